What follows belongs to an exercise in optimizing a design on an open flow for small area, a short achievable clock period and few clock cycles per item; a production flow would make more cautious choices. In this exercise RTL edits were held to simulation tests only and were not proved equivalent to the original. Runs are listed by start time; runs that overlapped did not see each other's results, and the first one shown may already differ from the original design. Not every run is shown, and edits may drop behaviour that the tests do not exercise. Power figures rest on the tool's default switching activity, not on a simulated workload.

File: run.sh
#!/bin/bash
# synth_recipe.tcl (not shown) runs the flow's synth.tcl, then flattens the netlist and writes it again
# the make line also repeats each setting of config.mk as NAME=value (left out here)
make -C /OpenROAD-flow-scripts/flow DESIGN_CONFIG=/design/flow/config.mk WORK_HOME=/design/flow/orfs CLKGATE_MAP_FILE= SYNTH_SCRIPT=/design/flow/synth_recipe.tcl finish
File: config.mk
export PLATFORM = sky130hd
export DESIGN_NAME = router_top
export DESIGN_NICKNAME = router_top
export VERILOG_FILES = /design/flow/design.v
export SDC_FILE = /design/flow/constraint.sdc
export NUM_CORES = 4
export LEC_CHECK = 0
export CAP_MARGIN = 20
export CORE_MARGIN = 2
export CORE_UTILIZATION = 30
export PLACE_DENSITY = 0.4
export SLEW_MARGIN = 20
File: constraint.sdc
create_clock -name core_clock -period 5.0 [get_ports {clk}]
set_input_delay 1.0000 -clock core_clock [delete_from_list [all_inputs] [get_ports {clk}]]
set_output_delay 1.0000 -clock core_clock [all_outputs]
set_load 0.01 [all_outputs]
File: design.v
`timescale 1ns/1ps
package router_pkg;
  localparam int flit_w = 32;
  localparam int coord_w = 2;
  localparam int num_ports = 5;
  localparam int port_n = 0;
  localparam int port_e = 1;
  localparam int port_w = 2;
  localparam int port_s = 3;
  localparam int port_l = 4;
  typedef logic [flit_w-1:0] flit_t;
  typedef logic [num_ports-1:0] port_vec_t;
  localparam int num_stages = 3;
  localparam logic [num_stages*num_ports-1:0] stage_members = {
    5'b11001,    
    5'b00100,    
    5'b00010     
  };
endpackage
`timescale 1ns/1ps
module route_compute #(
  parameter int cur_x = 0,
  parameter int cur_y = 0
) (
  input  router_pkg::flit_t     flit,
  output router_pkg::port_vec_t route
);
  logic [router_pkg::coord_w-1:0] dst_x;
  logic [router_pkg::coord_w-1:0] dst_y;
  logic [router_pkg::coord_w-1:0] here_x;
  logic [router_pkg::coord_w-1:0] here_y;
  assign dst_y = flit[29:28];
  assign dst_x = flit[27:26];
  assign here_x = router_pkg::coord_w'(cur_x);
  assign here_y = router_pkg::coord_w'(cur_y);
  always_comb begin
    route = '0;
    if (dst_x > here_x) begin
      route[router_pkg::port_e] = 1'b1;
    end else if (dst_x < here_x) begin
      route[router_pkg::port_w] = 1'b1;
    end else if (dst_y > here_y) begin
      route[router_pkg::port_s] = 1'b1;
    end else if (dst_y < here_y) begin
      route[router_pkg::port_n] = 1'b1;
    end else begin
      route[router_pkg::port_l] = 1'b1;
    end
  end
endmodule
`timescale 1ns/1ps
module output_arbiter #(
  parameter router_pkg::port_vec_t members = '1
) (
  input  logic                  clk,
  input  logic                  rst,
  input  logic [router_pkg::num_ports-1:0][router_pkg::flit_w-1:0] rx_data,
  input  router_pkg::port_vec_t rx_rts,
  input  router_pkg::port_vec_t req,        
  input  logic [router_pkg::num_ports-1:0][router_pkg::num_ports-1:0] route,   
  output router_pkg::port_vec_t take,       
  output router_pkg::port_vec_t owner,      
  output router_pkg::flit_t     tx_data,    
  output router_pkg::port_vec_t tx_rts,     
  input  router_pkg::port_vec_t tx_dcts
);
  localparam int np = router_pkg::num_ports;
  router_pkg::port_vec_t own;        
  logic                  busy;
  router_pkg::port_vec_t pkt_dest;   
  logic                  ready;
  logic                  load;
  logic                  free;
  router_pkg::flit_t     sel_flit;
  router_pkg::port_vec_t pick_route;
  router_pkg::port_vec_t after;
  router_pkg::port_vec_t req_hi;
  router_pkg::port_vec_t pick;
  assign owner = busy ? own : '0;
  assign ready = ((tx_rts & ~tx_dcts & members) == '0);
  assign take = ready ? (owner & rx_rts) : '0;
  assign load = (take != '0);
  always_comb begin : xbar
    sel_flit = '0;
    pick_route = '0;
    for (int i = 0; i < np; i++) begin
      if (own[i]) begin
        sel_flit = sel_flit | rx_data[i];
      end
      if (pick[i]) begin
        pick_route = pick_route | route[i];
      end
    end
  end
  assign free = !busy || (load && sel_flit[31]);
  always_comb begin
    after[0] = 1'b0;
    for (int p = 1; p < np; p++) begin
      after[p] = after[p-1] | own[p-1];
    end
  end
  assign req_hi = req & after;
  assign pick = (req_hi != '0) ? (req_hi & ~(req_hi - 1'b1)) : (req & ~(req - 1'b1));
  always_ff @(posedge clk) begin
    if (rst) begin
      busy <= 1'b0;
      own  <= router_pkg::port_vec_t'(1) << router_pkg::port_l;
    end else if (free) begin
      busy <= (req != '0);
      if (req != '0) begin
        own      <= pick;
        pkt_dest <= pick_route & members;
      end
    end
  end
  always_ff @(posedge clk) begin
    if (load) begin
      tx_data <= sel_flit;
    end
  end
  always_ff @(posedge clk) begin
    if (rst) begin
      tx_rts <= '0;
    end else if (load) begin
      tx_rts <= pkt_dest;
    end else if (ready) begin
      tx_rts <= '0;
    end
  end
endmodule
`timescale 1ns/1ps
module noc_router #(
  parameter int cur_x = 0,
  parameter int cur_y = 0
) (
  input  logic                            clk,
  input  logic                            rst,
  input  logic [router_pkg::num_ports-1:0][router_pkg::flit_w-1:0] rx_data,
  input  logic [router_pkg::num_ports-1:0] rx_rts,
  output logic [router_pkg::num_ports-1:0] rx_dcts,
  output logic [router_pkg::num_ports-1:0][router_pkg::flit_w-1:0] tx_data,
  output logic [router_pkg::num_ports-1:0] tx_rts,
  input  logic [router_pkg::num_ports-1:0] tx_dcts
);
  localparam int np = router_pkg::num_ports;
  localparam int ns = router_pkg::num_stages;
  logic [np-1:0][np-1:0] route;       
  logic [ns-1:0][np-1:0] st_req;      
  logic [ns-1:0][np-1:0] st_take;     
  logic [ns-1:0][np-1:0] st_owner;    
  logic [ns-1:0][np-1:0] st_rts;      
  logic [ns-1:0][router_pkg::flit_w-1:0] st_data;
  logic [np-1:0]         in_pkt;      
  for (genvar i = 0; i < np; i++) begin : g_in
    route_compute #(
      .cur_x (cur_x),
      .cur_y (cur_y)
    ) i_route_compute (
      .flit  (rx_data[i]),
      .route (route[i])
    );
  end
  always_comb begin : link
    in_pkt  = '0;
    rx_dcts = '0;
    tx_rts  = '0;
    for (int s = 0; s < ns; s++) begin
      in_pkt  = in_pkt | st_owner[s];
      rx_dcts = rx_dcts | st_take[s];
      tx_rts  = tx_rts | st_rts[s];
    end
    for (int s = 0; s < ns; s++) begin
      for (int i = 0; i < np; i++) begin
        st_req[s][i] = rx_rts[i] & !in_pkt[i] & ((route[i] & router_pkg::stage_members[s*np +: np]) != '0);
      end
    end
    for (int o = 0; o < np; o++) begin
      tx_data[o] = '0;
      for (int s = 0; s < ns; s++) begin
        if (router_pkg::stage_members[s*np + o]) begin
          tx_data[o] = st_data[s];
        end
      end
    end
  end
  for (genvar s = 0; s < ns; s++) begin : g_stage
    output_arbiter #(
      .members (router_pkg::stage_members[s*np +: np])
    ) i_output_arbiter (
      .clk     (clk),
      .rst     (rst),
      .rx_data (rx_data),
      .rx_rts  (rx_rts),
      .req     (st_req[s]),
      .route   (route),
      .take    (st_take[s]),
      .owner   (st_owner[s]),
      .tx_data (st_data[s]),
      .tx_rts  (st_rts[s]),
      .tx_dcts (tx_dcts)
    );
  end
endmodule
`timescale 1ns/1ps
module router_top (
  input  logic         clk,
  input  logic         rst,
  input  logic [159:0] rx_data,
  input  logic [4:0]   rx_rts,
  output logic [4:0]   rx_dcts,
  output logic [159:0] tx_data,
  output logic [4:0]   tx_rts,
  input  logic [4:0]   tx_dcts
);
  noc_router #(
    .cur_x (1),
    .cur_y (1)
  ) i_noc_router (
    .clk     (clk),
    .rst     (rst),
    .rx_data (rx_data),
    .rx_rts  (rx_rts),
    .rx_dcts (rx_dcts),
    .tx_data (tx_data),
    .tx_rts  (tx_rts),
    .tx_dcts (tx_dcts)
  );
endmodule
==> flow_summary_export.csv, run 1 <==
group,metric,value,unit
run_status,status,"complete, no violations",
grt,grt_pass1_wl,54.1,mm
floorplan,die_x,163,um
clocking,clk_pin_slew,0.06,ns
clocking,holdBufCountCts,0,
power,ir_drop,186,uV
timing,hold_violations,0,
hold_path,holdPathStages,2,
clocking,cts_setup_buffers,0,
grt,grt_pass1_vias,8230,
yosys,post_synth.cell_area_avg,10.2,um^2
flow_run,maxCapViolations,0,
yosys,synth_comb_area_leader,"compound AO/OA/AOI/OAI gates",
timing,worst_slack,1.22,ns
yosys,netlist_instances,747,
power,total_power,3360,uW
yosys,synth-seq-cells,124,
floorplan,ios,342,
timing,finalSetupViolCount,0,
final_layout,drive_above_1_share,0.0802,
grt,grt_usage,0.276,
routing,vias,8349,
placed_design,portBuffers,341,
setup_path,endpoint_kind,"primary output",
placed_design,hpwl,24.5,mm
clocking,htree_levels,4,
final_layout,multi_input_area,3360,um^2
yosys,synth_edf_count,101,
setup_path,crit_path_max_fanout,6,
yosys,synth-main-ff-cell,"edfxtp_1",
timing,setup_tns,0,ns
yosys,syn_area,7620,um^2
routing,wl_per_cell,28.2,um
final_layout,insertedDiodeCount,0,
clocking,clockBufferDepth,2,
setup_path,startpoint_type,"input port",
final_layout,fillers,2352,
placed_design,place_inst,1308,
routing,drt_wl_total,37.8,mm
yosys,seq_area_frac_synth,0.458,
grt,grt-ovfl-total,0,
yosys,muxShareOfSynthArea,0.00936,
setup_path,regToRegSetupSlack,2.15,ns
timing,period_needed,3.78,ns
power,leakagePower,0.00410,uW
grt,antenna_found_initial,0,
timing,grt_setup_unrepaired,"no",
clocking,ctsResizeCount,0,
setup_path,worstSetupPathType,"in -> out",
timing,worst_pin_slew,0.748,ns
timing,drv_slew,0,
clocking,cts_tree,"done",
setup_path,r2r_cells,8,
placed_design,pre_cts_slack,1.25,ns
yosys,yosys.area_share.xor_xnor,0,
setup_path,crit_arrival,2.78,ns
final_layout,syn_to_final_growth,50.4,%
floorplan,dieHeight,163,um
yosys,post_synth_and_or_nand_nor_area_fraction,0.128,
yosys,synth-adder-area-share,0,
grt,grt_max_degree,43,
clocking,numCtsBuffers,17,
timing,fin_crit_sh,0.755,
power,power.density,293,nW/um^2
floorplan,die-area,26700,um^2
timing,clock.fmax,265,MHz
routing,drt-initial-drc-count,1168,
clocking,clk_latency,0.42,ns
yosys,synthArstFlopShare,0,
setup_path,worstPathRequired,4.00,ns
final_layout,register_area,3510,um^2
routing,drc,0,
floorplan,initial_core_util,0.304,
yosys,synth_compound_gate_area_share,0.300,
routing,ant_nets,0,
routing,firstDrtPassIters,10,
hold_path,hold_class,"reg -> reg",
floorplan,placementRows,58,
clocking,cts_sinks,124,
routing,via_per_inst,6.23,
floorplan,core,25000,um^2
timing,max_slew_margin,0.501,
yosys,yosysWarnings,5,
yosys,synth.distinct_cells,56,
timing,clock_skew,0.0174,ns
final_layout,final-instance-count-excl-fill,1340,
final_layout,final_net_count,1169,
clocking,clock-root-buffer,"clkbuf_16",
placed_design,routabilityCongestion,0.910,
registers in the layout, indices dropped and copies added (netlist names):
name,count
i_noc_router.g_stage.i_output_arbiter.own,15
i_noc_router.g_stage.i_output_arbiter.tx_rts,5
i_noc_router.g_stage.i_output_arbiter.tx_data,96
i_noc_router.g_stage.i_output_arbiter.busy,3
i_noc_router.g_stage.i_output_arbiter.pkt_dest,5
metrics by stage:
step,util,instance area (um^2),hold slack (ns)
final,0.458,11500,0.503
after global routing,0.458,11500,0.537
after CTS,0.458,11500,0.507
after detailed placement,0.435,10900,0.491
after global placement,0.435,10900,0.498
after floorplan,-,7620,0.450
worst paths after layout:
kind / startpoint / end
worst min register to register: flop / flop
worst max-delay path: tx_dcts[0] / rx_dcts[2]
worst min-delay path: flop / flop
worst max register to register: i_noc_router.g_stage[1].i_output_arbiter.own[4]$_SDFFE_PP1P_ / flop
critical path, stage by stage:
cell and delay [ns]:
clkdlybuf4s50_1 0.45, nand2b_1 0.12, o2111a_1 0.33, a222oi_1 0.14, nor2b_1 0.17, clkdlybuf4s50_1 0.56
cell usage after synthesis, types with 4 or more instances:
| library cell | n | area, um^2 |
|---|---|---|
| a31oi_1 | 4 | 25.0 |
| nor2b_1 | 9 | 56.3 |
| buf_4 | 64 | 480 |
| buf_1 | 14 | 52.6 |
| a21boi_1 | 5 | 37.5 |
| nand3_1 | 12 | 60.1 |
| inv_1 | 11 | 41.3 |
| nand4_1 | 5 | 31.3 |
| clkbuf_1 | 42 | 158 |
| o21ai_0 | 6 | 30.0 |
| nor4_1 | 7 | 43.8 |
| a21oi_1 | 20 | 100 |
| dfxtp_1 | 23 | 460 |
| mux2i_1 | 6 | 60.1 |
| nand2_1 | 107 | 402 |
| a21o_1 | 4 | 30.0 |
| nor3_1 | 5 | 25.0 |
| nor2_1 | 27 | 101 |
| buf_2 | 6 | 30.0 |
| a22oi_1 | 106 | 796 |
| edfxtp_1 | 101 | 3030 |
| a222oi_1 | 105 | 1050 |
| nand2b_1 | 5 | 31.3 |
placed cells by master, fill, tap and decap left out, types with 4 or more instances in the layout:
cell	n
a21boi_1	4
nor4_1	7
a21o_1	4
a31oi_1	4
buf_4	19
nor2b_1	9
o21ai_0	6
inv_1	11
clkbuf_16	17
clkinvlp_4	4
nand2_1	107
a22oi_1	106
nor2_1	27
a21oi_1	20
nor3_1	5
nand2b_1	5
clkdlybuf4s50_1	341
mux2i_1	6
dfxtp_1	8
a222oi_1	105
nand3_1	12
dfxtp_2	15
clkinv_2	4
nand4_1	5
edfxtp_1	101
cell families after synthesis:
logic type,Yosys count
compound gates,273
buf+inv,140
flops,124
mux,7
simple gates,203
routing by layer:
metal,GRT usage,part of all wire
met1,0.336,0.38
met2,0.473,0.49
met3,0.0531,0.099
met4,0.122,0.039
met5,0,0
final cells by class:
type / count / share of cell area
Clock buffer: 17 / 0.0371
Clock inverter: 15 / 0.0130
Tap cell: 330 / 0.0360
Multi-Input combinational cell: 483 / 0.294
Inverter: 11 / 0.00360
Timing Repair Buffer: 360 / 0.310
Sequential cell: 124 / 0.306
where the power goes:
| group | internal (uW) | switching (uW) | total (uW) |
|---|---|---|---|
| registers | 1230 | 56.3 | 1290 |
| clock network | 731 | 487 | 1220 |
| logic | 406 | 450 | 856 |
Testbench counts, summed over its fixed seeds: cycles 5,996, flits 10,803.
==> inputs of run 2 (changes only) <==
--- a/design.v
+++ b/design.v
@@ -10,10 +10,9 @@
   localparam int port_l = 4;
   typedef logic [flit_w-1:0] flit_t;
   typedef logic [num_ports-1:0] port_vec_t;
-  localparam int num_stages = 3;
+  localparam int num_stages = 2;
   localparam logic [num_stages*num_ports-1:0] stage_members = {
-    5'b11001,    
-    5'b00100,    
+    5'b11101,    
     5'b00010     
   };
 endpackage
==> run 2 against run 1 <==
  * Still clean on timing, DRC and antenna
  * Combinational power down 11%
  * Clock power is 49% lower
  * Synthesized cell count decreased by 22%
  * Cell area fell by 23%
  * Count of clock-buffer cells in the layout fell by 8
  * Routed wire length down 30%
  * Worst hold slack worse by 0.012 ns
  * Register-to-register slack got worse by 0.08 ns
  * Critical path type unchanged
  * Largest power group unchanged
  * Highest routed layer unchanged
==> flow_summary_export.csv, run 2 <==
group,metric,value,unit
clocking,cts_sinks,86,
placed_design,pre_cts_slack,0.921,ns
yosys,yosys-top-cells-count,"97 x buf_4, 81 x nand2_1, 80 x a22oi_1",
yosys,synth_edf_count,69,
floorplan,dieHeight,142,um
setup_path,crit_arrival,3.08,ns
yosys,syn_area,5720,um^2
setup_path,worstPathRequired,4.00,ns
routing,drc,0,
setup_path,r2r-start,"i_noc_router.g_stage[1].i_output_arbiter.own[2]$_SDFFE_PP0P_",
floorplan,ios,342,
timing,period_needed,4.08,ns
final_layout,drive_above_1_share,0.0470,
clocking,clk_latency,0.34,ns
timing,worst_pin_slew,1.09,ns
grt,grt_pass1_wl,37.2,mm
setup_path,rr_endpoint,"i_noc_router.g_stage[1].i_output_arbiter.own[0]$_SDFFE_PP0P_",
yosys,yosysWarnings,4,
final_layout,final_net_count,975,
setup_path,cp-startpoint,"tx_dcts[0]",
grt,antenna_found_initial,2,
final_layout,largest_reg_flops,64,
grt,grt_pass1_vias,5809,
setup_path,worstSetupPathType,"in -> out",
grt,grt-ovfl-total,0,
yosys,netlist_instances,585,
yosys,post_synth.cell_area_avg,9.78,um^2
routing,via_per_inst,5.79,
final_layout,syn_to_final_growth,54.7,%
timing,worst_slack,0.918,ns
power,ir_drop,167,uV
floorplan,die-area,20200,um^2
yosys,synth_top_area_share,0.362,
setup_path,startpoint_type,"input port",
routing,drt-initial-drc-count,801,
routing,drt_wl_total,26.3,mm
final_layout,regMostFlops,"i_noc_router.g_stage.i_output_arbiter.tx_data",
placed_design,routabilityCongestion,0.852,
final_layout,final_area,8850,um^2
clocking,cts_setup_buffers,0,
floorplan,placementRows,50,
placed_design,hpwl,17.9,mm
setup_path,regToRegSetupSlack,2.07,ns
clocking,holdBufCountCts,0,
clocking,numCtsBuffers,9,
placed_design,portBuffers,341,
power,power.density,266,nW/um^2
clocking,htree_levels,3,
placed_design,placed_area,8580,um^2
routing,vias,6041,
yosys,synth-main-ff-cell,"edfxtp_1",
hold_path,hold_class,"reg -> reg",
yosys,synthArstFlopShare,0,
yosys,synth.distinct_cells,53,
power,leakagePower,0.00318,uW
timing,clock_skew,0.00907,ns
final_layout,final_cell_mix,"341 x clkdlybuf4s50_1, 81 x nand2_1, 80 x a22oi_1, 69 x edfxtp_1, 66 x a222oi_1",
setup_path,crit_path_max_fanout,7,
timing,clock.fmax,245,MHz
setup_path,endpoint_kind,"primary output",
yosys,synth-seq-cells,86,
yosys,seq_area_frac_synth,0.422,
clocking,clock-root-buffer,"clkbuf_16",
yosys,yosys.area.top_type,"edfxtp_1",
floorplan,initial_core_util,0.306,
timing,setup_tns,0,ns
final_layout,reg_top3,"i_noc_router.g_stage.i_output_arbiter.tx_data: 64 flops, i_noc_router.g_stage.i_output_arbiter.own: 10 flops",
timing,fin_crit_sh,0.816,
grt,grt_max_degree,41,
grt,grt_usage,0.246,
clocking,clk_pin_slew,0.06,ns
routing,firstDrtPassIters,8,
yosys,synthTopCellsByArea,"edfxtp_1 36%, buf_4 13%, a222oi_1 12%",
final_layout,final_common_cell,"clkdlybuf4s50_1",
final_layout,fillers,1727,
setup_path,crit_end,"rx_dcts[1]",
routing,wl_per_cell,25.2,um
flow_run,maxCapViolations,0,
timing,max_slew_margin,0.275,
clocking,ctsResizeCount,0,
clocking,clockBufferDepth,2,
timing,fin_hold_ws,0.491,ns
floorplan,die_x,142,um
timing,drv_slew,0,
setup_path,r2r_cells,6,
timing,hold_violations,0,
clocking,cts_tree,"done",
routing,ant_nets,0,
timing,finalSetupViolCount,0,
floorplan,core,18700,um^2
run_status,status,"complete, no violations",
timing,grt_setup_unrepaired,"no",
yosys,yosysMostFrequentCell,"buf_4",
-- run 2: how the worst min path moves through the flow --
| stage | startpoint | to | slack (ns) | cells after the start |
|---|---|---|---|---|
| after floorplan | flop | flop | 0.45 | 2 |
| after global placement | flop | flop | 0.48 | 2 |
| after detailed placement | flop | flop | 0.49 | 2 |
| after CTS | flop | flop | 0.50 | 2 |
| after global routing | flop | flop | 0.53 | 2 |
| final | flop | flop | 0.49 | 2 |
-- run 2: where the power goes --
part | switching [uW] | internal (uW) | leakage [uW] | total [uW]
logic | 338 | 420 | 0.00227 | 759
clock network | 286 | 332 | 0.000126 | 618
registers | 110 | 870 | 0.000787 | 980
total | 734 | 1620 | 0.00318 | 2360
-- run 2: logic make-up after synthesis --
group / share of synthesized area
and+or+nand+nor: 0.130
AOI/OAI and AO/OA: 0.272
buffers and inverters: 0.168
muxes: 0.00875
DFF: 0.422
-- run 2: stage by stage --
step	utilization	power, uW	std cells
6_report	0.473	2360	1044
4_1_cts	0.473	2370	1042
3_3_place_gp	0.458	1750	1026
2_1_floorplan	-	1340	585
3_5_place_dp	0.458	1750	1026
5_1_grt	0.473	2460	1043
-- run 2: metal layers --
metal	global-route usage	up-vias	wire (um)
met2	0.441	351	13600
met1	0.298	2971	10100
li1	-	2689	-
met3	0.0485	30	2170
met5	0	-	0
met4	0.0711	0	499
-- run 2: critical path, cell delays in order --
cell,delay [ns]
clkdlybuf4s50_1,0.45
nand2b_1,0.09
o2111ai_1,0.30
nor2_1,0.40
a22oi_1,0.14
nor2b_1,0.15
clkdlybuf4s50_1,0.55
-- run 2: layout make-up --
type	instances	area (um^2)	share of cell area
timing repair buffer	347	3460	0.391
sequential	86	2420	0.274
multi-input combinational	348	2360	0.267
tap	234	293	0.0331
clock buffer	9	225	0.0255
clock inverter	7	41.3	0.00467
inverter	11	41.3	0.00467
antenna	2	5.00	0.000566
Testbench counts for the RTL of run 2, summed over its fixed seeds: cycles 6,621, flits 10,803.
==> inputs of run 3 (changes only) <==
--- a/config.mk
+++ b/config.mk
@@ -9,4 +9,5 @@
 export CORE_MARGIN = 2
 export CORE_UTILIZATION = 30
 export PLACE_DENSITY = 0.4
+export SETUP_SLACK_MARGIN = 2.4
 export SLEW_MARGIN = 20
==> run 3 against run 2 <==
  * Still clean on timing, DRC and antenna
  * Die area did not move
  * Combinational power rose by 0.9%
  * Clock power up 12%
  * Maximum frequency is 42% higher
  * Sequential power rose by 1%
  * Utilization grew 1.2 points
  * Flip-flop and latch count unchanged
  * Clock skew shrank 0.0015 ns
  * Non-clock buffer count increased by 8
  * Worst hold slack gained 0.019 ns
  * Critical endpoint is now rx_dcts[3]
  * Largest power group unchanged
==> flow_summary_export.csv, run 3 <==
group,metric,value,unit
run_status,status,"complete, no violations",
yosys,post_synth.cell_area_avg,9.78,um^2
grt,grt_pass1_vias,6028,
grt,grt_max_degree,43,
floorplan,placementRows,50,
floorplan,die-area,20200,um^2
clocking,clock-root-buffer,"clkbuf_16",
setup_path,worstPathRequired,4.00,ns
setup_path,max_stage_delay,0.18,ns
setup_path,path_buf_inv,2,
clocking,cts_sinks,86,
final_layout,syn_to_final_growth,58.7,%
yosys,synth-seq-cells,86,
flow_run,maxCapViolations,0,
grt,grt_pass1_wl,37.1,mm
final_layout,largest_reg_flops,64,
grt,antenna_found_initial,1,
timing,drv_slew,0,
yosys,seq_area_frac_synth,0.422,
timing,fin_crit_sh,0.576,
yosys,netlist_instances,585,
setup_path,crit_slowest_cell,"nor2_4",
clocking,clk_latency,0.34,ns
clocking,holdBufCountCts,0,
setup_path,crit_arrival,1.88,ns
timing,clock.fmax,347,MHz
final_layout,final_common_cell,"clkdlybuf4s50_1",
placed_design,hpwl,17.5,mm
final_layout,regMostFlops,"i_noc_router.g_stage.i_output_arbiter.tx_data",
grt,grt_usage,0.243,
power,leakagePower,0.00334,uW
routing,via_per_inst,5.78,
final_layout,fillers,1741,
power,ir_drop,160,uV
setup_path,crit_path_max_fanout,5,
timing,clock_skew,0.00755,ns
timing,hold_violations,0,
final_layout,multi_input_area,2530,um^2
clocking,clk_pin_slew,0.07,ns
yosys,synth.distinct_cells,53,
yosys,yosys.area.top_type,"edfxtp_1",
clocking,numCtsBuffers,9,
timing,grt_setup_unrepaired,"yes",
timing,max_slew_margin,0.454,
yosys,synthTopCellsByArea,"edfxtp_1 36%, buf_4 13%, a222oi_1 12%",
floorplan,dieHeight,142,um
power,power.density,270,nW/um^2
setup_path,worstSetupPathType,"in -> out",
yosys,synthArstFlopShare,0,
setup_path,crit_chain,"buf_6, nand2b_4, o2111ai_4, nor2_4, a22oi_1, nor2b_1, buf_2",
grt,grt-ovfl-total,0,
timing,setup_tns,0,ns
placed_design,portBuffers,341,
yosys,synth-main-ff-cell,"edfxtp_1",
yosys,yosysWarnings,4,
floorplan,core,18700,um^2
setup_path,startpoint_type,"input port",
final_layout,final_cell_mix,"321 x clkdlybuf4s50_1, 80 x nand2_1, 78 x a22oi_1, 69 x edfxtp_1, 66 x a222oi_1",
final_layout,drive_above_1_share,0.100,
floorplan,initial_core_util,0.306,
routing,vias,6080,
yosys,synth_edf_count,69,
yosys,syn_area,5720,um^2
routing,drc,0,
final_layout,final_area,9070,um^2
timing,period_needed,2.88,ns
yosys,synth_top_area_share,0.362,
yosys,yosys-top-cells-count,"97 x buf_4, 81 x nand2_1, 80 x a22oi_1",
routing,firstDrtPassIters,9,
floorplan,die_x,142,um
routing,drt_wl_total,25.7,mm
placed_design,placed_area,8610,um^2
final_layout,reg_top3,"i_noc_router.g_stage.i_output_arbiter.tx_data: 64 flops, i_noc_router.g_stage.i_output_arbiter.own: 10 flops",
setup_path,path_delay_family,"simple AND/OR/NAND/NOR gates",
floorplan,ios,342,
clocking,cts_tree,"done",
clocking,htree_levels,3,
timing,finalSetupViolCount,0,
yosys,yosysMostFrequentCell,"buf_4",
clocking,clockBufferDepth,2,
hold_path,hold_class,"reg -> reg",
placed_design,routabilityCongestion,0.884,
timing,worst_pin_slew,0.816,ns
setup_path,endpoint_kind,"primary output",
routing,ant_nets,0,
final_layout,register_area,2440,um^2
final_layout,final_net_count,983,
routing,wl_per_cell,24.5,um
routing,drt-initial-drc-count,710,
-- run 3: changes by cell type in the layout (fill, tap and decap cells not counted), sizes merged --
cell           change
diode              -1
clkdlybuf4s50     -20
dlygate4sd2        +6
clkbuf             +7
buf               +18
dlymetal6s2s       +1
inv                +1
clkinvlp           -2
clkinv             -3
-- run 3: logic make-up (layout without fill, tap and decap cells) --
kind of cell,Yosys count,in the layout,synth area share
buffers and inverters,151,382,0.168
other,0,1,0
DFF,86,86,0.422
and+or+nand+nor,157,157,0.130
AOI/OAI and AO/OA,186,186,0.272
muxes,5,5,0.00875
-- run 3: tightest hold or removal path, delay by kind of cell (launching register included) --
family / cells / cell delay [ns]
flops: 1 / 0.34
compound gates: 1 / 0.07
simple gates: 1 / 0.07
-- run 3: routing by layer --
layer  up-vias  track usage  wire length, um
met4         0       0.0853              634
li1       2711            -                -
met3        34       0.0451             2150
met2       335        0.427            13000
met5         -            0                0
met1      3000        0.297             9930
-- run 3: repair_timing --
action / in CTS / in global routing
resized for setup: 72 / 14
endpoints found under the setup margin: 55 / 50
pin swaps: 8 / 5
endpoints found under the hold margin: 0 / 0
setup buffers: 8 / 1
cloned: 0 / 0
-- run 3: through the flow --
| stage | total power [uW] | utilization | cells | hold slack (ns) | setup slack, ns |
|---|---|---|---|---|---|
| after global routing | 2550 | 0.485 | 1051 | 0.530 | 2.06 |
| after global placement | 1750 | 0.461 | 1025 | 0.511 | 1.24 |
| after detailed placement | 1760 | 0.461 | 1025 | 0.505 | 1.19 |
| after floorplan | 1350 | - | 585 | 0.449 | 1.64 |
| final | 2450 | 0.485 | 1051 | 0.511 | 2.12 |
| after CTS | 2460 | 0.484 | 1049 | 0.521 | 2.10 |
-- run 3: final cells by class --
| class | instances | area share |
|---|---|---|
| clock inverters | 3 | 0.00248 |
| well taps | 234 | 0.0323 |
| flip-flops and latches | 86 | 0.269 |
| multi-input cells | 348 | 0.279 |
| clock buffers | 13 | 0.0312 |
| inverters | 11 | 0.00455 |
| repair buffers | 355 | 0.381 |
| diodes | 1 | 0.000276 |
-- run 3: worst paths after layout --
check | startpoint | end | slack [ns] | depth (start not counted)
min reg2reg | flop | flop | 0.51 | 2
max reg2reg | i_noc_router.g_stage[1].i_output_arbiter.own[0]$_SDFFE_PP0P_ | i_noc_router.g_stage[1].i_output_arbiter.own[0]$_SDFFE_PP0P_ | 2.54 | 6
max | tx_dcts[0] | rx_dcts[3] | 2.12 | 7
min | flop | flop | 0.51 | 2
-- run 3: where the power goes --
| part | switching [uW] | internal (uW) |
|---|---|---|
| registers | 122 | 869 |
| clock network | 290 | 400 |
| logic | 338 | 428 |
==> inputs of run 4 (changes only) <==
--- a/design.v
+++ b/design.v
@@ -57,8 +57,9 @@
   input  router_pkg::port_vec_t rx_rts,
   input  router_pkg::port_vec_t req,        
   input  logic [router_pkg::num_ports-1:0][router_pkg::num_ports-1:0] route,   
-  output router_pkg::port_vec_t take,       
   output router_pkg::port_vec_t owner,      
+  output router_pkg::port_vec_t take_now,   
+  output logic [router_pkg::num_ports-1:0][router_pkg::num_ports-1:0] take_on,   
   output router_pkg::flit_t     tx_data,    
   output router_pkg::port_vec_t tx_rts,     
   input  router_pkg::port_vec_t tx_dcts
@@ -70,28 +71,35 @@
   logic                  ready;
   logic                  load;
   logic                  free;
+  router_pkg::port_vec_t sel;
   router_pkg::flit_t     sel_flit;
+  logic                  tail;
   router_pkg::port_vec_t pick_route;
   router_pkg::port_vec_t after;
   router_pkg::port_vec_t req_hi;
   router_pkg::port_vec_t pick;
   assign owner = busy ? own : '0;
-  assign ready = ((tx_rts & ~tx_dcts & members) == '0);
-  assign take = ready ? (owner & rx_rts) : '0;
-  assign load = (take != '0);
+  assign ready = ((tx_rts & ~tx_dcts) == '0);
+  assign take_now = (tx_rts == '0) ? owner : '0;
+  always_comb begin
+    for (int i = 0; i < np; i++) begin
+      take_on[i] = owner[i] ? tx_rts : '0;
+    end
+  end
+  assign load = ((owner & rx_rts) != '0) && ready;
+  assign sel = ready ? own : '0;
   always_comb begin : xbar
     sel_flit = '0;
+    tail = 1'b0;
     pick_route = '0;
     for (int i = 0; i < np; i++) begin
-      if (own[i]) begin
-        sel_flit = sel_flit | rx_data[i];
-      end
-      if (pick[i]) begin
-        pick_route = pick_route | route[i];
-      end
-    end
-  end
-  assign free = !busy || (load && sel_flit[31]);
+      sel_flit = sel_flit | ({router_pkg::flit_w{sel[i]}} & rx_data[i]);
+      tail = tail | (own[i] & rx_data[i][31]);
+      pick_route = pick_route | ({np{pick[i]}} & route[i]);
+    end
+    sel_flit = sel_flit | ({router_pkg::flit_w{!ready}} & tx_data);
+  end
+  assign free = !busy || (load && tail);
   always_comb begin
     after[0] = 1'b0;
     for (int p = 1; p < np; p++) begin
@@ -99,7 +107,17 @@
     end
   end
   assign req_hi = req & after;
-  assign pick = (req_hi != '0) ? (req_hi & ~(req_hi - 1'b1)) : (req & ~(req - 1'b1));
+  always_comb begin : rotate
+    logic seen_hi;
+    logic seen;
+    seen_hi = 1'b0;
+    seen = 1'b0;
+    for (int p = 0; p < np; p++) begin
+      pick[p] = (req_hi[p] && !seen_hi) || (req[p] && !seen && req_hi == '0);
+      seen_hi = seen_hi | req_hi[p];
+      seen = seen | req[p];
+    end
+  end
   always_ff @(posedge clk) begin
     if (rst) begin
       busy <= 1'b0;
@@ -113,9 +131,7 @@
     end
   end
   always_ff @(posedge clk) begin
-    if (load) begin
-      tx_data <= sel_flit;
-    end
+    tx_data <= sel_flit;
   end
   always_ff @(posedge clk) begin
     if (rst) begin
@@ -145,7 +161,8 @@
   localparam int ns = router_pkg::num_stages;
   logic [np-1:0][np-1:0] route;       
   logic [ns-1:0][np-1:0] st_req;      
-  logic [ns-1:0][np-1:0] st_take;     
+  logic [ns-1:0][np-1:0] st_take_now;   
+  logic [ns-1:0][np-1:0][np-1:0] st_take_on;   
   logic [ns-1:0][np-1:0] st_owner;    
   logic [ns-1:0][np-1:0] st_rts;      
   logic [ns-1:0][router_pkg::flit_w-1:0] st_data;
@@ -165,7 +182,9 @@
     tx_rts  = '0;
     for (int s = 0; s < ns; s++) begin
       in_pkt  = in_pkt | st_owner[s];
-      rx_dcts = rx_dcts | st_take[s];
+      for (int i = 0; i < np; i++) begin
+        rx_dcts[i] = rx_dcts[i] | st_take_now[s][i] | ((st_take_on[s][i] & tx_dcts) != '0);
+      end
       tx_rts  = tx_rts | st_rts[s];
     end
     for (int s = 0; s < ns; s++) begin
@@ -192,7 +211,8 @@
       .rx_rts  (rx_rts),
       .req     (st_req[s]),
       .route   (route),
-      .take    (st_take[s]),
+      .take_now (st_take_now[s]),
+      .take_on (st_take_on[s]),
       .owner   (st_owner[s]),
       .tx_data (st_data[s]),
       .tx_rts  (st_rts[s]),
==> flow/run.sh (new file) <==
#!/bin/bash
# The standard layout, with the smallest buffer on every port (buffer_ports
# would otherwise pick clkdlybuf4s50_1); repair_timing still resizes any port
# buffer on a path that needs it.
set -euo pipefail
export BUFFER_PORTS_ARGS="-buffer_cell sky130_fd_sc_hd__buf_1"
bash standard.sh > standard_flow.log 2>&1
==> standard.sh (new file) <==
#!/bin/bash
# synth_recipe.tcl (not shown) runs the flow's synth.tcl, then flattens the netlist and writes it again
# the make line also repeats each setting of config.mk as NAME=value (left out here)
make -C /OpenROAD-flow-scripts/flow DESIGN_CONFIG=/design/flow/config.mk WORK_HOME=/design/flow/orfs CLKGATE_MAP_FILE= SYNTH_SCRIPT=/design/flow/synth_recipe.tcl "${@:-finish}"
--- a/config.mk
+++ b/config.mk
@@ -9,5 +9,5 @@
 export CORE_MARGIN = 2
 export CORE_UTILIZATION = 30
 export PLACE_DENSITY = 0.4
-export SETUP_SLACK_MARGIN = 2.4
+export SETUP_SLACK_MARGIN = 2.5
 export SLEW_MARGIN = 20
removed: run.sh
==> run 4 against run 3 <==
  * Worst setup slack better by 0.047 ns
  * Count of clock-buffer cells in the layout is 2 lower
  * Routed wire length decreased by 1.1%
  * Flip-flop and latch count unchanged
  * Cell count is 6.6% higher
  * Sequential power about the same
  * Register-to-register slack gained 0.12 ns
  * Clock skew up 0.0011 ns
==> flow_summary_export.csv, run 4 <==
group,metric,value,unit
run_status,status,"complete, no violations",
hold_path,holdPathStages,2,
yosys,syn_area,5660,um^2
timing,max_slew_margin,0.513,
yosys,synth_edf_count,5,
clocking,numCtsBuffers,9,
timing,worst_slack,2.17,ns
final_layout,final_common_cell,"buf_1",
routing,firstDrtPassIters,9,
clocking,cts_tree,"done",
yosys,post_synth.cell_area_avg,8.47,um^2
yosys,yosys.area.top_type,"dfxtp_1",
routing,ant_nets,0,
placed_design,place_inst,1100,
floorplan,core,18600,um^2
power,p_sw,1030,uW
final_layout,drive_above_1_share,0.0847,
setup_path,crit_chain,"buf_6, a22oi_2, a31oi_4, a32o_2, clkbuf_2",
floorplan,die_x,141,um
final_layout,final_cell_mix,"334 x buf_1, 86 x nor2_1, 73 x a22oi_1, 69 x dfxtp_1, 67 x a222oi_1",
power,total_power,2520,uW
final_layout,fillers,2025,
setup_path,crit_slowest_cell,"a32o_2",
placed_design,routabilityCongestion,0.898,
routing,via_per_inst,5.91,
routing,drt_wl_total,25.5,mm
power,switching_share,0.409,
final_layout,regMostFlops,"i_noc_router.g_stage.i_output_arbiter.tx_data",
setup_path,crit_path_max_fanout,5,
yosys,yosysMostFrequentCell,"buf_4",
grt,grt_pass1_vias,6141,
timing,hold_violations,0,
timing,clock_skew,0.00866,ns
power,power.density,372,nW/um^2
timing,clock.fmax,353,MHz
power,ir_drop,148,uV
routing,drt-initial-drc-count,811,
setup_path,startpoint_type,"input port",
setup_path,r2r_cells,7,
clocking,clock-root-buffer,"clkbuf_16",
grt,grt-ovfl-total,0,
grt,grt_max_degree,62,
grt,antenna_found_initial,0,
final_layout,syn_to_final_growth,19.5,%
power,p_clk_frac,0.248,
final_layout,largest_reg_flops,64,
setup_path,crit_arrival,1.83,ns
yosys,yosysWarnings,4,
final_layout,final-instance-count-excl-fill,1120,
yosys,yosys-top-cells-count,"96 x buf_4, 86 x nor2_1, 81 x dfxtp_1",
final_layout,reg_top3,"i_noc_router.g_stage.i_output_arbiter.tx_data: 64 flops, i_noc_router.g_stage.i_output_arbiter.own: 10 flops",
hold_path,hold_class,"reg -> reg",
hold_path,min_to,"i_noc_router.g_stage[0].i_output_arbiter.tx_data[30]$_DFF_P_",
flow_run,maxCapViolations,0,
placed_design,hpwl,18.3,mm
floorplan,placementRows,50,
timing,finalSetupViolCount,0,
yosys,synthTopCellsByArea,"dfxtp_1 29%, buf_4 13%, a222oi_1 12%",
timing,fin_crit_sh,0.566,
yosys,synth.distinct_cells,54,
routing,drc,0,
placed_design,portBuffers,341,
power,intPower,1490,uW
power,leakagePower,0.00236,uW
routing,wl_per_cell,22.7,um
placed_design,pre_cts_slack,2.03,ns
clocking,clk_pin_slew,0.06,ns
yosys,synth_top_area_share,0.287,
clocking,cts_sinks,86,
timing,period_needed,2.83,ns
timing,grt_setup_unrepaired,"yes",
grt,grt_usage,0.236,
routing,vias,6618,
yosys,seq_area_frac_synth,0.313,
floorplan,die-area,20000,um^2
setup_path,max_stage_delay,0.26,ns
timing,setup_tns,0,ns
clocking,holdBufCountCts,0,
setup_path,worstSetupPathType,"in -> out",
floorplan,ios,342,
yosys,synthArstFlopShare,0,
setup_path,endpoint_kind,"primary output",
clocking,clockBufferDepth,2,
hold_path,min_from,"i_noc_router.g_stage[0].i_output_arbiter.tx_data[30]$_DFF_P_",
timing,drv_slew,0,
setup_path,regToRegSetupSlack,2.66,ns
final_layout,final_net_count,1052,
power,p_seq_frac,0.404,
grt,grt_pass1_wl,36.2,mm
power,p_comb_frac,0.349,
floorplan,initial_core_util,0.305,
setup_path,worstPathRequired,4.00,ns
yosys,synth-seq-cells,86,
clocking,htree_levels,3,
setup_path,r2r-start,"i_noc_router.g_stage[0].i_output_arbiter.busy$_SDFFE_PP0P_",
floorplan,dieHeight,141,um
yosys,synth-main-ff-cell,"dfxtp_1",
yosys,netlist_instances,668,
clocking,clk_latency,0.34,ns
timing,worst_pin_slew,0.729,ns
==> run 4: changes by cell type after synthesis, sizes merged, moves of 4 or more <==
cell	previous run	this run
dfxtp	17	81
nand4b	5	9
nor2b	6	1
edfxtp	69	5
nor2	20	87
a22oi	80	76
nand2	81	25
a32o	0	5
clkbuf	22	39
a31oi	2	65
nor4	4	0
==> run 4: kinds of logic after synthesis <==
kind of cell,share of synthesized area
DFF,0.313
muxes,0.0108
buffers and inverters,0.180
and+or+nand+nor,0.135
AOI/OAI and AO/OA,0.361
==> run 4: metrics by stage <==
step / hold WS (ns) / instance area [um^2] / utilization
2_1_floorplan: 0.459 / 5690 / -
3_3_place_gp: 0.474 / 6370 / 0.343
3_5_place_dp: 0.477 / 6370 / 0.343
4_1_cts: 0.484 / 6690 / 0.360
5_1_grt: 0.510 / 6760 / 0.364
6_report: 0.484 / 6760 / 0.364
==> run 4: cell type report <==
cell class	count	area (um^2)	area share
flip-flops and latches	86	1790	0.265
multi-input cells	417	2930	0.433
repair buffers	357	1450	0.215
well taps	234	293	0.0433
diodes	1	2.50	0.000370
clock buffers	11	233	0.0344
clock inverters	5	26.3	0.00389
inverters	9	33.8	0.00500
==> run 4: how the worst max path moves through the flow <==
stage	startpoint	endpoint	slack (ns)	cells past startpoint
floorplan	tx_dcts[1]	rx_dcts[0]	2.33	4
global placement	tx_dcts[0]	rx_dcts[0]	2.08	5
detailed placement	tx_dcts[0]	rx_dcts[1]	2.03	5
CTS	tx_dcts[2]	rx_dcts[1]	2.18	5
global route	tx_dcts[0]	rx_dcts[0]	2.12	5
finish	tx_dcts[0]	rx_dcts[3]	2.17	5
==> run 4: power groups by stage <==
stage,Combinational [uW],Clock [uW],Sequential (uW)
after floorplan,703,0,999
after global placement,868,0,1020
after detailed placement,858,0,1030
after CTS,869,646,1020
after global routing,949,670,1040
final,878,624,1020
==> run 4: layer usage <==
layer | GRT usage | share of wire | vias to the layer above
met5 | 0 | 0 | -
met4 | 0.0953 | 0.025 | 0
met3 | 0.0489 | 0.094 | 42
met2 | 0.395 | 0.48 | 438
met1 | 0.297 | 0.40 | 3145
li1 | - | - | 2993
==> run 4: critical path: cells and delay by family <==
kind | cells | cell delay, ns
buf+inv | 2 | 0.22
compound gates | 3 | 0.61
==> run 4: repair_timing <==
item,4_1_cts,5_1_grt
endpoints found under the setup margin,7,32
pin swaps,4,9
setup buffers,0,3
gates resized for setup,16,13
Testbench counts for the RTL of run 4, summed over its fixed seeds: cycles 6,621, flits 10,803.
==> inputs of run 5 (changes only) <==
--- a/design.v
+++ b/design.v
@@ -17,6 +17,20 @@
   };
 endpackage
 `timescale 1ns/1ps
+module router_fifo (
+  input  logic [router_pkg::num_ports:0]                           sel,    
+  input  logic [router_pkg::num_ports-1:0][router_pkg::flit_w-1:0] rx_data,
+  input  router_pkg::flit_t                                        held,
+  output router_pkg::flit_t                                        next
+);
+  always_comb begin
+    next = {router_pkg::flit_w{sel[router_pkg::num_ports]}} & held;
+    for (int i = 0; i < router_pkg::num_ports; i++) begin
+      next = next | ({router_pkg::flit_w{sel[i]}} & rx_data[i]);
+    end
+  end
+endmodule
+`timescale 1ns/1ps
 module route_compute #(
   parameter int cur_x = 0,
   parameter int cur_y = 0
@@ -46,6 +60,15 @@
       route[router_pkg::port_l] = 1'b1;
     end
   end
+endmodule
+`timescale 1ns/1ps
+module input_port (
+  input  logic                          take_now,   
+  input  router_pkg::port_vec_t         take_on,    
+  input  router_pkg::port_vec_t         tx_dcts,
+  output logic                          rx_dcts
+);
+  assign rx_dcts = take_now | ((take_on & tx_dcts) != '0);
 endmodule
 `timescale 1ns/1ps
 module output_arbiter #(
@@ -88,16 +111,19 @@
   end
   assign load = ((owner & rx_rts) != '0) && ready;
   assign sel = ready ? own : '0;
-  always_comb begin : xbar
-    sel_flit = '0;
+  router_fifo i_flit_mux (
+    .sel     ({!ready, sel}),
+    .rx_data (rx_data),
+    .held    (tx_data),
+    .next    (sel_flit)
+  );
+  always_comb begin
     tail = 1'b0;
     pick_route = '0;
     for (int i = 0; i < np; i++) begin
-      sel_flit = sel_flit | ({router_pkg::flit_w{sel[i]}} & rx_data[i]);
       tail = tail | (own[i] & rx_data[i][31]);
       pick_route = pick_route | ({np{pick[i]}} & route[i]);
     end
-    sel_flit = sel_flit | ({router_pkg::flit_w{!ready}} & tx_data);
   end
   assign free = !busy || (load && tail);
   always_comb begin
@@ -167,6 +193,8 @@
   logic [ns-1:0][np-1:0] st_rts;      
   logic [ns-1:0][router_pkg::flit_w-1:0] st_data;
   logic [np-1:0]         in_pkt;      
+  logic [np-1:0]         take_now;    
+  logic [np-1:0][np-1:0] take_on;     
   for (genvar i = 0; i < np; i++) begin : g_in
     route_compute #(
       .cur_x (cur_x),
@@ -178,12 +206,14 @@
   end
   always_comb begin : link
     in_pkt  = '0;
-    rx_dcts = '0;
+    take_now = '0;
+    take_on = '0;
     tx_rts  = '0;
     for (int s = 0; s < ns; s++) begin
       in_pkt  = in_pkt | st_owner[s];
+      take_now = take_now | st_take_now[s];
       for (int i = 0; i < np; i++) begin
-        rx_dcts[i] = rx_dcts[i] | st_take_now[s][i] | ((st_take_on[s][i] & tx_dcts) != '0);
+        take_on[i] = take_on[i] | st_take_on[s][i];
       end
       tx_rts  = tx_rts | st_rts[s];
     end
@@ -200,6 +230,14 @@
         end
       end
     end
+  end
+  for (genvar i = 0; i < np; i++) begin : g_dcts
+    input_port i_input_port (
+      .take_now (take_now[i]),
+      .take_on  (take_on[i]),
+      .tx_dcts  (tx_dcts),
+      .rx_dcts  (rx_dcts[i])
+    );
   end
   for (genvar s = 0; s < ns; s++) begin : g_stage
     output_arbiter #(
--- a/config.mk
+++ b/config.mk
@@ -9,5 +9,6 @@
 export CORE_MARGIN = 2
 export CORE_UTILIZATION = 30
 export PLACE_DENSITY = 0.4
-export SETUP_SLACK_MARGIN = 2.5
+export SETUP_SLACK_MARGIN = 2.6
 export SLEW_MARGIN = 20
+export SYNTH_HIERARCHICAL = 1
==> run 5 against run 4 <==
  * Still clean on timing, DRC and antenna
  * Power is 24% higher
  * Worst hold slack better by 0.014 ns
  * Routed wire length is 20% higher
  * Worst setup slack worse by 0.057 ns
  * Synthesized area is 22% higher
  * Critical path depth is 5 higher
  * Combinational power is 48% higher
  * Global-route usage is 0.40 points higher
  * Sequential power is 5% higher
  * Maximum frequency is 2.0% lower
  * Non-clock buffer count is 23 higher
  * Highest routed layer unchanged
==> flow_summary_export.csv, run 5 <==
group,metric,value,unit
clocking,clk_latency,0.35,ns
hold_path,hold_class,"reg -> reg",
grt,grt_pass1_wl,44.2,mm
yosys,yosysMostFrequentCell,"a22oi_1",
yosys,synth_edf_count,5,
timing,hold_violations,0,
setup_path,endpoint_kind,"flop",
floorplan,die_x,156,um
yosys,yosys-top-cells-count,"211 x a22oi_1, 129 x buf_4, 81 x dfxtp_1, 81 x nand3_1, 37 x buf_2",
yosys,synth-main-ff-cell,"dfxtp_1",
final_layout,insertedDiodeCount,0,
placed_design,portBuffers,341,
power,power.density,366,nW/um^2
hold_path,min_from,"i_noc_router.g_stage[0].i_output_arbiter.tx_data[25]$_DFF_P_",
final_layout,drive_above_1_share,0.195,
yosys,synthArstFlopShare,0,
yosys,yosysWarnings,11,
setup_path,startpoint_type,"input port",
final_layout,final_net_count,1252,
placed_design,pre_cts_slack,1.45,ns
routing,ant_nets,0,
yosys,synth_compound_gate_area_share,0.296,
timing,fin_crit_sh,0.578,
setup_path,worstSetupPathType,"in -> reg",
timing,period_needed,2.89,ns
timing,finalSetupViolCount,0,
routing,wl_met3,1.61,mm
routing,drt_wl_total,30.5,mm
routing,top_layer_used,"met4",
grt,grt_usage,0.240,
clocking,htree_levels,3,
final_layout,fillers,2451,
setup_path,crit_arrival,2.97,ns
yosys,syn_area,6920,um^2
placed_design,routabilityCongestion,0.841,
clocking,cts_sinks,86,
clocking,clock-root-buffer,"clkbuf_16",
grt,grt-ovfl-total,0,
clocking,clockBufferDepth,2,
yosys,post_synth_and_or_nand_nor_area_fraction,0.249,
timing,worst_slack,2.11,ns
floorplan,placementRows,55,
grt,antenna_found_initial,0,
final_layout,largest_reg_flops,64,
hold_path,holdPathStages,2,
final_layout,final_cell_mix,"314 x buf_1, 210 x a22oi_1, 79 x nand3_1, 68 x dfxtp_1, 35 x nand2_1",
yosys,synth.distinct_cells,59,
flow_run,maxCapViolations,0,
routing,vias,7602,
yosys,netlist_instances,847,
final_layout,final_area,8540,um^2
setup_path,crit_chain,"buf_12, nor4bb_4, nor4_4, nor4b_2, buf_4, a211oi_2, or2_1, and3_4, a221oi_2, nand3_1",
routing,firstDrtPassIters,5,
setup_path,worstPathRequired,5.09,ns
floorplan,core,22600,um^2
floorplan,initial_core_util,0.306,
yosys,synth-seq-cells,86,
timing,clock_skew,0.0119,ns
yosys,seq_area_frac_synth,0.256,
setup_path,crit_path_max_fanout,8,
timing,setup_tns,0,ns
routing,drc,0,
placed_design,place_inst,1333,
setup_path,r2r_cells,10,
timing,drv_slew,0,
final_layout,reg_top3,"i_noc_router.g_stage.i_output_arbiter.tx_data: 64 flops, i_noc_router.g_stage.i_output_arbiter.own: 10 flops",
floorplan,die-area,24300,um^2
setup_path,max_stage_delay,0.43,ns
timing,max_slew_margin,0.633,
routing,via_per_inst,5.55,
final_layout,syn_to_final_growth,23.3,%
yosys,synth_comb_area_leader,"compound AO/OA/AOI/OAI gates",
routing,wl_per_cell,22.3,um
setup_path,r2r-start,"i_noc_router.g_stage[1].i_output_arbiter.own[3]$_SDFFE_PP0P_",
routing,wl_met1,13.4,mm
grt,grt_max_degree,33,
floorplan,dieHeight,156,um
final_layout,final-instance-count-excl-fill,1369,
hold_path,min_to,"i_noc_router.g_stage[0].i_output_arbiter.tx_data[25]$_DFF_P_",
run_status,status,"complete, no violations",
setup_path,crit_slowest_cell,"nor4bb_4",
clocking,numCtsBuffers,9,
timing,worst_pin_slew,0.550,ns
final_layout,final_common_cell,"buf_1",
final_layout,regMostFlops,"i_noc_router.g_stage.i_output_arbiter.tx_data",
yosys,synth-adder-area-share,0,
placed_design,hpwl,21.8,mm
clocking,clk_pin_slew,0.07,ns
power,ir_drop,130,uV
yosys,muxShareOfSynthArea,0.00434,
yosys,synthTopCellsByArea,"dfxtp_1 23%, a22oi_1 23%, buf_4 14%",
power,leakagePower,0.00330,uW
placed_design,placed_area,7630,um^2
grt,grt_pass1_vias,7259,
floorplan,ios,342,
yosys,yosys.area_share.xor_xnor,0,
setup_path,regToRegSetupSlack,2.61,ns
yosys,synth_top_area_share,0.234,
routing,drt-initial-drc-count,588,
clocking,cts_tree,"done",
yosys,post_synth.cell_area_avg,8.17,um^2
timing,grt_setup_unrepaired,"yes",
routing,wl_met2,15.0,mm
timing,clock.fmax,346,MHz
yosys,yosys.area.top_type,"dfxtp_1",
run 5: cell count changes after synthesis, moves of 33 or more:
cell / change
nor2_1: -62
buf_4: +33
or2_2: +36
a222oi_1: -63
a31oi_1: -59
a22oi_1: +136
nand3_1: +71
run 5: layout make-up:
type	instances	area [um^2]	share of cell area
flip-flops and latches	86	1800	0.211
inverters	12	45.0	0.00527
multi-input cells	591	4290	0.503
well taps	285	357	0.0418
repair buffers	380	1730	0.202
clock buffers	10	250	0.0293
clock inverters	5	65.1	0.00762
run 5: worst max-delay path, delay by kind of cell:
family | cells | cell delay, ns
AO/OA/AOI/OAI | 2 | 0.31
AND/OR/NAND/NOR | 6 | 1.36
buffers and inverters | 2 | 0.30
run 5: routing by layer:
layer	up-vias	global-route usage
met5	-	0
met4	0	0.0690
met3	37	0.0311
met2	346	0.414
met1	3685	0.313
li1	3534	-
run 5: worst max path at each step:
| stage | from | slack, ns | endpoint |
|---|---|---|---|
| 4_1_cts | flop | 2.17 | rx_dcts[4] |
| 5_1_grt | rx_data[123] | 1.99 | flop |
| 3_3_place_gp | rx_data[91] | 1.50 | flop |
| 6_report | rx_data[123] | 2.11 | flop |
| 3_5_place_dp | rx_data[92] | 1.45 | flop |
| 2_1_floorplan | rx_data[92] | 2.00 | flop |
run 5: logic make-up after synthesis:
| family | count (synthesis) |
|---|---|
| AO/OA/AOI/OAI | 275 |
| buffers and inverters | 198 |
| flip-flops | 86 |
| multiplexers | 3 |
| other | 2 |
| AND/OR/NAND/NOR | 283 |
run 5: Yosys stat by module, one instance, submodules excluded, a selection:
| module | flip-flops and latches | cells inside |
|---|---|---|
| router_fifo | 0 | 146 |
| input_port | 0 | 4 |
run 5: report_power, final:
part	switching, uW	internal (uW)	total, uW
registers	211	864	1070
logic	809	488	1300
clock network	333	422	755
total	1350	1770	3130
run 5: what timing repair did:
item / in CTS / in global routing
resized for setup: 98 / 33
hold buffers: 0 / 0
pin swaps: 31 / 24
endpoints found under the setup margin: 88 / 80
setup buffers: 18 / 3
run 5: through the flow:
step	hold WS, ns	power (uW)	util
2_1_floorplan	0.459	2060	-
3_3_place_gp	0.487	2320	0.337
3_5_place_dp	0.488	2300	0.337
4_1_cts	0.505	3110	0.371
5_1_grt	0.528	3320	0.377
6_report	0.498	3130	0.377
Testbench counts for the RTL of run 5, summed over its fixed seeds: cycles 6,621, flits 10,803.
==> inputs of run 6 (changes only) <==
--- a/design.v
+++ b/design.v
@@ -78,8 +78,8 @@
   input  logic                  rst,
   input  logic [router_pkg::num_ports-1:0][router_pkg::flit_w-1:0] rx_data,
   input  router_pkg::port_vec_t rx_rts,
-  input  router_pkg::port_vec_t req,        
   input  logic [router_pkg::num_ports-1:0][router_pkg::num_ports-1:0] route,   
+  input  router_pkg::port_vec_t in_pkt,     
   output router_pkg::port_vec_t owner,      
   output router_pkg::port_vec_t take_now,   
   output logic [router_pkg::num_ports-1:0][router_pkg::num_ports-1:0] take_on,   
@@ -90,23 +90,32 @@
   localparam int np = router_pkg::num_ports;
   router_pkg::port_vec_t own;        
   logic                  busy;
-  router_pkg::port_vec_t pkt_dest;   
+  logic                  first;      
+  logic                  rts;        
+  router_pkg::port_vec_t dest;       
+  router_pkg::port_vec_t req;
+  router_pkg::port_vec_t sel;
+  router_pkg::port_vec_t head_route;
+  router_pkg::flit_t     sel_flit;
   logic                  ready;
   logic                  load;
   logic                  free;
-  router_pkg::port_vec_t sel;
-  router_pkg::flit_t     sel_flit;
   logic                  tail;
-  router_pkg::port_vec_t pick_route;
   router_pkg::port_vec_t after;
   router_pkg::port_vec_t req_hi;
   router_pkg::port_vec_t pick;
+  always_comb begin
+    for (int i = 0; i < np; i++) begin
+      req[i] = rx_rts[i] && !in_pkt[i] && ((route[i] & members) != '0);
+    end
+  end
   assign owner = busy ? own : '0;
-  assign ready = ((tx_rts & ~tx_dcts) == '0);
-  assign take_now = (tx_rts == '0) ? owner : '0;
+  assign tx_rts = rts ? (dest & members) : '0;
+  assign ready = !rts || ((dest & members & tx_dcts) != '0);
+  assign take_now = rts ? '0 : owner;
   always_comb begin
     for (int i = 0; i < np; i++) begin
-      take_on[i] = owner[i] ? tx_rts : '0;
+      take_on[i] = (owner[i] && rts) ? (dest & members) : '0;
     end
   end
   assign load = ((owner & rx_rts) != '0) && ready;
@@ -119,10 +128,10 @@
   );
   always_comb begin
     tail = 1'b0;
-    pick_route = '0;
+    head_route = '0;
     for (int i = 0; i < np; i++) begin
       tail = tail | (own[i] & rx_data[i][31]);
-      pick_route = pick_route | ({np{pick[i]}} & route[i]);
+      head_route = head_route | ({np{own[i]}} & route[i]);
     end
   end
   assign free = !busy || (load && tail);
@@ -146,14 +155,25 @@
   end
   always_ff @(posedge clk) begin
     if (rst) begin
-      busy <= 1'b0;
-      own  <= router_pkg::port_vec_t'(1) << router_pkg::port_l;
-    end else if (free) begin
-      busy <= (req != '0);
-      if (req != '0) begin
-        own      <= pick;
-        pkt_dest <= pick_route & members;
-      end
+      busy  <= 1'b0;
+      first <= 1'b0;
+      own   <= router_pkg::port_vec_t'(1) << router_pkg::port_l;
+    end else begin
+      if (load) begin
+        first <= 1'b0;
+      end
+      if (free) begin
+        busy <= (req != '0);
+        if (req != '0) begin
+          own   <= pick;
+          first <= 1'b1;
+        end
+      end
+    end
+  end
+  always_ff @(posedge clk) begin
+    if (load && first) begin
+      dest <= head_route;
     end
   end
   always_ff @(posedge clk) begin
@@ -161,11 +181,9 @@
   end
   always_ff @(posedge clk) begin
     if (rst) begin
-      tx_rts <= '0;
-    end else if (load) begin
-      tx_rts <= pkt_dest;
+      rts <= 1'b0;
     end else if (ready) begin
-      tx_rts <= '0;
+      rts <= load;
     end
   end
 endmodule
@@ -186,7 +204,6 @@
   localparam int np = router_pkg::num_ports;
   localparam int ns = router_pkg::num_stages;
   logic [np-1:0][np-1:0] route;       
-  logic [ns-1:0][np-1:0] st_req;      
   logic [ns-1:0][np-1:0] st_take_now;   
   logic [ns-1:0][np-1:0][np-1:0] st_take_on;   
   logic [ns-1:0][np-1:0] st_owner;    
@@ -217,11 +234,6 @@
       end
       tx_rts  = tx_rts | st_rts[s];
     end
-    for (int s = 0; s < ns; s++) begin
-      for (int i = 0; i < np; i++) begin
-        st_req[s][i] = rx_rts[i] & !in_pkt[i] & ((route[i] & router_pkg::stage_members[s*np +: np]) != '0);
-      end
-    end
     for (int o = 0; o < np; o++) begin
       tx_data[o] = '0;
       for (int s = 0; s < ns; s++) begin
@@ -247,8 +259,8 @@
       .rst     (rst),
       .rx_data (rx_data),
       .rx_rts  (rx_rts),
-      .req     (st_req[s]),
       .route   (route),
+      .in_pkt  (in_pkt),
       .take_now (st_take_now[s]),
       .take_on (st_take_on[s]),
       .owner   (st_owner[s]),
--- a/config.mk
+++ b/config.mk
@@ -11,4 +11,3 @@
 export PLACE_DENSITY = 0.4
 export SETUP_SLACK_MARGIN = 2.6
 export SLEW_MARGIN = 20
-export SYNTH_HIERARCHICAL = 1
==> run 6 against run 5 <==
  * Still clean
  * Routed wire length fell by 14%
  * Synthesized cell count decreased by 21%
  * Critical path depth down 2
  * Power shrank 19%
  * Combinational power down 39%
  * Worst setup slack worse by 0.19 ns
  * Sequential power shrank 7%
  * Via count decreased by 13%
  * First-iteration DRC count grew 51%
  * Largest power group is now sequential cells
==> flow_summary_export.csv, run 6 <==
group,metric,value,unit
run_status,status,"complete, no violations",
timing,max_slew_margin,0.474,
setup_path,rr_endpoint,"i_noc_router.g_stage[1].i_output_arbiter.own[0]$_SDFFE_PP0P_",
routing,via_per_inst,5.94,
yosys,synthTopCellsByArea,"dfxtp_1 29%, buf_4 14%, a222oi_1 12%",
placed_design,placed_area,6200,um^2
grt,gr-usage-met2,0.444,
hold_path,min_from,"i_noc_router.g_stage[1].i_output_arbiter.first$_SDFF_PP0_",
grt,grt.met1_usage,0.297,
grt,antenna_found_initial,0,
power,total_power,2540,uW
power,leakagePower,0.00235,uW
clocking,clockBufferDepth,2,
final_layout,final_area,6680,um^2
timing,fin_crit_sh,0.616,
grt,grt_pass1_wl,37.8,mm
setup_path,crit_chain,"buf_1, a222oi_1, buf_4, nand3_4, buf_12, nand3_2, o21ai_1, buf_2",
floorplan,die-area,19600,um^2
yosys,synthArstFlopShare,0,
setup_path,crit_slowest_cell,"a222oi_1",
grt,grt_pass1_vias,6530,
timing,clock_skew,0.00758,ns
grt,use_met3,0.0451,
clocking,clock-root-buffer,"clkbuf_16",
timing,clock.fmax,325,MHz
yosys,synth_edf_count,5,
clocking,clk_pin_slew,0.07,ns
setup_path,path_buf_inv,4,
setup_path,crit_path_max_fanout,4,
power,ir_drop,163,uV
floorplan,die_x,140,um
grt,grt_max_degree,65,
setup_path,max_stage_delay,0.29,ns
floorplan,initial_core_util,0.307,
yosys,synth_top_area_share,0.289,
setup_path,worstPathRequired,4.00,ns
power,power.density,380,nW/um^2
floorplan,ios,342,
yosys,synth-main-ff-cell,"dfxtp_1",
routing,drt_wl_total,26.1,mm
final_layout,final_net_count,1052,
final_layout,regMostFlops,"i_noc_router.g_stage.i_output_arbiter.tx_data",
final_layout,reg_top3,"i_noc_router.g_stage.i_output_arbiter.tx_data: 64 flops, i_noc_router.g_stage.i_output_arbiter.own: 10 flops, i_noc_router.g_stage.i_output_arbiter.dest: 5 flops",
setup_path,startpoint_type,"input port",
setup_path,path_delay_family,"buffers and inverters",
routing,wl_per_cell,23.5,um
hold_path,hold_class,"reg -> reg",
final_layout,final_cell_mix,"339 x buf_1, 77 x nor2_1, 70 x dfxtp_1, 67 x a222oi_1, 67 x a22oi_1",
clocking,numCtsBuffers,9,
yosys,muxShareOfSynthArea,0.00384,
yosys,post_synth_and_or_nand_nor_area_fraction,0.144,
clocking,htree_levels,3,
setup_path,worstSetupPathType,"in -> out",
timing,drv_slew,0,
setup_path,cp-startpoint,"tx_dcts[0]",
floorplan,dieHeight,140,um
setup_path,r2r-start,"i_noc_router.g_stage[0].i_output_arbiter.own[0]$_SDFFE_PP0P_",
timing,worst_pin_slew,0.788,ns
timing,period_needed,3.08,ns
routing,firstDrtPassIters,9,
grt,grt_busiest_layer,"met2",
final_layout,drive_above_1_share,0.0678,
timing,setup_tns,0,ns
yosys,netlist_instances,671,
yosys,yosys.area_share.xor_xnor,0,
yosys,seq_area_frac_synth,0.316,
timing,grt_setup_unrepaired,"yes",
clocking,clk_latency,0.35,ns
yosys,syn_area,5540,um^2
yosys,synth-seq-cells,85,
yosys,synth.distinct_cells,52,
grt,grt_usage,0.250,
yosys,synth_compound_gate_area_share,0.348,
setup_path,crit_arrival,2.08,ns
yosys,yosys.area.top_type,"dfxtp_1",
placed_design,portBuffers,341,
routing,ant_nets,0,
final_layout,final_util,0.371,
timing,hold_violations,0,
timing,finalSetupViolCount,0,
hold_path,holdPathStages,2,
floorplan,core,18000,um^2
clocking,cts_tree,"done",
setup_path,r2r_cells,7,
setup_path,regToRegSetupSlack,2.75,ns
final_layout,largest_reg_flops,64,
yosys,synth_comb_area_leader,"compound AO/OA/AOI/OAI gates",
grt,grt-ovfl-total,0,
final_layout,insertedDiodeCount,0,
hold_path,min_to,"i_noc_router.g_stage[1].i_output_arbiter.first$_SDFF_PP0_",
routing,drt-initial-drc-count,887,
setup_path,endpoint_kind,"primary output",
yosys,yosysMostFrequentCell,"buf_4",
yosys,synth-adder-area-share,0,
yosys,yosysWarnings,5,
flow_run,maxCapViolations,0,
clocking,cts_sinks,85,
yosys,post_synth.cell_area_avg,8.26,um^2
routing,vias,6612,
routing,drc,0,
placed_design,hpwl,16.5,mm
yosys,yosys-top-cells-count,"101 x buf_4, 80 x dfxtp_1, 77 x nor2_1",
placed_design,routabilityCongestion,0.891,
final_layout,syn_to_final_growth,20.6,%
floorplan,placementRows,49,
final_layout,final_common_cell,"buf_1",
-- run 6: repair_timing --
item                       4_1_cts  5_1_grt
pin swaps                        1        1
gates resized for setup         11        5
setup endpoints to repair       21       14
hold buffers                     0        0
cloned                           2        0
setup buffers                    4        0
-- run 6: final cells by class --
| class | instances | area (um^2) |
|---|---|---|
| fill | 1974 | 11300 |
| clock buffer | 10 | 239 |
| tap | 229 | 287 |
| timing repair buffer | 356 | 1460 |
| inverter | 12 | 45.0 |
| clock inverter | 6 | 86.3 |
| multi-input combinational | 416 | 2790 |
| sequential | 85 | 1780 |
-- run 6: where the power goes --
part           leakage (uW)  internal [uW]  switching, uW
Sequential         0.000722            814            184
Clock              0.000158            451            305
Combinational       0.00147            296            492
-- run 6: worst max-delay path by stage --
stage            endpoint  cells after the start
2_1_floorplan  rx_dcts[3]                      6
3_3_place_gp   rx_dcts[3]                      7
3_5_place_dp   rx_dcts[3]                      7
4_1_cts        rx_dcts[3]                      8
5_1_grt        rx_dcts[3]                      8
6_report       rx_dcts[3]                      8
-- run 6: kinds of logic (layout without fill, tap and decap cells) --
group / after synthesis / in the layout
AO/OA/AOI/OAI: 246 / 246
buffers and inverters: 170 / 384
AND/OR/NAND/NOR: 168 / 168
flip-flops: 85 / 85
multiplexers: 2 / 2
-- run 6: worst min-delay path, cell delays in order, from the launching register on --
cell and delay (ns):
dfxtp_1 0.31, nand2_1 0.05, a21oi_1 0.05
-- run 6: metal layers --
| metal | up-vias | routed length, um | share of wire |
|---|---|---|---|
| met1 | 3151 | 10100 | 0.39 |
| met3 | 53 | 2450 | 0.094 |
| met2 | 441 | 12900 | 0.49 |
| met4 | 0 | 641 | 0.025 |
| met5 | - | 0 | 0 |
| li1 | 2967 | - | - |
-- run 6: metrics by stage --
stage | setup slack [ns] | instances | hold WS, ns
floorplan | 2.01 | 671 | 0.436
global placement | 1.60 | 1092 | 0.461
detailed placement | 1.59 | 1092 | 0.454
CTS | 1.91 | 1114 | 0.463
global route | 1.82 | 1114 | 0.493
finish | 1.92 | 1114 | 0.459
Testbench counts for the RTL of run 6, summed over its fixed seeds: cycles 6,621, flits 10,803.
==> inputs of run 7 (changes only) <==
--- a/config.mk
+++ b/config.mk
@@ -11,3 +11,4 @@
 export PLACE_DENSITY = 0.4
 export SETUP_SLACK_MARGIN = 2.6
 export SLEW_MARGIN = 20
+export SYNTH_HIERARCHICAL = 1
==> run 7 against run 6 <==
  * Utilization increased by 1.5 points
  * Clock skew increased by 0.0074 ns
  * Synthesized cell count increased by 22%
  * Still clean on timing, DRC and antenna
  * First-iteration DRC count decreased by 33%
  * Register-to-register slack about the same
  * Routed wire length increased by 18%
  * Critical endpoint is now rx_dcts[2]
  * Cell count increased by 22%
==> flow_summary_export.csv, run 7 <==
group,metric,value,unit
setup_path,rr_endpoint,"i_noc_router.g_stage[1].i_output_arbiter.tx_data[30]$_DFF_P_",
timing,max_slew_margin,0.247,
setup_path,endpoint_kind,"primary output",
clocking,clk_pin_slew,0.06,ns
final_layout,largest_reg_flops,64,
timing,finalSetupViolCount,0,
yosys,seq_area_frac_synth,0.262,
yosys,syn_area,6680,um^2
clocking,clockBufferDepth,2,
final_layout,syn_to_final_growth,26.0,%
setup_path,startpoint_type,"input port",
placed_design,hpwl,20.6,mm
final_layout,drive_above_1_share,0.168,
grt,grt_pass1_wl,44.1,mm
floorplan,dieHeight,153,um
setup_path,cp-startpoint,"tx_dcts[2]",
yosys,yosysMostFrequentCell,"a22oi_1",
yosys,yosys.area.top_type,"dfxtp_1",
yosys,yosys.area_share.xor_xnor,0,
grt,grt_pass1_vias,7047,
final_layout,fillers,2397,
routing,ant_nets,0,
power,total_power,2760,uW
timing,clock_skew,0.0150,ns
routing,wl_per_cell,22.7,um
floorplan,ios,342,
clocking,clock-root-buffer,"clkbuf_16",
yosys,netlist_instances,819,
routing,via_per_inst,5.45,
power,leakagePower,0.00326,uW
clocking,clk_latency,0.36,ns
placed_design,pre_cts_slack,1.50,ns
yosys,post_synth_and_or_nand_nor_area_fraction,0.222,
timing,grt_setup_unrepaired,"yes",
final_layout,final_common_cell,"buf_1",
final_layout,final_net_count,1249,
timing,setup_tns,0,ns
setup_path,path_common_cell,"buf_2",
final_layout,final_cell_mix,"322 x buf_1, 201 x a22oi_1, 72 x nand3_1, 68 x dfxtp_1, 45 x nor2_1",
setup_path,crit_slowest_cell,"a22oi_2",
floorplan,die-area,23500,um^2
final_layout,regMostFlops,"i_noc_router.g_stage.i_output_arbiter.tx_data",
setup_path,crit_chain,"buf_2, a22oi_2, nand3_1, buf_2",
clocking,numCtsBuffers,9,
grt,antenna_found_initial,0,
setup_path,r2r-start,"i_noc_router.g_stage[1].i_output_arbiter.dest[2]$_DFFE_PP_",
setup_path,regToRegSetupSlack,2.76,ns
yosys,synth_top_area_share,0.240,
routing,firstDrtPassIters,7,
floorplan,die_x,153,um
yosys,synth-seq-cells,85,
routing,drc,0,
timing,worst_pin_slew,1.12,ns
timing,clock.fmax,381,MHz
setup_path,max_stage_delay,0.22,ns
grt,grt_usage,0.243,
yosys,synth_compound_gate_area_share,0.313,
yosys,synth.distinct_cells,60,
final_layout,insertedDiodeCount,0,
timing,period_needed,2.63,ns
yosys,synth_edf_count,5,
floorplan,core,21800,um^2
setup_path,crit_end,"rx_dcts[2]",
routing,drt_wl_total,30.9,mm
placed_design,placed_area,7300,um^2
routing,drt-initial-drc-count,591,
setup_path,worstPathRequired,4.00,ns
yosys,synthTopCellsByArea,"dfxtp_1 24%, a22oi_1 24%, buf_4 14%",
placed_design,portBuffers,341,
clocking,cts_tree,"done",
grt,grt_max_degree,37,
yosys,post_synth.cell_area_avg,8.16,um^2
power,power.density,328,nW/um^2
floorplan,initial_core_util,0.306,
hold_path,hold_class,"reg -> reg",
placed_design,routabilityCongestion,0.838,
yosys,muxShareOfSynthArea,0.00150,
power,ir_drop,135,uV
hold_path,holdPathStages,2,
flow_run,maxCapViolations,0,
setup_path,r2r_cells,9,
routing,vias,7428,
yosys,yosysWarnings,11,
yosys,synth-main-ff-cell,"dfxtp_1",
yosys,synth-adder-area-share,0,
setup_path,worstSetupPathType,"in -> out",
timing,drv_slew,0,
hold_path,min_from,"i_noc_router.g_stage[0].i_output_arbiter.first$_SDFF_PP0_",
clocking,cts_sinks,85,
timing,hold_violations,0,
floorplan,placementRows,54,
timing,fin_crit_sh,0.525,
timing,worst_slack,2.37,ns
setup_path,crit_arrival,1.63,ns
yosys,synth_comb_area_leader,"compound AO/OA/AOI/OAI gates",
run_status,status,"complete, no violations",
yosys,synthArstFlopShare,0,
final_layout,reg_top3,"i_noc_router.g_stage.i_output_arbiter.tx_data: 64 flops, i_noc_router.g_stage.i_output_arbiter.own: 10 flops, i_noc_router.g_stage.i_output_arbiter.dest: 5 flops",
yosys,yosys-top-cells-count,"211 x a22oi_1, 129 x buf_4, 80 x dfxtp_1",
setup_path,crit_path_max_fanout,6,
final_layout,final_area,8420,um^2
clocking,htree_levels,3,
grt,grt-ovfl-total,0,
==> run 7: changes by cell type after synthesis, sizes merged, moves of 10 or more <==
| cell | previous run | this run |
|---|---|---|
| a22oi | 67 | 211 |
| a31oi | 63 | 1 |
| nand3 | 11 | 73 |
| a222oi | 67 | 10 |
| buf | 118 | 167 |
| or2 | 0 | 42 |
| nor2 | 77 | 47 |
| clkbuf | 40 | 13 |
| and3b | 0 | 10 |
| inv | 12 | 22 |
==> run 7: metrics by stage <==
stage,hold slack (ns),std cells,util
2_1_floorplan,0.442,847,-
3_5_place_dp,0.469,1296,0.335
6_report,0.483,1362,0.386
4_1_cts,0.483,1332,0.368
3_3_place_gp,0.476,1295,0.333
5_1_grt,0.509,1362,0.386
==> run 7: kinds of logic after synthesis <==
family                 count (synthesis)
muxes                                  1
buffers and inverters                202
DFF                                   85
AOI/OAI and AO/OA                    274
other                                  2
and+or+nand+nor                      255
==> run 7: per-module statistics from Yosys (local to each module, per instance), a selection <==
module,area [um^2],cells,times used,flip-flops and latches
input_port,25.0,4,5,0
router_fifo,986,146,2,0
==> run 7: per-layer routing <==
metal  global-route usage  vias up  part of all wire
li1                     -     3471                 -
met1                0.315     3554              0.44
met2                0.411      364              0.48
met3               0.0519       39             0.068
met4               0.0582        0             0.019
met5                    0        -                 0
==> run 7: critical path: cells and delay by family <==
| kind | cells | cell delay, ns |
|---|---|---|
| buffers and inverters | 2 | 0.30 |
| AO/OA/AOI/OAI | 1 | 0.22 |
| AND/OR/NAND/NOR | 1 | 0.11 |
==> run 7: final cells by class <==
type / instances / area, um^2 / share of cell area
Inverter: 22 / 109 / 0.0129
Sequential cell: 85 / 1780 / 0.212
Tap cell: 280 / 350 / 0.0416
Timing Repair Buffer: 394 / 1820 / 0.216
Clock inverter: 5 / 41.3 / 0.00490
Multi-Input combinational cell: 565 / 4060 / 0.483
Clock buffer: 11 / 254 / 0.0302
==> run 7: worst min path at each step <==
stage | endpoint | slack, ns
final | i_noc_router.g_stage[0].i_output_arbiter.first$_SDFF_PP0_ | 0.48
after global routing | i_noc_router.g_stage[0].i_output_arbiter.tx_data[24]$_DFF_P_ | 0.51
after CTS | i_noc_router.g_stage[0].i_output_arbiter.first$_SDFF_PP0_ | 0.48
after detailed placement | i_noc_router.g_stage[1].i_output_arbiter.first$_SDFF_PP0_ | 0.47
after global placement | i_noc_router.g_stage[1].i_output_arbiter.first$_SDFF_PP0_ | 0.48
after floorplan | i_noc_router.g_stage[0].i_output_arbiter.first$_SDFF_PP0_ | 0.44
==> run 7: where the power goes <==
group / switching [uW] / internal (uW) / total, uW
clock network: 319 / 373 / 691
registers: 163 / 823 / 986
logic: 670 / 413 / 1080
==> run 7: repair_timing <==
| item | 4_1_cts | 5_1_grt |
|---|---|---|
| cloned | 1 | 4 |
| setup buffers | 19 | 26 |
| resized for setup | 90 | 33 |
| pin swaps | 40 | 18 |
| setup endpoints to repair | 91 | 78 |
| hold buffers | 0 | 0 |
==> inputs of run 8 (changes only) <==
--- a/design.v
+++ b/design.v
@@ -15,6 +15,15 @@
     5'b11101,    
     5'b00010     
   };
+  function automatic [num_ports-1:0] xy_route(input [flit_w-1:0] f, input [coord_w-1:0] cur_x,
+                                              input [coord_w-1:0] cur_y);
+    xy_route = '0;
+    if (f[27:26] > cur_x) xy_route[port_e] = 1'b1;
+    else if (f[27:26] < cur_x) xy_route[port_w] = 1'b1;
+    else if (f[29:28] > cur_y) xy_route[port_s] = 1'b1;
+    else if (f[29:28] < cur_y) xy_route[port_n] = 1'b1;
+    else xy_route[port_l] = 1'b1;
+  endfunction
 endpackage
 `timescale 1ns/1ps
 module router_fifo (
@@ -23,12 +32,34 @@
   input  router_pkg::flit_t                                        held,
   output router_pkg::flit_t                                        next
 );
-  always_comb begin
-    next = {router_pkg::flit_w{sel[router_pkg::num_ports]}} & held;
-    for (int i = 0; i < router_pkg::num_ports; i++) begin
-      next = next | ({router_pkg::flit_w{sel[i]}} & rx_data[i]);
-    end
-  end
+  router_pkg::flit_t lo_n;
+  router_pkg::flit_t hi_n;
+  flit_aoi3 i_lo (
+    .sel  (sel[2:0]),
+    .a    (rx_data[0]),
+    .b    (rx_data[1]),
+    .c    (rx_data[2]),
+    .y_n  (lo_n)
+  );
+  flit_aoi3 i_hi (
+    .sel  (sel[5:3]),
+    .a    (rx_data[3]),
+    .b    (rx_data[4]),
+    .c    (held),
+    .y_n  (hi_n)
+  );
+  assign next = ~(lo_n & hi_n);
+endmodule
+module flit_aoi3 (
+  input  logic [2:0]        sel,
+  input  router_pkg::flit_t a,
+  input  router_pkg::flit_t b,
+  input  router_pkg::flit_t c,
+  output router_pkg::flit_t y_n
+);
+  assign y_n = ~(({router_pkg::flit_w{sel[0]}} & a) |
+                 ({router_pkg::flit_w{sel[1]}} & b) |
+                 ({router_pkg::flit_w{sel[2]}} & c));
 endmodule
 `timescale 1ns/1ps
 module route_compute #(
@@ -38,28 +69,7 @@
   input  router_pkg::flit_t     flit,
   output router_pkg::port_vec_t route
 );
-  logic [router_pkg::coord_w-1:0] dst_x;
-  logic [router_pkg::coord_w-1:0] dst_y;
-  logic [router_pkg::coord_w-1:0] here_x;
-  logic [router_pkg::coord_w-1:0] here_y;
-  assign dst_y = flit[29:28];
-  assign dst_x = flit[27:26];
-  assign here_x = router_pkg::coord_w'(cur_x);
-  assign here_y = router_pkg::coord_w'(cur_y);
-  always_comb begin
-    route = '0;
-    if (dst_x > here_x) begin
-      route[router_pkg::port_e] = 1'b1;
-    end else if (dst_x < here_x) begin
-      route[router_pkg::port_w] = 1'b1;
-    end else if (dst_y > here_y) begin
-      route[router_pkg::port_s] = 1'b1;
-    end else if (dst_y < here_y) begin
-      route[router_pkg::port_n] = 1'b1;
-    end else begin
-      route[router_pkg::port_l] = 1'b1;
-    end
-  end
+  assign route = router_pkg::xy_route(flit, router_pkg::coord_w'(cur_x), router_pkg::coord_w'(cur_y));
 endmodule
 `timescale 1ns/1ps
 module input_port (
@@ -72,13 +82,14 @@
 endmodule
 `timescale 1ns/1ps
 module output_arbiter #(
+  parameter int cur_x = 0,
+  parameter int cur_y = 0,
   parameter router_pkg::port_vec_t members = '1
 ) (
   input  logic                  clk,
   input  logic                  rst,
   input  logic [router_pkg::num_ports-1:0][router_pkg::flit_w-1:0] rx_data,
   input  router_pkg::port_vec_t rx_rts,
-  input  logic [router_pkg::num_ports-1:0][router_pkg::num_ports-1:0] route,   
   input  router_pkg::port_vec_t in_pkt,     
   output router_pkg::port_vec_t owner,      
   output router_pkg::port_vec_t take_now,   
@@ -88,11 +99,14 @@
   input  router_pkg::port_vec_t tx_dcts
 );
   localparam int np = router_pkg::num_ports;
+  localparam bit one_output = ((members & (members - 1'b1)) == '0);
   router_pkg::port_vec_t own;        
   logic                  busy;
   logic                  first;      
   logic                  rts;        
-  router_pkg::port_vec_t dest;       
+  router_pkg::port_vec_t dest_q;     
+  router_pkg::port_vec_t dest;
+  logic [np-1:0][np-1:0] route;      
   router_pkg::port_vec_t req;
   router_pkg::port_vec_t sel;
   router_pkg::port_vec_t head_route;
@@ -104,18 +118,30 @@
   router_pkg::port_vec_t after;
   router_pkg::port_vec_t req_hi;
   router_pkg::port_vec_t pick;
+  for (genvar i = 0; i < np; i++) begin : g_route
+    route_compute #(
+      .cur_x (cur_x),
+      .cur_y (cur_y)
+    ) i_route_compute (
+      .flit  (rx_data[i]),
+      .route (route[i])
+    );
+  end
   always_comb begin
     for (int i = 0; i < np; i++) begin
-      req[i] = rx_rts[i] && !in_pkt[i] && ((route[i] & members) != '0);
+      req[i] = rx_rts[i] && !in_pkt[i] &&
+               ((router_pkg::xy_route(rx_data[i], router_pkg::coord_w'(cur_x),
+                                      router_pkg::coord_w'(cur_y)) & members) != '0);
     end
   end
+  assign dest = one_output ? members : (dest_q & members);
   assign owner = busy ? own : '0;
-  assign tx_rts = rts ? (dest & members) : '0;
-  assign ready = !rts || ((dest & members & tx_dcts) != '0);
+  assign tx_rts = rts ? dest : '0;
+  assign ready = !rts || ((dest & tx_dcts) != '0);
   assign take_now = rts ? '0 : owner;
   always_comb begin
     for (int i = 0; i < np; i++) begin
-      take_on[i] = (owner[i] && rts) ? (dest & members) : '0;
+      take_on[i] = (owner[i] && rts) ? dest : '0;
     end
   end
   assign load = ((owner & rx_rts) != '0) && ready;
@@ -171,10 +197,14 @@
       end
     end
   end
-  always_ff @(posedge clk) begin
-    if (load && first) begin
-      dest <= head_route;
+  if (!one_output) begin : g_dest
+    always_ff @(posedge clk) begin
+      if (load && first) begin
+        dest_q <= head_route;
+      end
     end
+  end else begin : g_no_dest
+    assign dest_q = members;
   end
   always_ff @(posedge clk) begin
     tx_data <= sel_flit;
@@ -203,42 +233,34 @@
 );
   localparam int np = router_pkg::num_ports;
   localparam int ns = router_pkg::num_stages;
-  logic [np-1:0][np-1:0] route;       
   logic [ns-1:0][np-1:0] st_take_now;   
   logic [ns-1:0][np-1:0][np-1:0] st_take_on;   
-  logic [ns-1:0][np-1:0] st_owner;    
-  logic [ns-1:0][np-1:0] st_rts;      
+  logic [ns-1:0][np-1:0] st_owner;      
+  logic [ns-1:0][np-1:0] st_rts;        
   logic [ns-1:0][router_pkg::flit_w-1:0] st_data;
-  logic [np-1:0]         in_pkt;      
-  logic [np-1:0]         take_now;    
-  logic [np-1:0][np-1:0] take_on;     
-  for (genvar i = 0; i < np; i++) begin : g_in
-    route_compute #(
-      .cur_x (cur_x),
-      .cur_y (cur_y)
-    ) i_route_compute (
-      .flit  (rx_data[i]),
-      .route (route[i])
-    );
-  end
+  logic [np-1:0]         in_pkt;        
+  logic [np-1:0]         take_now;      
+  logic [np-1:0][np-1:0] take_on;       
   always_comb begin : link
-    in_pkt  = '0;
+    in_pkt   = '0;
     take_now = '0;
-    take_on = '0;
-    tx_rts  = '0;
     for (int s = 0; s < ns; s++) begin
-      in_pkt  = in_pkt | st_owner[s];
+      in_pkt   = in_pkt | st_owner[s];
       take_now = take_now | st_take_now[s];
-      for (int i = 0; i < np; i++) begin
-        take_on[i] = take_on[i] | st_take_on[s][i];
-      end
-      tx_rts  = tx_rts | st_rts[s];
     end
     for (int o = 0; o < np; o++) begin
       tx_data[o] = '0;
+      tx_rts[o]  = 1'b0;
+      for (int i = 0; i < np; i++) begin
+        take_on[i][o] = 1'b0;
+      end
       for (int s = 0; s < ns; s++) begin
         if (router_pkg::stage_members[s*np + o]) begin
           tx_data[o] = st_data[s];
+          tx_rts[o]  = st_rts[s][o];
+          for (int i = 0; i < np; i++) begin
+            take_on[i][o] = st_take_on[s][i][o];
+          end
         end
       end
     end
@@ -253,20 +275,21 @@
   end
   for (genvar s = 0; s < ns; s++) begin : g_stage
     output_arbiter #(
+      .cur_x   (cur_x),
+      .cur_y   (cur_y),
       .members (router_pkg::stage_members[s*np +: np])
     ) i_output_arbiter (
-      .clk     (clk),
-      .rst     (rst),
-      .rx_data (rx_data),
-      .rx_rts  (rx_rts),
-      .route   (route),
-      .in_pkt  (in_pkt),
+      .clk      (clk),
+      .rst      (rst),
+      .rx_data  (rx_data),
+      .rx_rts   (rx_rts),
+      .in_pkt   (in_pkt),
+      .owner    (st_owner[s]),
       .take_now (st_take_now[s]),
-      .take_on (st_take_on[s]),
-      .owner   (st_owner[s]),
-      .tx_data (st_data[s]),
-      .tx_rts  (st_rts[s]),
-      .tx_dcts (tx_dcts)
+      .take_on  (st_take_on[s]),
+      .tx_data  (st_data[s]),
+      .tx_rts   (st_rts[s]),
+      .tx_dcts  (tx_dcts)
     );
   end
 endmodule
--- a/config.mk
+++ b/config.mk
@@ -8,7 +8,8 @@
 export CAP_MARGIN = 20
 export CORE_MARGIN = 2
 export CORE_UTILIZATION = 30
+export CTS_BUF_LIST = sky130_fd_sc_hd__clkbuf_8
 export PLACE_DENSITY = 0.4
-export SETUP_SLACK_MARGIN = 2.6
+export SETUP_SLACK_MARGIN = 2.7
 export SLEW_MARGIN = 20
 export SYNTH_HIERARCHICAL = 1
==> run 8 against run 7 <==
  * Still clean on timing, DRC and antenna
  * Sequential share of layout area rose by 3.1 points
  * Synthesized area decreased by 11%
  * Critical endpoint is now rx_dcts[4]
  * Critical path type is now reg -> out
  * First-iteration DRC count up 120%
==> flow_summary_export.csv, run 8 <==
group,metric,value,unit
clocking,htree_levels,3,
grt,grt_max_degree,35,
timing,drv_slew,0,
timing,max_slew_margin,0.407,
floorplan,placementRows,51,
timing,period_needed,2.61,ns
floorplan,die-area,21000,um^2
routing,drt_wl_total,29.6,mm
final_layout,largest_reg_flops,64,
grt,antenna_found_initial,0,
clocking,clk_latency,0.38,ns
floorplan,die_x,145,um
setup_path,endpoint_kind,"primary output",
clocking,clockBufferDepth,2,
yosys,netlist_instances,673,
yosys,syn_area,5950,um^2
placed_design,portBuffers,341,
power,power.density,353,nW/um^2
timing,worst_pin_slew,0.890,ns
grt,grt_usage,0.256,
hold_path,holdPathStages,2,
routing,firstDrtPassIters,11,
timing,fin_crit_sh,0.522,
setup_path,worstPathRequired,4.00,ns
grt,grt_pass1_wl,39.7,mm
timing,clock.fmax,383,MHz
clocking,clock-root-buffer,"clkbuf_8",
final_layout,reg_top3,"i_noc_router.g_stage.i_output_arbiter.tx_data: 64 flops, i_noc_router.g_stage.i_output_arbiter.own: 10 flops, i_noc_router.g_stage.i_output_arbiter.dest_q: 4 flops",
setup_path,startpoint_type,"flop",
final_layout,regMostFlops,"i_noc_router.g_stage.i_output_arbiter.tx_data",
floorplan,dieHeight,145,um
clocking,clk_pin_slew,0.09,ns
final_layout,final_net_count,1092,
timing,clock_skew,0.0144,ns
timing,finalSetupViolCount,0,
grt,grt-ovfl-total,0,
yosys,post_synth.cell_area_avg,8.85,um^2
timing,grt_setup_unrepaired,"yes",
timing,setup_tns,0,ns
placed_design,pre_cts_slack,2.01,ns
power,p_sw,1070,uW
final_layout,final_cell_mix,"328 x buf_1, 137 x a222oi_1, 84 x nand2_1, 65 x dfxtp_1, 38 x nor2_1",
floorplan,ios,342,
setup_path,worstSetupPathType,"reg -> out",
placed_design,hpwl,18.2,mm
routing,ant_nets,0,
hold_path,hold_class,"reg -> reg",
clocking,cts_tree,"done",
yosys,yosysWarnings,10,
floorplan,core,19500,um^2
setup_path,r2r_cells,8,
clocking,numCtsBuffers,9,
final_layout,final_common_cell,"buf_1",
routing,wl_per_cell,24.9,um
grt,grt_pass1_vias,6485,
timing,worst_slack,2.39,ns
flow_run,maxCapViolations,0,
timing,hold_violations,0,
routing,via_per_inst,5.96,
routing,drc,0,
final_layout,insertedDiodeCount,0,
power,switching_share,0.422,
routing,drt-initial-drc-count,1290,
power,intPower,1470,uW
clocking,cts_sinks,83,
power,p_clk_frac,0.226,
power,p_seq_frac,0.378,
clocking,holdBufCountCts,0,
power,leakagePower,0.00274,uW
run_status,status,"complete, no violations",
power,ir_drop,138,uV
power,p_comb_frac,0.397,
final_layout,drive_above_1_share,0.141,
floorplan,initial_core_util,0.306,
setup_path,crit_path_max_fanout,7,
final_layout,syn_to_final_growth,21.1,%
routing,vias,7085,
setup_path,crit_arrival,1.61,ns
placed_design,routabilityCongestion,0.875,
[run 8: power by group through the flow]
stage               clock, uW  sequential (uW)  combinational (uW)
global placement            0              972                 918
CTS                       587              961                 971
finish                    575              961                1010
floorplan                   0              972                 734
detailed placement          0              977                 912
global route              614              982                1100
[run 8: worst paths after layout]
kind,end,start,slack (ns)
setup / recovery,rx_dcts[4],i_noc_router.g_stage[0].i_output_arbiter.busy$_SDFFE_PP0P_,2.39
hold / removal,i_noc_router.g_stage[0].i_output_arbiter.tx_data[31]$_DFF_P_,i_noc_router.g_stage[0].i_output_arbiter.tx_data[31]$_DFF_P_,0.48
setup reg to reg,i_noc_router.g_stage[0].i_output_arbiter.own[0]$_SDFFE_PP0P_,i_noc_router.g_stage[0].i_output_arbiter.busy$_SDFFE_PP0P_,2.73
hold reg to reg,i_noc_router.g_stage[0].i_output_arbiter.tx_data[31]$_DFF_P_,i_noc_router.g_stage[0].i_output_arbiter.tx_data[31]$_DFF_P_,0.48
[run 8: repair_timing]
item                                    CTS  global route
cloned                                    9             3
resized for setup                        60            23
endpoints found under the setup margin   87            55
pin swaps                                13            13
setup buffers                            11            14
[run 8: area by class of cell]
class	count	area, um^2
sequential	83	1750
clock buffer	10	138
inverter	15	57.6
fill	2123	12300
tap	265	332
clock inverter	5	85.1
multi-input combinational	439	3280
timing repair buffer	372	1570
[run 8: worst max-delay path, cell delays in order, from the launching register on]
cell     delay (ns)
dfxtp_4        0.37
and2_4         0.16
nor2b_1        0.12
or2_1          0.23
a21oi_1        0.12
nand3_1        0.08
buf_2          0.15
[run 8: per-layer routing]
metal  global-route usage  wire length [um]
met2                0.452             14600
met1                0.321             11700
met5                    0                 0
met4               0.0777               472
met3               0.0415              2810
[run 8: through the flow]
step	instances	power, uW	area, um^2	util	hold slack (ns)
final	1189	2540	7210	0.370	0.480
after global routing	1189	2700	7210	0.370	0.503
after CTS	1172	2520	7020	0.361	0.479
after detailed placement	1137	1890	6510	0.334	0.455
after global placement	1137	1890	6510	0.334	0.454
after floorplan	673	1710	5970	-	0.510
Testbench counts for the RTL of run 8, summed over its fixed seeds: cycles 6,621, flits 10,803.
==> inputs of run 9 (changes only) <==
--- a/config.mk
+++ b/config.mk
@@ -8,7 +8,6 @@
 export CAP_MARGIN = 20
 export CORE_MARGIN = 2
 export CORE_UTILIZATION = 30
-export CTS_BUF_LIST = sky130_fd_sc_hd__clkbuf_8
 export PLACE_DENSITY = 0.4
 export SETUP_SLACK_MARGIN = 2.7
 export SLEW_MARGIN = 20
==> run 9 against run 8 <==
  * Highest routed layer unchanged
  * Flip-flop and latch count stayed put
  * Register-to-register slack better by 0.03 ns
  * Critical endpoint unchanged
  * Still clean on timing, DRC and antenna
  * Non-clock buffer count decreased by 4
  * Clock skew down 0.0032 ns
  * Global-route usage is 0.47 points higher
  * Sequential share of layout area shrank 0.55 points
  * Die area is the same
  * Via count up 0.69%
==> flow_summary_export.csv, run 9 <==
group,metric,value,unit
run_status,status,"complete, no violations",
placed_design,placed_area,6510,um^2
timing,finalSetupViolCount,0,
setup_path,startpoint_type,"flop",
grt,grt_max_degree,35,
final_layout,final_common_cell,"buf_1",
routing,vias,7134,
power,leakagePower,0.00279,uW
timing,drv_slew,0,
routing,drt-initial-drc-count,1144,
setup_path,regToRegSetupSlack,2.76,ns
power,power.density,368,nW/um^2
final_layout,final_cell_mix,"327 x buf_1, 137 x a222oi_1, 85 x nand2_1, 65 x dfxtp_1, 38 x nor2_1",
final_layout,regMostFlops,"i_noc_router.g_stage.i_output_arbiter.tx_data",
routing,firstDrtPassIters,8,
timing,fin_crit_sh,0.513,
routing,ant_nets,0,
clocking,cts_sinks,83,
timing,worst_pin_slew,0.910,ns
routing,drc,0,
yosys,netlist_instances,673,
clocking,clk_latency,0.36,ns
clocking,numCtsBuffers,9,
final_layout,fillers,2120,
routing,wl_per_cell,25.4,um
clocking,clock-root-buffer,"clkbuf_16",
routing,drt_wl_total,30.1,mm
yosys,syn_area,5950,um^2
grt,grt_pass1_vias,6544,
timing,clock_skew,0.0113,ns
final_layout,insertedDiodeCount,0,
final_layout,multi_input_area,3350,um^2
clocking,clk_pin_slew,0.06,ns
clocking,cts_tree,"done",
clocking,htree_levels,3,
clocking,clockBufferDepth,2,
placed_design,portBuffers,341,
floorplan,initial_core_util,0.306,
placed_design,hpwl,18.2,mm
floorplan,ios,342,
floorplan,dieHeight,145,um
setup_path,crit_arrival,1.57,ns
timing,period_needed,2.57,ns
timing,clock.fmax,390,MHz
floorplan,die-area,21000,um^2
clocking,holdBufCountCts,0,
power,ir_drop,168,uV
timing,grt_setup_unrepaired,"yes",
final_layout,largest_reg_flops,64,
grt,antenna_found_initial,0,
timing,hold_violations,0,
setup_path,crit_path_max_fanout,6,
final_layout,final_net_count,1091,
hold_path,hold_class,"reg -> reg",
yosys,post_synth.cell_area_avg,8.85,um^2
flow_run,maxCapViolations,0,
timing,setup_tns,0,ns
placed_design,routabilityCongestion,0.875,
grt,grt-ovfl-total,0,
floorplan,die_x,145,um
final_layout,syn_to_final_growth,23.5,%
yosys,yosysWarnings,10,
grt,grt_usage,0.261,
setup_path,endpoint_kind,"primary output",
final_layout,drive_above_1_share,0.148,
routing,via_per_inst,6.01,
final_layout,register_area,1750,um^2
timing,max_slew_margin,0.393,
grt,grt_pass1_wl,40.4,mm
power,total_power,2710,uW
floorplan,core,19500,um^2
setup_path,worstSetupPathType,"reg -> out",
setup_path,worstPathRequired,4.00,ns
floorplan,placementRows,51,
final_layout,final_area,7360,um^2
final_layout,reg_top3,"i_noc_router.g_stage.i_output_arbiter.tx_data: 64 flops, i_noc_router.g_stage.i_output_arbiter.own: 10 flops, i_noc_router.g_stage.i_output_arbiter.dest_q: 4 flops",
[run 9: stage by stage]
| stage | std cells | setup WS (ns) | utilization | hold slack [ns] |
|---|---|---|---|---|
| 2_1_floorplan | 673 | 2.60 | - | 0.510 |
| 3_3_place_gp | 1137 | 2.11 | 0.334 | 0.454 |
| 3_5_place_dp | 1137 | 2.01 | 0.334 | 0.455 |
| 4_1_cts | 1176 | 2.41 | 0.369 | 0.472 |
| 5_1_grt | 1188 | 2.35 | 0.378 | 0.497 |
| 6_report | 1188 | 2.43 | 0.378 | 0.470 |
[run 9: layer usage]
metal | track usage | share of wire | vias up | wire (um)
met4 | 0.0925 | 0.021 | 0 | 624
met1 | 0.320 | 0.39 | 3495 | 11700
li1 | - | - | 3134 | -
met2 | 0.464 | 0.50 | 464 | 15000
met5 | 0 | 0 | - | 0
met3 | 0.0395 | 0.094 | 41 | 2840
[run 9: worst paths after layout]
| check | cells after the start | start | endpoint |
|---|---|---|---|
| max | 6 | i_noc_router.g_stage[0].i_output_arbiter.own[4]$_SDFFE_PP1P_ | rx_dcts[4] |
| min | 2 | i_noc_router.g_stage[0].i_output_arbiter.tx_data[31]$_DFF_P_ | i_noc_router.g_stage[0].i_output_arbiter.tx_data[31]$_DFF_P_ |
| max reg2reg | 8 | i_noc_router.g_stage[1].i_output_arbiter.own[1]$_SDFFE_PP0P_ | i_noc_router.g_stage[0].i_output_arbiter.own[0]$_SDFFE_PP0P_ |
| min reg2reg | 2 | i_noc_router.g_stage[0].i_output_arbiter.tx_data[31]$_DFF_P_ | i_noc_router.g_stage[0].i_output_arbiter.tx_data[31]$_DFF_P_ |
[run 9: area by class of cell]
cell class                 instances  share of cell area
sequential                        83               0.237
clock buffer                      11              0.0359
timing repair buffer             368               0.210
inverter                          15             0.00867
clock inverter                     4             0.00748
tap                              265              0.0451
multi-input combinational        442               0.455
[run 9: power breakdown]
part,leakage [uW],internal [uW],switching [uW]
clock,0.000153,432,303
combinational,0.00193,371,637
sequential,0.000707,804,159
[run 9: worst max-delay path, cell delays in order (launching register included)]
cell and delay (ns):
dfxtp_2 0.35, and2_4 0.16, nor2b_1 0.12, or2_1 0.24, a21oi_1 0.12, nand3_1 0.08, buf_2 0.14
[run 9: timing repair]
action / 4_1_cts / 5_1_grt
cloned: 12 / 3
pin swaps: 18 / 45
setup buffers: 12 / 9
resized for setup: 67 / 35
setup endpoints to repair: 87 / 76
==> inputs of run 10 (changes only) <==
--- a/design.v
+++ b/design.v
@@ -106,7 +106,6 @@
   logic                  rts;        
   router_pkg::port_vec_t dest_q;     
   router_pkg::port_vec_t dest;
-  logic [np-1:0][np-1:0] route;      
   router_pkg::port_vec_t req;
   router_pkg::port_vec_t sel;
   router_pkg::port_vec_t head_route;
@@ -118,15 +117,13 @@
   router_pkg::port_vec_t after;
   router_pkg::port_vec_t req_hi;
   router_pkg::port_vec_t pick;
-  for (genvar i = 0; i < np; i++) begin : g_route
-    route_compute #(
-      .cur_x (cur_x),
-      .cur_y (cur_y)
-    ) i_route_compute (
-      .flit  (rx_data[i]),
-      .route (route[i])
-    );
-  end
+  route_compute #(
+    .cur_x (cur_x),
+    .cur_y (cur_y)
+  ) i_route_compute (
+    .flit  (sel_flit),
+    .route (head_route)
+  );
   always_comb begin
     for (int i = 0; i < np; i++) begin
       req[i] = rx_rts[i] && !in_pkt[i] &&
@@ -154,10 +151,8 @@
   );
   always_comb begin
     tail = 1'b0;
-    head_route = '0;
     for (int i = 0; i < np; i++) begin
       tail = tail | (own[i] & rx_data[i][31]);
-      head_route = head_route | ({np{own[i]}} & route[i]);
     end
   end
   assign free = !busy || (load && tail);
--- a/config.mk
+++ b/config.mk
@@ -8,7 +8,8 @@
 export CAP_MARGIN = 20
 export CORE_MARGIN = 2
 export CORE_UTILIZATION = 30
+export CTS_BUF_LIST = sky130_fd_sc_hd__clkbuf_8
 export PLACE_DENSITY = 0.4
-export SETUP_SLACK_MARGIN = 2.7
+export SETUP_SLACK_MARGIN = 2.5
 export SLEW_MARGIN = 20
 export SYNTH_HIERARCHICAL = 1
==> run 10 against run 9 <==
  * Highest routed layer unchanged
  * Routed wire length fell by 8.3%
  * Combinational power fell by 8%
  * Critical endpoint is now rx_dcts[3]
  * Power fell by 14%
  * Clock skew rose by 0.0022 ns
  * Largest cell class unchanged
  * Still clean
==> flow_summary_export.csv, run 10 <==
group,metric,value,unit
placed_design,placed_area,6210,um^2
routing,firstDrtPassIters,10,
final_layout,drive_above_1_share,0.129,
final_layout,final_common_cell,"buf_1",
grt,grt_max_degree,34,
setup_path,crit_arrival,1.69,ns
routing,wl_met2,13.2,mm
final_layout,regMostFlops,"i_noc_router.g_stage.i_output_arbiter.tx_data",
routing,vias,6668,
final_layout,final_net_count,1053,
routing,drt_wl_total,27.6,mm
setup_path,endpoint_kind,"primary output",
power,total_power,2320,uW
timing,hold_violations,0,
grt,grt_pass1_wl,38.5,mm
final_layout,largest_reg_flops,64,
routing,wl_met1,11.2,mm
final_layout,reg_top3,"i_noc_router.g_stage.i_output_arbiter.tx_data: 64 flops, i_noc_router.g_stage.i_output_arbiter.own: 10 flops, i_noc_router.g_stage.i_output_arbiter.dest_q: 4 flops",
clocking,numCtsBuffers,9,
setup_path,startpoint_type,"input port",
final_layout,final_util,0.366,
timing,grt_setup_unrepaired,"yes",
flow_run,maxCapViolations,0,
clocking,clock-root-buffer,"clkbuf_8",
setup_path,worstPathRequired,4.00,ns
clocking,htree_levels,3,
routing,top_layer_used,"met4",
grt,grt-ovfl-total,0,
power,ir_drop,119,uV
final_layout,insertedDiodeCount,0,
floorplan,dieHeight,141,um
routing,drc,0,
routing,wl_met3,2.56,mm
yosys,syn_area,5660,um^2
final_layout,final_area,6830,um^2
floorplan,die-area,20000,um^2
floorplan,ios,342,
clocking,holdBufCountCts,0,
grt,grt_usage,0.254,
placed_design,portBuffers,341,
timing,max_slew_margin,0.444,
setup_path,regToRegSetupSlack,2.51,ns
timing,clock.fmax,372,MHz
setup_path,worstSetupPathType,"in -> out",
timing,finalSetupViolCount,0,
floorplan,placementRows,50,
timing,setup_tns,0,ns
run_status,status,"complete, no violations",
yosys,netlist_instances,636,
clocking,cts_sinks,83,
clocking,cts_tree,"done",
final_layout,final_cell_mix,"334 x buf_1, 133 x a222oi_1, 80 x nand2_1, 65 x dfxtp_1, 36 x nor2_1",
power,power.density,341,nW/um^2
timing,period_needed,2.69,ns
grt,antenna_found_initial,0,
setup_path,crit_path_max_fanout,6,
routing,drt-initial-drc-count,1176,
final_layout,syn_to_final_growth,20.6,%
routing,via_per_inst,5.96,
floorplan,core,18600,um^2
grt,grt_pass1_vias,6144,
power,leakagePower,0.00258,uW
placed_design,routabilityCongestion,0.885,
placed_design,hpwl,17.5,mm
routing,wl_per_cell,24.7,um
floorplan,initial_core_util,0.304,
yosys,yosysWarnings,10,
clocking,clk_latency,0.38,ns
routing,ant_nets,0,
timing,drv_slew,0,
clocking,clk_pin_slew,0.08,ns
timing,worst_pin_slew,0.834,ns
clocking,clockBufferDepth,2,
yosys,post_synth.cell_area_avg,8.90,um^2
floorplan,die_x,141,um
hold_path,hold_class,"reg -> reg",
timing,fin_crit_sh,0.537,
timing,clock_skew,0.0134,ns
==> run 10: cell type report <==
cell class	count	area (um^2)
fill	2050	11800
clock buffer	10	138
timing repair inverter	1	8.76
clock inverter	4	20.0
timing repair buffer	372	1610
sequential	83	1730
inverter	15	72.6
multi-input combinational	399	2950
tap	234	293
==> run 10: repair_timing <==
action / CTS / global route
setup endpoints to repair: 65 / 59
gates cloned: 5 / 3
gates resized for setup: 60 / 16
pin swaps: 20 / 21
setup buffers: 19 / 3
==> run 10: critical path, stage by stage <==
cell and delay [ns]:
buf_1 0.30, a21oi_1 0.13, nand3_1 0.10, buf_1 0.15
==> run 10: metrics by stage <==
| stage | hold slack, ns | std cells | setup WS, ns |
|---|---|---|---|
| after detailed placement | 0.454 | 1074 | 1.49 |
| after global placement | 0.453 | 1074 | 1.58 |
| after floorplan | 0.454 | 636 | 2.17 |
| after CTS | 0.475 | 1112 | 2.30 |
| after global routing | 0.491 | 1118 | 2.20 |
| final | 0.472 | 1118 | 2.31 |
==> run 10: power by group <==
part / internal, uW / total, uW / switching, uW
clock network: 186 / 456 / 270
logic: 348 / 929 / 581
registers: 798 / 940 / 142
==> run 10: path summary, 6_finish.rpt <==
kind / startpoint / end / depth (start not counted)
max: tx_dcts[3] / rx_dcts[3] / 4
min: i_noc_router.g_stage[0].i_output_arbiter.tx_data[10]$_DFF_P_ / i_noc_router.g_stage[0].i_output_arbiter.tx_data[10]$_DFF_P_ / 2
max reg2reg: i_noc_router.g_stage[1].i_output_arbiter.dest_q[4]$_DFFE_PP_ / i_noc_router.g_stage[1].i_output_arbiter.dest_q[4]$_DFFE_PP_ / 7
min reg2reg: i_noc_router.g_stage[0].i_output_arbiter.tx_data[10]$_DFF_P_ / i_noc_router.g_stage[0].i_output_arbiter.tx_data[10]$_DFF_P_ / 2
==> run 10: metal layers <==
metal / up-vias / global-route usage
li1: 2954 / -
met5: - / 0
met3: 35 / 0.0381
met2: 438 / 0.438
met4: 0 / 0.0779
met1: 3241 / 0.327
Testbench counts for the RTL of run 10, summed over its fixed seeds: cycles 6,621, flits 10,803.
==> inputs of run 11 (changes only) <==
--- a/config.mk
+++ b/config.mk
@@ -10,6 +10,6 @@
 export CORE_UTILIZATION = 30
 export CTS_BUF_LIST = sky130_fd_sc_hd__clkbuf_8
 export PLACE_DENSITY = 0.4
-export SETUP_SLACK_MARGIN = 2.5
+export SETUP_SLACK_MARGIN = 2.65
 export SLEW_MARGIN = 20
 export SYNTH_HIERARCHICAL = 1
==> run 11 against run 10 <==
  * Sequential share of layout area is 1.0 points lower
  * Worst setup slack lost 0.069 ns
  * Synthesized cell count did not move
  * Critical path type unchanged
  * Highest routed layer unchanged
  * Utilization increased by 1.5 points
  * Cell area is 4.0% higher
  * Critical path depth up 2
  * Combinational power is 2.5% higher
  * Power is 5.4% higher
  * Global-route usage decreased by 0.41 points
  * First-iteration DRC count grew 2.3%
  * Clock skew is 0.0031 ns lower
  * Worst hold slack better by 0.0041 ns
==> flow_summary_export.csv, run 11 <==
group,metric,value,unit
run_status,status,"complete, no violations",
placed_design,portBuffers,341,
yosys,syn_area,5660,um^2
timing,period_needed,2.75,ns
setup_path,worstPathRequired,4.00,ns
grt,grt_pass1_vias,5988,
placed_design,routabilityCongestion,0.862,
routing,drc,0,
timing,drv_slew,0,
routing,ant_nets,0,
final_layout,fillers,2007,
floorplan,die-area,20000,um^2
timing,fin_hold_ws,0.476,ns
floorplan,dieHeight,141,um
final_layout,regMostFlops,"i_noc_router.g_stage.i_output_arbiter.tx_data",
clocking,clk_pin_slew,0.09,ns
routing,drt_wl_total,27.5,mm
setup_path,crit_arrival,1.75,ns
timing,finalSetupViolCount,0,
final_layout,syn_to_final_growth,25.4,%
final_layout,final_common_cell,"buf_1",
timing,worst_pin_slew,0.857,ns
routing,via_per_inst,5.84,
final_layout,final_cell_mix,"331 x buf_1, 133 x a222oi_1, 78 x nand2_1, 66 x dfxtp_1, 35 x nor2_1",
power,p_comb_frac,0.389,
routing,firstDrtPassIters,9,
floorplan,placementRows,50,
floorplan,initial_core_util,0.304,
timing,setup_tns,0,ns
timing,worst_slack,2.25,ns
hold_path,hold_class,"reg -> reg",
floorplan,die_x,141,um
grt,grt_pass1_wl,37.5,mm
setup_path,r2r_cells,9,
clocking,numCtsBuffers,9,
final_layout,final_net_count,1073,
setup_path,startpoint_type,"input port",
floorplan,ios,342,
timing,fin_crit_sh,0.551,
clocking,cts_sinks,83,
clocking,clockBufferDepth,2,
power,ir_drop,131,uV
power,power.density,345,nW/um^2
power,p_seq_frac,0.383,
final_layout,final_area,7100,um^2
clocking,cts_tree,"done",
power,p_sw,1010,uW
timing,grt_setup_unrepaired,"yes",
power,leakagePower,0.00272,uW
placed_design,hpwl,17.6,mm
grt,grt_usage,0.250,
setup_path,crit_path_max_fanout,4,
power,switching_share,0.411,
routing,wl_per_cell,24.1,um
timing,max_slew_margin,0.429,
power,total_power,2450,uW
setup_path,worstSetupPathType,"in -> out",
clocking,htree_levels,3,
grt,antenna_found_initial,0,
routing,vias,6653,
power,p_clk_frac,0.229,
yosys,yosysWarnings,10,
clocking,clk_latency,0.37,ns
grt,grt_max_degree,34,
clocking,clock-root-buffer,"clkbuf_8",
timing,clock_skew,0.0103,ns
yosys,post_synth.cell_area_avg,8.90,um^2
yosys,netlist_instances,636,
setup_path,endpoint_kind,"primary output",
final_layout,insertedDiodeCount,0,
placed_design,placed_area,6210,um^2
routing,drt-initial-drc-count,1203,
timing,clock.fmax,363,MHz
final_layout,largest_reg_flops,64,
floorplan,core,18600,um^2
hold_path,holdPathStages,2,
timing,hold_violations,0,
grt,grt-ovfl-total,0,
final_layout,drive_above_1_share,0.153,
placed_design,pre_cts_slack,1.25,ns
flow_run,maxCapViolations,0,
power,intPower,1440,uW
final_layout,reg_top3,"i_noc_router.g_stage.i_output_arbiter.tx_data: 64 flops, i_noc_router.g_stage.i_output_arbiter.own: 10 flops, i_noc_router.g_stage.i_output_arbiter.dest_q: 4 flops",
run 11: layer usage:
metal	GRT usage	routed length, um
met2	0.446	13900
met5	0	0
met1	0.312	10700
met4	0.0705	478
met3	0.0385	2400
run 11: worst paths after layout:
kind | start | slack (ns) | end
worst max-delay path | tx_dcts[2] | 2.25 | rx_dcts[3]
worst max register to register | i_noc_router.g_stage[1].i_output_arbiter.dest_q[4]$_DFFE_PP_ | 2.52 | i_noc_router.g_stage[1].i_output_arbiter.dest_q[3]$_DFFE_PP_
worst min register to register | i_noc_router.g_stage[0].i_output_arbiter.tx_data[5]$_DFF_P_ | 0.48 | i_noc_router.g_stage[0].i_output_arbiter.tx_data[5]$_DFF_P_
worst min-delay path | i_noc_router.g_stage[0].i_output_arbiter.tx_data[5]$_DFF_P_ | 0.48 | i_noc_router.g_stage[0].i_output_arbiter.tx_data[5]$_DFF_P_
run 11: layout make-up:
class | instances | area (um^2) | share of cell area
clock inverters | 7 | 92.6 | 0.0130
repair inverters | 1 | 8.76 | 0.00123
multi-input cells | 403 | 3030 | 0.427
inverters | 15 | 68.8 | 0.00969
well taps | 234 | 293 | 0.0412
flip-flops and latches | 83 | 1730 | 0.244
repair buffers | 388 | 1750 | 0.247
clock buffers | 9 | 124 | 0.0174
run 11: repair_timing:
| item | 4_1_cts | 5_1_grt |
|---|---|---|
| setup buffers | 26 | 14 |
| resized for setup | 64 | 30 |
| gates cloned | 9 | 2 |
| endpoints found under the setup margin | 81 | 79 |
| pin swaps | 39 | 42 |
| hold buffers | 0 | 0 |
run 11: worst max-delay path: stages:
cell and delay [ns]:
buf_8 0.10, buf_4 0.13, buf_6 0.12, a22oi_2 0.17, nand3_1 0.09, buf_2 0.15
run 11: power by group through the flow:
stage               Sequential (uW)  Clock, uW  Combinational (uW)
CTS                             937        574                 919
detailed placement              952          0                 853
global route                    954        606                1020
floorplan                       958          0                 673
global placement                948          0                 858
finish                          937        560                 952
run 11: per-stage QoR:
stage,util,std cells
after floorplan,-,636
after global placement,0.333,1073
after detailed placement,0.333,1073
after CTS,0.369,1124
after global routing,0.381,1140
final,0.381,1140
==> inputs of run 12 (changes only) <==
--- a/design.v
+++ b/design.v
@@ -110,6 +110,7 @@
   router_pkg::port_vec_t sel;
   router_pkg::port_vec_t head_route;
   router_pkg::flit_t     sel_flit;
+  router_pkg::flit_t     own_flit;   
   logic                  ready;
   logic                  load;
   logic                  free;
@@ -121,7 +122,7 @@
     .cur_x (cur_x),
     .cur_y (cur_y)
   ) i_route_compute (
-    .flit  (sel_flit),
+    .flit  (own_flit),
     .route (head_route)
   );
   always_comb begin
@@ -150,10 +151,11 @@
     .next    (sel_flit)
   );
   always_comb begin
-    tail = 1'b0;
+    own_flit = '0;
     for (int i = 0; i < np; i++) begin
-      tail = tail | (own[i] & rx_data[i][31]);
+      own_flit[31:26] = own_flit[31:26] | ({6{own[i]}} & rx_data[i][31:26]);
     end
+    tail = own_flit[31];
   end
   assign free = !busy || (load && tail);
   always_comb begin
--- a/config.mk
+++ b/config.mk
@@ -10,6 +10,6 @@
 export CORE_UTILIZATION = 30
 export CTS_BUF_LIST = sky130_fd_sc_hd__clkbuf_8
 export PLACE_DENSITY = 0.4
-export SETUP_SLACK_MARGIN = 2.65
+export SETUP_SLACK_MARGIN = 2.55
 export SLEW_MARGIN = 20
 export SYNTH_HIERARCHICAL = 1
==> run 12 against run 11 <==
  * Synthesized cell count increased by 2.7%
  * Sequential power increased by 0.6%
  * Sequential share of layout area increased by 1.2 points
  * Global-route usage decreased by 1.2 points
  * Maximum frequency increased by 5.5%
  * Largest power group is now sequential cells
==> flow_summary_export.csv, run 12 <==
group,metric,value,unit
grt,grt_pass1_wl,36.7,mm
routing,top_layer_used,"met4",
setup_path,startpoint_type,"flop",
timing,period_needed,2.61,ns
power,p_clk_frac,0.249,
timing,hold_violations,0,
timing,fin_hold_ws,0.473,ns
floorplan,dieHeight,143,um
floorplan,placementRows,50,
floorplan,ios,342,
final_layout,final-instance-count-excl-fill,1119,
run_status,status,"complete, no violations",
timing,fin_crit_sh,0.522,
power,switching_share,0.406,
grt,grt_usage,0.238,
routing,wl_per_cell,23.9,um
routing,wl_met2,13.6,mm
power,power.density,364,nW/um^2
routing,firstDrtPassIters,9,
grt,grt-ovfl-total,0,
routing,vias,6642,
final_layout,final_area,6800,um^2
routing,drt-initial-drc-count,1271,
grt,grt_max_degree,39,
timing,worst_pin_slew,0.876,ns
power,p_seq_frac,0.381,
setup_path,worstPathRequired,4.00,ns
routing,drc,0,
yosys,yosysWarnings,10,
routing,wl_met1,10.6,mm
power,p_sw,1010,uW
floorplan,core,18800,um^2
clocking,clockBufferDepth,2,
grt,antenna_found_initial,0,
floorplan,die-area,20300,um^2
power,p_comb_frac,0.370,
floorplan,die_x,143,um
final_layout,reg_top3,"i_noc_router.g_stage.i_output_arbiter.tx_data: 64 flops, i_noc_router.g_stage.i_output_arbiter.own: 10 flops, i_noc_router.g_stage.i_output_arbiter.dest_q: 4 flops",
timing,drv_slew,0,
routing,ant_nets,0,
placed_design,routabilityCongestion,0.861,
setup_path,crit_path_max_fanout,7,
hold_path,hold_class,"reg -> reg",
timing,clock_skew,0.00892,ns
power,ir_drop,115,uV
yosys,post_synth.cell_area_avg,8.82,um^2
placed_design,hpwl,17.9,mm
final_layout,syn_to_final_growth,18.2,%
flow_run,maxCapViolations,0,
setup_path,endpoint_kind,"primary output",
clocking,clock-root-buffer,"clkbuf_8",
clocking,cts_tree,"done",
final_layout,final_cell_mix,"332 x buf_1, 136 x a222oi_1, 85 x nand2_1, 65 x dfxtp_1, 35 x nor2_1",
setup_path,worstSetupPathType,"reg -> out",
routing,wl_met3,2.26,mm
timing,grt_setup_unrepaired,"yes",
final_layout,final_common_cell,"buf_1",
timing,clock.fmax,383,MHz
routing,drt_wl_total,26.7,mm
clocking,clk_pin_slew,0.09,ns
timing,max_slew_margin,0.416,
clocking,numCtsBuffers,9,
clocking,clk_latency,0.38,ns
final_layout,drive_above_1_share,0.110,
placed_design,portBuffers,341,
placed_design,place_inst,1090,
routing,via_per_inst,5.94,
power,leakagePower,0.00255,uW
grt,grt_pass1_vias,6194,
yosys,netlist_instances,653,
power,intPower,1470,uW
final_layout,insertedDiodeCount,0,
final_layout,final_net_count,1052,
power,total_power,2470,uW
clocking,htree_levels,3,
setup_path,crit_arrival,1.61,ns
yosys,syn_area,5760,um^2
timing,setup_tns,0,ns
placed_design,placed_area,6290,um^2
clocking,cts_sinks,83,
timing,finalSetupViolCount,0,
final_layout,regMostFlops,"i_noc_router.g_stage.i_output_arbiter.tx_data",
floorplan,initial_core_util,0.307,
final_layout,largest_reg_flops,64,
-- run 12: path summary, 6_finish.rpt --
| kind | start | to | slack [ns] | cells after the start |
|---|---|---|---|---|
| hold reg to reg | i_noc_router.g_stage[0].i_output_arbiter.tx_data[5]$_DFF_P_ | i_noc_router.g_stage[0].i_output_arbiter.tx_data[5]$_DFF_P_ | 0.47 | 2 |
| hold / removal | i_noc_router.g_stage[0].i_output_arbiter.tx_data[5]$_DFF_P_ | i_noc_router.g_stage[0].i_output_arbiter.tx_data[5]$_DFF_P_ | 0.47 | 2 |
| setup / recovery | i_noc_router.g_stage[0].i_output_arbiter.busy$_SDFFE_PP0P_ | rx_dcts[0] | 2.39 | 6 |
| setup reg to reg | i_noc_router.g_stage[1].i_output_arbiter.own[1]$_SDFFE_PP0P_ | i_noc_router.g_stage[0].i_output_arbiter.own[4]$_SDFFE_PP1P_ | 2.74 | 8 |
-- run 12: metrics by stage --
| stage | util | setup WS (ns) |
|---|---|---|
| floorplan | - | 2.72 |
| global placement | 0.335 | 1.63 |
| detailed placement | 0.335 | 1.57 |
| CTS | 0.358 | 2.37 |
| global route | 0.363 | 2.30 |
| finish | 0.363 | 2.39 |
-- run 12: what timing repair did --
action / in CTS / in global routing
pin swaps: 3 / 5
setup buffers: 7 / 3
hold buffers: 0 / 0
cloned: 1 / 2
resized for setup: 56 / 15
endpoints found under the hold margin: 0 / 0
endpoints found under the setup margin: 81 / 67
-- run 12: power by group through the flow --
stage | Sequential, uW | Combinational, uW | Clock, uW
final | 943 | 915 | 617
after global routing | 962 | 995 | 656
after detailed placement | 961 | 876 | 0
after global placement | 956 | 883 | 0
after floorplan | 961 | 695 | 0
after CTS | 944 | 905 | 632
-- run 12: cell type report --
class,instances,area [um^2]
sequential,83,1740
timing repair buffer,360,1430
clock inverter,7,116
clock buffer,9,124
multi-input combinational,412,3010
timing repair inverter,1,8.76
fill,2030,12000
tap,234,293
inverter,13,75.1
-- run 12: worst max-delay path, cell delays in order (launching register included) --
cell	delay, ns
dfxtp_4	0.38
and2_1	0.16
nor2b_1	0.12
or2_1	0.23
a21oi_2	0.10
nand3_1	0.09
buf_2	0.15
-- run 12: layer usage --
layer / global-route usage / up-vias
met1: 0.294 / 3226
met5: 0 / -
met3: 0.0390 / 25
met4: 0.0750 / 0
met2: 0.422 / 394
li1: - / 2997
Testbench counts for the RTL of run 12, summed over its fixed seeds: cycles 6,621, flits 10,803.
==> inputs of run 13 (changes only) <==
--- a/config.mk
+++ b/config.mk
@@ -6,6 +6,8 @@
 export NUM_CORES = 4
 export LEC_CHECK = 0
 export CAP_MARGIN = 20
+export CELL_PAD_IN_SITES_DETAIL_PLACEMENT = 1
+export CELL_PAD_IN_SITES_GLOBAL_PLACEMENT = 1
 export CORE_MARGIN = 2
 export CORE_UTILIZATION = 30
 export CTS_BUF_LIST = sky130_fd_sc_hd__clkbuf_8
==> run 13 against run 12 <==
  * Still clean
  * Clock skew is 0.0047 ns higher
  * First-iteration DRC count is 26% lower
  * Die area stayed put
  * Clock power is 26% lower
  * Worst setup slack worse by 0.0091 ns
  * Via count is 2.0% higher
  * Routed wire length is 6.3% higher
  * Synthesized area stayed put
  * Critical path depth stayed put
  * Utilization is 0.080 points lower
  * Critical endpoint unchanged
  * Largest cell class unchanged
  * Largest power group unchanged
==> flow_summary_export.csv, run 13 <==
group,metric,value,unit
grt,grt_usage,0.259,
timing,clock_skew,0.0136,ns
floorplan,core,18800,um^2
timing,period_needed,2.62,ns
final_layout,final_net_count,1056,
routing,via_per_inst,6.04,
setup_path,worstSetupPathType,"reg -> out",
power,p_seq_frac,0.405,
setup_path,path_delay_family,"simple AND/OR/NAND/NOR gates",
floorplan,die_x,143,um
timing,drv_slew,0,
timing,max_slew_margin,0.299,
floorplan,placementRows,50,
final_layout,final_common_cell,"buf_1",
power,power.density,344,nW/um^2
power,p_clk_frac,0.195,
final_layout,drive_above_1_share,0.115,
routing,firstDrtPassIters,9,
yosys,yosysWarnings,10,
timing,fin_hold_ws,0.479,ns
setup_path,max_stage_delay,0.37,ns
power,leakagePower,0.00256,uW
setup_path,startpoint_type,"flop",
clocking,cts_sinks,83,
setup_path,path_buf_inv,1,
timing,hold_violations,0,
timing,finalSetupViolCount,0,
clocking,cts_tree,"done",
clocking,clk_latency,0.39,ns
setup_path,cp-startpoint,"i_noc_router.g_stage[0].i_output_arbiter.busy$_SDFFE_PP0P_",
setup_path,worst-path-stages,6,
run_status,status,"complete, no violations",
power,intPower,1330,uW
timing,clock.fmax,382,MHz
yosys,netlist_instances,653,
setup_path,rr_endpoint,"i_noc_router.g_stage[0].i_output_arbiter.own[0]$_SDFFE_PP0P_",
setup_path,crit_slowest_cell,"dfxtp_4",
timing,fin_crit_sh,0.524,
final_layout,reg_top3,"i_noc_router.g_stage.i_output_arbiter.tx_data: 64 flops, i_noc_router.g_stage.i_output_arbiter.own: 10 flops, i_noc_router.g_stage.i_output_arbiter.dest_q: 4 flops",
grt,grt_pass1_wl,40.0,mm
placed_design,portBuffers,341,
setup_path,r2r-start,"i_noc_router.g_stage[0].i_output_arbiter.busy$_SDFFE_PP0P_",
setup_path,endpoint_kind,"primary output",
setup_path,regToRegSetupSlack,2.74,ns
setup_path,worstPathRequired,4.00,ns
placed_design,routabilityCongestion,0.833,
grt,grt_max_degree,34,
power,switching_share,0.431,
grt,grt_pass1_vias,6579,
setup_path,r2r_cells,8,
clocking,numCtsBuffers,9,
routing,drt_wl_total,28.4,mm
yosys,post_synth.cell_area_avg,8.82,um^2
final_layout,final_cell_mix,"331 x buf_1, 136 x a222oi_1, 85 x nand2_1, 65 x dfxtp_1, 35 x nor2_1",
timing,setup_tns,0,ns
floorplan,initial_core_util,0.307,
setup_path,crit_end,"rx_dcts[0]",
hold_path,hold_class,"reg -> reg",
setup_path,crit_chain,"and2_1, nor2b_1, or2_1, a21oi_2, nand3_1, buf_2",
routing,wl_per_cell,25.3,um
clocking,clk_pin_slew,0.09,ns
floorplan,ios,342,
routing,vias,6772,
routing,ant_nets,0,
power,total_power,2340,uW
flow_run,maxCapViolations,0,
final_layout,final-instance-count-excl-fill,1122,
final_layout,regMostFlops,"i_noc_router.g_stage.i_output_arbiter.tx_data",
clocking,htree_levels,3,
clocking,clock-root-buffer,"clkbuf_8",
setup_path,crit_path_max_fanout,6,
final_layout,final_util,0.362,
timing,grt_setup_unrepaired,"yes",
floorplan,die-area,20300,um^2
placed_design,hpwl,19.6,mm
power,p_sw,1010,uW
power,ir_drop,117,uV
final_layout,largest_reg_flops,64,
final_layout,syn_to_final_growth,17.9,%
timing,worst_pin_slew,1.05,ns
routing,drt-initial-drc-count,942,
floorplan,dieHeight,143,um
setup_path,crit_arrival,1.62,ns
power,p_comb_frac,0.401,
grt,antenna_found_initial,0,
placed_design,place_inst,1090,
routing,drc,0,
final_layout,insertedDiodeCount,0,
clocking,clockBufferDepth,2,
yosys,syn_area,5760,um^2
grt,grt-ovfl-total,0,
run 13: area by class of cell:
cell class	count	area [um^2]
fillers	2361	12000
multi-input cells	412	3040
flip-flops and latches	83	1740
repair buffers	364	1470
well taps	234	293
clock buffers	10	138
inverters	13	75.1
clock inverters	5	23.8
repair inverters	1	8.76
run 13: timing repair:
action | 4_1_cts | 5_1_grt
gates resized for setup | 55 | 23
pin swaps | 3 | 13
setup endpoints to repair | 53 | 44
cloned | 2 | 1
setup buffers | 10 | 4
hold buffers | 0 | 0
hold endpoints to repair | 0 | 0
run 13: tightest hold or removal path, stage by stage, from the launching register on:
cell	delay, ns
dfxtp_1	0.34
a222oi_1	0.06
nand2_1	0.05
run 13: metal layers:
layer	vias to the layer above	routed length (um)	global-route usage
met4	0	521	0.0756
met2	375	14500	0.462
li1	2999	-	-
met3	37	2310	0.0629
met5	-	0	0
met1	3361	11100	0.308
run 13: power groups by stage:
stage	Combinational (uW)	Sequential [uW]	Clock [uW]
after global routing	1020	965	495
after detailed placement	890	961	0
after floorplan	695	961	0
final	937	946	455
after CTS	922	945	470
after global placement	885	954	0
run 13: per-stage QoR:
step	cell area, um^2	setup slack, ns
floorplan	5760	2.72
global placement	6290	1.65
detailed placement	6290	1.55
CTS	6670	2.37
global route	6790	2.30
finish	6790	2.38
run 13: worst min path at each step:
stage                                                                             from                                                           end  slack [ns]  cells past startpoint
after global placement     i_noc_router.g_stage[0].i_output_arbiter.tx_data[3]$_DFF_P_   i_noc_router.g_stage[0].i_output_arbiter.tx_data[3]$_DFF_P_        0.46                      2
final                      i_noc_router.g_stage[0].i_output_arbiter.tx_data[1]$_DFF_P_   i_noc_router.g_stage[0].i_output_arbiter.tx_data[1]$_DFF_P_        0.48                      2
after CTS                  i_noc_router.g_stage[0].i_output_arbiter.tx_data[1]$_DFF_P_   i_noc_router.g_stage[0].i_output_arbiter.tx_data[1]$_DFF_P_        0.48                      2
after detailed placement   i_noc_router.g_stage[0].i_output_arbiter.tx_data[1]$_DFF_P_   i_noc_router.g_stage[0].i_output_arbiter.tx_data[1]$_DFF_P_        0.46                      2
after global routing      i_noc_router.g_stage[0].i_output_arbiter.tx_data[22]$_DFF_P_  i_noc_router.g_stage[0].i_output_arbiter.tx_data[22]$_DFF_P_        0.50                      2
after floorplan              i_noc_router.g_stage[1].i_output_arbiter.first$_SDFF_PP0_     i_noc_router.g_stage[1].i_output_arbiter.first$_SDFF_PP0_        0.45                      2
==> inputs of run 14 (changes only) <==
--- a/design.v
+++ b/design.v
@@ -133,7 +133,8 @@
     end
   end
   assign dest = one_output ? members : (dest_q & members);
-  assign owner = busy ? own : '0;
+  assign owner = own;
+  assign busy = (own != '0);
   assign tx_rts = rts ? dest : '0;
   assign ready = !rts || ((dest & tx_dcts) != '0);
   assign take_now = rts ? '0 : owner;
@@ -178,17 +179,15 @@
   end
   always_ff @(posedge clk) begin
     if (rst) begin
-      busy  <= 1'b0;
       first <= 1'b0;
-      own   <= router_pkg::port_vec_t'(1) << router_pkg::port_l;
+      own   <= '0;
     end else begin
       if (load) begin
         first <= 1'b0;
       end
       if (free) begin
-        busy <= (req != '0);
+        own <= pick;
         if (req != '0) begin
-          own   <= pick;
           first <= 1'b1;
         end
       end
--- a/config.mk
+++ b/config.mk
@@ -6,11 +6,11 @@
 export NUM_CORES = 4
 export LEC_CHECK = 0
 export CAP_MARGIN = 20
-export CELL_PAD_IN_SITES_DETAIL_PLACEMENT = 1
-export CELL_PAD_IN_SITES_GLOBAL_PLACEMENT = 1
 export CORE_MARGIN = 2
 export CORE_UTILIZATION = 30
 export CTS_BUF_LIST = sky130_fd_sc_hd__clkbuf_8
+export CTS_CLUSTER_DIAMETER = 100
+export CTS_CLUSTER_SIZE = 30
 export PLACE_DENSITY = 0.4
 export SETUP_SLACK_MARGIN = 2.55
 export SLEW_MARGIN = 20
==> run 14 against run 13 <==
  * Clock skew up 0.0029 ns
  * Worst setup slack better by 0.060 ns
  * Non-clock buffer count up 17
  * Combinational power up 43%
  * Cell area up 2.3%
  * Clock power up 15%
  * Register-to-register slack about the same
  * Global-route usage down 2.1 points
  * Die area down 0.72%
  * Maximum frequency up 2.4%
  * Critical path type is now in -> out
==> flow_summary_export.csv, run 14 <==
group,metric,value,unit
flow_run,maxCapViolations,0,
setup_path,crit_slowest_cell,"a22oi_2",
clocking,clk_latency,0.37,ns
placed_design,pre_cts_slack,1.67,ns
power,ir_drop,149,uV
grt,grt_pass1_vias,6220,
hold_path,min_to,"i_noc_router.g_stage[0].i_output_arbiter.tx_data[15]$_DFF_P_",
floorplan,die-area,20200,um^2
floorplan,initial_core_util,0.305,
setup_path,r2r_cells,7,
clocking,htree_levels,3,
clocking,numCtsBuffers,9,
timing,hold_violations,0,
timing,clock_skew,0.0165,ns
yosys,yosysWarnings,10,
hold_path,hold_class,"reg -> reg",
final_layout,final_common_cell,"buf_1",
timing,fin_crit_sh,0.512,
timing,finalSetupViolCount,0,
setup_path,endpoint_kind,"primary output",
setup_path,rr_endpoint,"i_noc_router.g_stage[1].i_output_arbiter.tx_data[7]$_DFF_P_",
timing,drv_slew,0,
timing,worst_slack,2.44,ns
final_layout,drive_above_1_share,0.139,
setup_path,path_buf_inv,2,
run_status,status,"complete, no violations",
floorplan,ios,342,
timing,period_needed,2.56,ns
setup_path,r2r-start,"i_noc_router.g_stage[1].i_output_arbiter.dest_q[3]$_DFFE_PP_",
floorplan,dieHeight,142,um
setup_path,regToRegSetupSlack,2.74,ns
routing,drt_wl_total,26.0,mm
clocking,clk_pin_slew,0.09,ns
routing,wl_met2,12.9,mm
clocking,clockBufferDepth,2,
floorplan,die_x,142,um
placed_design,routabilityCongestion,0.825,
grt,grt_usage,0.238,
final_layout,reg_top3,"i_noc_router.g_stage.i_output_arbiter.tx_data: 64 flops, i_noc_router.g_stage.i_output_arbiter.own: 10 flops, i_noc_router.g_stage.i_output_arbiter.dest_q: 4 flops",
clocking,cts_sinks,81,
final_layout,final_cell_mix,"331 x buf_1, 137 x a222oi_1, 82 x nand2_1, 66 x dfxtp_1, 30 x buf_4",
final_layout,syn_to_final_growth,21.5,%
hold_path,min_from,"i_noc_router.g_stage[0].i_output_arbiter.tx_data[15]$_DFF_P_",
floorplan,core,18700,um^2
timing,fin_hold_ws,0.476,ns
grt,antenna_found_initial,1,
final_layout,largest_reg_flops,64,
setup_path,crit_arrival,1.56,ns
yosys,post_synth.cell_area_avg,9.14,um^2
setup_path,startpoint_type,"input port",
yosys,syn_area,5710,um^2
setup_path,worstPathRequired,4.00,ns
final_layout,final_net_count,1040,
placed_design,hpwl,17.2,mm
routing,vias,6588,
timing,grt_setup_unrepaired,"yes",
setup_path,worstSetupPathType,"in -> out",
hold_path,holdPathStages,2,
setup_path,path_delay_family,"buffers and inverters",
power,power.density,420,nW/um^2
power,total_power,2920,uW
timing,clock.fmax,391,MHz
clocking,cts_tree,"done",
setup_path,crit_chain,"buf_12, a22oi_2, nand3_1, buf_2",
timing,worst_pin_slew,0.885,ns
floorplan,placementRows,50,
placed_design,portBuffers,341,
routing,firstDrtPassIters,9,
grt,grt_pass1_wl,37.0,mm
setup_path,cp-startpoint,"tx_dcts[2]",
yosys,netlist_instances,625,
routing,ant_nets,0,
timing,max_slew_margin,0.410,
routing,drc,0,
routing,wl_met3,2.18,mm
setup_path,crit_path_max_fanout,6,
power,leakagePower,0.00268,uW
clocking,clock-root-buffer,"clkbuf_8",
routing,wl_per_cell,23.4,um
routing,drt-initial-drc-count,1005,
setup_path,max_stage_delay,0.19,ns
timing,setup_tns,0,ns
grt,grt_max_degree,34,
routing,via_per_inst,5.94,
final_layout,regMostFlops,"i_noc_router.g_stage.i_output_arbiter.tx_data",
grt,grt-ovfl-total,0,
routing,wl_met1,10.3,mm
routing,top_layer_used,"met5",
run 14: worst max path at each step:
stage	to	slack, ns	depth (start not counted)
2_1_floorplan	i_noc_router.g_stage[1].i_output_arbiter.tx_data[10]$_DFF_P_	2.56	6
3_3_place_gp	i_noc_router.g_stage[1].i_output_arbiter.first$_SDFF_PP0_	1.62	6
3_5_place_dp	i_noc_router.g_stage[1].i_output_arbiter.tx_data[27]$_DFF_P_	1.67	7
4_1_cts	rx_dcts[0]	2.43	4
5_1_grt	rx_dcts[0]	2.41	4
6_report	rx_dcts[0]	2.44	4
run 14: cell type report:
class	count	area, um^2
multi-input cells	390	2990
fillers	2022	11800
well taps	234	293
repair buffers	381	1730
clock buffers	11	151
inverters	5	20.0
diodes	2	5.00
clock inverters	5	53.8
flip-flops and latches	81	1700
run 14: what timing repair did:
item,in CTS,in global routing
cloned,0,2
setup endpoints to repair,47,52
hold buffers,0,0
setup buffers,10,17
gates resized for setup,60,25
pin swaps,11,19
run 14: layer usage:
layer  vias up  track usage
met5         -            0
met4         2       0.0932
met3        41       0.0461
met2       403        0.412
met1      3185        0.292
li1       2957            -
run 14: worst reg2reg max path, stage by stage (launching register included):
cell and delay [ns]:
edfxtp_1 0.50, buf_4 0.20, a222oi_1 0.33, nand3_2 0.24, and2_4 0.24, buf_4 0.21, a222oi_1 0.36, nand2_1 0.10
run 14: report_power, final:
group	total [uW]	switching [uW]	internal (uW)
clock	524	267	257
combinational	1340	813	522
sequential	1060	211	845
total	2920	1290	1620
run 14: through the flow:
step	std cells	instance area (um^2)	utilization
final	1109	6940	0.371
after global routing	1107	6940	0.371
after CTS	1088	6650	0.356
after detailed placement	1062	6220	0.332
after global placement	1062	6220	0.332
after floorplan	625	5710	-
Testbench counts for the RTL of run 14, summed over its fixed seeds: cycles 6,593, flits 10,803.
==> inputs of run 15 (changes only) <==
--- a/design.v
+++ b/design.v
@@ -73,12 +73,12 @@
 endmodule
 `timescale 1ns/1ps
 module input_port (
-  input  logic                          take_now,   
-  input  router_pkg::port_vec_t         take_on,    
-  input  router_pkg::port_vec_t         tx_dcts,
-  output logic                          rx_dcts
+  input  logic [router_pkg::num_stages-1:0] take_now,   
+  input  router_pkg::port_vec_t             take_on,    
+  input  router_pkg::port_vec_t             tx_dcts,
+  output logic                              rx_dcts
 );
-  assign rx_dcts = take_now | ((take_on & tx_dcts) != '0);
+  assign rx_dcts = (take_now != '0) || ((take_on & tx_dcts) != '0);
 endmodule
 `timescale 1ns/1ps
 module output_arbiter #(
@@ -235,14 +235,15 @@
   logic [ns-1:0][np-1:0] st_rts;        
   logic [ns-1:0][router_pkg::flit_w-1:0] st_data;
   logic [np-1:0]         in_pkt;        
-  logic [np-1:0]         take_now;      
+  logic [np-1:0][ns-1:0] take_now;      
   logic [np-1:0][np-1:0] take_on;       
   always_comb begin : link
     in_pkt   = '0;
-    take_now = '0;
     for (int s = 0; s < ns; s++) begin
-      in_pkt   = in_pkt | st_owner[s];
-      take_now = take_now | st_take_now[s];
+      in_pkt = in_pkt | st_owner[s];
+      for (int i = 0; i < np; i++) begin
+        take_now[i][s] = st_take_now[s][i];
+      end
     end
     for (int o = 0; o < np; o++) begin
       tx_data[o] = '0;
==> run 15 against run 14 <==
  * Register-to-register slack got worse by 0.08 ns
  * Still clean on timing, DRC and antenna
  * Routed wire length down 0.18%
  * Die area up 0.11%
  * Clock skew fell by 0.0068 ns
  * Non-clock buffer count down 6
  * Sequential share of layout area down 0.49 points
  * Utilization is 0.47 points higher
  * Cell area up 1.3%
  * Flip-flop and latch count unchanged
==> flow_summary_export.csv, run 15 <==
group,metric,value,unit
clocking,holdBufCountCts,0,
clocking,cts_sinks,81,
routing,wl_per_cell,23.6,um
setup_path,path_buf_inv,2,
power,leakagePower,0.00267,uW
timing,drv_slew,0,
routing,vias,6563,
clocking,htree_levels,3,
clocking,clk_latency,0.39,ns
floorplan,die_x,142,um
timing,grt_setup_unrepaired,"yes",
power,ir_drop,135,uV
grt,grt_usage,0.233,
placed_design,placed_area,6230,um^2
routing,via_per_inst,5.98,
grt,grt_pass1_vias,6044,
clocking,cts_tree,"done",
yosys,syn_area,5720,um^2
final_layout,regMostFlops,"i_noc_router.g_stage.i_output_arbiter.tx_data",
setup_path,crit_arrival,1.57,ns
yosys,yosysWarnings,10,
yosys,netlist_instances,620,
timing,fin_crit_sh,0.514,
final_layout,final_cell_mix,"331 x buf_1, 137 x a222oi_1, 82 x nand2_1, 68 x dfxtp_1, 20 x buf_4",
setup_path,worstPathRequired,4.00,ns
floorplan,initial_core_util,0.306,
timing,finalSetupViolCount,0,
grt,antenna_found_initial,0,
final_layout,final_common_cell,"buf_1",
grt,grt_max_degree,31,
clocking,numCtsBuffers,9,
timing,setup_tns,0,ns
clocking,clk_pin_slew,0.09,ns
routing,drt_wl_total,25.9,mm
floorplan,ios,342,
power,power.density,434,nW/um^2
timing,clock.fmax,389,MHz
floorplan,die-area,20200,um^2
placed_design,portBuffers,341,
final_layout,largest_reg_flops,64,
run_status,status,"complete, no violations",
hold_path,hold_class,"reg -> reg",
floorplan,core,18700,um^2
grt,grt_pass1_wl,35.7,mm
timing,hold_violations,0,
floorplan,placementRows,50,
clocking,clock-root-buffer,"clkbuf_8",
timing,period_needed,2.57,ns
setup_path,crit_chain,"buf_12, a211oi_2, nand3_1, buf_2",
grt,grt-ovfl-total,0,
setup_path,worstSetupPathType,"in -> out",
final_layout,final_net_count,1030,
routing,drt-initial-drc-count,1125,
final_layout,final_area,7030,um^2
placed_design,routabilityCongestion,0.839,
final_layout,syn_to_final_growth,22.9,%
timing,clock_skew,0.00973,ns
final_layout,drive_above_1_share,0.138,
setup_path,max_stage_delay,0.18,ns
routing,ant_nets,0,
setup_path,crit_path_max_fanout,6,
setup_path,path_delay_family,"buffers and inverters",
setup_path,startpoint_type,"input port",
setup_path,endpoint_kind,"primary output",
timing,max_slew_margin,0.452,
routing,firstDrtPassIters,11,
clocking,clockBufferDepth,2,
placed_design,hpwl,18.2,mm
routing,drc,0,
yosys,post_synth.cell_area_avg,9.23,um^2
setup_path,crit_slowest_cell,"a211oi_2",
final_layout,reg_top3,"i_noc_router.g_stage.i_output_arbiter.tx_data: 64 flops, i_noc_router.g_stage.i_output_arbiter.own: 10 flops, i_noc_router.g_stage.i_output_arbiter.dest_q: 4 flops",
floorplan,dieHeight,142,um
flow_run,maxCapViolations,0,
timing,worst_pin_slew,0.822,ns
run 15: per-layer routing:
layer,track usage,share of wire,vias up,wire (um)
met5,0,0,-,0
met4,0.0932,0.027,0,709
met3,0.0501,0.099,48,2570
met2,0.399,0.49,442,12700
met1,0.284,0.38,3141,9950
li1,-,-,2932,-
run 15: cell type report:
| class | count | area [um^2] |
|---|---|---|
| Inverter | 5 | 22.5 |
| Clock inverter | 7 | 141 |
| Tap cell | 234 | 293 |
| Fill cell | 2041 | 11700 |
| Sequential cell | 81 | 1690 |
| Antenna cell | 1 | 2.50 |
| Multi-Input combinational cell | 386 | 3000 |
| Timing Repair Buffer | 375 | 1760 |
| Clock buffer | 9 | 124 |
run 15: timing repair:
| item | in CTS | in global routing |
|---|---|---|
| setup buffers | 3 | 15 |
| endpoints found under the setup margin | 74 | 46 |
| pin swaps | 16 | 29 |
| resized for setup | 51 | 37 |
| gates cloned | 0 | 5 |
run 15: worst paths after layout:
kind	slack [ns]	cells after the start	to	start
min reg2reg	0.48	2	i_noc_router.g_stage[0].i_output_arbiter.tx_data[31]$_DFF_P_	i_noc_router.g_stage[0].i_output_arbiter.tx_data[31]$_DFF_P_
min	0.48	2	i_noc_router.g_stage[0].i_output_arbiter.tx_data[31]$_DFF_P_	i_noc_router.g_stage[0].i_output_arbiter.tx_data[31]$_DFF_P_
max reg2reg	2.66	9	i_noc_router.g_stage[1].i_output_arbiter.tx_data[5]$_DFF_P_	i_noc_router.g_stage[1].i_output_arbiter.dest_q[4]$_DFFE_PP_
max	2.43	4	rx_dcts[0]	tx_dcts[1]
run 15: through the flow:
| step | utilization | instances | power, uW | hold slack (ns) | worst slack [ns] |
|---|---|---|---|---|---|
| floorplan | - | 620 | 2070 | 0.445 | 2.56 |
| global placement | 0.333 | 1058 | 2320 | 0.455 | 1.72 |
| detailed placement | 0.333 | 1058 | 2320 | 0.459 | 1.71 |
| CTS | 0.356 | 1077 | 3010 | 0.481 | 2.41 |
| global route | 0.376 | 1097 | 3240 | 0.501 | 2.39 |
| finish | 0.376 | 1098 | 3050 | 0.476 | 2.43 |
run 15: worst min-delay path, stage by stage, from the launching register on:
cell and delay [ns]:
dfxtp_1 0.34, a222oi_1 0.06, nand2_1 0.06
run 15: power by group:
part / internal, uW / switching (uW) / leakage (uW)
Clock: 383 / 282 / 0.000130
Sequential: 844 / 233 / 0.000675
Combinational: 518 / 792 / 0.00187
Testbench counts for the RTL of run 15, summed over its fixed seeds: cycles 6,593, flits 10,803.
==> inputs of run 16 (changes only) <==
==> flow/run.sh (replaced) <==
#!/bin/bash
# The standard layout, with two changes to how it is built:
# - the smallest buffer on every port (buffer_ports would otherwise pick
#   clkdlybuf4s50_1); repair_timing still resizes any port buffer on a path
#   that needs it;
# - clock tree synthesis with clkbuf_8 for the root and the tree, and no
#   dummy loads.
set -euo pipefail
export BUFFER_PORTS_ARGS="-buffer_cell sky130_fd_sc_hd__buf_1"
export CTS_ARGS="-sink_clustering_enable -repair_clock_nets -buf_list sky130_fd_sc_hd__clkbuf_8 -root_buf sky130_fd_sc_hd__clkbuf_8 -dont_use_dummy_load"
bash standard.sh > standard_flow.log 2>&1
--- a/config.mk
+++ b/config.mk
@@ -8,9 +8,6 @@
 export CAP_MARGIN = 20
 export CORE_MARGIN = 2
 export CORE_UTILIZATION = 30
-export CTS_BUF_LIST = sky130_fd_sc_hd__clkbuf_8
-export CTS_CLUSTER_DIAMETER = 100
-export CTS_CLUSTER_SIZE = 30
 export PLACE_DENSITY = 0.4
 export SETUP_SLACK_MARGIN = 2.55
 export SLEW_MARGIN = 20
==> run 16 against run 15 <==
  * Sequential power about the same
  * Synthesized area unchanged
  * Cell area down 4.6%
  * Critical endpoint is now rx_dcts[2]
  * Cell count down 1.4%
  * Critical path type unchanged
==> flow_summary_export.csv, run 16 <==
group,metric,value,unit
timing,max_slew_margin,0.450,
grt,grt-ovfl-total,0,
setup_path,worstSetupPathType,"in -> out",
yosys,post_synth.cell_area_avg,9.23,um^2
routing,ant_nets,0,
clocking,cts_sinks,81,
setup_path,crit_path_max_fanout,6,
floorplan,dieHeight,142,um
placed_design,portBuffers,341,
clocking,clk_pin_slew,0.07,ns
timing,finalSetupViolCount,0,
setup_path,cp-startpoint,"tx_dcts[1]",
clocking,cts_tree,"done",
grt,antenna_found_initial,0,
setup_path,crit_slowest_cell,"a211oi_2",
floorplan,placementRows,50,
timing,setup_tns,0,ns
floorplan,ios,342,
timing,drv_slew,0,
power,ir_drop,128,uV
routing,vias,6469,
final_layout,drive_above_1_share,0.118,
floorplan,die_x,142,um
floorplan,core,18700,um^2
floorplan,initial_core_util,0.306,
clocking,clk_latency,0.38,ns
setup_path,startpoint_type,"input port",
routing,wl_per_cell,23.5,um
timing,period_needed,2.56,ns
grt,grt_pass1_vias,6015,
grt,grt_max_degree,31,
routing,firstDrtPassIters,10,
setup_path,max_stage_delay,0.20,ns
timing,worst_pin_slew,0.825,ns
yosys,netlist_instances,620,
routing,drt-initial-drc-count,1052,
grt,grt_busiest_layer,"met2",
clocking,numCtsBuffers,9,
hold_path,hold_class,"reg -> reg",
final_layout,final_cell_mix,"331 x buf_1, 137 x a222oi_1, 82 x nand2_1, 69 x dfxtp_1",
timing,fin_crit_sh,0.511,
grt,use_met3,0.0471,
routing,drc,0,
power,power.density,412,nW/um^2
grt,grt_pass1_wl,35.7,mm
power,leakagePower,0.00255,uW
flow_run,maxCapViolations,0,
grt,gr-usage-met2,0.399,
timing,hold_violations,0,
power,total_power,2770,uW
final_layout,largest_reg_flops,64,
timing,fin_hold_ws,0.472,ns
clocking,clock-root-buffer,"clkbuf_8",
setup_path,worstPathRequired,4.00,ns
final_layout,final_common_cell,"buf_1",
setup_path,endpoint_kind,"primary output",
placed_design,hpwl,18.2,mm
final_layout,reg_top3,"i_noc_router.g_stage.i_output_arbiter.tx_data: 64 flops, i_noc_router.g_stage.i_output_arbiter.own: 10 flops, i_noc_router.g_stage.i_output_arbiter.dest_q: 4 flops",
placed_design,routabilityCongestion,0.839,
grt,grt_usage,0.233,
floorplan,die-area,20200,um^2
timing,grt_setup_unrepaired,"yes",
grt,grt.met1_usage,0.286,
yosys,yosysWarnings,10,
final_layout,syn_to_final_growth,17.3,%
timing,clock_skew,0.0226,ns
hold_path,min_from,"i_noc_router.g_stage[0].i_output_arbiter.tx_data[24]$_DFF_P_",
final_layout,insertedDiodeCount,0,
routing,via_per_inst,5.97,
setup_path,crit_chain,"buf_12, a211oi_2, nand3_1, buf_2",
final_layout,regMostFlops,"i_noc_router.g_stage.i_output_arbiter.tx_data",
run_status,status,"complete, no violations",
final_layout,final_net_count,1023,
timing,clock.fmax,391,MHz
setup_path,r2r-start,"i_noc_router.g_stage[1].i_output_arbiter.dest_q[3]$_DFFE_PP_",
clocking,clockBufferDepth,2,
final_layout,final_util,0.359,
setup_path,crit_arrival,1.56,ns
clocking,htree_levels,3,
yosys,syn_area,5720,um^2
routing,drt_wl_total,25.4,mm
run 16: cell count changes in the layout (fill, tap and decap cells not counted), sizes merged:
cell / delta
inv: -1
clkbuf: -4
bufinv: -4
clkinv: -1
clkinvlp: -1
buf: -3
diode: -1
run 16: timing repair:
action | 4_1_cts | 5_1_grt
hold buffers | 0 | 0
pin swaps | 19 | 18
setup buffers | 3 | 12
setup endpoints to repair | 74 | 49
gates cloned | 0 | 1
resized for setup | 53 | 18
run 16: final cells by class:
class	instances	area (um^2)
clock buffer	9	124
sequential	81	1680
tap	234	293
timing repair buffer	368	1620
inverter	5	22.5
fill	2064	12000
multi-input combinational	386	2970
run 16: final timing paths:
check / endpoint / depth (start not counted) / slack (ns)
setup reg to reg: i_noc_router.g_stage[1].i_output_arbiter.tx_data[18]$_DFF_P_ / 8 / 2.76
setup / recovery: rx_dcts[2] / 4 / 2.44
hold reg to reg: i_noc_router.g_stage[0].i_output_arbiter.tx_data[24]$_DFF_P_ / 2 / 0.47
hold / removal: i_noc_router.g_stage[0].i_output_arbiter.tx_data[24]$_DFF_P_ / 2 / 0.47
run 16: worst max-delay path, delay by kind of cell:
kind / cells / cell delay [ns]
buffers and inverters: 2 / 0.26
and+or+nand+nor: 1 / 0.09
AOI/OAI and AO/OA: 1 / 0.20
run 16: metal layers:
layer / routed length, um / share of wire / vias to the layer above
met1: 10000 / 0.39 / 3109
li1: - / - / 2905
met2: 12600 / 0.50 / 415
met3: 2220 / 0.087 / 40
met4: 626 / 0.025 / 0
met5: 0 / 0 / -
run 16: stage by stage:
stage,instance area (um^2),instances,setup slack [ns]
CTS,6530,1070,2.41
global placement,6230,1058,1.72
detailed placement,6230,1058,1.71
finish,6710,1083,2.44
global route,6710,1083,2.40
floorplan,5720,620,2.56
run 16: report_power, final:
| part | switching (uW) | leakage, uW | internal, uW |
|---|---|---|---|
| clock | 241 | 0.0000647 | 162 |
| sequential | 235 | 0.000673 | 844 |
| combinational | 785 | 0.00181 | 500 |
==> inputs of run 17 (changes only) <==
--- a/config.mk
+++ b/config.mk
@@ -9,6 +9,6 @@
 export CORE_MARGIN = 2
 export CORE_UTILIZATION = 30
 export PLACE_DENSITY = 0.4
-export SETUP_SLACK_MARGIN = 2.55
+export SETUP_SLACK_MARGIN = 2.35
 export SLEW_MARGIN = 20
 export SYNTH_HIERARCHICAL = 1
==> run 17 against run 16 <==
  * Still clean on timing, DRC and antenna
  * Register-to-register slack got worse by 0.03 ns
  * Sequential power about the same
  * Sequential share of layout area increased by 0.95 points
  * Power decreased by 1.5%
  * Clock skew increased by 0.0025 ns
  * Flip-flop and latch count unchanged
  * Maximum frequency decreased by 1.9%
  * Worst hold slack improved by 0.00061 ns
  * Utilization decreased by 1.4 points
  * Cell count decreased by 1.4%
  * Die area unchanged
  * Critical path depth unchanged
  * Largest cell class unchanged
  * Largest power group unchanged
==> flow_summary_export.csv, run 17 <==
group,metric,value,unit
floorplan,placementRows,50,
clocking,cts_sinks,81,
final_layout,final_net_count,1008,
grt,grt_pass1_vias,5974,
clocking,clock-root-buffer,"clkbuf_8",
placed_design,pre_cts_slack,1.71,ns
placed_design,routabilityCongestion,0.839,
setup_path,worstSetupPathType,"in -> out",
clocking,clk_pin_slew,0.08,ns
routing,firstDrtPassIters,10,
final_layout,final_common_cell,"buf_1",
timing,fin_hold_ws,0.473,ns
timing,worst_slack,2.39,ns
power,total_power,2720,uW
final_layout,syn_to_final_growth,12.6,%
setup_path,crit_slowest_cell,"a22oi_1",
final_layout,insertedDiodeCount,0,
grt,grt-ovfl-total,0,
clocking,numCtsBuffers,9,
setup_path,crit_chain,"clkbuf_2, a22oi_1, nand3_1, buf_1",
timing,clock.fmax,384,MHz
timing,grt_setup_unrepaired,"yes",
setup_path,max_stage_delay,0.19,ns
setup_path,endpoint_kind,"primary output",
timing,fin_crit_sh,0.521,
final_layout,regMostFlops,"i_noc_router.g_stage.i_output_arbiter.tx_data",
setup_path,r2r_cells,5,
timing,clock_skew,0.0250,ns
hold_path,min_from,"i_noc_router.g_stage[0].i_output_arbiter.tx_data[31]$_DFF_P_",
final_layout,final_cell_mix,"335 x buf_1, 137 x a222oi_1, 82 x nand2_1, 71 x dfxtp_1, 21 x and3_1",
hold_path,holdPathStages,2,
grt,grt_max_degree,31,
grt,antenna_found_initial,0,
setup_path,worstPathRequired,4.00,ns
hold_path,hold_class,"reg -> reg",
setup_path,rr_endpoint,"i_noc_router.g_stage[0].i_output_arbiter.tx_data[25]$_DFF_P_",
timing,setup_tns,0,ns
yosys,post_synth.cell_area_avg,9.23,um^2
floorplan,core,18700,um^2
final_layout,final_util,0.344,
timing,period_needed,2.61,ns
yosys,yosysWarnings,10,
timing,drv_slew,0,
floorplan,die-area,20200,um^2
clocking,clk_latency,0.39,ns
final_layout,drive_above_1_share,0.0767,
setup_path,regToRegSetupSlack,2.73,ns
clocking,cts_tree,"done",
setup_path,crit_path_max_fanout,6,
power,ir_drop,131,uV
yosys,netlist_instances,620,
clocking,clockBufferDepth,2,
routing,drt_wl_total,25.2,mm
yosys,syn_area,5720,um^2
routing,wl_per_cell,23.6,um
setup_path,startpoint_type,"input port",
floorplan,die_x,142,um
timing,finalSetupViolCount,0,
clocking,htree_levels,3,
power,power.density,423,nW/um^2
routing,ant_nets,0,
routing,vias,6381,
routing,drt-initial-drc-count,1135,
floorplan,dieHeight,142,um
power,leakagePower,0.00243,uW
floorplan,initial_core_util,0.306,
flow_run,maxCapViolations,0,
setup_path,r2r-start,"i_noc_router.g_stage[0].i_output_arbiter.rts$_SDFFE_PP0N_",
timing,worst_pin_slew,0.821,ns
timing,max_slew_margin,0.453,
routing,via_per_inst,5.97,
placed_design,hpwl,18.2,mm
timing,hold_violations,0,
floorplan,ios,342,
grt,grt_usage,0.232,
final_layout,largest_reg_flops,64,
placed_design,portBuffers,341,
hold_path,min_to,"i_noc_router.g_stage[0].i_output_arbiter.tx_data[31]$_DFF_P_",
run_status,status,"complete, no violations",
final_layout,reg_top3,"i_noc_router.g_stage.i_output_arbiter.tx_data: 64 flops, i_noc_router.g_stage.i_output_arbiter.own: 10 flops, i_noc_router.g_stage.i_output_arbiter.dest_q: 4 flops",
routing,drc,0,
setup_path,crit_arrival,1.61,ns
grt,grt_pass1_wl,35.6,mm
[run 17: where the power goes]
group          switching [uW]  leakage [uW]  total [uW]  internal, uW
Combinational             777       0.00169        1250           469
Clock                     242     0.0000647         403           162
Sequential                232      0.000672        1080           843
Total                    1250       0.00243        2720          1470
[run 17: layer usage]
| metal | routed length, um | vias up | track usage |
|---|---|---|---|
| li1 | - | 2875 | - |
| met1 | 9820 | 3070 | 0.287 |
| met2 | 12400 | 394 | 0.394 |
| met3 | 2290 | 42 | 0.0471 |
| met4 | 655 | 0 | 0.0937 |
| met5 | 0 | - | 0 |
[run 17: cell type report]
cell class                      count  area [um^2]
Fill cell                        2075        12300
Tap cell                          234          293
Inverter                            5         22.5
Timing Repair Buffer              354         1420
Sequential cell                    81         1670
Clock buffer                        9          124
Multi-Input combinational cell    385         2910
[run 17: what timing repair did]
item,in CTS,in global routing
setup endpoints to repair,38,38
gates cloned,0,0
pin swaps,0,6
gates resized for setup,17,18
hold buffers,0,0
setup buffers,0,1
[run 17: through the flow]
stage	cells	cell area, um^2
global route	1068	6440
floorplan	620	5720
CTS	1067	6380
global placement	1058	6230
finish	1068	6440
detailed placement	1058	6230
[run 17: how the worst max path moves through the flow]
stage	startpoint	to	slack, ns	depth (start not counted)
after floorplan	tx_dcts[0]	i_noc_router.g_stage[1].i_output_arbiter.tx_data[10]$_DFF_P_	2.56	6
after global routing	tx_dcts[2]	rx_dcts[4]	2.34	4
after global placement	tx_dcts[0]	i_noc_router.g_stage[1].i_output_arbiter.tx_data[9]$_DFF_P_	1.72	7
after detailed placement	tx_dcts[0]	i_noc_router.g_stage[1].i_output_arbiter.tx_data[30]$_DFF_P_	1.71	7
after CTS	tx_dcts[0]	i_noc_router.g_stage[1].i_output_arbiter.first$_SDFF_PP0_	2.35	7
final	tx_dcts[2]	rx_dcts[4]	2.39	4
[run 17: worst max-delay path, delay by kind of cell]
kind | cells | cell delay (ns)
AND/OR/NAND/NOR | 1 | 0.13
AO/OA/AOI/OAI | 1 | 0.19
buffers and inverters | 2 | 0.28
==> inputs of run 18 (changes only) <==
--- a/config.mk
+++ b/config.mk
@@ -7,8 +7,8 @@
 export LEC_CHECK = 0
 export CAP_MARGIN = 20
 export CORE_MARGIN = 2
-export CORE_UTILIZATION = 30
-export PLACE_DENSITY = 0.4
+export CORE_UTILIZATION = 45
+export PLACE_DENSITY = 0.55
 export SETUP_SLACK_MARGIN = 2.35
 export SLEW_MARGIN = 20
 export SYNTH_HIERARCHICAL = 1
==> run 18 against run 17 <==
  * Synthesized area unchanged
  * Cell count down 5.7%
  * Cell area shrank 1.7%
  * Register-to-register slack lost 0.05 ns
  * Power down 2.0%
  * Sequential share of layout area rose by 0.38 points
  * Combinational power about the same
  * Worst setup slack lost 0.0041 ns
  * Critical endpoint is now rx_dcts[1]
  * Maximum frequency decreased by 0.16%
  * Critical path depth unchanged
==> flow_summary_export.csv, run 18 <==
group,metric,value,unit
run_status,status,"complete, no violations",
power,intPower,1470,uW
routing,drc,0,
timing,fin_hold_ws,0.470,ns
final_layout,regMostFlops,"i_noc_router.g_stage.i_output_arbiter.tx_data",
clocking,clockBufferDepth,2,
timing,max_slew_margin,0.478,
final_layout,final_cell_mix,"335 x buf_1, 137 x a222oi_1, 82 x nand2_1, 71 x dfxtp_1, 21 x and3_1",
setup_path,startpoint_type,"input port",
grt,antenna_found_initial,0,
floorplan,die-area,13600,um^2
grt,grt_pass1_vias,5869,
power,switching_share,0.451,
timing,setup_tns,0,ns
placed_design,place_inst,996,
final_layout,final_net_count,1009,
setup_path,max_stage_delay,0.21,ns
setup_path,crit_slowest_cell,"a211oi_2",
routing,via_per_inst,6.31,
final_layout,final-instance-count-excl-fill,1007,
final_layout,final_area,6330,um^2
clocking,clock-root-buffer,"clkbuf_8",
timing,clock.fmax,383,MHz
timing,hold_violations,0,
timing,clock_skew,0.0278,ns
floorplan,initial_core_util,0.457,
yosys,post_synth.cell_area_avg,9.23,um^2
timing,drv_slew,0,
setup_path,path_delay_family,"buffers and inverters",
clocking,cts_sinks,81,
routing,vias,6355,
clocking,numCtsBuffers,9,
setup_path,worstSetupPathType,"in -> out",
grt,grt_pass1_wl,31.2,mm
timing,worst_pin_slew,0.783,ns
clocking,clk_latency,0.37,ns
setup_path,worstPathRequired,4.00,ns
power,p_seq_frac,0.399,
power,power.density,422,nW/um^2
timing,finalSetupViolCount,0,
routing,ant_nets,0,
routing,firstDrtPassIters,12,
setup_path,endpoint_kind,"primary output",
final_layout,reg_top3,"i_noc_router.g_stage.i_output_arbiter.tx_data: 64 flops, i_noc_router.g_stage.i_output_arbiter.own: 10 flops, i_noc_router.g_stage.i_output_arbiter.dest_q: 4 flops",
power,ir_drop,165,uV
clocking,clk_pin_slew,0.08,ns
power,p_sw,1200,uW
floorplan,core,12500,um^2
final_layout,largest_reg_flops,64,
floorplan,placementRows,41,
grt,grt_usage,0.296,
final_layout,drive_above_1_share,0.0754,
yosys,syn_area,5720,um^2
hold_path,holdPathStages,2,
placed_design,placed_area,6150,um^2
setup_path,r2r_cells,6,
grt,grt-ovfl-total,0,
flow_run,maxCapViolations,0,
clocking,htree_levels,3,
final_layout,syn_to_final_growth,10.7,%
final_layout,insertedDiodeCount,0,
floorplan,ios,342,
grt,grt_max_degree,33,
floorplan,die_x,117,um
final_layout,final_common_cell,"buf_1",
setup_path,crit_path_max_fanout,6,
routing,drt-initial-drc-count,1366,
hold_path,hold_class,"reg -> reg",
setup_path,path_buf_inv,2,
setup_path,worst-path-stages,4,
setup_path,crit_chain,"buf_4, a211oi_2, nand3_1, buf_1",
routing,wl_per_cell,21.8,um
timing,grt_setup_unrepaired,"yes",
power,leakagePower,0.00242,uW
timing,fin_crit_sh,0.522,
setup_path,crit_arrival,1.61,ns
timing,period_needed,2.61,ns
routing,drt_wl_total,21.9,mm
yosys,yosysWarnings,10,
power,p_comb_frac,0.457,
clocking,cts_tree,"done",
yosys,netlist_instances,620,
placed_design,hpwl,15.3,mm
power,p_clk_frac,0.144,
placed_design,portBuffers,341,
floorplan,dieHeight,117,um
placed_design,routabilityCongestion,0.953,
final_layout,fillers,1262,
## run 18: changes by cell type in the layout (fill, tap and decap cells not counted), sizes merged
| cell | delta |
|---|---|
| buf | +1 |
## run 18: worst register-to-register path, cell delays in order (launching register included)
cell	delay [ns]
edfxtp_1	0.48
a222oi_1	0.45
nand3_2	0.24
and2_4	0.31
buf_4	0.24
a222oi_1	0.37
nand2_1	0.09
## run 18: stage by stage
| stage | power, uW | util | worst slack [ns] |
|---|---|---|---|
| 2_1_floorplan | 2070 | - | 2.56 |
| 3_3_place_gp | 2270 | 0.492 | 1.89 |
| 3_5_place_dp | 2280 | 0.492 | 1.80 |
| 4_1_cts | 2670 | 0.502 | 2.32 |
| 5_1_grt | 2850 | 0.506 | 2.34 |
| 6_report | 2670 | 0.506 | 2.39 |
## run 18: power groups by stage
stage / clock, uW / sequential [uW] / combinational [uW]
CTS: 396 / 1060 / 1210
global route: 414 / 1090 / 1340
floorplan: 0 / 1070 / 1000
global placement: 0 / 1060 / 1210
detailed placement: 0 / 1070 / 1210
finish: 383 / 1070 / 1220
## run 18: what timing repair did
item | 4_1_cts | 5_1_grt
resized for setup | 8 | 14
pin swaps | 0 | 4
setup endpoints to repair | 23 | 37
setup buffers | 0 | 2
hold buffers | 0 | 0
## run 18: area by class of cell
cell class,instances,area [um^2],area share
Clock buffer,9,124,0.0196
Inverter,5,22.5,0.00356
Multi-Input combinational cell,385,2900,0.459
Sequential cell,81,1670,0.264
Tap cell,172,215,0.0340
Timing Repair Buffer,355,1400,0.220
## run 18: final timing paths
kind / slack, ns / end / from
hold reg to reg: 0.47 / i_noc_router.g_stage[0].i_output_arbiter.tx_data[2]$_DFF_P_ / i_noc_router.g_stage[0].i_output_arbiter.tx_data[2]$_DFF_P_
setup / recovery: 2.39 / rx_dcts[1] / tx_dcts[1]
setup reg to reg: 2.68 / i_noc_router.g_stage[1].i_output_arbiter.tx_data[29]$_DFF_P_ / i_noc_router.g_stage[1].i_output_arbiter.dest_q[0]$_DFFE_PP_
hold / removal: 0.47 / i_noc_router.g_stage[0].i_output_arbiter.tx_data[2]$_DFF_P_ / i_noc_router.g_stage[0].i_output_arbiter.tx_data[2]$_DFF_P_
## run 18: metal layers
metal / vias up / GRT usage / wire length, um
met4: 0 / 0.117 / 470
met5: - / 0 / 0
met3: 38 / 0.0649 / 2410
met2: 494 / 0.491 / 10400
met1: 2950 / 0.375 / 8590
li1: 2873 / - / -
==> inputs of run 19 (changes only) <==
--- a/config.mk
+++ b/config.mk
@@ -7,8 +7,8 @@
 export LEC_CHECK = 0
 export CAP_MARGIN = 20
 export CORE_MARGIN = 2
-export CORE_UTILIZATION = 45
-export PLACE_DENSITY = 0.55
-export SETUP_SLACK_MARGIN = 2.35
+export CORE_UTILIZATION = 30
+export PLACE_DENSITY = 0.4
+export SETUP_SLACK_MARGIN = 2.2
 export SLEW_MARGIN = 20
 export SYNTH_HIERARCHICAL = 1
==> run 19 against run 18 <==
  * Still clean on timing, DRC and antenna
  * Power increased by 1.8%
  * Utilization decreased by 16 points
  * Combinational power about the same
  * Die area increased by 48%
  * Global-route usage decreased by 6.4 points
  * Non-clock buffer count unchanged
  * Worst setup slack got worse by 0.047 ns
  * Maximum frequency decreased by 1.8%
  * Highest routed layer unchanged
==> flow_summary_export.csv, run 19 <==
group,metric,value,unit
run_status,status,"complete, no violations",
floorplan,placementRows,50,
yosys,syn_area,5720,um^2
routing,vias,6438,
grt,grt_usage,0.232,
setup_path,crit_path_max_fanout,6,
routing,wl_per_cell,23.6,um
yosys,yosysWarnings,10,
power,ir_drop,128,uV
final_layout,drive_above_1_share,0.0707,
flow_run,maxCapViolations,0,
final_layout,final_util,0.342,
timing,hold_violations,0,
final_layout,final-instance-count-excl-fill,1069,
final_layout,syn_to_final_growth,11.8,%
timing,drv_slew,0,
clocking,cts_sinks,81,
clocking,clock-root-buffer,"clkbuf_8",
placed_design,pre_cts_slack,1.71,ns
clocking,clk_latency,0.38,ns
routing,via_per_inst,6.02,
timing,clock_skew,0.0230,ns
floorplan,die_x,142,um
placed_design,place_inst,1058,
grt,grt_pass1_wl,35.6,mm
timing,fin_hold_ws,0.472,ns
grt,grt_pass1_vias,5976,
clocking,htree_levels,3,
setup_path,crit_arrival,1.66,ns
timing,max_slew_margin,0.437,
final_layout,insertedDiodeCount,0,
clocking,cts_tree,"done",
routing,drc,0,
placed_design,hpwl,18.2,mm
timing,finalSetupViolCount,0,
routing,ant_nets,0,
setup_path,worstPathRequired,4.00,ns
timing,period_needed,2.66,ns
final_layout,fillers,2078,
floorplan,core,18700,um^2
placed_design,routabilityCongestion,0.839,
grt,grt_max_degree,31,
yosys,netlist_instances,620,
routing,drt_wl_total,25.2,mm
floorplan,die-area,20200,um^2
timing,setup_tns,0,ns
floorplan,ios,342,
clocking,holdBufCountCts,0,
routing,drt-initial-drc-count,1075,
clocking,numCtsBuffers,9,
final_layout,reg_top3,"i_noc_router.g_stage.i_output_arbiter.tx_data: 64 flops, i_noc_router.g_stage.i_output_arbiter.own: 10 flops, i_noc_router.g_stage.i_output_arbiter.dest_q: 4 flops",
grt,antenna_found_initial,0,
floorplan,dieHeight,142,um
clocking,clockBufferDepth,2,
routing,firstDrtPassIters,10,
yosys,post_synth.cell_area_avg,9.23,um^2
timing,clock.fmax,376,MHz
power,power.density,425,nW/um^2
final_layout,regMostFlops,"i_noc_router.g_stage.i_output_arbiter.tx_data",
clocking,clk_pin_slew,0.07,ns
power,leakagePower,0.00240,uW
timing,grt_setup_unrepaired,"yes",
setup_path,endpoint_kind,"primary output",
timing,fin_crit_sh,0.532,
hold_path,hold_class,"reg -> reg",
timing,worst_slack,2.34,ns
final_layout,final_net_count,1009,
timing,worst_pin_slew,0.845,ns
setup_path,startpoint_type,"input port",
grt,grt-ovfl-total,0,
final_layout,final_cell_mix,"340 x buf_1, 137 x a222oi_1, 82 x nand2_1, 71 x dfxtp_1, 21 x and3_1",
setup_path,worstSetupPathType,"in -> out",
floorplan,initial_core_util,0.306,
placed_design,portBuffers,341,
final_layout,final_common_cell,"buf_1",
final_layout,largest_reg_flops,64,
run 19: where the power goes:
group	leakage (uW)	internal (uW)	switching [uW]	total, uW
combinational	0.00167	463	776	1240
sequential	0.000672	843	232	1070
clock	0.0000647	162	242	404
run 19: layout make-up:
class / count / area, um^2 / area share
well taps: 234 / 293 / 0.0458
inverters: 5 / 22.5 / 0.00352
flip-flops and latches: 81 / 1670 / 0.261
clock buffers: 9 / 124 / 0.0194
repair buffers: 355 / 1390 / 0.217
multi-input cells: 385 / 2900 / 0.453
run 19: path summary, 6_finish.rpt:
path	from	to	slack (ns)	cells after the start
setup / recovery	tx_dcts[3]	rx_dcts[0]	2.34	4
hold / removal	i_noc_router.g_stage[0].i_output_arbiter.tx_data[24]$_DFF_P_	i_noc_router.g_stage[0].i_output_arbiter.tx_data[24]$_DFF_P_	0.47	2
setup reg to reg	i_noc_router.g_stage[1].i_output_arbiter.dest_q[0]$_DFFE_PP_	i_noc_router.g_stage[1].i_output_arbiter.tx_data[9]$_DFF_P_	2.65	7
hold reg to reg	i_noc_router.g_stage[0].i_output_arbiter.tx_data[24]$_DFF_P_	i_noc_router.g_stage[0].i_output_arbiter.tx_data[24]$_DFF_P_	0.47	2
run 19: per-stage QoR:
| step | total power (uW) | instance area (um^2) |
|---|---|---|
| final | 2720 | 6390 |
| after global placement | 2320 | 6230 |
| after CTS | 2740 | 6360 |
| after detailed placement | 2320 | 6230 |
| after global routing | 2900 | 6390 |
| after floorplan | 2070 | 5720 |
run 19: worst max-delay path: stages:
cell and delay, ns:
buf_1 0.23, a22oi_1 0.14, nand3_1 0.12, buf_1 0.17
run 19: repair_timing:
action | CTS | global route
endpoints found under the setup margin | 37 | 38
resized for setup | 6 | 10
pin swaps | 0 | 1
setup buffers | 0 | 2
run 19: routing by layer:
metal / vias to the layer above / wire, um / GRT usage
li1: 2883 / - / -
met5: - / 0 / 0
met1: 3097 / 10000 / 0.288
met2: 408 / 12300 / 0.394
met3: 50 / 2190 / 0.0471
met4: 0 / 708 / 0.0937
==> inputs of run 20 (changes only) <==
--- a/config.mk
+++ b/config.mk
@@ -7,8 +7,8 @@
 export LEC_CHECK = 0
 export CAP_MARGIN = 20
 export CORE_MARGIN = 2
-export CORE_UTILIZATION = 30
-export PLACE_DENSITY = 0.4
-export SETUP_SLACK_MARGIN = 2.2
+export CORE_UTILIZATION = 45
+export PLACE_DENSITY = 0.55
+export SETUP_SLACK_MARGIN = 2.45
 export SLEW_MARGIN = 20
 export SYNTH_HIERARCHICAL = 1
==> run 20 against run 19 <==
  * Via count shrank 0.23%
  * Cell count shrank 5.6%
  * Utilization grew 17 points
  * Clock skew grew 0.0047 ns
==> flow_summary_export.csv, run 20 <==
group,metric,value,unit
hold_path,hold_class,"reg -> reg",
timing,clock.fmax,388,MHz
floorplan,die_x,117,um
timing,setup_tns,0,ns
grt,grt-ovfl-total,0,
final_layout,insertedDiodeCount,0,
timing,fin_crit_sh,0.515,
routing,vias,6423,
placed_design,portBuffers,341,
final_layout,final_area,6430,um^2
yosys,netlist_instances,620,
setup_path,worstSetupPathType,"in -> out",
final_layout,syn_to_final_growth,12.4,%
floorplan,ios,342,
final_layout,final_cell_mix,"333 x buf_1, 137 x a222oi_1, 82 x nand2_1, 68 x dfxtp_1, 21 x and3_1",
run_status,status,"complete, no violations",
floorplan,initial_core_util,0.457,
setup_path,worstPathRequired,4.00,ns
clocking,cts_sinks,81,
clocking,numCtsBuffers,9,
setup_path,crit_arrival,1.58,ns
floorplan,die-area,13600,um^2
final_layout,largest_reg_flops,64,
flow_run,maxCapViolations,0,
floorplan,core,12500,um^2
clocking,clock-root-buffer,"clkbuf_8",
power,p_clk_frac,0.142,
final_layout,final_net_count,1011,
clocking,clockBufferDepth,2,
routing,via_per_inst,6.37,
final_layout,reg_top3,"i_noc_router.g_stage.i_output_arbiter.tx_data: 64 flops, i_noc_router.g_stage.i_output_arbiter.own: 10 flops, i_noc_router.g_stage.i_output_arbiter.dest_q: 4 flops",
routing,firstDrtPassIters,12,
final_layout,regMostFlops,"i_noc_router.g_stage.i_output_arbiter.tx_data",
floorplan,dieHeight,117,um
final_layout,drive_above_1_share,0.0920,
grt,grt_pass1_vias,5927,
power,ir_drop,164,uV
grt,grt_max_degree,33,
grt,grt_usage,0.298,
timing,drv_slew,0,
timing,hold_violations,0,
power,p_comb_frac,0.460,
routing,drt-initial-drc-count,1341,
routing,drc,0,
routing,drt_wl_total,22.0,mm
setup_path,endpoint_kind,"primary output",
setup_path,crit_path_max_fanout,6,
routing,wl_per_cell,21.8,um
yosys,post_synth.cell_area_avg,9.23,um^2
placed_design,routabilityCongestion,0.953,
placed_design,placed_area,6150,um^2
timing,finalSetupViolCount,0,
clocking,clk_pin_slew,0.08,ns
power,leakagePower,0.00245,uW
timing,period_needed,2.58,ns
timing,grt_setup_unrepaired,"yes",
timing,clock_skew,0.0277,ns
timing,worst_slack,2.42,ns
final_layout,final_common_cell,"buf_1",
timing,max_slew_margin,0.474,
power,intPower,1480,uW
placed_design,hpwl,15.3,mm
clocking,holdBufCountCts,0,
grt,antenna_found_initial,0,
floorplan,placementRows,41,
clocking,htree_levels,3,
timing,worst_pin_slew,0.788,ns
clocking,clk_latency,0.37,ns
yosys,syn_area,5720,um^2
routing,ant_nets,0,
power,switching_share,0.450,
placed_design,pre_cts_slack,1.80,ns
grt,grt_pass1_wl,31.4,mm
power,power.density,417,nW/um^2
power,p_sw,1210,uW
yosys,yosysWarnings,10,
clocking,cts_tree,"done",
final_layout,final_util,0.514,
setup_path,startpoint_type,"input port",
power,p_seq_frac,0.398,
run 20: power by group through the flow:
stage               Clock (uW)  Sequential (uW)  Combinational (uW)
floorplan                    0             1070                1000
global placement             0             1060                1210
detailed placement           0             1070                1210
CTS                        396             1060                1220
global route               414             1090                1360
finish                     382             1070                1230
run 20: worst paths after layout:
| kind | from | end | slack [ns] | cells after the start |
|---|---|---|---|---|
| setup / recovery | tx_dcts[2] | rx_dcts[1] | 2.42 | 4 |
| hold reg to reg | i_noc_router.g_stage[0].i_output_arbiter.tx_data[27]$_DFF_P_ | i_noc_router.g_stage[0].i_output_arbiter.tx_data[27]$_DFF_P_ | 0.47 | 2 |
| hold / removal | i_noc_router.g_stage[0].i_output_arbiter.tx_data[27]$_DFF_P_ | i_noc_router.g_stage[0].i_output_arbiter.tx_data[27]$_DFF_P_ | 0.47 | 2 |
| setup reg to reg | i_noc_router.g_stage[1].i_output_arbiter.dest_q[0]$_DFFE_PP_ | i_noc_router.g_stage[1].i_output_arbiter.tx_data[28]$_DFF_P_ | 2.80 | 6 |
run 20: critical path, stage by stage:
cell and delay (ns):
buf_2 0.15, a22oi_2 0.16, nand3_1 0.10, buf_2 0.15
run 20: timing repair:
action	4_1_cts	5_1_grt
pin swaps	5	8
setup buffers	2	2
hold endpoints to repair	0	0
resized for setup	28	17
endpoints found under the setup margin	37	9
run 20: per-stage QoR:
step                std cells  hold WS (ns)  power, uW
finish                   1009         0.470       2680
global route             1009         0.496       2860
CTS                      1007         0.471       2670
detailed placement        996         0.453       2280
global placement          996         0.456       2270
floorplan                 620         0.445       2070
run 20: cell type report:
class | count | area (um^2)
fillers | 1263 | 6080
inverters | 5 | 22.5
flip-flops and latches | 81 | 1680
well taps | 172 | 215
clock buffers | 9 | 124
repair buffers | 357 | 1440
multi-input cells | 385 | 2950
run 20: layer usage:
metal	part of all wire	global-route usage
met5	0	0
met4	0.021	0.117
met3	0.11	0.0649
met2	0.49	0.497
met1	0.39	0.377
==> inputs of run 21 (changes only) <==
==> config.mk (replaced) <==
export PLATFORM = sky130hd
export DESIGN_NAME = router_top
export DESIGN_NICKNAME = router_top
export VERILOG_FILES = /design/flow/design.v
export SDC_FILE = /design/flow/constraint.sdc
export NUM_CORES = 4
export LEC_CHECK = 0
export CAP_MARGIN = 5
export CORE_MARGIN = 2
export CORE_UTILIZATION = 45
export PLACE_DENSITY = 0.55
export SETUP_SLACK_MARGIN = 2.35
export SLEW_MARGIN = 5
export SYNTH_HIERARCHICAL = 1
==> run 21 against run 20 <==
  * Utilization down 0.82 points
  * Cell area down 1.6%
  * Maximum frequency down 1.3%
  * Critical path depth unchanged
  * Clock power about the same
  * Power down 0.45%
  * Sequential share of layout area up 0.32 points
  * First-iteration DRC count up 1.9%
  * Global-route usage down 0.26 points
  * Synthesized area unchanged
  * Synthesized cell count unchanged
  * Combinational power about the same
  * Highest routed layer unchanged
==> flow_summary_export.csv, run 21 <==
group,metric,value,unit
run_status,status,"complete, no violations",
grt,grt_pass1_wl,31.2,mm
placed_design,routabilityCongestion,0.953,
final_layout,final_net_count,1009,
clocking,clk_pin_slew,0.08,ns
final_layout,final_cell_mix,"335 x buf_1, 137 x a222oi_1, 82 x nand2_1, 71 x dfxtp_1, 21 x and3_1",
clocking,holdBufCountCts,0,
routing,vias,6355,
grt,grt_pass1_vias,5869,
floorplan,die_x,117,um
timing,worst_pin_slew,0.783,ns
timing,setup_tns,0,ns
clocking,numCtsBuffers,9,
setup_path,max_stage_delay,0.21,ns
grt,grt-ovfl-total,0,
setup_path,crit_slowest_cell,"a211oi_2",
routing,drc,0,
clocking,clockBufferDepth,2,
routing,via_per_inst,6.31,
timing,clock.fmax,383,MHz
setup_path,startpoint_type,"input port",
final_layout,largest_reg_flops,64,
setup_path,crit_chain,"buf_4, a211oi_2, nand3_1, buf_1",
power,power.density,422,nW/um^2
clocking,cts_tree,"done",
timing,grt_setup_unrepaired,"yes",
setup_path,path_delay_family,"buffers and inverters",
clocking,clk_latency,0.37,ns
routing,wl_per_cell,21.8,um
yosys,yosysWarnings,10,
timing,clock_skew,0.0278,ns
final_layout,drive_above_1_share,0.0754,
floorplan,core,12500,um^2
floorplan,dieHeight,117,um
grt,antenna_found_initial,0,
placed_design,place_inst,996,
grt,grt_usage,0.296,
setup_path,crit_arrival,1.61,ns
hold_path,hold_class,"reg -> reg",
routing,drt-initial-drc-count,1366,
setup_path,worstSetupPathType,"in -> out",
timing,finalSetupViolCount,0,
placed_design,portBuffers,341,
setup_path,worstPathRequired,4.00,ns
timing,fin_crit_sh,0.522,
routing,drt_wl_total,21.9,mm
timing,max_slew_margin,0.478,
floorplan,initial_core_util,0.457,
yosys,post_synth.cell_area_avg,9.23,um^2
grt,grt_max_degree,33,
timing,drv_slew,0,
setup_path,crit_path_max_fanout,6,
final_layout,regMostFlops,"i_noc_router.g_stage.i_output_arbiter.tx_data",
final_layout,final-instance-count-excl-fill,1007,
flow_run,maxCapViolations,0,
final_layout,syn_to_final_growth,10.7,%
setup_path,path_buf_inv,2,
floorplan,placementRows,41,
floorplan,die-area,13600,um^2
clocking,cts_sinks,81,
power,ir_drop,165,uV
timing,period_needed,2.61,ns
routing,firstDrtPassIters,12,
final_layout,insertedDiodeCount,0,
final_layout,reg_top3,"i_noc_router.g_stage.i_output_arbiter.tx_data: 64 flops, i_noc_router.g_stage.i_output_arbiter.own: 10 flops, i_noc_router.g_stage.i_output_arbiter.dest_q: 4 flops",
routing,ant_nets,0,
timing,hold_violations,0,
clocking,clock-root-buffer,"clkbuf_8",
placed_design,hpwl,15.3,mm
clocking,htree_levels,3,
final_layout,final_common_cell,"buf_1",
setup_path,endpoint_kind,"primary output",
yosys,netlist_instances,620,
floorplan,ios,342,
yosys,syn_area,5720,um^2
power,leakagePower,0.00242,uW
## run 21: worst paths after layout
check                                                                                  start                                                            to  slack, ns  cells after the start
worst max-delay path                                                              tx_dcts[1]                                                    rx_dcts[1]       2.39                      4
worst min-delay path             i_noc_router.g_stage[0].i_output_arbiter.tx_data[2]$_DFF_P_   i_noc_router.g_stage[0].i_output_arbiter.tx_data[2]$_DFF_P_       0.47                      2
worst max register to register  i_noc_router.g_stage[1].i_output_arbiter.dest_q[0]$_DFFE_PP_  i_noc_router.g_stage[1].i_output_arbiter.tx_data[29]$_DFF_P_       2.68                      6
worst min register to register   i_noc_router.g_stage[0].i_output_arbiter.tx_data[2]$_DFF_P_   i_noc_router.g_stage[0].i_output_arbiter.tx_data[2]$_DFF_P_       0.47                      2
## run 21: report_power, final
group	switching, uW	internal (uW)
logic	758	462
clock network	222	161
registers	223	843
## run 21: through the flow
stage	worst slack [ns]	power, uW	instance area, um^2	hold WS (ns)	util
floorplan	2.56	2070	5720	0.445	-
global placement	1.89	2270	6150	0.456	0.492
detailed placement	1.80	2280	6150	0.453	0.492
CTS	2.32	2670	6290	0.471	0.502
global route	2.34	2850	6330	0.496	0.506
finish	2.39	2670	6330	0.470	0.506
## run 21: timing repair
action | 4_1_cts | 5_1_grt
setup buffers | 0 | 2
gates resized for setup | 8 | 14
setup endpoints to repair | 23 | 37
pin swaps | 0 | 4
gates cloned | 0 | 0
hold endpoints to repair | 0 | 0
## run 21: worst min-delay path: stages (launching register included)
cell and delay [ns]:
dfxtp_1 0.33, a222oi_1 0.06, nand2_1 0.05
## run 21: area by class of cell
type	instances	area, um^2
Inverter	5	22.5
Sequential cell	81	1670
Fill cell	1262	6190
Tap cell	172	215
Multi-Input combinational cell	385	2900
Timing Repair Buffer	355	1400
Clock buffer	9	124
## run 21: metal layers
| layer | vias up | wire, um | global-route usage | part of all wire |
|---|---|---|---|---|
| met2 | 494 | 10400 | 0.491 | 0.48 |
| met1 | 2950 | 8590 | 0.375 | 0.39 |
| met4 | 0 | 470 | 0.117 | 0.021 |
| met3 | 38 | 2410 | 0.0649 | 0.11 |
| met5 | - | 0 | 0 | 0 |
| li1 | 2873 | - | - | - |
==> inputs of run 22 (changes only) <==
==> flow/run.sh (replaced) <==
#!/bin/bash
# The standard layout, with two changes to how it is built:
# - the smallest buffer on every port (buffer_ports would otherwise pick
#   clkdlybuf4s50_1); repair_timing still resizes any port buffer on a path
#   that needs it;
# - clock tree synthesis with clkbuf_8 for the root, clkbuf_4 or clkbuf_8 in the tree, and no
#   dummy loads.
set -euo pipefail
export BUFFER_PORTS_ARGS="-buffer_cell sky130_fd_sc_hd__buf_1"
export CTS_ARGS='-sink_clustering_enable -repair_clock_nets -buf_list {sky130_fd_sc_hd__clkbuf_4 sky130_fd_sc_hd__clkbuf_8} -root_buf sky130_fd_sc_hd__clkbuf_8 -dont_use_dummy_load'
bash standard.sh > standard_flow.log 2>&1
--- a/config.mk
+++ b/config.mk
@@ -5,10 +5,10 @@
 export SDC_FILE = /design/flow/constraint.sdc
 export NUM_CORES = 4
 export LEC_CHECK = 0
-export CAP_MARGIN = 5
+export CAP_MARGIN = 20
 export CORE_MARGIN = 2
 export CORE_UTILIZATION = 45
 export PLACE_DENSITY = 0.55
 export SETUP_SLACK_MARGIN = 2.35
-export SLEW_MARGIN = 5
+export SLEW_MARGIN = 20
 export SYNTH_HIERARCHICAL = 1
==> run 22 against run 21 <==
  * Sequential power barely moved
  * Highest routed layer unchanged
  * Critical endpoint unchanged
  * Largest power group unchanged
  * First-iteration DRC count unchanged
  * Power stayed put
  * Utilization did not move
  * Clock skew unchanged
  * Maximum frequency stayed put
  * Critical path depth unchanged
  * Still clean on timing, DRC and antenna
  * Worst hold slack unchanged
==> flow_summary_export.csv, run 22 <==
group,metric,value,unit
hold_path,hold_class,"reg -> reg",
floorplan,ios,342,
setup_path,r2r_cells,6,
power,leakagePower,0.00242,uW
hold_path,min_from,"i_noc_router.g_stage[0].i_output_arbiter.tx_data[2]$_DFF_P_",
final_layout,insertedDiodeCount,0,
timing,finalSetupViolCount,0,
setup_path,crit_path_max_fanout,6,
clocking,clockBufferDepth,2,
setup_path,worstSetupPathType,"in -> out",
routing,drc,0,
clocking,numCtsBuffers,9,
yosys,post_synth.cell_area_avg,9.23,um^2
grt,grt_usage,0.296,
grt,grt_max_degree,33,
floorplan,core,12500,um^2
floorplan,initial_core_util,0.457,
yosys,netlist_instances,620,
clocking,cts_tree,"done",
clocking,htree_levels,3,
yosys,syn_area,5720,um^2
routing,via_per_inst,6.31,
hold_path,holdPathStages,2,
floorplan,dieHeight,117,um
hold_path,min_to,"i_noc_router.g_stage[0].i_output_arbiter.tx_data[2]$_DFF_P_",
placed_design,portBuffers,341,
timing,fin_crit_sh,0.522,
grt,grt_pass1_wl,31.2,mm
setup_path,startpoint_type,"input port",
routing,ant_nets,0,
timing,clock_skew,0.0278,ns
setup_path,r2r-start,"i_noc_router.g_stage[1].i_output_arbiter.dest_q[0]$_DFFE_PP_",
setup_path,regToRegSetupSlack,2.68,ns
timing,setup_tns,0,ns
setup_path,rr_endpoint,"i_noc_router.g_stage[1].i_output_arbiter.tx_data[29]$_DFF_P_",
timing,worst_pin_slew,0.783,ns
timing,max_slew_margin,0.478,
routing,drt-initial-drc-count,1366,
timing,hold_violations,0,
floorplan,die-area,13600,um^2
routing,firstDrtPassIters,12,
power,power.density,422,nW/um^2
routing,vias,6355,
clocking,clk_latency,0.37,ns
final_layout,drive_above_1_share,0.0754,
yosys,yosysWarnings,10,
setup_path,worstPathRequired,4.00,ns
floorplan,placementRows,41,
final_layout,final_net_count,1009,
setup_path,crit_arrival,1.61,ns
final_layout,final_util,0.506,
clocking,cts_sinks,81,
clocking,clock-root-buffer,"clkbuf_8",
power,ir_drop,165,uV
grt,antenna_found_initial,0,
placed_design,hpwl,15.3,mm
timing,period_needed,2.61,ns
final_layout,final_common_cell,"buf_1",
clocking,holdBufCountCts,0,
timing,fin_hold_ws,0.470,ns
timing,clock.fmax,383,MHz
timing,drv_slew,0,
clocking,clk_pin_slew,0.08,ns
grt,grt-ovfl-total,0,
placed_design,routabilityCongestion,0.953,
setup_path,endpoint_kind,"primary output",
power,total_power,2670,uW
grt,grt_pass1_vias,5869,
routing,drt_wl_total,21.9,mm
routing,wl_per_cell,21.8,um
flow_run,maxCapViolations,0,
run_status,status,"complete, no violations",
final_layout,largest_reg_flops,64,
final_layout,final_cell_mix,"335 x buf_1, 137 x a222oi_1, 82 x nand2_1, 71 x dfxtp_1, 21 x and3_1",
final_layout,syn_to_final_growth,10.7,%
timing,grt_setup_unrepaired,"yes",
final_layout,reg_top3,"i_noc_router.g_stage.i_output_arbiter.tx_data: 64 flops, i_noc_router.g_stage.i_output_arbiter.own: 10 flops, i_noc_router.g_stage.i_output_arbiter.dest_q: 4 flops",
final_layout,regMostFlops,"i_noc_router.g_stage.i_output_arbiter.tx_data",
floorplan,die_x,117,um
[run 22: worst max-delay path by stage]
stage / start / endpoint / slack [ns]
after floorplan: tx_dcts[0] / i_noc_router.g_stage[1].i_output_arbiter.tx_data[10]$_DFF_P_ / 2.56
after global placement: tx_dcts[0] / i_noc_router.g_stage[1].i_output_arbiter.tx_data[12]$_DFF_P_ / 1.89
after detailed placement: tx_dcts[0] / i_noc_router.g_stage[1].i_output_arbiter.tx_data[29]$_DFF_P_ / 1.80
after CTS: tx_dcts[0] / i_noc_router.g_stage[1].i_output_arbiter.tx_data[29]$_DFF_P_ / 2.32
after global routing: tx_dcts[3] / rx_dcts[2] / 2.34
final: tx_dcts[1] / rx_dcts[1] / 2.39
[run 22: layer usage]
layer	track usage	wire length (um)	share of wire
met2	0.491	10400	0.48
met5	0	0	0
met4	0.117	470	0.021
met1	0.375	8590	0.39
met3	0.0649	2410	0.11
[run 22: area by class of cell]
cell class,instances,area [um^2]
clock buffer,9,124
multi-input combinational,385,2900
tap,172,215
timing repair buffer,355,1400
inverter,5,22.5
sequential,81,1670
fill,1262,6190
[run 22: per-stage QoR]
step | std cells | setup slack (ns) | cell area [um^2]
2_1_floorplan | 620 | 2.56 | 5720
3_3_place_gp | 996 | 1.89 | 6150
3_5_place_dp | 996 | 1.80 | 6150
4_1_cts | 1005 | 2.32 | 6290
5_1_grt | 1007 | 2.34 | 6330
6_report | 1007 | 2.39 | 6330
[run 22: what timing repair did]
item	4_1_cts	5_1_grt
setup buffers	0	2
resized for setup	8	14
endpoints found under the setup margin	23	37
hold endpoints to repair	0	0
pin swaps	0	4
[run 22: worst max-delay path, cell delays in order]
cell,delay [ns]
buf_4,0.14
a211oi_2,0.21
nand3_1,0.12
buf_1,0.14
[run 22: where the power goes]
part | internal, uW | switching [uW] | total (uW)
Clock | 161 | 222 | 383
Sequential | 843 | 223 | 1070
Combinational | 462 | 758 | 1220
Total | 1470 | 1200 | 2670

## static timing again, ports no longer ideal
No port has a modelled driver above. Below, the same layouts with a new extraction and two added sets of constraints.
Step 1: set_driving_cell puts a clkbuf_16 on clk and a buf_2 on each other input, an assumption about the parent block.
Step 2, shift: input delay + t, output delay - t, t = (earliest + latest rising clock arrival at the registers) / 2. This alone moves slack from input paths to output paths.
Slacks: ideal ports / drivers / drivers and shift; pairs: ideal ports / drivers.
run | shift t [ns] | setup slack, ns | slew at the worst register clock pin (ns) | cell pins on the clock port's net
run 1 | 0.456 | 1.224 / 1.201 / 1.201 | 0.07 / 0.07 | 1
run 2 | 0.381 | 0.918 / 0.894 / 0.894 | 0.07 / 0.07 | 1
run 3 | 0.384 | 2.121 / 2.084 / 1.864 | 0.07 / 0.07 | 1
run 4 | 0.382 | 2.168 / 2.136 / 2.136 | 0.07 / 0.07 | 1
run 5 | 0.395 | 2.111 / 2.090 / 1.714 | 0.08 / 0.08 | 1
run 6 | 0.390 | 1.921 / 1.899 / 1.899 | 0.07 / 0.07 | 1
run 7 | 0.397 | 2.373 / 2.353 / 2.008 | 0.08 / 0.08 | 1
run 8 | 0.417 | 2.392 / 2.350 / 2.285 | 0.10 / 0.10 | 1
run 9 | 0.396 | 2.433 / 2.389 / 2.252 | 0.07 / 0.07 | 1
run 10 | 0.415 | 2.315 / 2.289 / 1.916 | 0.10 / 0.10 | 1
run 11 | 0.409 | 2.246 / 2.202 / 1.846 | 0.10 / 0.10 | 1
run 12 | 0.416 | 2.389 / 2.348 / 2.287 | 0.10 / 0.10 | 1
run 13 | 0.422 | 2.380 / 2.337 / 2.145 | 0.10 / 0.10 | 1
run 14 | 0.401 | 2.440 / 2.393 / 2.228 | 0.10 / 0.10 | 1
run 15 | 0.421 | 2.431 / 2.386 / 2.185 | 0.10 / 0.10 | 1
run 16 | 0.408 | 2.443 / 2.398 / 2.228 | 0.10 / 0.10 | 1
run 17 | 0.416 | 2.394 / 2.370 / 2.148 | 0.10 / 0.10 | 1
run 18 | 0.388 | 2.389 / 2.369 / 2.048 | 0.09 / 0.09 | 1
run 19 | 0.410 | 2.342 / 2.319 / 1.988 | 0.10 / 0.10 | 1
run 20 | 0.387 | 2.424 / 2.380 / 2.158 | 0.09 / 0.09 | 1
run 21 | 0.388 | 2.389 / 2.369 / 2.048 | 0.09 / 0.09 | 1
run 22 | 0.388 | 2.389 / 2.369 / 2.048 | 0.09 / 0.09 | 1
After both steps every run listed still meets setup and hold. The setup slack of run 11, which loses most, moves by -0.044 ns with the drivers and by -0.400 ns with both steps.
